Background: an optimization exercise with open tools, aiming at small area and a short achievable clock period. Do not read the settings as production practice. Function was checked by simulation only, so behaviour that the tests miss may differ from the original. The runs stand in the order in which they began. Some may have run side by side, so a run need not build on the results above it, and the first need not be the original design. The series may have gaps, and a smaller design here may also do less where the tests do not look. Power is estimated from default activity; no workload was simulated.

File: flow/config.mk
export PLATFORM = sky130hd
export DESIGN_NAME = mac_top
export DESIGN_NICKNAME = mac_top
export VERILOG_FILES = /design/flow/design.v
export SDC_FILE = /design/flow/constraint.sdc
export NUM_CORES = 4
export LEC_CHECK = 0
export CAP_MARGIN = 20
export CORE_MARGIN = 2
export CORE_UTILIZATION = 45
export SLEW_MARGIN = 20
File: flow/constraint.sdc
create_clock -name core_clock -period 8.0 [get_ports {clk}]
set_input_delay 1.6000 -clock core_clock [delete_from_list [all_inputs] [get_ports {clk}]]
set_output_delay 1.6000 -clock core_clock [all_outputs]
set_load 0.01 [all_outputs]
File: flow/design.v
`default_nettype none
package mac_pkg;
	localparam int PIXEL_W      = 16;    
	localparam int WEIGHT_W     = 16;    
	localparam int ACC_W        = 32;    
	localparam int LANES        = 4;     
	localparam int HID_DEPTH    = 16;    
	localparam int HID_ADDR_W   = 4;
	localparam int NEURONS      = 64;    
	localparam int NEURON_IDX_W = 6;
	localparam int DRAIN_CYCLES = 2;
	typedef logic signed [PIXEL_W-1:0]        pixel_t;
	typedef logic [LANES*WEIGHT_W-1:0]        weight_word_t;   
	typedef logic [LANES*ACC_W-1:0]           acc_word_t;      
	typedef logic [HID_ADDR_W-1:0]            hid_addr_t;
	typedef logic [NEURON_IDX_W-1:0]          neuron_idx_t;    
	typedef enum logic [1:0] {
		SEQ_IDLE,    
		SEQ_RUN,     
		SEQ_DRAIN,   
		SEQ_DUMP     
	} seq_state_t;
endpackage
`default_nettype wire
`timescale 1ns/1ps
`default_nettype none
module input_sequencer (
	input  logic                  clk,
	input  logic                  reset,
	input  logic                  i_start,       
	input  logic                  i_valid,       
	input  mac_pkg::pixel_t       i_pixel,
	input  mac_pkg::weight_word_t i_weights,
	input  logic                  i_last,
	input  logic                  i_dump_done,   
	output logic                  o_busy,
	output logic                  o_op_valid,
	output mac_pkg::pixel_t       o_pixel,
	output mac_pkg::weight_word_t o_weights,
	output mac_pkg::hid_addr_t    o_addr,
	output logic                  o_first,       
	output logic                  o_dump_start
);
	mac_pkg::seq_state_t state;
	mac_pkg::hid_addr_t  addr;            
	logic       first;           
	logic [1:0] drain_cnt;
	logic       accept;
	logic       at_last_addr;
	assign accept       = i_valid && (state == mac_pkg::SEQ_RUN);
	assign at_last_addr = (addr == mac_pkg::hid_addr_t'(mac_pkg::HID_DEPTH - 1));
	assign o_busy       = (state != mac_pkg::SEQ_IDLE);
	always_ff @(posedge clk) begin
		if (reset) begin
			state        <= mac_pkg::SEQ_IDLE;
			addr         <= '0;
			first        <= 1'b0;
			drain_cnt    <= '0;
			o_op_valid   <= 1'b0;
			o_dump_start <= 1'b0;
		end else begin
			o_op_valid   <= accept;      
			o_dump_start <= 1'b0;
			case (state)
				mac_pkg::SEQ_IDLE: begin
					if (i_start) begin
						state <= mac_pkg::SEQ_RUN;
						addr  <= '0;
						first <= 1'b1;       
					end
				end
				mac_pkg::SEQ_RUN: begin
					if (i_valid) begin
						addr <= addr + 1'b1;   
						if (at_last_addr) begin
							first <= 1'b0;
							if (i_last) begin
								state     <= mac_pkg::SEQ_DRAIN;
								drain_cnt <= '0;
							end
						end
					end
				end
				mac_pkg::SEQ_DRAIN: begin
					drain_cnt <= drain_cnt + 1'b1;
					if (drain_cnt == 2'(mac_pkg::DRAIN_CYCLES - 1)) begin
						o_dump_start <= 1'b1;
						state        <= mac_pkg::SEQ_DUMP;
					end
				end
				mac_pkg::SEQ_DUMP: begin
					if (i_dump_done)
						state <= mac_pkg::SEQ_IDLE;
				end
				default: state <= mac_pkg::SEQ_IDLE;
			endcase
		end
	end
	always_ff @(posedge clk) begin
		if (accept) begin
			o_pixel   <= i_pixel;
			o_weights <= i_weights;
			o_addr    <= addr;
			o_first   <= first;
		end
	end
endmodule
`default_nettype wire
`timescale 1ns/1ps
`default_nettype none
module mac_lane_array (
	input  logic                  clk,
	input  logic                  reset,
	input  logic                  i_op_valid,
	input  mac_pkg::pixel_t       i_pixel,
	input  mac_pkg::weight_word_t i_weights,
	input  mac_pkg::hid_addr_t    i_addr,
	input  logic                  i_first,
	input  mac_pkg::acc_word_t    i_rdata,    
	output mac_pkg::hid_addr_t    o_raddr,
	output logic                  o_write,
	output mac_pkg::hid_addr_t    o_waddr,
	output mac_pkg::acc_word_t    o_wdata
);
	logic                    s1_valid;
	mac_pkg::hid_addr_t               s1_addr;
	logic                    s1_first;
	logic signed [mac_pkg::ACC_W-1:0] s1_prod [mac_pkg::LANES];   
	assign o_raddr = i_addr;
	always_ff @(posedge clk) begin
		if (reset) begin
			s1_valid <= 1'b0;
			o_write  <= 1'b0;
		end else begin
			s1_valid <= i_op_valid;
			o_write  <= s1_valid;      
		end
	end
	always_ff @(posedge clk) begin
		s1_addr  <= i_addr;
		s1_first <= i_first;
		o_waddr  <= s1_addr;
	end
	for (genvar l = 0; l < mac_pkg::LANES; l++) begin : g_lane
		logic signed [mac_pkg::WEIGHT_W-1:0] weight;
		logic signed [mac_pkg::ACC_W-1:0]    old_acc;
		assign weight  = i_weights[l*mac_pkg::WEIGHT_W +: mac_pkg::WEIGHT_W];
		assign old_acc = i_rdata[l*mac_pkg::ACC_W +: mac_pkg::ACC_W];
		always_ff @(posedge clk) begin
			s1_prod[l] <= i_pixel * weight;    
			o_wdata[l*mac_pkg::ACC_W +: mac_pkg::ACC_W] <= s1_first ? s1_prod[l] : old_acc + s1_prod[l];
		end
	end
endmodule
`default_nettype wire
`timescale 1ns/1ps
`default_nettype none
module hidden_ram (
	input  logic               clk,
	input  logic               i_write,
	input  mac_pkg::hid_addr_t i_waddr,
	input  mac_pkg::acc_word_t i_wdata,
	input  mac_pkg::hid_addr_t i_raddr_a,   
	input  mac_pkg::hid_addr_t i_raddr_b,   
	output mac_pkg::acc_word_t o_rdata_a,
	output mac_pkg::acc_word_t o_rdata_b
);
	mac_pkg::acc_word_t mem [mac_pkg::HID_DEPTH];   
	always_ff @(posedge clk) begin
		if (i_write)
			mem[i_waddr] <= i_wdata;
	end
	always_ff @(posedge clk) begin
		o_rdata_a <= mem[i_raddr_a];
		o_rdata_b <= mem[i_raddr_b];
	end
endmodule
`default_nettype wire
`timescale 1ns/1ps
`default_nettype none
module result_reader (
	input  logic                        clk,
	input  logic                        reset,
	input  logic                        i_dump_start,
	input  mac_pkg::acc_word_t          i_rdata,
	output mac_pkg::hid_addr_t          o_raddr,
	output logic                        o_valid,
	output mac_pkg::neuron_idx_t        o_index,
	output logic signed [mac_pkg::ACC_W-1:0] o_value,
	output logic                        o_dump_done   
);
	logic        active;
	mac_pkg::neuron_idx_t idx;          
	logic        at_last_idx;
	assign at_last_idx = (idx == mac_pkg::neuron_idx_t'(mac_pkg::NEURONS - 1));
	assign o_raddr = idx[mac_pkg::NEURON_IDX_W-1 -: mac_pkg::HID_ADDR_W];
	assign o_value = i_rdata[o_index[mac_pkg::NEURON_IDX_W-mac_pkg::HID_ADDR_W-1:0] * mac_pkg::ACC_W +: mac_pkg::ACC_W];
	always_ff @(posedge clk) begin
		if (reset) begin
			active      <= 1'b0;
			idx         <= '0;
			o_valid     <= 1'b0;
			o_dump_done <= 1'b0;
		end else begin
			o_valid     <= active;      
			o_dump_done <= active && at_last_idx;
			if (i_dump_start) begin
				active <= 1'b1;
				idx    <= '0;
			end else if (active) begin
				idx <= idx + 1'b1;
				if (at_last_idx)
					active <= 1'b0;
			end
		end
	end
	always_ff @(posedge clk) begin
		o_index <= idx;     
	end
endmodule
`default_nettype wire
`timescale 1ns/1ps
`default_nettype none
module mac_top (
	input  logic                        clk,
	input  logic                        reset,
	input  logic                        i_start,
	input  logic                        i_valid,
	input  mac_pkg::pixel_t             i_pixel,
	input  mac_pkg::weight_word_t       i_weights,
	input  logic                        i_last,
	output logic                        o_busy,
	output logic                        o_valid,
	output mac_pkg::neuron_idx_t        o_index,
	output logic signed [mac_pkg::ACC_W-1:0] o_value,
	output logic                        o_done
);
	logic         op_valid;
	mac_pkg::pixel_t       op_pixel;
	mac_pkg::weight_word_t op_weights;
	mac_pkg::hid_addr_t    op_addr;
	logic         op_first;
	mac_pkg::hid_addr_t    raddr_a;
	mac_pkg::acc_word_t    rdata_a;
	logic         wr_en;
	mac_pkg::hid_addr_t    waddr;
	mac_pkg::acc_word_t    wdata;
	mac_pkg::hid_addr_t    raddr_b;
	mac_pkg::acc_word_t    rdata_b;
	logic         dump_start;
	input_sequencer seq_i (
		.clk          (clk),
		.reset        (reset),
		.i_start      (i_start),
		.i_valid      (i_valid),
		.i_pixel      (i_pixel),
		.i_weights    (i_weights),
		.i_last       (i_last),
		.i_dump_done  (o_done),       
		.o_busy       (o_busy),
		.o_op_valid   (op_valid),
		.o_pixel      (op_pixel),
		.o_weights    (op_weights),
		.o_addr       (op_addr),
		.o_first      (op_first),
		.o_dump_start (dump_start)
	);
	mac_lane_array mac_i (
		.clk        (clk),
		.reset      (reset),
		.i_op_valid (op_valid),
		.i_pixel    (op_pixel),
		.i_weights  (op_weights),
		.i_addr     (op_addr),
		.i_first    (op_first),
		.i_rdata    (rdata_a),
		.o_raddr    (raddr_a),
		.o_write    (wr_en),
		.o_waddr    (waddr),
		.o_wdata    (wdata)
	);
	hidden_ram ram_i (
		.clk       (clk),
		.i_write   (wr_en),
		.i_waddr   (waddr),
		.i_wdata   (wdata),
		.i_raddr_a (raddr_a),
		.i_raddr_b (raddr_b),
		.o_rdata_a (rdata_a),
		.o_rdata_b (rdata_b)
	);
	result_reader rd_i (
		.clk          (clk),
		.reset        (reset),
		.i_dump_start (dump_start),
		.i_rdata      (rdata_b),
		.o_raddr      (raddr_b),
		.o_valid      (o_valid),
		.o_index      (o_index),
		.o_value      (o_value),
		.o_dump_done  (o_done)
	);
endmodule
`default_nettype wire
File: flow/run.sh
#!/bin/bash
# synth_recipe.tcl (not shown) runs the flow's synth.tcl, then flattens the netlist and writes it again
# the make line also repeats each setting of config.mk as NAME=value (left out here)
make -C /OpenROAD-flow-scripts/flow DESIGN_CONFIG=/design/flow/config.mk WORK_HOME=/design/flow/orfs CLKGATE_MAP_FILE= SYNTH_SCRIPT=/design/flow/synth_recipe.tcl finish
==> report_table.html, run 1 <==
<table>
<tr><th>Metric</th><th>Value</th></tr>
<tr><th colspan="2">Status</th></tr>
<tr><td>Status</td><td>timing/DRC/antenna clean</td></tr>
<tr><th colspan="2">Global routing</th></tr>
<tr><td>Overflow left after global routing</td><td>0</td></tr>
<tr><td>Number of antenna violations at the first check in global routing</td><td>20</td></tr>
<tr><td>Vias in the first global route</td><td>between 90000 and 100k</td></tr>
<tr><td>Pin count of the biggest net entering global routing</td><td>between 100 and 150</td></tr>
<tr><td>Total global-route track usage</td><td>0.253</td></tr>
<tr><td>First-pass GRT wire length</td><td>641000 um</td></tr>
<tr><th colspan="2">STA</th></tr>
<tr><td>Clock tree skew after final layout</td><td>0.0784 ns</td></tr>
<tr><td>Share of the clock period used by the worst path</td><td>0.902</td></tr>
<tr><td>Max frequency</td><td>~0.14 GHz</td></tr>
<tr><td>Setup Viol. Count Final</td><td>0</td></tr>
<tr><td>Hold slack</td><td>0.315 ns</td></tr>
<tr><td>Normalized max-slew margin</td><td>0.157</td></tr>
<tr><td>Max-slew violation total from the final report</td><td>0</td></tr>
<tr><td>Hold violation count in the final report</td><td>0</td></tr>
<tr><td>Unrepaired setup endpoints after global routing</td><td>false</td></tr>
<tr><td>Post-layout min period</td><td>7.22 ns</td></tr>
<tr><td>Final sum of negative setup slack</td><td>0 ns</td></tr>
<tr><td>Slew at the pin closest to its max-slew limit</td><td>1.25 ns</td></tr>
<tr><th colspan="2">Synth</th></tr>
<tr><td>Flip-flop cell with the highest count after synthesis</td><td>sky130_fd_sc_hd__edfxtp_1</td></tr>
<tr><td>Largest family of logic cells by synthesized area</td><td>multiplexers</td></tr>
<tr><td>Number of different library cells in the post-synthesis netlist</td><td>79</td></tr>
<tr><td>Synth Cell Area</td><td>153000 sq um</td></tr>
<tr><td>Cell count after synthesis</td><td>9953</td></tr>
<tr><td>Adder and majority cell fraction of the synthesized area</td><td>0.175</td></tr>
<tr><td>#FFs+latches synth</td><td>2682</td></tr>
<tr><td>Share of the yosys chip area belonging to registers</td><td>0.490</td></tr>
<tr><td>Synth Area per Inst</td><td>15.4 sq um</td></tr>
<tr><td>Post-synth EDFFs</td><td>approximately 2100</td></tr>
<tr><td>Syn_nets</td><td>11500</td></tr>
<tr><td>Async set or reset register ratio after synthesis</td><td>0</td></tr>
<tr><td>Complex-gate fraction of the synthesized area</td><td>0.0324</td></tr>
<tr><td>Share of cell area taken by muxes after synthesis</td><td>0.192</td></tr>
<tr><td>Xor/xnor cell area share of the yosys netlist</td><td>0.0140</td></tr>
<tr><td>Number of synthesis warnings</td><td>5</td></tr>
<tr><td>Fraction of the mapped netlist area in simple logic gates</td><td>0.0536</td></tr>
<tr><th colspan="2">Setup path</th></tr>
<tr><td>Kind of cell adding the most delay to the critical path</td><td>adder cells</td></tr>
<tr><td>Worst setup SP type</td><td>register</td></tr>
<tr><td>List of cells traversed by the critical path</td><td>buf_4 &gt; nand2_1 &gt; fa_1 &gt; inv_1 &gt; fa_1 &gt; inv_1 &gt; fa_1 &gt; inv_1 &gt; fa_1 &gt; fa_1 &gt; inv_1 &gt; fa_1 &gt; inv_1 &gt; ha_1 &gt; nand3_1 &gt; nor3_1 &gt; a31oi_1 &gt; o31ai_1 &gt; o21ai_0 &gt; xnor2_1 &gt; buf_4</td></tr>
<tr><td>Buffer and inverter count on the worst path</td><td>7</td></tr>
<tr><td>Crit Reg-Reg Endpoint</td><td>mac_i.s1_prod[2][26]$_DFF_P_</td></tr>
<tr><td>Critical Path Fanout Max</td><td>17</td></tr>
<tr><td>Arrival @ worst endpoint</td><td>~8 ns</td></tr>
<tr><td>Reg2reg start</td><td>seq_i.o_pixel[7]$_DFFE_PP_</td></tr>
<tr><td>Cell at the slowest stage of the critical path</td><td>sky130_fd_sc_hd__edfxtp_1</td></tr>
<tr><td>Critical path required time</td><td>roughly 8.8 ns</td></tr>
<tr><td>Critical Path Most Common Cell</td><td>sky130_fd_sc_hd__fa_1</td></tr>
<tr><td>Maximum single-stage delay on the critical path</td><td>between 0.8 and 0.9 ns</td></tr>
<tr><td>Worst reg-to-reg setup slack</td><td>0.78 ns</td></tr>
<tr><td>Critical path endpoint category</td><td>register</td></tr>
<tr><td>Worst reg-to-reg path cell count</td><td>21</td></tr>
<tr><td>Category of the critical setup timing path</td><td>register to register</td></tr>
<tr><th colspan="2">Min path</th></tr>
<tr><td>Classification of the worst-slack hold path</td><td>register to register</td></tr>
<tr><td>Worst hold path cell count</td><td>0</td></tr>
<tr><td>End point of the most critical hold path</td><td>mac_i.o_waddr[3]$_DFF_P_</td></tr>
<tr><td>Hold path startpoint</td><td>mac_i.s1_addr[3]$_DFF_P_</td></tr>
<tr><th colspan="2">CTS</th></tr>
<tr><td>CTS Root Buffer Type</td><td>sky130_fd_sc_hd__clkbuf_16</td></tr>
<tr><td>Count of clock tree sinks</td><td>about 2700</td></tr>
<tr><td>Number of buffers inserted by post-CTS setup repair</td><td>0</td></tr>
<tr><td># hold bufs at CTS</td><td>0</td></tr>
<tr><td>Clk Latency, worst-skew pair</td><td>0.93 ns</td></tr>
<tr><td>Post-CTS sizing</td><td>0</td></tr>
<tr><td>Worst-path clk slew</td><td>0.06 ns</td></tr>
<tr><td>CTS tree</td><td>done</td></tr>
<tr><td>Number of clock buffers inserted by TritonCTS</td><td>296</td></tr>
<tr><td>Largest buffer count on any clock path</td><td>4</td></tr>
<tr><td>H-tree level count</td><td>5</td></tr>
<tr><th colspan="2">Drt</th></tr>
<tr><td>Vias after detailed routing</td><td>slightly below 90000</td></tr>
<tr><td>DRT iter0 DRCs</td><td>9123</td></tr>
<tr><td>Number of vias per cell</td><td>5.97</td></tr>
<tr><td>WL per Instance</td><td>between 20 and 30 um</td></tr>
<tr><td>Final wirelength</td><td>roughly 430000 um</td></tr>
<tr><td>Remaining design rule violation count</td><td>0</td></tr>
<tr><td>Pre-Repair DR Iteration Count</td><td>5</td></tr>
<tr><td>Number of routed nets with antenna violations</td><td>0</td></tr>
<tr><th colspan="2">Cells and area</th></tr>
<tr><td>Final Net Count</td><td>11600</td></tr>
<tr><td>Post-synthesis to final-layout area growth</td><td>11.2%</td></tr>
<tr><td>Ratio of cells with drive above 1 in the final layout</td><td>0.192</td></tr>
<tr><th colspan="2">Placement</th></tr>
<tr><td>DPL Wire Length</td><td>273000 um</td></tr>
<tr><td>Number of buffers added on ports</td><td>125</td></tr>
<tr><td>Placer congestion estimate</td><td>a little under 0.9</td></tr>
<tr><th colspan="2">Floorplan</th></tr>
<tr><td>Placeable core area</td><td>339000 sq um</td></tr>
<tr><td>Die ar.</td><td>345000 sq um</td></tr>
<tr><td>Starting utilization of the core area</td><td>0.451</td></tr>
<tr><td>I/O pin count</td><td>between 100 and 150</td></tr>
<tr><td>Die X-Extent</td><td>587 um</td></tr>
<tr><td>Number of cell rows</td><td>214</td></tr>
<tr><td>Die Span Y</td><td>587 um</td></tr>
<tr><th colspan="2">Job</th></tr>
<tr><td>Number of max-cap violations</td><td>0</td></tr>
</table>
==> layout make-up <==
| cell class | instances | area [sq um] |
|---|---|---|
| clock inverter | 153 | 2040 |
| clock buffer | 391 | 8100 |
| antenna | 6 | 15.0 |
| tap | 4536 | 5680 |
| timing repair buffer | 305 | 3170 |
| sequential | 2682 | 75100 |
| inverter | 1200 | 4500 |
| fill | 28200 | 169000 |
| multi-input combinational | 5543 | 71600 |
==> flip-flops by register name (all words and copies together) (netlist names), 6 cells and up <==
| name | count |
|---|---|
| seq_i.o_weights | 64 |
| ram_i.o_rdata_b | 128 |
| ram_i.o_rdata_a | 128 |
| ram_i.mem | 2048 |
| mac_i.s1_prod | 128 |
| rd_i.o_index | 6 |
| seq_i.o_pixel | 16 |
| rd_i.idx | 6 |
| mac_i.o_wdata | 128 |
==> worst reg2reg max path, delay by kind of cell, from the launching register on <==
kind / cells / cell delay [ns]
adder cells (fa/ha/maj): 7 / 3.50
AO/OA/AOI/OAI: 3 / 1.19
flip-flops: 1 / 0.88
buffers and inverters: 7 / 0.83
AND/OR/NAND/NOR: 3 / 0.53
XOR/XNOR: 1 / 0.20
==> synthesized netlist by cell type, types with 47 or more instances <==
master / number / area, sq um
sky130_fd_sc_hd__xor2_1: 84 / 736
sky130_fd_sc_hd__nand2b_1: 51 / 319
sky130_fd_sc_hd__dfxtp_1: 549 / 11000
sky130_fd_sc_hd__nor3_1: 47 / 235
sky130_fd_sc_hd__buf_1: 105 / 394
sky130_fd_sc_hd__xnor2_1: 160 / 1400
sky130_fd_sc_hd__clkbuf_1: 421 / 1580
sky130_fd_sc_hd__edfxtp_1: 2133 / 64100
sky130_fd_sc_hd__a211oi_1: 51 / 383
sky130_fd_sc_hd__and2_1: 501 / 3130
sky130_fd_sc_hd__a21oi_1: 222 / 1110
sky130_fd_sc_hd__ha_1: 459 / 5740
sky130_fd_sc_hd__nand3_1: 48 / 240
sky130_fd_sc_hd__a21o_1: 93 / 698
sky130_fd_sc_hd__fa_1: 1052 / 21100
sky130_fd_sc_hd__nor2_1: 196 / 736
sky130_fd_sc_hd__o21ai_0: 198 / 991
sky130_fd_sc_hd__inv_1: 1200 / 4500
sky130_fd_sc_hd__nand2_1: 695 / 2610
sky130_fd_sc_hd__mux4_2: 1290 / 29100
==> layout by cell type (no fill, tap or decap), types with 27 or more instances in the layout <==
cell type,count
sky130_fd_sc_hd__edfxtp_1,2133
sky130_fd_sc_hd__mux4_2,1290
sky130_fd_sc_hd__inv_1,1200
sky130_fd_sc_hd__fa_1,1052
sky130_fd_sc_hd__nand2_1,695
sky130_fd_sc_hd__dfxtp_1,542
sky130_fd_sc_hd__and2_1,501
sky130_fd_sc_hd__ha_1,459
sky130_fd_sc_hd__clkbuf_16,301
sky130_fd_sc_hd__a21oi_1,222
sky130_fd_sc_hd__o21ai_0,197
sky130_fd_sc_hd__nor2_1,183
sky130_fd_sc_hd__xnor2_1,160
sky130_fd_sc_hd__buf_4,135
sky130_fd_sc_hd__clkdlybuf4s50_1,125
sky130_fd_sc_hd__a21o_1,93
sky130_fd_sc_hd__xor2_1,84
sky130_fd_sc_hd__clkbuf_1,66
sky130_fd_sc_hd__nand2b_1,51
sky130_fd_sc_hd__a211oi_1,50
sky130_fd_sc_hd__nand3_1,48
sky130_fd_sc_hd__buf_12,44
sky130_fd_sc_hd__nor3_1,43
sky130_fd_sc_hd__nor2b_1,42
sky130_fd_sc_hd__clkinv_2,41
sky130_fd_sc_hd__o21a_1,34
sky130_fd_sc_hd__o31ai_1,32
sky130_fd_sc_hd__bufinv_16,32
sky130_fd_sc_hd__o21bai_1,29
sky130_fd_sc_hd__mux2i_1,27
==> metal layers <==
| layer | vias up | routed length [um] | track usage | part of all wire |
|---|---|---|---|---|
| met5 | - | 54 | 0 | 0.00012 |
| met4 | 2 | 13300 | 0.0750 | 0.031 |
| met3 | 682 | 34600 | 0.0425 | 0.080 |
| met2 | 3779 | 206000 | 0.406 | 0.48 |
| met1 | 47400 | 179000 | 0.358 | 0.41 |
| li1 | 36500 | - | - | - |
==> logic make-up after synthesis <==
| family | Yosys count |
|---|---|
| compound gates | 790 |
| buf+inv | 1728 |
| xor+xnor | 244 |
| fa+ha+maj | 1511 |
| flops | 2682 |
| simple gates | 1675 |
| mux | 1323 |
==> worst max path at each step <==
stage                                start                           end  cells after the start
3_3_place_gp    seq_i.o_pixel[5]$_DFFE_PP_  mac_i.s1_prod[0][31]$_DFF_P_                     24
2_1_floorplan     mac_i.o_write$_SDFF_PP0_     ram_i.mem[1][0]$_DFFE_PP_                      2
6_report        seq_i.o_pixel[7]$_DFFE_PP_  mac_i.s1_prod[2][26]$_DFF_P_                     21
3_5_place_dp    seq_i.o_pixel[5]$_DFFE_PP_  mac_i.s1_prod[3][31]$_DFF_P_                     21
4_1_cts        seq_i.o_pixel[15]$_DFFE_PP_  mac_i.s1_prod[0][30]$_DFF_P_                     21
5_1_grt         seq_i.o_pixel[2]$_DFFE_PP_  mac_i.s1_prod[0][30]$_DFF_P_                     22
==> stage by stage <==
| step | setup WS, ns | cells | utilization | cell area, sq um |
|---|---|---|---|---|
| 4_1_cts | 0.818 | 14800 | 0.502 | 170000 |
| 5_1_grt | 0.302 | 14800 | 0.502 | 170000 |
| 6_report | 0.781 | 14800 | 0.502 | 170000 |
| 2_1_floorplan | 1.21 | 9953 | - | 153000 |
| 3_5_place_dp | 0.906 | 14300 | 0.472 | 160000 |
| 3_3_place_gp | 0.935 | 14300 | 0.472 | 160000 |
Power of run 1 is not shown: default switching activity piles up to over one toggle a cycle in this logic, so the estimate is an artifact.
==> run 2: changes to the inputs <==
==> flow/design.v (replaced) <==
`default_nettype none
package mac_pkg;
	localparam int PIXEL_W      = 16;    
	localparam int WEIGHT_W     = 16;    
	localparam int ACC_W        = 32;    
	localparam int LANES        = 4;     
	localparam int HID_DEPTH    = 16;    
	localparam int HID_ADDR_W   = 4;
	localparam int NEURONS      = 64;    
	localparam int NEURON_IDX_W = 6;
	typedef logic signed [PIXEL_W-1:0]        pixel_t;
	typedef logic [LANES*WEIGHT_W-1:0]        weight_word_t;   
	typedef logic [LANES*ACC_W-1:0]           acc_word_t;      
	typedef logic [HID_ADDR_W-1:0]            hid_addr_t;
	typedef logic [NEURON_IDX_W-1:0]          neuron_idx_t;    
endpackage
`default_nettype wire
`timescale 1ns/1ps
`default_nettype none
module input_sequencer (
	input  logic                  clk,
	input  logic                  reset,
	input  logic                  i_start,       
	input  logic                  i_valid,       
	input  mac_pkg::pixel_t       i_pixel,
	input  mac_pkg::weight_word_t i_weights,
	input  logic                  i_last,
	output logic                  o_busy,
	output logic                  o_op_valid,
	output mac_pkg::pixel_t       o_pixel,
	output mac_pkg::weight_word_t o_weights,
	output logic                  o_first,       
	output logic                  o_dump,        
	output logic [6:0]            o_dcnt         
);
	logic                run;
	mac_pkg::hid_addr_t  addr;            
	logic                first;           
	logic                accept;
	logic                fin;
	assign accept = i_valid && run;
	assign fin    = accept && (addr == 4'd15) && i_last;
	always_ff @(posedge clk) begin
		if (reset) begin
			run        <= 1'b0;
			o_dump     <= 1'b0;
			o_busy     <= 1'b0;
			o_op_valid <= 1'b0;
		end else begin
			o_op_valid <= accept;
			if (!o_busy) begin
				if (i_start) begin
					run    <= 1'b1;
					o_busy <= 1'b1;
				end
			end
			if (fin) begin
				run    <= 1'b0;
				o_dump <= 1'b1;
			end
			if (o_dump && o_dcnt == 7'd67) begin
				o_dump <= 1'b0;
				o_busy <= 1'b0;
			end
		end
	end
	always_ff @(posedge clk) begin
		if (!o_busy) begin
			addr  <= '0;
			first <= 1'b1;
		end else if (accept) begin
			addr <= addr + 1'b1;    
			if (addr == 4'd15)
				first <= 1'b0;
		end
		o_dcnt <= o_dump ? o_dcnt + 1'b1 : 7'd0;
	end
	always_ff @(posedge clk) begin
		o_pixel   <= accept ? i_pixel : '0;
		o_weights <= i_weights;
		o_first   <= accept && first;
	end
endmodule
`default_nettype wire
`timescale 1ns/1ps
`default_nettype none
module mac_lane_array (
	input  logic                  clk,
	input  mac_pkg::pixel_t       i_pixel,
	input  mac_pkg::weight_word_t i_weights,
	output mac_pkg::acc_word_t    o_prod
);
	for (genvar l = 0; l < mac_pkg::LANES; l++) begin : g_lane
		logic signed [mac_pkg::WEIGHT_W-1:0] weight;
		assign weight = i_weights[l*mac_pkg::WEIGHT_W +: mac_pkg::WEIGHT_W];
		always_ff @(posedge clk)
			o_prod[l*mac_pkg::ACC_W +: mac_pkg::ACC_W] <= i_pixel * weight;    
	end
endmodule
`default_nettype wire
`timescale 1ns/1ps
`default_nettype none
module hidden_ram (
	input  logic               clk,
	input  logic               i_shift,
	input  logic               i_first,     
	input  mac_pkg::acc_word_t i_prod,
	output mac_pkg::acc_word_t o_head
);
	localparam int W = mac_pkg::LANES * mac_pkg::ACC_W;
	logic [mac_pkg::HID_DEPTH*W-1:0] ring;    
	mac_pkg::acc_word_t              sum;
	assign o_head = ring[W-1:0];
	for (genvar l = 0; l < mac_pkg::LANES; l++) begin : g_lane
		assign sum[l*mac_pkg::ACC_W +: mac_pkg::ACC_W] =
			(i_first ? 32'd0 : o_head[l*mac_pkg::ACC_W +: mac_pkg::ACC_W]) + i_prod[l*mac_pkg::ACC_W +: mac_pkg::ACC_W];
	end
	always_ff @(posedge clk) begin
		if (i_shift)
			ring <= {sum, ring[mac_pkg::HID_DEPTH*W-1:W]};
	end
endmodule
`default_nettype wire
`timescale 1ns/1ps
`default_nettype none
module result_reader (
	input  logic                        clk,
	input  logic                        reset,
	input  logic                        i_dump,
	input  logic [6:0]                  i_dcnt,
	input  mac_pkg::acc_word_t          i_head,
	output logic                        o_rotate,
	output logic                        o_valid,
	output mac_pkg::neuron_idx_t        o_index,
	output logic signed [mac_pkg::ACC_W-1:0] o_value,
	output logic                        o_done
);
	logic [6:0] k;
	assign k = i_dcnt - 7'd3;
	assign o_rotate = i_dump && (k[1:0] == 2'd3) && (i_dcnt >= 7'd6);
	always_ff @(posedge clk) begin
		if (reset) begin
			o_valid <= 1'b0;
			o_done  <= 1'b0;
		end else begin
			o_valid <= i_dump && (i_dcnt >= 7'd3) && (i_dcnt <= 7'd66);
			o_done  <= i_dump && (i_dcnt == 7'd66);
		end
	end
	always_ff @(posedge clk) begin
		o_index <= k[5:0];
		o_value <= i_head[k[1:0]*mac_pkg::ACC_W +: mac_pkg::ACC_W];
	end
endmodule
`default_nettype wire
`timescale 1ns/1ps
`default_nettype none
module mac_top (
	input  logic                        clk,
	input  logic                        reset,
	input  logic                        i_start,
	input  logic                        i_valid,
	input  mac_pkg::pixel_t             i_pixel,
	input  mac_pkg::weight_word_t       i_weights,
	input  logic                        i_last,
	output logic                        o_busy,
	output logic                        o_valid,
	output mac_pkg::neuron_idx_t        o_index,
	output logic signed [mac_pkg::ACC_W-1:0] o_value,
	output logic                        o_done
);
	logic                  op_valid;
	mac_pkg::pixel_t       op_pixel;
	mac_pkg::weight_word_t op_weights;
	logic                  op_first;
	logic                  dump;
	logic [6:0]            dcnt;
	mac_pkg::acc_word_t    prod;
	logic                  pr_valid;
	logic                  pr_first;
	mac_pkg::acc_word_t    head;
	logic                  rotate;
	input_sequencer seq_i (
		.clk        (clk),
		.reset      (reset),
		.i_start    (i_start),
		.i_valid    (i_valid),
		.i_pixel    (i_pixel),
		.i_weights  (i_weights),
		.i_last     (i_last),
		.o_busy     (o_busy),
		.o_op_valid (op_valid),
		.o_pixel    (op_pixel),
		.o_weights  (op_weights),
		.o_first    (op_first),
		.o_dump     (dump),
		.o_dcnt     (dcnt)
	);
	mac_lane_array mac_i (
		.clk       (clk),
		.i_pixel   (op_pixel),
		.i_weights (op_weights),
		.o_prod    (prod)
	);
	always_ff @(posedge clk) begin
		if (reset)
			pr_valid <= 1'b0;
		else
			pr_valid <= op_valid;
		pr_first <= op_first;
	end
	hidden_ram ram_i (
		.clk     (clk),
		.i_shift (pr_valid || rotate),
		.i_first (pr_first),
		.i_prod  (prod),
		.o_head  (head)
	);
	result_reader rd_i (
		.clk      (clk),
		.reset    (reset),
		.i_dump   (dump),
		.i_dcnt   (dcnt),
		.i_head   (head),
		.o_rotate (rotate),
		.o_valid  (o_valid),
		.o_index  (o_index),
		.o_value  (o_value),
		.o_done   (o_done)
	);
endmodule
`default_nettype wire
==> report_table.html, run 2 <==
<table>
<tr><th>Metric</th><th>Value</th></tr>
<tr><th colspan="2">STA</th></tr>
<tr><td>Setup Viol. Count Final</td><td>0 (unchanged)</td></tr>
<tr><td>Share of the clock period used by the worst path</td><td>0.938 (+0.0359)</td></tr>
<tr><td>Normalized max-slew margin</td><td>0.209 (+0.0526)</td></tr>
<tr><td>Unrepaired setup endpoints after global routing</td><td>false</td></tr>
<tr><td>Max frequency</td><td>0.133 GHz (-3.8%)</td></tr>
<tr><td>Post-layout min period</td><td>7.51 ns (+0.287 ns)</td></tr>
<tr><td>Slew at the pin closest to its max-slew limit</td><td>1.19 ns (-0.0657 ns)</td></tr>
<tr><td>Clock tree skew after final layout</td><td>0.0888 ns (+0.0105 ns)</td></tr>
<tr><td>Hold violation count in the final report</td><td>0 (unchanged)</td></tr>
<tr><td>Max-slew violation total from the final report</td><td>0 (unchanged)</td></tr>
<tr><td>Final sum of negative setup slack</td><td>0 ns (unchanged)</td></tr>
<tr><th colspan="2">Setup path</th></tr>
<tr><td>Reg2reg start</td><td>seq_i.o_pixel[12]$_SDFF_PN0_</td></tr>
<tr><td>Kind of cell adding the most delay to the critical path</td><td>adder cells</td></tr>
<tr><td>Worst reg-to-reg setup slack</td><td>0.49 ns (-0.29 ns)</td></tr>
<tr><td>Worst setup SP type</td><td>register</td></tr>
<tr><td>Critical path endpoint category</td><td>register</td></tr>
<tr><td>Worst reg-to-reg path cell count</td><td>21 (unchanged)</td></tr>
<tr><td>Maximum single-stage delay on the critical path</td><td>0.96 ns (+0.08 ns)</td></tr>
<tr><td>Category of the critical setup timing path</td><td>register to register</td></tr>
<tr><td>Buffer and inverter count on the worst path</td><td>4 (-3)</td></tr>
<tr><td>Crit Reg-Reg Endpoint</td><td>mac_i.o_prod[127]$_DFF_P_</td></tr>
<tr><td>Cell at the slowest stage of the critical path</td><td>sky130_fd_sc_hd__dfxtp_2</td></tr>
<tr><td>Critical Path Fanout Max</td><td>33 (+16)</td></tr>
<tr><td>Critical Path Most Common Cell</td><td>sky130_fd_sc_hd__fa_1</td></tr>
<tr><td>List of cells traversed by the critical path</td><td>buf_4 &gt; nand2_1 &gt; fa_1 &gt; inv_1 &gt; fa_1 &gt; fa_1 &gt; fa_1 &gt; fa_1 &gt; inv_1 &gt; fa_1 &gt; inv_1 &gt; ha_1 &gt; a21o_1 &gt; a21oi_1 &gt; o21ai_1 &gt; o41ai_1 &gt; nand2_1 &gt; o21ai_0 &gt; o21ai_1 &gt; o41ai_1 &gt; xnor2_1</td></tr>
<tr><td>Arrival @ worst endpoint</td><td>8.25 ns (+0.27 ns)</td></tr>
<tr><td>Critical path required time</td><td>8.75 ns (-0.02 ns)</td></tr>
<tr><th colspan="2">Synth</th></tr>
<tr><td>Async set or reset register ratio after synthesis</td><td>0 (unchanged)</td></tr>
<tr><td>Share of the synthesized area in the top cell type</td><td>0.538 (+0.119)</td></tr>
<tr><td>Synth Area per Inst</td><td>14.7 sq um (-4.6%)</td></tr>
<tr><td>Share of the yosys chip area belonging to registers</td><td>0.584 (+0.0940)</td></tr>
<tr><td>Flip-flop cell with the highest count after synthesis</td><td>sky130_fd_sc_hd__edfxtp_1</td></tr>
<tr><td>Largest cells by area after synthesis</td><td>sky130_fd_sc_hd__edfxtp_1, sky130_fd_sc_hd__fa_1, sky130_fd_sc_hd__ha_1, sky130_fd_sc_hd__dfxtp_1, sky130_fd_sc_hd__inv_1</td></tr>
<tr><td>Syn_nets</td><td>9392 (-19%)</td></tr>
<tr><td>Most instantiated library cell after synthesis</td><td>sky130_fd_sc_hd__edfxtp_1</td></tr>
<tr><td>Number of different library cells in the post-synthesis netlist</td><td>77 (-2.5%)</td></tr>
<tr><td>Cell count after synthesis</td><td>7799 (-22%)</td></tr>
<tr><td>Number of synthesis warnings</td><td>5 (unchanged)</td></tr>
<tr><td>Post-synth EDFFs</td><td>2048 (-4.0%)</td></tr>
<tr><td>Most frequent cells after synthesis</td><td>sky130_fd_sc_hd__edfxtp_1, sky130_fd_sc_hd__inv_1, sky130_fd_sc_hd__fa_1</td></tr>
<tr><td>Synth Cell Area</td><td>114000 sq um (-25%)</td></tr>
<tr><td>Cell accounting for the most synthesized area</td><td>sky130_fd_sc_hd__edfxtp_1</td></tr>
<tr><td>#FFs+latches synth</td><td>2315 (-14%)</td></tr>
<tr><th colspan="2">Cells and area</th></tr>
<tr><td>Leading cell types in the layout, fill and taps excluded</td><td>sky130_fd_sc_hd__edfxtp_1, sky130_fd_sc_hd__inv_1, sky130_fd_sc_hd__fa_1, sky130_fd_sc_hd__nand2_1, sky130_fd_sc_hd__and2_1</td></tr>
<tr><td>Most common cell after layout, fill and taps aside</td><td>sky130_fd_sc_hd__edfxtp_1</td></tr>
<tr><td>Biggest registers after layout</td><td>ram_i.ring x2048, mac_i.o_prod x128, seq_i.o_weights x64</td></tr>
<tr><td>Final Net Count</td><td>9635 (-17%)</td></tr>
<tr><td>Reg with most FFs</td><td>ram_i.ring</td></tr>
<tr><td>Footprint of the flip-flops and latches</td><td>66900 sq um (-11%)</td></tr>
<tr><td>Flip-flop count of the largest register after layout</td><td>2048 (unchanged)</td></tr>
<tr><td>Multi-input gate area in the final layout</td><td>42200 sq um (-41%)</td></tr>
<tr><td>Number of inserted filler cells in the final layout</td><td>21400 (-24%)</td></tr>
<tr><td>Ratio of cells with drive above 1 in the final layout</td><td>0.0642 (-0.128)</td></tr>
<tr><td>Post-synthesis to final-layout area growth</td><td>11.7%</td></tr>
<tr><th colspan="2">Drt</th></tr>
<tr><td>Vias after detailed routing</td><td>58500 (-34%)</td></tr>
<tr><td>Remaining design rule violation count</td><td>0 (unchanged)</td></tr>
<tr><td>Met1 Routed Length</td><td>110000 um (-38%)</td></tr>
<tr><td>Metal3 WL</td><td>11200 um (-68%)</td></tr>
<tr><td>Final wirelength</td><td>240000 um (-45%)</td></tr>
<tr><td>Number of vias per cell</td><td>5.03 (-16%)</td></tr>
<tr><td>Highest routing layer actually used</td><td>met5</td></tr>
<tr><td>Pre-Repair DR Iteration Count</td><td>5 (unchanged)</td></tr>
<tr><td>Number of routed nets with antenna violations</td><td>0 (unchanged)</td></tr>
<tr><td>WL per Instance</td><td>20.6 um (-29%)</td></tr>
<tr><td>DRT iter0 DRCs</td><td>4863 (-47%)</td></tr>
<tr><td>Wire length on met2</td><td>111000 um (-46%)</td></tr>
<tr><th colspan="2">CTS</th></tr>
<tr><td>H-tree level count</td><td>4 (-1)</td></tr>
<tr><td>Worst-path clk slew</td><td>0.07 ns (about the same)</td></tr>
<tr><td>CTS Root Buffer Type</td><td>sky130_fd_sc_hd__clkbuf_16</td></tr>
<tr><td>CTS tree</td><td>done</td></tr>
<tr><td># hold bufs at CTS</td><td>0 (unchanged)</td></tr>
<tr><td>Number of clock buffers inserted by TritonCTS</td><td>232 (-22%)</td></tr>
<tr><td>Post-CTS sizing</td><td>0 (unchanged)</td></tr>
<tr><td>Number of buffers inserted by post-CTS setup repair</td><td>0 (unchanged)</td></tr>
<tr><td>Largest buffer count on any clock path</td><td>3 (-1)</td></tr>
<tr><td>Count of clock tree sinks</td><td>2315 (-14%)</td></tr>
<tr><td>Clk Latency, worst-skew pair</td><td>0.90 ns (-0.03 ns)</td></tr>
<tr><th colspan="2">Power and ir drop</th></tr>
<tr><td>Pwr per Cell Area</td><td>~240 nW/um^2</td></tr>
<tr><td>Static leakage</td><td>0.0508 uW</td></tr>
<tr><td>Worst IR Drop VDD</td><td>0.228 mV</td></tr>
<tr><td>PnR Total Power</td><td>between 30000 and 40000 uW</td></tr>
<tr><th colspan="2">Floorplan</th></tr>
<tr><td>Placeable core area</td><td>253000 sq um (-25%)</td></tr>
<tr><td>Die Span Y</td><td>508 um (-13%)</td></tr>
<tr><td>Die X-Extent</td><td>508 um (-13%)</td></tr>
<tr><td>I/O pin count</td><td>126 (unchanged)</td></tr>
<tr><td>Number of cell rows</td><td>185 (-14%)</td></tr>
<tr><td>Starting utilization of the core area</td><td>0.451 (about the same)</td></tr>
<tr><td>Die ar.</td><td>258000 sq um (-25%)</td></tr>
<tr><th colspan="2">Global routing</th></tr>
<tr><td>Number of antenna violations at the first check in global routing</td><td>30 (+50%)</td></tr>
<tr><td>Total global-route track usage</td><td>0.190 (-0.0632)</td></tr>
<tr><td>Overflow left after global routing</td><td>0 (unchanged)</td></tr>
<tr><td>Vias in the first global route</td><td>62200 (-34%)</td></tr>
<tr><td>Pin count of the biggest net entering global routing</td><td>200 (+64%)</td></tr>
<tr><td>First-pass GRT wire length</td><td>370000 um (-42%)</td></tr>
<tr><th colspan="2">Min path</th></tr>
<tr><td>End point of the most critical hold path</td><td>pr_first$_DFF_P_</td></tr>
<tr><td>Worst hold path cell count</td><td>0 (unchanged)</td></tr>
<tr><td>Hold path startpoint</td><td>seq_i.o_first$_DFF_P_</td></tr>
<tr><td>Classification of the worst-slack hold path</td><td>register to register</td></tr>
<tr><th colspan="2">Status</th></tr>
<tr><td>Status</td><td>timing/DRC/antenna clean</td></tr>
<tr><th colspan="2">Placement</th></tr>
<tr><td>DPL Wire Length</td><td>174000 um (-36%)</td></tr>
<tr><td>Placer congestion estimate</td><td>0.875 (-0.61%)</td></tr>
<tr><td>Number of buffers added on ports</td><td>125 (unchanged)</td></tr>
<tr><th colspan="2">Job</th></tr>
<tr><td>Number of max-cap violations</td><td>0 (unchanged)</td></tr>
</table>
run 2: cell types whose count changed after synthesis, sizes merged, moves of 28 or more:
cell	delta
dfxtp	-282
a21oi	-37
nand2	-131
edfxtp	-85
nor2b	+106
mux4	-1258
o21ai	-104
buf	-104
and3	+29
clkbuf	-208
xnor2	+28
run 2: where the power goes:
part           switching [uW]  internal, uW  leakage (uW)
registers                 320         13600        0.0207
clock network            4650          6060       0.00372
logic                    3900          2530        0.0263
run 2: per-layer routing:
layer | global-route usage | vias up
li1 | - | 26600
met3 | 0.0268 | 423
met2 | 0.300 | 1418
met5 | 0 | -
met4 | 0.0626 | 2
met1 | 0.273 | 30100
run 2: how the worst max path moves through the flow:
stage / depth (start not counted) / endpoint / startpoint / slack (ns)
floorplan: 5 / ram_i.ring[0]$_DFFE_PP_ / seq_i.o_dcnt[0]$_SDFF_PN0_ / -8.56
global route: 20 / mac_i.o_prod[62]$_DFF_P_ / seq_i.o_pixel[12]$_SDFF_PN0_ / 0.05
detailed placement: 20 / mac_i.o_prod[127]$_DFF_P_ / seq_i.o_pixel[15]$_SDFF_PN0_ / 0.45
finish: 21 / mac_i.o_prod[127]$_DFF_P_ / seq_i.o_pixel[12]$_SDFF_PN0_ / 0.49
global placement: 20 / mac_i.o_prod[127]$_DFF_P_ / seq_i.o_pixel[15]$_SDFF_PN0_ / 0.39
CTS: 20 / mac_i.o_prod[62]$_DFF_P_ / seq_i.o_pixel[12]$_SDFF_PN0_ / 0.45
run 2: metrics by stage:
| step | hold slack, ns | util | cell area (sq um) | setup slack, ns | instances |
|---|---|---|---|---|---|
| after floorplan | 0.310 | - | 114000 | -8.56 | 7799 |
| after global placement | 0.323 | 0.473 | 120000 | 0.388 | 11200 |
| after detailed placement | 0.324 | 0.473 | 120000 | 0.447 | 11200 |
| after CTS | 0.336 | 0.504 | 128000 | 0.446 | 11600 |
| after global routing | 0.340 | 0.504 | 128000 | 0.0520 | 11600 |
| final | 0.336 | 0.504 | 128000 | 0.494 | 11600 |
run 2: cells by family (layout without fill, tap and decap cells):
group,Yosys count,in the layout,share of synthesized area
fa+ha+maj,1508,1508,0.234
other cells,0,16,0
compound gates,646,646,0.0373
buf+inv,1427,1879,0.0468
mux,36,36,0.00666
flops,2315,2315,0.584
xor+xnor,246,246,0.0188
simple gates,1621,1621,0.0719
run 2: final cells by class:
type	count	area share
Antenna cell	16	0.000313
Clock buffer	301	0.0487
Clock inverter	142	0.0116
Inverter	1211	0.0356
Multi-Input combinational cell	4057	0.330
Sequential cell	2315	0.523
Tap cell	3366	0.0330
Timing Repair Buffer	225	0.0169
==> run 3: changes to the inputs <==
--- a/flow/design.v
+++ b/flow/design.v
@@ -29,3 +29,5 @@
 	output logic                  o_op_valid,
-	output mac_pkg::pixel_t       o_pixel,
+	output logic [7:0]            o_one,         
+	output logic [7:0]            o_two,
+	output logic [7:0]            o_neg,
 	output mac_pkg::weight_word_t o_weights,
@@ -77,4 +79,14 @@
 	end
+	logic [16:0] pb;
+	logic [7:0]  one, two, neg;
+	assign pb = {i_pixel, 1'b0};
+	for (genvar i = 0; i < 8; i++) begin : g_enc
+		assign one[i] = pb[2*i+1] ^ pb[2*i];
+		assign two[i] = (pb[2*i+2] & ~pb[2*i+1] & ~pb[2*i]) | (~pb[2*i+2] & pb[2*i+1] & pb[2*i]);
+		assign neg[i] = pb[2*i+2];
+	end
 	always_ff @(posedge clk) begin
-		o_pixel   <= accept ? i_pixel : '0;
+		o_one     <= accept ? one : '0;
+		o_two     <= accept ? two : '0;
+		o_neg     <= accept ? neg : '0;
 		o_weights <= i_weights;
@@ -88,11 +100,384 @@
 	input  logic                  clk,
-	input  mac_pkg::pixel_t       i_pixel,
+	input  logic [7:0]            i_one,      
+	input  logic [7:0]            i_two,      
+	input  logic [7:0]            i_neg,      
 	input  mac_pkg::weight_word_t i_weights,
-	output mac_pkg::acc_word_t    o_prod
+	output mac_pkg::acc_word_t    o_sum,
+	output mac_pkg::acc_word_t    o_carry
 );
 	for (genvar l = 0; l < mac_pkg::LANES; l++) begin : g_lane
-		logic signed [mac_pkg::WEIGHT_W-1:0] weight;
-		assign weight = i_weights[l*mac_pkg::WEIGHT_W +: mac_pkg::WEIGHT_W];
-		always_ff @(posedge clk)
-			o_prod[l*mac_pkg::ACC_W +: mac_pkg::ACC_W] <= i_pixel * weight;    
+		logic [15:0] a;
+		logic [7:0]  one, two, neg;
+		logic [31:0] srow, crow;
+		assign a   = i_weights[l*16 +: 16];
+		assign one = i_one;
+		assign two = i_two;
+		assign neg = i_neg;
+		logic k138, k140, k142, k144, k146, k148, k150, k152, k154, k156, k158, k160, k162, k164, k166, k168, k170, k172, k174, k176, k178, k180, k182, k184, k186, k188, k190, k192, k194, k196, k198, k200, k202, k204, k206, k208, k210, k212, k214, k216, k218, k220, k222, k224, k226, k228, k230, k232, k234, k236, k238, k240, k242, k244, k246, k248, k250, k252, k254, k256, k258, k260, k262, k264, k266, k268, k270, k272, k274, k276, k278, k280, k282, k284, k286, k288, k290, k292, k294, k296, k298, k300, k302, k304, k306, k308, k310, k312, k314, k316, k318, k320, k322, k324, k326, k328, k330, k332, k334, k336, k338, k340, k342, k344, k346, k348, k350, k352, k354, k356, k358, k360, p1, p2, p3, p4, p5, p6, p7, p8, p9, p10, p11, p12, p13, p14, p15, p16, p17, p18, p19, p20, p21, p22, p23, p24, p25, p26, p27, p28, p29, p30, p31, p32, p33, p34, p35, p36, p37, p38, p39, p40, p41, p42, p43, p44, p45, p46, p47, p48, p49, p50, p51, p52, p53, p54, p55, p56, p57, p58, p59, p60, p61, p62, p63, p64, p65, p66, p67, p68, p69, p70, p71, p72, p73, p74, p75, p76, p77, p78, p79, p80, p81, p82, p83, p84, p85, p86, p87, p88, p89, p90, p91, p92, p93, p94, p95, p96, p97, p98, p99, p100, p101, p102, p103, p104, p105, p106, p107, p108, p109, p110, p111, p112, p113, p114, p115, p116, p117, p118, p119, p120, p121, p122, p123, p124, p125, p126, p127, p128, p129, p130, p131, p132, p133, p134, p135, p136, s137, s139, s141, s143, s145, s147, s149, s151, s153, s155, s157, s159, s161, s163, s165, s167, s169, s171, s173, s175, s177, s179, s181, s183, s185, s187, s189, s191, s193, s195, s197, s199, s201, s203, s205, s207, s209, s211, s213, s215, s217, s219, s221, s223, s225, s227, s229, s231, s233, s235, s237, s239, s241, s243, s245, s247, s249, s251, s253, s255, s257, s259, s261, s263, s265, s267, s269, s271, s273, s275, s277, s279, s281, s283, s285, s287, s289, s291, s293, s295, s297, s299, s301, s303, s305, s307, s309, s311, s313, s315, s317, s319, s321, s323, s325, s327, s329, s331, s333, s335, s337, s339, s341, s343, s345, s347, s349, s351, s353, s355, s357, s359;
+		assign p1 = (one[0] & a[0]) ^ neg[0];
+		assign p2 = ((one[0] & a[1]) | (two[0] & a[0])) ^ neg[0];
+		assign p3 = ((one[0] & a[2]) | (two[0] & a[1])) ^ neg[0];
+		assign p4 = ((one[0] & a[3]) | (two[0] & a[2])) ^ neg[0];
+		assign p5 = ((one[0] & a[4]) | (two[0] & a[3])) ^ neg[0];
+		assign p6 = ((one[0] & a[5]) | (two[0] & a[4])) ^ neg[0];
+		assign p7 = ((one[0] & a[6]) | (two[0] & a[5])) ^ neg[0];
+		assign p8 = ((one[0] & a[7]) | (two[0] & a[6])) ^ neg[0];
+		assign p9 = ((one[0] & a[8]) | (two[0] & a[7])) ^ neg[0];
+		assign p10 = ((one[0] & a[9]) | (two[0] & a[8])) ^ neg[0];
+		assign p11 = ((one[0] & a[10]) | (two[0] & a[9])) ^ neg[0];
+		assign p12 = ((one[0] & a[11]) | (two[0] & a[10])) ^ neg[0];
+		assign p13 = ((one[0] & a[12]) | (two[0] & a[11])) ^ neg[0];
+		assign p14 = ((one[0] & a[13]) | (two[0] & a[12])) ^ neg[0];
+		assign p15 = ((one[0] & a[14]) | (two[0] & a[13])) ^ neg[0];
+		assign p16 = ((one[0] & a[15]) | (two[0] & a[14])) ^ neg[0];
+		assign p17 = ~(((one[0] & a[15]) | (two[0] & a[15])) ^ neg[0]);
+		assign p18 = (one[1] & a[0]) ^ neg[1];
+		assign p19 = ((one[1] & a[1]) | (two[1] & a[0])) ^ neg[1];
+		assign p20 = ((one[1] & a[2]) | (two[1] & a[1])) ^ neg[1];
+		assign p21 = ((one[1] & a[3]) | (two[1] & a[2])) ^ neg[1];
+		assign p22 = ((one[1] & a[4]) | (two[1] & a[3])) ^ neg[1];
+		assign p23 = ((one[1] & a[5]) | (two[1] & a[4])) ^ neg[1];
+		assign p24 = ((one[1] & a[6]) | (two[1] & a[5])) ^ neg[1];
+		assign p25 = ((one[1] & a[7]) | (two[1] & a[6])) ^ neg[1];
+		assign p26 = ((one[1] & a[8]) | (two[1] & a[7])) ^ neg[1];
+		assign p27 = ((one[1] & a[9]) | (two[1] & a[8])) ^ neg[1];
+		assign p28 = ((one[1] & a[10]) | (two[1] & a[9])) ^ neg[1];
+		assign p29 = ((one[1] & a[11]) | (two[1] & a[10])) ^ neg[1];
+		assign p30 = ((one[1] & a[12]) | (two[1] & a[11])) ^ neg[1];
+		assign p31 = ((one[1] & a[13]) | (two[1] & a[12])) ^ neg[1];
+		assign p32 = ((one[1] & a[14]) | (two[1] & a[13])) ^ neg[1];
+		assign p33 = ((one[1] & a[15]) | (two[1] & a[14])) ^ neg[1];
+		assign p34 = ~(((one[1] & a[15]) | (two[1] & a[15])) ^ neg[1]);
+		assign p35 = (one[2] & a[0]) ^ neg[2];
+		assign p36 = ((one[2] & a[1]) | (two[2] & a[0])) ^ neg[2];
+		assign p37 = ((one[2] & a[2]) | (two[2] & a[1])) ^ neg[2];
+		assign p38 = ((one[2] & a[3]) | (two[2] & a[2])) ^ neg[2];
+		assign p39 = ((one[2] & a[4]) | (two[2] & a[3])) ^ neg[2];
+		assign p40 = ((one[2] & a[5]) | (two[2] & a[4])) ^ neg[2];
+		assign p41 = ((one[2] & a[6]) | (two[2] & a[5])) ^ neg[2];
+		assign p42 = ((one[2] & a[7]) | (two[2] & a[6])) ^ neg[2];
+		assign p43 = ((one[2] & a[8]) | (two[2] & a[7])) ^ neg[2];
+		assign p44 = ((one[2] & a[9]) | (two[2] & a[8])) ^ neg[2];
+		assign p45 = ((one[2] & a[10]) | (two[2] & a[9])) ^ neg[2];
+		assign p46 = ((one[2] & a[11]) | (two[2] & a[10])) ^ neg[2];
+		assign p47 = ((one[2] & a[12]) | (two[2] & a[11])) ^ neg[2];
+		assign p48 = ((one[2] & a[13]) | (two[2] & a[12])) ^ neg[2];
+		assign p49 = ((one[2] & a[14]) | (two[2] & a[13])) ^ neg[2];
+		assign p50 = ((one[2] & a[15]) | (two[2] & a[14])) ^ neg[2];
+		assign p51 = ~(((one[2] & a[15]) | (two[2] & a[15])) ^ neg[2]);
+		assign p52 = (one[3] & a[0]) ^ neg[3];
+		assign p53 = ((one[3] & a[1]) | (two[3] & a[0])) ^ neg[3];
+		assign p54 = ((one[3] & a[2]) | (two[3] & a[1])) ^ neg[3];
+		assign p55 = ((one[3] & a[3]) | (two[3] & a[2])) ^ neg[3];
+		assign p56 = ((one[3] & a[4]) | (two[3] & a[3])) ^ neg[3];
+		assign p57 = ((one[3] & a[5]) | (two[3] & a[4])) ^ neg[3];
+		assign p58 = ((one[3] & a[6]) | (two[3] & a[5])) ^ neg[3];
+		assign p59 = ((one[3] & a[7]) | (two[3] & a[6])) ^ neg[3];
+		assign p60 = ((one[3] & a[8]) | (two[3] & a[7])) ^ neg[3];
+		assign p61 = ((one[3] & a[9]) | (two[3] & a[8])) ^ neg[3];
+		assign p62 = ((one[3] & a[10]) | (two[3] & a[9])) ^ neg[3];
+		assign p63 = ((one[3] & a[11]) | (two[3] & a[10])) ^ neg[3];
+		assign p64 = ((one[3] & a[12]) | (two[3] & a[11])) ^ neg[3];
+		assign p65 = ((one[3] & a[13]) | (two[3] & a[12])) ^ neg[3];
+		assign p66 = ((one[3] & a[14]) | (two[3] & a[13])) ^ neg[3];
+		assign p67 = ((one[3] & a[15]) | (two[3] & a[14])) ^ neg[3];
+		assign p68 = ~(((one[3] & a[15]) | (two[3] & a[15])) ^ neg[3]);
+		assign p69 = (one[4] & a[0]) ^ neg[4];
+		assign p70 = ((one[4] & a[1]) | (two[4] & a[0])) ^ neg[4];
+		assign p71 = ((one[4] & a[2]) | (two[4] & a[1])) ^ neg[4];
+		assign p72 = ((one[4] & a[3]) | (two[4] & a[2])) ^ neg[4];
+		assign p73 = ((one[4] & a[4]) | (two[4] & a[3])) ^ neg[4];
+		assign p74 = ((one[4] & a[5]) | (two[4] & a[4])) ^ neg[4];
+		assign p75 = ((one[4] & a[6]) | (two[4] & a[5])) ^ neg[4];
+		assign p76 = ((one[4] & a[7]) | (two[4] & a[6])) ^ neg[4];
+		assign p77 = ((one[4] & a[8]) | (two[4] & a[7])) ^ neg[4];
+		assign p78 = ((one[4] & a[9]) | (two[4] & a[8])) ^ neg[4];
+		assign p79 = ((one[4] & a[10]) | (two[4] & a[9])) ^ neg[4];
+		assign p80 = ((one[4] & a[11]) | (two[4] & a[10])) ^ neg[4];
+		assign p81 = ((one[4] & a[12]) | (two[4] & a[11])) ^ neg[4];
+		assign p82 = ((one[4] & a[13]) | (two[4] & a[12])) ^ neg[4];
+		assign p83 = ((one[4] & a[14]) | (two[4] & a[13])) ^ neg[4];
+		assign p84 = ((one[4] & a[15]) | (two[4] & a[14])) ^ neg[4];
+		assign p85 = ~(((one[4] & a[15]) | (two[4] & a[15])) ^ neg[4]);
+		assign p86 = (one[5] & a[0]) ^ neg[5];
+		assign p87 = ((one[5] & a[1]) | (two[5] & a[0])) ^ neg[5];
+		assign p88 = ((one[5] & a[2]) | (two[5] & a[1])) ^ neg[5];
+		assign p89 = ((one[5] & a[3]) | (two[5] & a[2])) ^ neg[5];
+		assign p90 = ((one[5] & a[4]) | (two[5] & a[3])) ^ neg[5];
+		assign p91 = ((one[5] & a[5]) | (two[5] & a[4])) ^ neg[5];
+		assign p92 = ((one[5] & a[6]) | (two[5] & a[5])) ^ neg[5];
+		assign p93 = ((one[5] & a[7]) | (two[5] & a[6])) ^ neg[5];
+		assign p94 = ((one[5] & a[8]) | (two[5] & a[7])) ^ neg[5];
+		assign p95 = ((one[5] & a[9]) | (two[5] & a[8])) ^ neg[5];
+		assign p96 = ((one[5] & a[10]) | (two[5] & a[9])) ^ neg[5];
+		assign p97 = ((one[5] & a[11]) | (two[5] & a[10])) ^ neg[5];
+		assign p98 = ((one[5] & a[12]) | (two[5] & a[11])) ^ neg[5];
+		assign p99 = ((one[5] & a[13]) | (two[5] & a[12])) ^ neg[5];
+		assign p100 = ((one[5] & a[14]) | (two[5] & a[13])) ^ neg[5];
+		assign p101 = ((one[5] & a[15]) | (two[5] & a[14])) ^ neg[5];
+		assign p102 = ~(((one[5] & a[15]) | (two[5] & a[15])) ^ neg[5]);
+		assign p103 = (one[6] & a[0]) ^ neg[6];
+		assign p104 = ((one[6] & a[1]) | (two[6] & a[0])) ^ neg[6];
+		assign p105 = ((one[6] & a[2]) | (two[6] & a[1])) ^ neg[6];
+		assign p106 = ((one[6] & a[3]) | (two[6] & a[2])) ^ neg[6];
+		assign p107 = ((one[6] & a[4]) | (two[6] & a[3])) ^ neg[6];
+		assign p108 = ((one[6] & a[5]) | (two[6] & a[4])) ^ neg[6];
+		assign p109 = ((one[6] & a[6]) | (two[6] & a[5])) ^ neg[6];
+		assign p110 = ((one[6] & a[7]) | (two[6] & a[6])) ^ neg[6];
+		assign p111 = ((one[6] & a[8]) | (two[6] & a[7])) ^ neg[6];
+		assign p112 = ((one[6] & a[9]) | (two[6] & a[8])) ^ neg[6];
+		assign p113 = ((one[6] & a[10]) | (two[6] & a[9])) ^ neg[6];
+		assign p114 = ((one[6] & a[11]) | (two[6] & a[10])) ^ neg[6];
+		assign p115 = ((one[6] & a[12]) | (two[6] & a[11])) ^ neg[6];
+		assign p116 = ((one[6] & a[13]) | (two[6] & a[12])) ^ neg[6];
+		assign p117 = ((one[6] & a[14]) | (two[6] & a[13])) ^ neg[6];
+		assign p118 = ((one[6] & a[15]) | (two[6] & a[14])) ^ neg[6];
+		assign p119 = ~(((one[6] & a[15]) | (two[6] & a[15])) ^ neg[6]);
+		assign p120 = (one[7] & a[0]) ^ neg[7];
+		assign p121 = ((one[7] & a[1]) | (two[7] & a[0])) ^ neg[7];
+		assign p122 = ((one[7] & a[2]) | (two[7] & a[1])) ^ neg[7];
+		assign p123 = ((one[7] & a[3]) | (two[7] & a[2])) ^ neg[7];
+		assign p124 = ((one[7] & a[4]) | (two[7] & a[3])) ^ neg[7];
+		assign p125 = ((one[7] & a[5]) | (two[7] & a[4])) ^ neg[7];
+		assign p126 = ((one[7] & a[6]) | (two[7] & a[5])) ^ neg[7];
+		assign p127 = ((one[7] & a[7]) | (two[7] & a[6])) ^ neg[7];
+		assign p128 = ((one[7] & a[8]) | (two[7] & a[7])) ^ neg[7];
+		assign p129 = ((one[7] & a[9]) | (two[7] & a[8])) ^ neg[7];
+		assign p130 = ((one[7] & a[10]) | (two[7] & a[9])) ^ neg[7];
+		assign p131 = ((one[7] & a[11]) | (two[7] & a[10])) ^ neg[7];
+		assign p132 = ((one[7] & a[12]) | (two[7] & a[11])) ^ neg[7];
+		assign p133 = ((one[7] & a[13]) | (two[7] & a[12])) ^ neg[7];
+		assign p134 = ((one[7] & a[14]) | (two[7] & a[13])) ^ neg[7];
+		assign p135 = ((one[7] & a[15]) | (two[7] & a[14])) ^ neg[7];
+		assign p136 = ~(((one[7] & a[15]) | (two[7] & a[15])) ^ neg[7]);
+		assign s137 = p11 ^ p26;
+		assign k138 = p11 & p26;
+		assign s139 = p12 ^ p27;
+		assign k140 = p12 & p27;
+		assign s141 = p13 ^ p28 ^ p43;
+		assign k142 = (p13 & p28) | (p13 & p43) | (p28 & p43);
+		assign s143 = p58 ^ p73;
+		assign k144 = p58 & p73;
+		assign s145 = p14 ^ p29 ^ p44;
+		assign k146 = (p14 & p29) | (p14 & p44) | (p29 & p44);
+		assign s147 = p59 ^ p74;
+		assign k148 = p59 & p74;
+		assign s149 = p15 ^ p30 ^ p45;
+		assign k150 = (p15 & p30) | (p15 & p45) | (p30 & p45);
+		assign s151 = p60 ^ p75 ^ p90;
+		assign k152 = (p60 & p75) | (p60 & p90) | (p75 & p90);
+		assign s153 = p105 ^ p120;
+		assign k154 = p105 & p120;
+		assign s155 = p16 ^ p31 ^ p46;
+		assign k156 = (p16 & p31) | (p16 & p46) | (p31 & p46);
+		assign s157 = p61 ^ p76 ^ p91;
+		assign k158 = (p61 & p76) | (p61 & p91) | (p76 & p91);
+		assign s159 = p106 ^ p121;
+		assign k160 = p106 & p121;
+		assign s161 = p17 ^ p32 ^ p47;
+		assign k162 = (p17 & p32) | (p17 & p47) | (p32 & p47);
+		assign s163 = p62 ^ p77 ^ p92;
+		assign k164 = (p62 & p77) | (p62 & p92) | (p77 & p92);
+		assign s165 = p107 ^ p122 ^ 1'b1;
+		assign k166 = (p107 & p122) | (p107 & 1'b1) | (p122 & 1'b1);
+		assign s167 = p33 ^ p48 ^ p63;
+		assign k168 = (p33 & p48) | (p33 & p63) | (p48 & p63);
+		assign s169 = p78 ^ p93 ^ p108;
+		assign k170 = (p78 & p93) | (p78 & p108) | (p93 & p108);
+		assign s171 = p123 ^ 1'b1;
+		assign k172 = p123 & 1'b1;
+		assign s173 = p34 ^ p49 ^ p64;
+		assign k174 = (p34 & p49) | (p34 & p64) | (p49 & p64);
+		assign s175 = p79 ^ p94 ^ p109;
+		assign k176 = (p79 & p94) | (p79 & p109) | (p94 & p109);
+		assign s177 = p50 ^ p65 ^ p80;
+		assign k178 = (p50 & p65) | (p50 & p80) | (p65 & p80);
+		assign s179 = p95 ^ p110;
+		assign k180 = p95 & p110;
+		assign s181 = p51 ^ p66 ^ p81;
+		assign k182 = (p51 & p66) | (p51 & p81) | (p66 & p81);
+		assign s183 = p67 ^ p82;
+		assign k184 = p67 & p82;
+		assign s185 = p7 ^ p22;
+		assign k186 = p7 & p22;
+		assign s187 = p8 ^ p23;
+		assign k188 = p8 & p23;
+		assign s189 = p9 ^ p24 ^ p39;
+		assign k190 = (p9 & p24) | (p9 & p39) | (p24 & p39);
+		assign s191 = p54 ^ p69;
+		assign k192 = p54 & p69;
+		assign s193 = p10 ^ p25 ^ p40;
+		assign k194 = (p10 & p25) | (p10 & p40) | (p25 & p40);
+		assign s195 = p55 ^ p70;
+		assign k196 = p55 & p70;
+		assign s197 = s137 ^ p41 ^ p56;
+		assign k198 = (s137 & p41) | (s137 & p56) | (p41 & p56);
+		assign s199 = p71 ^ p86 ^ neg[5];
+		assign k200 = (p71 & p86) | (p71 & neg[5]) | (p86 & neg[5]);
+		assign s201 = s139 ^ p42 ^ p57;
+		assign k202 = (s139 & p42) | (s139 & p57) | (p42 & p57);
+		assign s203 = p72 ^ p87 ^ k138;
+		assign k204 = (p72 & p87) | (p72 & k138) | (p87 & k138);
+		assign s205 = s141 ^ s143 ^ p88;
+		assign k206 = (s141 & s143) | (s141 & p88) | (s143 & p88);
+		assign s207 = p103 ^ neg[6] ^ k140;
+		assign k208 = (p103 & neg[6]) | (p103 & k140) | (neg[6] & k140);
+		assign s209 = s145 ^ s147 ^ p89;
+		assign k210 = (s145 & s147) | (s145 & p89) | (s147 & p89);
+		assign s211 = p104 ^ k142 ^ k144;
+		assign k212 = (p104 & k142) | (p104 & k144) | (k142 & k144);
+		assign s213 = s149 ^ s151 ^ s153;
+		assign k214 = (s149 & s151) | (s149 & s153) | (s151 & s153);
+		assign s215 = neg[7] ^ k146 ^ k148;
+		assign k216 = (neg[7] & k146) | (neg[7] & k148) | (k146 & k148);
+		assign s217 = s155 ^ s157 ^ s159;
+		assign k218 = (s155 & s157) | (s155 & s159) | (s157 & s159);
+		assign s219 = k150 ^ k152 ^ k154;
+		assign k220 = (k150 & k152) | (k150 & k154) | (k152 & k154);
+		assign s221 = s161 ^ s163 ^ s165;
+		assign k222 = (s161 & s163) | (s161 & s165) | (s163 & s165);
+		assign s223 = k156 ^ k158 ^ k160;
+		assign k224 = (k156 & k158) | (k156 & k160) | (k158 & k160);
+		assign s225 = s167 ^ s169 ^ s171;
+		assign k226 = (s167 & s169) | (s167 & s171) | (s169 & s171);
+		assign s227 = k162 ^ k164 ^ k166;
+		assign k228 = (k162 & k164) | (k162 & k166) | (k164 & k166);
+		assign s229 = s173 ^ s175 ^ p124;
+		assign k230 = (s173 & s175) | (s173 & p124) | (s175 & p124);
+		assign s231 = k168 ^ k170 ^ k172;
+		assign k232 = (k168 & k170) | (k168 & k172) | (k170 & k172);
+		assign s233 = s177 ^ s179 ^ p125;
+		assign k234 = (s177 & s179) | (s177 & p125) | (s179 & p125);
+		assign s235 = 1'b1 ^ k174 ^ k176;
+		assign k236 = (1'b1 & k174) | (1'b1 & k176) | (k174 & k176);
+		assign s237 = s181 ^ p96 ^ p111;
+		assign k238 = (s181 & p96) | (s181 & p111) | (p96 & p111);
+		assign s239 = p126 ^ k178 ^ k180;
+		assign k240 = (p126 & k178) | (p126 & k180) | (k178 & k180);
+		assign s241 = s183 ^ p97 ^ p112;
+		assign k242 = (s183 & p97) | (s183 & p112) | (p97 & p112);
+		assign s243 = p127 ^ 1'b1 ^ k182;
+		assign k244 = (p127 & 1'b1) | (p127 & k182) | (1'b1 & k182);
+		assign s245 = p68 ^ p83 ^ p98;
+		assign k246 = (p68 & p83) | (p68 & p98) | (p83 & p98);
+		assign s247 = p113 ^ p128 ^ k184;
+		assign k248 = (p113 & p128) | (p113 & k184) | (p128 & k184);
+		assign s249 = p84 ^ p99 ^ p114;
+		assign k250 = (p84 & p99) | (p84 & p114) | (p99 & p114);
+		assign s251 = p129 ^ 1'b1;
+		assign k252 = p129 & 1'b1;
+		assign s253 = p85 ^ p100 ^ p115;
+		assign k254 = (p85 & p100) | (p85 & p115) | (p100 & p115);
+		assign s255 = p101 ^ p116;
+		assign k256 = p101 & p116;
+		assign s257 = p5 ^ p20;
+		assign k258 = p5 & p20;
+		assign s259 = p6 ^ p21;
+		assign k260 = p6 & p21;
+		assign s261 = s185 ^ p37 ^ p52;
+		assign k262 = (s185 & p37) | (s185 & p52) | (p37 & p52);
+		assign s263 = s187 ^ p38 ^ p53;
+		assign k264 = (s187 & p38) | (s187 & p53) | (p38 & p53);
+		assign s265 = s189 ^ s191 ^ neg[4];
+		assign k266 = (s189 & s191) | (s189 & neg[4]) | (s191 & neg[4]);
+		assign s267 = s193 ^ s195 ^ k190;
+		assign k268 = (s193 & s195) | (s193 & k190) | (s195 & k190);
+		assign s269 = s197 ^ s199 ^ k194;
+		assign k270 = (s197 & s199) | (s197 & k194) | (s199 & k194);
+		assign s271 = s201 ^ s203 ^ k198;
+		assign k272 = (s201 & s203) | (s201 & k198) | (s203 & k198);
+		assign s273 = s205 ^ s207 ^ k202;
+		assign k274 = (s205 & s207) | (s205 & k202) | (s207 & k202);
+		assign s275 = s209 ^ s211 ^ k206;
+		assign k276 = (s209 & s211) | (s209 & k206) | (s211 & k206);
+		assign s277 = s213 ^ s215 ^ k210;
+		assign k278 = (s213 & s215) | (s213 & k210) | (s215 & k210);
+		assign s279 = s217 ^ s219 ^ k214;
+		assign k280 = (s217 & s219) | (s217 & k214) | (s219 & k214);
+		assign s281 = s221 ^ s223 ^ k218;
+		assign k282 = (s221 & s223) | (s221 & k218) | (s223 & k218);
+		assign s283 = s225 ^ s227 ^ k222;
+		assign k284 = (s225 & s227) | (s225 & k222) | (s227 & k222);
+		assign s285 = s229 ^ s231 ^ k226;
+		assign k286 = (s229 & s231) | (s229 & k226) | (s231 & k226);
+		assign s287 = s233 ^ s235 ^ k230;
+		assign k288 = (s233 & s235) | (s233 & k230) | (s235 & k230);
+		assign s289 = s237 ^ s239 ^ k234;
+		assign k290 = (s237 & s239) | (s237 & k234) | (s239 & k234);
+		assign s291 = s241 ^ s243 ^ k238;
+		assign k292 = (s241 & s243) | (s241 & k238) | (s243 & k238);
+		assign s293 = s245 ^ s247 ^ k242;
+		assign k294 = (s245 & s247) | (s245 & k242) | (s247 & k242);
+		assign s295 = s249 ^ s251 ^ k246;
+		assign k296 = (s249 & s251) | (s249 & k246) | (s251 & k246);
+		assign s297 = s253 ^ p130 ^ k250;
+		assign k298 = (s253 & p130) | (s253 & k250) | (p130 & k250);
+		assign s299 = s255 ^ p131 ^ 1'b1;
+		assign k300 = (s255 & p131) | (s255 & 1'b1) | (p131 & 1'b1);
+		assign s301 = p102 ^ p117 ^ p132;
+		assign k302 = (p102 & p117) | (p102 & p132) | (p117 & p132);
+		assign s303 = p118 ^ p133;
+		assign k304 = p118 & p133;
+		assign s305 = p3 ^ p18;
+		assign k306 = p3 & p18;
+		assign s307 = p4 ^ p19;
+		assign k308 = p4 & p19;
+		assign s309 = s257 ^ p35 ^ neg[2];
+		assign k310 = (s257 & p35) | (s257 & neg[2]) | (p35 & neg[2]);
+		assign s311 = s259 ^ p36 ^ k258;
+		assign k312 = (s259 & p36) | (s259 & k258) | (p36 & k258);
+		assign s313 = s261 ^ neg[3] ^ k260;
+		assign k314 = (s261 & neg[3]) | (s261 & k260) | (neg[3] & k260);
+		assign s315 = s263 ^ k186 ^ k262;
+		assign k316 = (s263 & k186) | (s263 & k262) | (k186 & k262);
+		assign s317 = s265 ^ k188 ^ k264;
+		assign k318 = (s265 & k188) | (s265 & k264) | (k188 & k264);
+		assign s319 = s267 ^ k192 ^ k266;
+		assign k320 = (s267 & k192) | (s267 & k266) | (k192 & k266);
+		assign s321 = s269 ^ k196 ^ k268;
+		assign k322 = (s269 & k196) | (s269 & k268) | (k196 & k268);
+		assign s323 = s271 ^ k200 ^ k270;
+		assign k324 = (s271 & k200) | (s271 & k270) | (k200 & k270);
+		assign s325 = s273 ^ k204 ^ k272;
+		assign k326 = (s273 & k204) | (s273 & k272) | (k204 & k272);
+		assign s327 = s275 ^ k208 ^ k274;
+		assign k328 = (s275 & k208) | (s275 & k274) | (k208 & k274);
+		assign s329 = s277 ^ k212 ^ k276;
+		assign k330 = (s277 & k212) | (s277 & k276) | (k212 & k276);
+		assign s331 = s279 ^ k216 ^ k278;
+		assign k332 = (s279 & k216) | (s279 & k278) | (k216 & k278);
+		assign s333 = s281 ^ k220 ^ k280;
+		assign k334 = (s281 & k220) | (s281 & k280) | (k220 & k280);
+		assign s335 = s283 ^ k224 ^ k282;
+		assign k336 = (s283 & k224) | (s283 & k282) | (k224 & k282);
+		assign s337 = s285 ^ k228 ^ k284;
+		assign k338 = (s285 & k228) | (s285 & k284) | (k228 & k284);
+		assign s339 = s287 ^ k232 ^ k286;
+		assign k340 = (s287 & k232) | (s287 & k286) | (k232 & k286);
+		assign s341 = s289 ^ k236 ^ k288;
+		assign k342 = (s289 & k236) | (s289 & k288) | (k236 & k288);
+		assign s343 = s291 ^ k240 ^ k290;
+		assign k344 = (s291 & k240) | (s291 & k290) | (k240 & k290);
+		assign s345 = s293 ^ k244 ^ k292;
+		assign k346 = (s293 & k244) | (s293 & k292) | (k244 & k292);
+		assign s347 = s295 ^ k248 ^ k294;
+		assign k348 = (s295 & k248) | (s295 & k294) | (k248 & k294);
+		assign s349 = s297 ^ k252 ^ k296;
+		assign k350 = (s297 & k252) | (s297 & k296) | (k252 & k296);
+		assign s351 = s299 ^ k254 ^ k298;
+		assign k352 = (s299 & k254) | (s299 & k298) | (k254 & k298);
+		assign s353 = s301 ^ k256 ^ k300;
+		assign k354 = (s301 & k256) | (s301 & k300) | (k256 & k300);
+		assign s355 = s303 ^ 1'b1 ^ k302;
+		assign k356 = (s303 & 1'b1) | (s303 & k302) | (1'b1 & k302);
+		assign s357 = p119 ^ p134 ^ k304;
+		assign k358 = (p119 & p134) | (p119 & k304) | (p134 & k304);
+		assign s359 = p135 ^ 1'b1;
+		assign k360 = p135 & 1'b1;
+		assign srow = {1'b1, p136, s359, s357, s355, s353, s351, s349, s347, s345, s343, s341, s339, s337, s335, s333, s331, s329, s327, s325, s323, s321, s319, s317, s315, s313, s311, s309, s307, s305, p2, p1};
+		assign crow = {1'b0, k360, k358, k356, k354, k352, k350, k348, k346, k344, k342, k340, k338, k336, k334, k332, k330, k328, k326, k324, k322, k320, k318, k316, k314, k312, k310, k308, k306, neg[1], 1'b0, neg[0]};
+		always_ff @(posedge clk) begin
+			o_sum  [l*32 +: 32] <= srow;
+			o_carry[l*32 +: 32] <= crow;
+		end
 	end
@@ -106,3 +491,4 @@
 	input  logic               i_first,     
-	input  mac_pkg::acc_word_t i_prod,
+	input  mac_pkg::acc_word_t i_psum,      
+	input  mac_pkg::acc_word_t i_pcarry,    
 	output mac_pkg::acc_word_t o_head
@@ -114,4 +500,9 @@
 	for (genvar l = 0; l < mac_pkg::LANES; l++) begin : g_lane
-		assign sum[l*mac_pkg::ACC_W +: mac_pkg::ACC_W] =
-			(i_first ? 32'd0 : o_head[l*mac_pkg::ACC_W +: mac_pkg::ACC_W]) + i_prod[l*mac_pkg::ACC_W +: mac_pkg::ACC_W];
+		logic [31:0] acc, s, c, x, y;
+		assign acc = i_first ? 32'd0 : o_head[l*32 +: 32];
+		assign s   = i_psum[l*32 +: 32];
+		assign c   = i_pcarry[l*32 +: 32];
+		assign x   = acc ^ s ^ c;
+		assign y   = {(acc[30:0] & s[30:0]) | (acc[30:0] & c[30:0]) | (s[30:0] & c[30:0]), 1'b0};
+		assign sum[l*32 +: 32] = x + y;
 	end
@@ -172,3 +563,3 @@
 	logic                  op_valid;
-	mac_pkg::pixel_t       op_pixel;
+	logic [7:0]            op_one, op_two, op_neg;
 	mac_pkg::weight_word_t op_weights;
@@ -177,3 +568,3 @@
 	logic [6:0]            dcnt;
-	mac_pkg::acc_word_t    prod;
+	mac_pkg::acc_word_t    psum, pcarry;
 	logic                  pr_valid;
@@ -192,3 +583,5 @@
 		.o_op_valid (op_valid),
-		.o_pixel    (op_pixel),
+		.o_one      (op_one),
+		.o_two      (op_two),
+		.o_neg      (op_neg),
 		.o_weights  (op_weights),
@@ -200,5 +593,8 @@
 		.clk       (clk),
-		.i_pixel   (op_pixel),
+		.i_one     (op_one),
+		.i_two     (op_two),
+		.i_neg     (op_neg),
 		.i_weights (op_weights),
-		.o_prod    (prod)
+		.o_sum     (psum),
+		.o_carry   (pcarry)
 	);
@@ -215,3 +611,4 @@
 		.i_first (pr_first),
-		.i_prod  (prod),
+		.i_psum   (psum),
+		.i_pcarry (pcarry),
 		.o_head  (head)
==> report_table.html, run 3 <==
<table>
<tr><th>Metric</th><th>Value</th></tr>
<tr><th colspan="2">Synth</th></tr>
<tr><td>Synth Area per Inst</td><td>16.0 sq um (+9.2%)</td></tr>
<tr><td>Share of the synthesized area in the top cell type</td><td>0.611 (+0.0738)</td></tr>
<tr><td>Number of synthesis warnings</td><td>5 (unchanged)</td></tr>
<tr><td>Post-synth EDFFs</td><td>2048 (unchanged)</td></tr>
<tr><td>Flip-flop cell with the highest count after synthesis</td><td>sky130_fd_sc_hd__edfxtp_1</td></tr>
<tr><td>Syn_nets</td><td>7039 (-25%)</td></tr>
<tr><td>Share of the yosys chip area belonging to registers</td><td>0.688 (+0.104)</td></tr>
<tr><td>Cell count after synthesis</td><td>6279 (-19%)</td></tr>
<tr><td>Most instantiated library cell after synthesis</td><td>sky130_fd_sc_hd__edfxtp_1</td></tr>
<tr><td>Synth Cell Area</td><td>101000 sq um (-12%)</td></tr>
<tr><td>#FFs+latches synth</td><td>2433 (+5.1%)</td></tr>
<tr><td>Cell accounting for the most synthesized area</td><td>sky130_fd_sc_hd__edfxtp_1</td></tr>
<tr><td>Largest cells by area after synthesis</td><td>sky130_fd_sc_hd__edfxtp_1, sky130_fd_sc_hd__fa_1, sky130_fd_sc_hd__dfxtp_1, sky130_fd_sc_hd__a22oi_1, sky130_fd_sc_hd__xnor2_1</td></tr>
<tr><td>Async set or reset register ratio after synthesis</td><td>0 (unchanged)</td></tr>
<tr><td>Most frequent cells after synthesis</td><td>sky130_fd_sc_hd__edfxtp_1, sky130_fd_sc_hd__inv_1, sky130_fd_sc_hd__a22oi_1</td></tr>
<tr><td>Number of different library cells in the post-synthesis netlist</td><td>77 (unchanged)</td></tr>
<tr><th colspan="2">STA</th></tr>
<tr><td>Normalized max-slew margin</td><td>0.135 (-0.0742)</td></tr>
<tr><td>Unrepaired setup endpoints after global routing</td><td>false</td></tr>
<tr><td>Max frequency</td><td>0.209 GHz (+57%)</td></tr>
<tr><td>Clock tree skew after final layout</td><td>0.0933 ns (+0.00441 ns)</td></tr>
<tr><td>Post-layout min period</td><td>4.78 ns (-2.73 ns)</td></tr>
<tr><td>Setup ws final</td><td>3.22 ns (+2.73 ns)</td></tr>
<tr><td>Final sum of negative setup slack</td><td>0 ns (unchanged)</td></tr>
<tr><td>Hold slack</td><td>0.350 ns (+0.0140 ns)</td></tr>
<tr><td>Slew at the pin closest to its max-slew limit</td><td>1.29 ns (+0.102 ns)</td></tr>
<tr><td>Setup Viol. Count Final</td><td>0 (unchanged)</td></tr>
<tr><td>Share of the clock period used by the worst path</td><td>0.597 (-0.341)</td></tr>
<tr><td>Hold violation count in the final report</td><td>0 (unchanged)</td></tr>
<tr><td>Max-slew violation total from the final report</td><td>0 (unchanged)</td></tr>
<tr><th colspan="2">CTS</th></tr>
<tr><td>CTS tree</td><td>done</td></tr>
<tr><td>Number of buffers inserted by post-CTS setup repair</td><td>0 (unchanged)</td></tr>
<tr><td>Worst-path clk slew</td><td>0.06 ns (about the same)</td></tr>
<tr><td>Clk Latency, worst-skew pair</td><td>0.90 ns (about the same)</td></tr>
<tr><td># hold bufs at CTS</td><td>0 (unchanged)</td></tr>
<tr><td>Largest buffer count on any clock path</td><td>3 (unchanged)</td></tr>
<tr><td>Post-CTS sizing</td><td>0 (unchanged)</td></tr>
<tr><td>H-tree level count</td><td>4 (unchanged)</td></tr>
<tr><td>Count of clock tree sinks</td><td>2433 (+5.1%)</td></tr>
<tr><td>CTS Root Buffer Type</td><td>sky130_fd_sc_hd__clkbuf_16</td></tr>
<tr><td>Number of clock buffers inserted by TritonCTS</td><td>241 (+3.9%)</td></tr>
<tr><th colspan="2">Job</th></tr>
<tr><td>Number of max-cap violations</td><td>0 (unchanged)</td></tr>
<tr><th colspan="2">Floorplan</th></tr>
<tr><td>Die ar.</td><td>227000 sq um (-12%)</td></tr>
<tr><td>Number of cell rows</td><td>173 (-6.5%)</td></tr>
<tr><td>Die X-Extent</td><td>477 um (-6.2%)</td></tr>
<tr><td>Die Span Y</td><td>477 um (-6.2%)</td></tr>
<tr><td>I/O pin count</td><td>126 (unchanged)</td></tr>
<tr><td>Placeable core area</td><td>222000 sq um (-12%)</td></tr>
<tr><td>Starting utilization of the core area</td><td>0.452 (+0.00119)</td></tr>
<tr><th colspan="2">Global routing</th></tr>
<tr><td>Pin count of the biggest net entering global routing</td><td>192 (-4.0%)</td></tr>
<tr><td>Overflow left after global routing</td><td>0 (unchanged)</td></tr>
<tr><td>Number of antenna violations at the first check in global routing</td><td>36 (+20%)</td></tr>
<tr><td>First-pass GRT wire length</td><td>323000 um (-13%)</td></tr>
<tr><td>Total global-route track usage</td><td>0.190 (-0.000542)</td></tr>
<tr><td>Vias in the first global route</td><td>51400 (-17%)</td></tr>
<tr><th colspan="2">Power and ir drop</th></tr>
<tr><td>Static leakage</td><td>0.0409 uW (-20%)</td></tr>
<tr><td>PnR Total Power</td><td>33300 uW (+7.0%)</td></tr>
<tr><td>Pwr per Cell Area</td><td>294 nW/um^2 (+21%)</td></tr>
<tr><td>Worst IR Drop VDD</td><td>0.201 mV (-12%)</td></tr>
<tr><th colspan="2">Drt</th></tr>
<tr><td>DRT iter0 DRCs</td><td>5057 (+4.0%)</td></tr>
<tr><td>Final wirelength</td><td>216000 um (-10%)</td></tr>
<tr><td>Vias after detailed routing</td><td>50100 (-14%)</td></tr>
<tr><td>Number of routed nets with antenna violations</td><td>0 (unchanged)</td></tr>
<tr><td>WL per Instance</td><td>22.5 um (+9.2%)</td></tr>
<tr><td>Number of vias per cell</td><td>5.23 (+4.0%)</td></tr>
<tr><td>Pre-Repair DR Iteration Count</td><td>6 (+1)</td></tr>
<tr><td>Remaining design rule violation count</td><td>0 (unchanged)</td></tr>
<tr><th colspan="2">Status</th></tr>
<tr><td>Status</td><td>timing/DRC/antenna clean</td></tr>
<tr><th colspan="2">Cells and area</th></tr>
<tr><td>Biggest registers after layout</td><td>ram_i.ring x2048, mac_i.o_sum x124, mac_i.o_carry x114</td></tr>
<tr><td>Number of inserted filler cells in the final layout</td><td>18300 (-14%)</td></tr>
<tr><td>Flip-flop count of the largest register after layout</td><td>2048 (unchanged)</td></tr>
<tr><td>Most common cell after layout, fill and taps aside</td><td>sky130_fd_sc_hd__edfxtp_1</td></tr>
<tr><td>Multi-input gate area in the final layout</td><td>27000 sq um (-36%)</td></tr>
<tr><td>Post-synthesis to final-layout area growth</td><td>12.6%</td></tr>
<tr><td>Reg with most FFs</td><td>ram_i.ring</td></tr>
<tr><td>Footprint of the flip-flops and latches</td><td>69300 sq um (+3.6%)</td></tr>
<tr><td>Leading cell types in the layout, fill and taps excluded</td><td>sky130_fd_sc_hd__edfxtp_1, sky130_fd_sc_hd__inv_1, sky130_fd_sc_hd__a22oi_1, sky130_fd_sc_hd__fa_1, sky130_fd_sc_hd__xnor2_1</td></tr>
<tr><td>Final Net Count</td><td>7143 (-26%)</td></tr>
<tr><td>Ratio of cells with drive above 1 in the final layout</td><td>0.0836 (+0.0194)</td></tr>
<tr><th colspan="2">Setup path</th></tr>
<tr><td>Worst setup SP type</td><td>register</td></tr>
<tr><td>Cell at the slowest stage of the critical path</td><td>sky130_fd_sc_hd__dfxtp_4</td></tr>
<tr><td>Critical path endpoint category</td><td>register</td></tr>
<tr><td>Critical path required time</td><td>8.63 ns (-0.12 ns)</td></tr>
<tr><td>Arrival @ worst endpoint</td><td>5.41 ns (-2.84 ns)</td></tr>
<tr><td>Category of the critical setup timing path</td><td>register to register</td></tr>
<tr><td>Critical Path Fanout Max</td><td>63 (+91%)</td></tr>
<tr><td>Maximum single-stage delay on the critical path</td><td>0.82 ns (-0.14 ns)</td></tr>
<tr><td>List of cells traversed by the critical path</td><td>nor2b_1 &gt; fa_1 &gt; ha_1 &gt; fa_1 &gt; a211oi_1 &gt; o211a_1 &gt; o21ai_0 &gt; a211oi_1 &gt; nor3_1 &gt; a31o_2 &gt; a21oi_1 &gt; xnor2_1</td></tr>
<tr><th colspan="2">Placement</th></tr>
<tr><td>Number of buffers added on ports</td><td>125 (unchanged)</td></tr>
<tr><td>Setup slack after placement</td><td>3.19 ns (+2.74 ns)</td></tr>
<tr><td>DPL Wire Length</td><td>138000 um (-21%)</td></tr>
<tr><td>Placer congestion estimate</td><td>0.870 (-0.53%)</td></tr>
<tr><th colspan="2">Min path</th></tr>
<tr><td>Classification of the worst-slack hold path</td><td>register to register</td></tr>
</table>
==> run 3: cell types whose count changed in the layout (fill, tap and decap cells not counted), sizes merged, moves of 118 or more <==
cell   delta
xor2    +213
ha      -237
dfxtp   +118
a22oi   +478
nand2   -461
nor2b   -125
and2    -489
fa      -596
inv     -410
xnor2   +219
==> run 3: power breakdown <==
part / internal [uW] / total (uW) / switching (uW) / leakage, uW
Sequential: 14400 / 14700 / 270 / 0.0217
Clock: 6470 / 11300 / 4800 / 0.00394
Combinational: 2600 / 7270 / 4670 / 0.0152
==> run 3: routing by layer <==
layer  wire, um  track usage
met5         70            0
met4       6550       0.0683
met3      16000       0.0391
met2      95800        0.281
met1      97600        0.278
==> run 3: layout make-up <==
type,instances,share of cell area
Antenna cell,12,0.000265
Clock buffer,338,0.0596
Clock inverter,123,0.0121
Inverter,804,0.0267
Multi-Input combinational cell,2689,0.239
Sequential cell,2433,0.612
Tap cell,2975,0.0329
Timing Repair Buffer,214,0.0181
==> run 3: cell families after synthesis <==
family,Yosys count,share of synthesized area
flip-flops,2433,0.688
buffers and inverters,1157,0.0433
AO/OA/AOI/OAI,871,0.0609
XOR/XNOR,678,0.0590
adder cells (fa/ha/maj),675,0.118
AND/OR/NAND/NOR,421,0.0222
multiplexers,44,0.00841
==> run 3: final timing paths <==
path | from | end | slack [ns] | depth (start not counted)
max | pr_first$_DFF_P_ | ram_i.ring[2015]$_DFFE_PP_ | 3.22 | 12
min | ram_i.ring[1428]$_DFFE_PP_ | ram_i.ring[1300]$_DFFE_PP_ | 0.35 | 0
max reg2reg | pr_first$_DFF_P_ | ram_i.ring[2015]$_DFFE_PP_ | 3.22 | 12
min reg2reg | ram_i.ring[1428]$_DFFE_PP_ | ram_i.ring[1300]$_DFFE_PP_ | 0.35 | 0
==> run 3: stage by stage <==
step,utilization,instance area (sq um),std cells
after global routing,0.509,113000,9578
after floorplan,-,101000,6279
final,0.509,113000,9588
after global placement,0.473,105000,9115
after detailed placement,0.473,105000,9115
after CTS,0.509,113000,9576
==> run 3: critical path: cells and delay by family (launching register included) <==
| kind | cells | cell delay [ns] |
|---|---|---|
| DFF | 1 | 0.82 |
| and+or+nand+nor | 2 | 0.48 |
| adders and majority gates | 3 | 1.19 |
| xor gates and xnor gates | 1 | 0.09 |
| AOI/OAI and AO/OA | 6 | 1.98 |
==> run 4: changes to the inputs <==
--- a/flow/config.mk
+++ b/flow/config.mk
@@ -7,2 +7,3 @@
 export LEC_CHECK = 0
+export ABC_CLOCK_PERIOD_IN_PS = 3400
 export CAP_MARGIN = 20
@@ -10,2 +11,3 @@
 export CORE_UTILIZATION = 45
+export SETUP_SLACK_MARGIN = 4.6
 export SLEW_MARGIN = 20
==> report_table.html, run 4 <==
<table>
<tr><th>Metric</th><th>Value</th></tr>
<tr><th colspan="2">STA</th></tr>
<tr><td>Unrepaired setup endpoints after global routing</td><td>true</td></tr>
<tr><td>Max-slew violation total from the final report</td><td>0 (unchanged)</td></tr>
<tr><td>Slew at the pin closest to its max-slew limit</td><td>1.02 ns (-0.271 ns)</td></tr>
<tr><td>Max frequency</td><td>0.264 GHz (+26%)</td></tr>
<tr><td>Clock tree skew after final layout</td><td>0.103 ns (+0.00986 ns)</td></tr>
<tr><td>Setup Viol. Count Final</td><td>0 (unchanged)</td></tr>
<tr><td>Final sum of negative setup slack</td><td>0 ns (unchanged)</td></tr>
<tr><td>Normalized max-slew margin</td><td>0.322 (+0.187)</td></tr>
<tr><td>Post-layout min period</td><td>3.78 ns (-0.996 ns)</td></tr>
<tr><td>Share of the clock period used by the worst path</td><td>0.473 (-0.124)</td></tr>
<tr><td>Hold violation count in the final report</td><td>0 (unchanged)</td></tr>
<tr><th colspan="2">Drt</th></tr>
<tr><td>Remaining design rule violation count</td><td>0 (unchanged)</td></tr>
<tr><td>Number of vias per cell</td><td>5.36 (+2.5%)</td></tr>
<tr><td>Vias after detailed routing</td><td>52800 (+5.4%)</td></tr>
<tr><td>Met1 Routed Length</td><td>106000 um (+8.1%)</td></tr>
<tr><td>Pre-Repair DR Iteration Count</td><td>6 (unchanged)</td></tr>
<tr><td>DRT iter0 DRCs</td><td>6123 (+21%)</td></tr>
<tr><td>WL per Instance</td><td>24.6 um (+9.2%)</td></tr>
<tr><td>Number of routed nets with antenna violations</td><td>0 (unchanged)</td></tr>
<tr><td>Highest routing layer actually used</td><td>met5</td></tr>
<tr><td>Metal3 WL</td><td>22500 um (+41%)</td></tr>
<tr><td>Wire length on met2</td><td>107000 um (+11%)</td></tr>
<tr><td>Final wirelength</td><td>242000 um (+12%)</td></tr>
<tr><th colspan="2">Setup path</th></tr>
<tr><td>Worst reg-to-reg path cell count</td><td>17 (+5)</td></tr>
<tr><td>Cell at the slowest stage of the critical path</td><td>sky130_fd_sc_hd__fa_1</td></tr>
<tr><td>Crit Reg-Reg Endpoint</td><td>ram_i.ring[2047]$_DFFE_PP_</td></tr>
<tr><td>Buffer and inverter count on the worst path</td><td>6 (+6)</td></tr>
<tr><td>Kind of cell adding the most delay to the critical path</td><td>compound AO/OA/AOI/OAI gates</td></tr>
<tr><td>Critical path required time</td><td>8.60 ns (-0.03 ns)</td></tr>
<tr><td>Arrival @ worst endpoint</td><td>4.38 ns (-1.03 ns)</td></tr>
<tr><td>Critical path endpoint category</td><td>register</td></tr>
<tr><td>Worst reg-to-reg setup slack</td><td>4.22 ns (+1.00 ns)</td></tr>
<tr><td>List of cells traversed by the critical path</td><td>buf_6 &gt; buf_12 &gt; buf_12 &gt; buf_16 &gt; nand2b_4 &gt; fa_1 &gt; inv_2 &gt; ha_4 &gt; a21oi_4 &gt; o211ai_1 &gt; nand4_1 &gt; a21oi_4 &gt; a31oi_4 &gt; buf_6 &gt; o31ai_4 &gt; a21oi_2 &gt; xnor2_1</td></tr>
<tr><td>Worst setup SP type</td><td>register</td></tr>
<tr><td>Maximum single-stage delay on the critical path</td><td>0.53 ns (-0.29 ns)</td></tr>
<tr><td>Critical Path Fanout Max</td><td>8 (-87%)</td></tr>
<tr><td>Category of the critical setup timing path</td><td>register to register</td></tr>
<tr><td>Reg2reg start</td><td>pr_first$_DFF_P_</td></tr>
<tr><th colspan="2">Synth</th></tr>
<tr><td>Most instantiated library cell after synthesis</td><td>sky130_fd_sc_hd__edfxtp_1</td></tr>
<tr><td>Syn_nets</td><td>7039 (unchanged)</td></tr>
<tr><td>Share of the yosys chip area belonging to registers</td><td>0.688 (unchanged)</td></tr>
<tr><td>Number of synthesis warnings</td><td>5 (unchanged)</td></tr>
<tr><td>Synth Cell Area</td><td>101000 sq um (unchanged)</td></tr>
<tr><td>Async set or reset register ratio after synthesis</td><td>0 (unchanged)</td></tr>
<tr><td>Largest family of logic cells by synthesized area</td><td>adder cells</td></tr>
<tr><td>Xor/xnor cell area share of the yosys netlist</td><td>0.0590 (unchanged)</td></tr>
<tr><td>Adder and majority cell fraction of the synthesized area</td><td>0.118 (unchanged)</td></tr>
<tr><td>Post-synth EDFFs</td><td>2048 (unchanged)</td></tr>
<tr><td>Synth Area per Inst</td><td>16.0 sq um (unchanged)</td></tr>
<tr><td>Share of cell area taken by muxes after synthesis</td><td>0.00841 (unchanged)</td></tr>
<tr><td>Most frequent cells after synthesis</td><td>sky130_fd_sc_hd__edfxtp_1, sky130_fd_sc_hd__inv_1, sky130_fd_sc_hd__a22oi_1</td></tr>
<tr><td>Complex-gate fraction of the synthesized area</td><td>0.0609 (unchanged)</td></tr>
<tr><td>Share of the synthesized area in the top cell type</td><td>0.611 (unchanged)</td></tr>
<tr><td>Largest cells by area after synthesis</td><td>sky130_fd_sc_hd__edfxtp_1, sky130_fd_sc_hd__fa_1, sky130_fd_sc_hd__dfxtp_1, sky130_fd_sc_hd__a22oi_1, sky130_fd_sc_hd__xnor2_1</td></tr>
<tr><td>Number of different library cells in the post-synthesis netlist</td><td>77 (unchanged)</td></tr>
<tr><td>Cell count after synthesis</td><td>6279 (unchanged)</td></tr>
<tr><td>Fraction of the mapped netlist area in simple logic gates</td><td>0.0222 (unchanged)</td></tr>
<tr><td>Cell accounting for the most synthesized area</td><td>sky130_fd_sc_hd__edfxtp_1</td></tr>
<tr><td>#FFs+latches synth</td><td>2433 (unchanged)</td></tr>
<tr><td>Flip-flop cell with the highest count after synthesis</td><td>sky130_fd_sc_hd__edfxtp_1</td></tr>
<tr><th colspan="2">Floorplan</th></tr>
<tr><td>Placeable core area</td><td>222000 sq um (unchanged)</td></tr>
<tr><td>Number of cell rows</td><td>173 (unchanged)</td></tr>
<tr><td>I/O pin count</td><td>126 (unchanged)</td></tr>
<tr><td>Die ar.</td><td>227000 sq um (unchanged)</td></tr>
<tr><td>Die Span Y</td><td>477 um (unchanged)</td></tr>
<tr><td>Die X-Extent</td><td>477 um (unchanged)</td></tr>
<tr><td>Starting utilization of the core area</td><td>0.452 (unchanged)</td></tr>
<tr><th colspan="2">Min path</th></tr>
<tr><td>Classification of the worst-slack hold path</td><td>register to register</td></tr>
<tr><td>Worst hold path cell count</td><td>0 (unchanged)</td></tr>
<tr><td>Hold path startpoint</td><td>ram_i.ring[1428]$_DFFE_PP_</td></tr>
<tr><td>End point of the most critical hold path</td><td>ram_i.ring[1300]$_DFFE_PP_</td></tr>
<tr><th colspan="2">CTS</th></tr>
<tr><td>Largest buffer count on any clock path</td><td>3 (unchanged)</td></tr>
<tr><td>H-tree level count</td><td>4 (unchanged)</td></tr>
<tr><td># hold bufs at CTS</td><td>0 (unchanged)</td></tr>
<tr><td>CTS tree</td><td>done</td></tr>
<tr><td>CTS Root Buffer Type</td><td>sky130_fd_sc_hd__clkbuf_16</td></tr>
<tr><td>Worst-path clk slew</td><td>0.06 ns (about the same)</td></tr>
<tr><td>Number of clock buffers inserted by TritonCTS</td><td>241 (unchanged)</td></tr>
<tr><td>Clk Latency, worst-skew pair</td><td>0.91 ns (about the same)</td></tr>
<tr><td>Count of clock tree sinks</td><td>2433 (unchanged)</td></tr>
<tr><th colspan="2">Cells and area</th></tr>
<tr><td>Ratio of cells with drive above 1 in the final layout</td><td>0.182 (+0.0983)</td></tr>
<tr><td>Flip-flop count of the largest register after layout</td><td>2048 (unchanged)</td></tr>
<tr><td>Number of inserted filler cells in the final layout</td><td>17600 (-4.1%)</td></tr>
<tr><td>Count of placed standard cells in the final layout, fillers left out</td><td>9858 (+2.8%)</td></tr>
<tr><td>Reg with most FFs</td><td>ram_i.ring</td></tr>
<tr><td>Biggest registers after layout</td><td>ram_i.ring x2048, mac_i.o_sum x124, mac_i.o_carry x114</td></tr>
<tr><td>Post-synthesis to final-layout area growth</td><td>19.5%</td></tr>
<tr><td>Final Net Count</td><td>7407 (+3.7%)</td></tr>
<tr><td>Leading cell types in the layout, fill and taps excluded</td><td>sky130_fd_sc_hd__edfxtp_1, sky130_fd_sc_hd__inv_1, sky130_fd_sc_hd__a22oi_1, sky130_fd_sc_hd__fa_1, sky130_fd_sc_hd__xnor2_1</td></tr>
<tr><td>Most common cell after layout, fill and taps aside</td><td>sky130_fd_sc_hd__edfxtp_1</td></tr>
<tr><th colspan="2">Global routing</th></tr>
<tr><td>Number of antenna violations at the first check in global routing</td><td>42 (+17%)</td></tr>
<tr><td>Overflow left after global routing</td><td>0 (unchanged)</td></tr>
<tr><td>Vias in the first global route</td><td>52900 (+3.0%)</td></tr>
<tr><td>Pin count of the biggest net entering global routing</td><td>192 (unchanged)</td></tr>
<tr><td>Total global-route track usage</td><td>0.204 (+0.0148)</td></tr>
<tr><td>First-pass GRT wire length</td><td>344000 um (+6.4%)</td></tr>
<tr><th colspan="2">Job</th></tr>
<tr><td>Number of max-cap violations</td><td>0 (unchanged)</td></tr>
<tr><th colspan="2">Power and ir drop</th></tr>
<tr><td>Internal power</td><td>24900 uW (+6.0%)</td></tr>
<tr><td>Share of total power in the clock network</td><td>0.315 (-0.024)</td></tr>
<tr><td>Pwr per Cell Area</td><td>298 nW/um^2 (+1.6%)</td></tr>
<tr><td>Net Switching</td><td>11000 uW (+12%)</td></tr>
<tr><td>Static leakage</td><td>0.0433 uW (+6.0%)</td></tr>
<tr><td>Sequential share of power</td><td>0.409 (-0.033)</td></tr>
<tr><td>Net switching share of the total power</td><td>0.305 (+0.0123)</td></tr>
<tr><td>Proportion of power drawn by combinational gates</td><td>0.276 (+0.057)</td></tr>
<tr><td>Worst IR Drop VDD</td><td>0.207 mV (+3.1%)</td></tr>
<tr><td>PnR Total Power</td><td>35900 uW (+7.9%)</td></tr>
<tr><th colspan="2">Placement</th></tr>
<tr><td>Inst Count DP</td><td>9115 (unchanged)</td></tr>
<tr><td>DPL Wire Length</td><td>138000 um (unchanged)</td></tr>
<tr><td>Placer congestion estimate</td><td>0.870 (unchanged)</td></tr>
<tr><td>Number of buffers added on ports</td><td>125 (unchanged)</td></tr>
<tr><th colspan="2">Status</th></tr>
<tr><td>Status</td><td>timing/DRC/antenna clean</td></tr>
</table>
## run 4: cell types whose count changed in the layout (fill, tap and decap cells not counted), moves of 39 or more
| cell | delta |
|---|---|
| sky130_fd_sc_hd__ha_4 | +47 |
| sky130_fd_sc_hd__inv_2 | +39 |
| sky130_fd_sc_hd__buf_6 | +60 |
| sky130_fd_sc_hd__ha_1 | -68 |
| sky130_fd_sc_hd__nand2b_1 | -40 |
| sky130_fd_sc_hd__buf_4 | +97 |
| sky130_fd_sc_hd__buf_16 | +39 |
| sky130_fd_sc_hd__o21ai_0 | -41 |
| sky130_fd_sc_hd__inv_1 | -39 |
## run 4: how the worst max path moves through the flow
stage | start | slack (ns) | cells after the start | end
final | pr_first$_DFF_P_ | 4.22 | 17 | ram_i.ring[2047]$_DFFE_PP_
after global routing | pr_first$_DFF_P_ | 4.14 | 15 | ram_i.ring[1973]$_DFFE_PP_
after CTS | pr_first$_DFF_P_ | 4.25 | 14 | ram_i.ring[1983]$_DFFE_PP_
after detailed placement | pr_first$_DFF_P_ | 3.19 | 12 | ram_i.ring[2015]$_DFFE_PP_
after global placement | pr_first$_DFF_P_ | 3.14 | 13 | ram_i.ring[2046]$_DFFE_PP_
after floorplan | seq_i.o_dcnt[0]$_SDFF_PN0_ | -8.52 | 5 | ram_i.ring[0]$_DFFE_PP_
## run 4: layout make-up
type / count / area (sq um) / area share
clock buffers: 338 / 6750 / 0.0561
clock inverters: 123 / 1370 / 0.0114
diodes: 18 / 45.0 / 0.000375
inverters: 804 / 3020 / 0.0251
repair buffers: 477 / 6000 / 0.0499
multi-input cells: 2690 / 29900 / 0.249
flip-flops and latches: 2433 / 69400 / 0.577
well taps: 2975 / 3720 / 0.0310
## run 4: timing repair
item                                    CTS  global route
gates resized for setup                 546           302
endpoints found under the setup margin  506          1389
cloned                                   18            25
setup buffers                           144            77
pin swaps                               153           220
## run 4: worst reg2reg max path, delay by kind of cell, from the launching register on
| kind | cells | cell delay (ns) |
|---|---|---|
| and+or+nand+nor | 2 | 0.45 |
| AOI/OAI and AO/OA | 6 | 1.05 |
| adders and majority gates | 2 | 0.83 |
| xor gates and xnor gates | 1 | 0.12 |
| buffers and inverters | 6 | 0.75 |
| DFF | 1 | 0.37 |
## run 4: cells by family after synthesis
| kind of cell | count (synthesis) |
|---|---|
| xor+xnor | 678 |
| fa+ha+maj | 675 |
| flops | 2433 |
| mux | 44 |
| compound gates | 871 |
| simple gates | 421 |
| buf+inv | 1157 |
## run 4: routing by layer
layer / GRT usage / up-vias
met2: 0.301 / 2273
met4: 0.0715 / 18
li1: - / 22800
met3: 0.0485 / 570
met5: 0 / -
met1: 0.297 / 27200
## run 4: power groups by stage
stage / logic (uW) / registers, uW / clock network, uW
3_5_place_dp: 7150 / 15000 / 0
5_1_grt: 10700 / 14700 / 12100
6_report: 9890 / 14700 / 11300
2_1_floorplan: 4760 / 14900 / 0
4_1_cts: 8830 / 14700 / 11600
3_3_place_gp: 7140 / 15000 / 0
## run 4: metrics by stage
step	hold WS (ns)	cell area (sq um)	setup WS (ns)	utilization
after CTS	0.328	118000	4.25	0.529
final	0.347	120000	4.22	0.541
after detailed placement	0.386	105000	3.19	0.473
after global routing	0.347	120000	4.14	0.541
after floorplan	0.310	101000	-8.52	-
after global placement	0.400	105000	3.14	0.473
==> run 5: changes to the inputs <==
--- a/flow/design.v
+++ b/flow/design.v
@@ -32,4 +32,8 @@
 	output logic [7:0]            o_neg,
+	output logic [7:0]            o_one_n,       
+	output logic [7:0]            o_two_n,
+	output logic [7:0]            o_negz,
 	output mac_pkg::weight_word_t o_weights,
-	output logic                  o_first,       
+	output logic                  o_mask,        
+	output logic                  o_clr,         
 	output logic                  o_dump,        
@@ -44,2 +48,3 @@
 	assign fin    = accept && (addr == 4'd15) && i_last;
+	assign o_clr  = i_start && !o_busy;
 	always_ff @(posedge clk) begin
@@ -91,4 +96,7 @@
 		o_neg     <= accept ? neg : '0;
+		o_one_n   <= accept ? ~one : '1;
+		o_two_n   <= accept ? ~two : '1;
+		o_negz    <= accept ? (neg & (one | two)) : '0;
 		o_weights <= i_weights;
-		o_first   <= accept && first;
+		o_mask    <= accept && first && (addr != 4'd15);
 	end
@@ -103,2 +111,5 @@
 	input  logic [7:0]            i_neg,      
+	input  logic [7:0]            i_one_n,    
+	input  logic [7:0]            i_two_n,    
+	input  logic [7:0]            i_negz,
 	input  mac_pkg::weight_word_t i_weights,
@@ -112,5 +123,11 @@
 		assign a   = i_weights[l*16 +: 16];
-		assign one = i_one;
-		assign two = i_two;
-		assign neg = i_neg;
+		if (l < 2) begin : g_pos
+			assign one = i_one;
+			assign two = i_two;
+			assign neg = i_neg;
+		end else begin : g_inv
+			assign one = ~i_one_n;
+			assign two = ~i_two_n;
+			assign neg = i_negz;
+		end
 		logic k138, k140, k142, k144, k146, k148, k150, k152, k154, k156, k158, k160, k162, k164, k166, k168, k170, k172, k174, k176, k178, k180, k182, k184, k186, k188, k190, k192, k194, k196, k198, k200, k202, k204, k206, k208, k210, k212, k214, k216, k218, k220, k222, k224, k226, k228, k230, k232, k234, k236, k238, k240, k242, k244, k246, k248, k250, k252, k254, k256, k258, k260, k262, k264, k266, k268, k270, k272, k274, k276, k278, k280, k282, k284, k286, k288, k290, k292, k294, k296, k298, k300, k302, k304, k306, k308, k310, k312, k314, k316, k318, k320, k322, k324, k326, k328, k330, k332, k334, k336, k338, k340, k342, k344, k346, k348, k350, k352, k354, k356, k358, k360, p1, p2, p3, p4, p5, p6, p7, p8, p9, p10, p11, p12, p13, p14, p15, p16, p17, p18, p19, p20, p21, p22, p23, p24, p25, p26, p27, p28, p29, p30, p31, p32, p33, p34, p35, p36, p37, p38, p39, p40, p41, p42, p43, p44, p45, p46, p47, p48, p49, p50, p51, p52, p53, p54, p55, p56, p57, p58, p59, p60, p61, p62, p63, p64, p65, p66, p67, p68, p69, p70, p71, p72, p73, p74, p75, p76, p77, p78, p79, p80, p81, p82, p83, p84, p85, p86, p87, p88, p89, p90, p91, p92, p93, p94, p95, p96, p97, p98, p99, p100, p101, p102, p103, p104, p105, p106, p107, p108, p109, p110, p111, p112, p113, p114, p115, p116, p117, p118, p119, p120, p121, p122, p123, p124, p125, p126, p127, p128, p129, p130, p131, p132, p133, p134, p135, p136, s137, s139, s141, s143, s145, s147, s149, s151, s153, s155, s157, s159, s161, s163, s165, s167, s169, s171, s173, s175, s177, s179, s181, s183, s185, s187, s189, s191, s193, s195, s197, s199, s201, s203, s205, s207, s209, s211, s213, s215, s217, s219, s221, s223, s225, s227, s229, s231, s233, s235, s237, s239, s241, s243, s245, s247, s249, s251, s253, s255, s257, s259, s261, s263, s265, s267, s269, s271, s273, s275, s277, s279, s281, s283, s285, s287, s289, s291, s293, s295, s297, s299, s301, s303, s305, s307, s309, s311, s313, s315, s317, s319, s321, s323, s325, s327, s329, s331, s333, s335, s337, s339, s341, s343, s345, s347, s349, s351, s353, s355, s357, s359;
@@ -490,3 +507,4 @@
 	input  logic               i_shift,
-	input  logic               i_first,     
+	input  logic               i_mask,      
+	input  logic               i_clr,       
 	input  mac_pkg::acc_word_t i_psum,      
@@ -501,3 +519,3 @@
 		logic [31:0] acc, s, c, x, y;
-		assign acc = i_first ? 32'd0 : o_head[l*32 +: 32];
+		assign acc = o_head[l*32 +: 32];
 		assign s   = i_psum[l*32 +: 32];
@@ -510,3 +528,9 @@
 		if (i_shift)
-			ring <= {sum, ring[mac_pkg::HID_DEPTH*W-1:W]};
+			ring[mac_pkg::HID_DEPTH*W-1:W] <= {sum, ring[mac_pkg::HID_DEPTH*W-1:2*W]};
+	end
+	always_ff @(posedge clk) begin
+		if (i_clr)
+			ring[W-1:0] <= '0;
+		else if (i_shift)
+			ring[W-1:0] <= i_mask ? '0 : ring[2*W-1:W];
 	end
@@ -522,3 +546,3 @@
 	input  mac_pkg::acc_word_t          i_head,
-	output logic                        o_rotate,
+	output logic                        o_rotate_next,   
 	output logic                        o_valid,
@@ -530,3 +554,3 @@
 	assign k = i_dcnt - 7'd3;
-	assign o_rotate = i_dump && (k[1:0] == 2'd3) && (i_dcnt >= 7'd6);
+	assign o_rotate_next = i_dump && (i_dcnt[1:0] == 2'd1) && (i_dcnt >= 7'd5) && (i_dcnt <= 7'd65);
 	always_ff @(posedge clk) begin
@@ -564,4 +588,6 @@
 	logic [7:0]            op_one, op_two, op_neg;
+	logic [7:0]            op_one_n, op_two_n, op_negz;
 	mac_pkg::weight_word_t op_weights;
-	logic                  op_first;
+	logic                  op_mask;
+	logic                  clr;
 	logic                  dump;
@@ -569,6 +595,6 @@
 	mac_pkg::acc_word_t    psum, pcarry;
-	logic                  pr_valid;
-	logic                  pr_first;
+	logic                  shift;
+	logic                  pr_mask;
 	mac_pkg::acc_word_t    head;
-	logic                  rotate;
+	logic                  rotate_next;
 	input_sequencer seq_i (
@@ -586,4 +612,8 @@
 		.o_neg      (op_neg),
+		.o_one_n    (op_one_n),
+		.o_two_n    (op_two_n),
+		.o_negz     (op_negz),
 		.o_weights  (op_weights),
-		.o_first    (op_first),
+		.o_mask     (op_mask),
+		.o_clr      (clr),
 		.o_dump     (dump),
@@ -596,2 +626,5 @@
 		.i_neg     (op_neg),
+		.i_one_n   (op_one_n),
+		.i_two_n   (op_two_n),
+		.i_negz    (op_negz),
 		.i_weights (op_weights),
@@ -602,6 +635,6 @@
 		if (reset)
-			pr_valid <= 1'b0;
+			shift <= 1'b0;
 		else
-			pr_valid <= op_valid;
-		pr_first <= op_first;
+			shift <= op_valid || rotate_next;
+		pr_mask <= op_mask;
 	end
@@ -609,4 +642,5 @@
 		.clk     (clk),
-		.i_shift (pr_valid || rotate),
-		.i_first (pr_first),
+		.i_shift  (shift),
+		.i_mask   (pr_mask),
+		.i_clr    (clr),
 		.i_psum   (psum),
@@ -621,3 +655,3 @@
 		.i_head   (head),
-		.o_rotate (rotate),
+		.o_rotate_next (rotate_next),
 		.o_valid  (o_valid),
--- a/flow/config.mk
+++ b/flow/config.mk
@@ -7,7 +7,9 @@
 export LEC_CHECK = 0
-export ABC_CLOCK_PERIOD_IN_PS = 3400
+export ABC_CLOCK_PERIOD_IN_PS = 3200
 export CAP_MARGIN = 20
 export CORE_MARGIN = 2
-export CORE_UTILIZATION = 45
-export SETUP_SLACK_MARGIN = 4.6
+export CORE_UTILIZATION = 65
+export CTS_CLUSTER_DIAMETER = 100
+export CTS_CLUSTER_SIZE = 24
+export SETUP_SLACK_MARGIN = 4.8
 export SLEW_MARGIN = 20
==> report_table.html, run 5 <==
<table>
<tr><th>Metric</th><th>Value</th></tr>
<tr><th colspan="2">STA</th></tr>
<tr><td>Unrepaired setup endpoints after global routing</td><td>true</td></tr>
<tr><td>Share of the clock period used by the worst path</td><td>0.424 (-0.0489)</td></tr>
<tr><td>Slew at the pin closest to its max-slew limit</td><td>1.13 ns (+0.109 ns)</td></tr>
<tr><td>Max frequency</td><td>0.295 GHz (+12%)</td></tr>
<tr><td>Final sum of negative setup slack</td><td>0 ns (unchanged)</td></tr>
<tr><td>Hold violation count in the final report</td><td>0 (unchanged)</td></tr>
<tr><td>Post-layout min period</td><td>3.39 ns (-0.391 ns)</td></tr>
<tr><td>Max-slew violation total from the final report</td><td>0 (unchanged)</td></tr>
<tr><td>Normalized max-slew margin</td><td>0.249 (-0.0727)</td></tr>
<tr><td>Clock tree skew after final layout</td><td>0.0316 ns (-0.0715 ns)</td></tr>
<tr><td>Setup Viol. Count Final</td><td>0 (unchanged)</td></tr>
<tr><th colspan="2">CTS</th></tr>
<tr><td>CTS Root Buffer Type</td><td>sky130_fd_sc_hd__clkbuf_16</td></tr>
<tr><td>H-tree level count</td><td>3 (-1)</td></tr>
<tr><td>CTS tree</td><td>done</td></tr>
<tr><td>Worst-path clk slew</td><td>0.10 ns (+0.04 ns)</td></tr>
<tr><td>Largest buffer count on any clock path</td><td>3 (unchanged)</td></tr>
<tr><td>Count of clock tree sinks</td><td>2459 (+1.1%)</td></tr>
<tr><td>Number of clock buffers inserted by TritonCTS</td><td>114 (-53%)</td></tr>
<tr><td>Clk Latency, worst-skew pair</td><td>0.77 ns (-0.14 ns)</td></tr>
<tr><th colspan="2">Power and ir drop</th></tr>
<tr><td>Internal power</td><td>19400 uW (-22%)</td></tr>
<tr><td>Pwr per Cell Area</td><td>237 nW/um^2 (-21%)</td></tr>
<tr><td>Worst IR Drop VDD</td><td>0.287 mV (+39%)</td></tr>
<tr><td>Share of total power in the clock network</td><td>0.246 (-0.069)</td></tr>
<tr><td>Net switching share of the total power</td><td>0.270 (-0.0359)</td></tr>
<tr><td>Net Switching</td><td>7170 uW (-35%)</td></tr>
<tr><td>Proportion of power drawn by combinational gates</td><td>0.201 (-0.075)</td></tr>
<tr><td>Sequential share of power</td><td>0.552 (+0.143)</td></tr>
<tr><td>Static leakage</td><td>0.0407 uW (-6.0%)</td></tr>
<tr><th colspan="2">Setup path</th></tr>
<tr><td>Critical Path Fanout Max</td><td>5 (-3)</td></tr>
<tr><td>Arrival @ worst endpoint</td><td>4.04 ns (-0.34 ns)</td></tr>
<tr><td>Critical path endpoint category</td><td>register</td></tr>
<tr><td>Category of the critical setup timing path</td><td>register to register</td></tr>
<tr><td>Critical path required time</td><td>8.65 ns (+0.05 ns)</td></tr>
<tr><td>Worst reg-to-reg setup slack</td><td>4.61 ns (+0.39 ns)</td></tr>
<tr><td>Worst setup SP type</td><td>register</td></tr>
<tr><th colspan="2">Synth</th></tr>
<tr><td>Syn_nets</td><td>6994 (-0.64%)</td></tr>
<tr><td>Share of the synthesized area in the top cell type</td><td>0.579 (-0.0321)</td></tr>
<tr><td>Number of synthesis warnings</td><td>5 (unchanged)</td></tr>
<tr><td>Share of the yosys chip area belonging to registers</td><td>0.688 (about the same)</td></tr>
<tr><td>Post-synth EDFFs</td><td>1920 (-6.3%)</td></tr>
<tr><td>Cell accounting for the most synthesized area</td><td>sky130_fd_sc_hd__edfxtp_1</td></tr>
<tr><td>Async set or reset register ratio after synthesis</td><td>0 (unchanged)</td></tr>
<tr><td>Most frequent cells after synthesis</td><td>sky130_fd_sc_hd__edfxtp_1, sky130_fd_sc_hd__dfxtp_1, sky130_fd_sc_hd__fa_1</td></tr>
<tr><td>Synth Cell Area</td><td>99500 sq um (-1.0%)</td></tr>
<tr><td>Number of different library cells in the post-synthesis netlist</td><td>73 (-5.2%)</td></tr>
<tr><td>Flip-flop cell with the highest count after synthesis</td><td>sky130_fd_sc_hd__edfxtp_1</td></tr>
<tr><td>Synth Area per Inst</td><td>16.0 sq um (-0.32%)</td></tr>
<tr><td>Most instantiated library cell after synthesis</td><td>sky130_fd_sc_hd__edfxtp_1</td></tr>
<tr><td>#FFs+latches synth</td><td>2459 (+1.1%)</td></tr>
<tr><td>Largest cells by area after synthesis</td><td>sky130_fd_sc_hd__edfxtp_1, sky130_fd_sc_hd__dfxtp_1, sky130_fd_sc_hd__fa_1, sky130_fd_sc_hd__xnor2_1, sky130_fd_sc_hd__ha_1</td></tr>
<tr><td>Cell count after synthesis</td><td>6233 (-0.73%)</td></tr>
<tr><th colspan="2">Floorplan</th></tr>
<tr><td>Number of cell rows</td><td>143 (-17%)</td></tr>
<tr><td>Die ar.</td><td>156000 sq um (-31%)</td></tr>
<tr><td>I/O pin count</td><td>126 (unchanged)</td></tr>
<tr><td>Starting utilization of the core area</td><td>0.655 (+0.203)</td></tr>
<tr><td>Die X-Extent</td><td>395 um (-17%)</td></tr>
<tr><td>Die Span Y</td><td>395 um (-17%)</td></tr>
<tr><td>Placeable core area</td><td>152000 sq um (-32%)</td></tr>
<tr><th colspan="2">Cells and area</th></tr>
<tr><td>Post-synthesis to final-layout area growth</td><td>12.8%</td></tr>
<tr><td>Ratio of cells with drive above 1 in the final layout</td><td>0.163 (-0.0187)</td></tr>
<tr><td>Final Net Count</td><td>7239 (-2.3%)</td></tr>
<tr><td>Reg with most FFs</td><td>ram_i.ring</td></tr>
<tr><td>Biggest registers after layout</td><td>ram_i.ring x2048, mac_i.o_sum x124, mac_i.o_carry x116</td></tr>
<tr><td>Most common cell after layout, fill and taps aside</td><td>sky130_fd_sc_hd__edfxtp_1</td></tr>
<tr><td>Leading cell types in the layout, fill and taps excluded</td><td>sky130_fd_sc_hd__edfxtp_1, sky130_fd_sc_hd__fa_1, sky130_fd_sc_hd__dfxtp_1, sky130_fd_sc_hd__xnor2_1, sky130_fd_sc_hd__inv_1</td></tr>
<tr><td>Core utilization of the finished layout</td><td>0.739 (+0.198)</td></tr>
<tr><td>Flip-flop count of the largest register after layout</td><td>2048 (unchanged)</td></tr>
<tr><th colspan="2">Min path</th></tr>
<tr><td>Classification of the worst-slack hold path</td><td>register to register</td></tr>
<tr><th colspan="2">Drt</th></tr>
<tr><td>WL per Instance</td><td>25.1 um (+2.0%)</td></tr>
<tr><td>Vias after detailed routing</td><td>51700 (-2.2%)</td></tr>
<tr><td>Final wirelength</td><td>216000 um (-11%)</td></tr>
<tr><td>DRT iter0 DRCs</td><td>5273 (-14%)</td></tr>
<tr><td>Pre-Repair DR Iteration Count</td><td>7 (+1)</td></tr>
<tr><td>Remaining design rule violation count</td><td>0 (unchanged)</td></tr>
<tr><td>Number of routed nets with antenna violations</td><td>0 (unchanged)</td></tr>
<tr><td>Number of vias per cell</td><td>6.00 (+12%)</td></tr>
<tr><th colspan="2">Placement</th></tr>
<tr><td>Placer congestion estimate</td><td>0.900 (+3.4%)</td></tr>
<tr><td>Number of buffers added on ports</td><td>125 (unchanged)</td></tr>
<tr><td>DPL Wire Length</td><td>130000 um (-5.8%)</td></tr>
<tr><th colspan="2">Global routing</th></tr>
<tr><td>First-pass GRT wire length</td><td>319000 um (-7.2%)</td></tr>
<tr><td>Vias in the first global route</td><td>51500 (-2.6%)</td></tr>
<tr><td>Pin count of the biggest net entering global routing</td><td>211 (+9.9%)</td></tr>
<tr><td>Total global-route track usage</td><td>0.274 (+0.0700)</td></tr>
<tr><td>Number of antenna violations at the first check in global routing</td><td>21 (-50%)</td></tr>
<tr><td>Overflow left after global routing</td><td>0 (unchanged)</td></tr>
<tr><th colspan="2">Status</th></tr>
<tr><td>Status</td><td>timing/DRC/antenna clean</td></tr>
<tr><th colspan="2">Job</th></tr>
<tr><td>Number of max-cap violations</td><td>0 (unchanged)</td></tr>
</table>
## run 5: critical path: stages, from the launching register on
cell                         delay (ns)
sky130_fd_sc_hd__dfxtp_4           0.38
sky130_fd_sc_hd__clkinvlp_4        0.19
sky130_fd_sc_hd__buf_4             0.19
sky130_fd_sc_hd__buf_4             0.14
sky130_fd_sc_hd__o22ai_2           0.21
sky130_fd_sc_hd__xnor2_2           0.15
sky130_fd_sc_hd__fa_2              0.48
sky130_fd_sc_hd__fa_1              0.56
sky130_fd_sc_hd__inv_2             0.04
sky130_fd_sc_hd__fa_1              0.52
sky130_fd_sc_hd__fa_2              0.43
## run 5: timing repair
action | in CTS | in global routing
resized for setup | 547 | 327
gates cloned | 20 | 4
pin swaps | 133 | 231
setup buffers | 159 | 102
setup endpoints to repair | 749 | 437
hold buffers | 0 | 0
## run 5: layout make-up
cell class | instances | area [sq um]
Antenna cell | 8 | 20.0
Inverter | 406 | 1650
Tap cell | 2030 | 2540
Timing Repair Buffer | 471 | 5330
Multi-Input combinational cell | 3025 | 30400
Clock inverter | 13 | 209
Clock buffer | 203 | 3190
Sequential cell | 2459 | 68900
Fill cell | 9130 | 39700
Timing Repair inverter | 1 | 7.51
## run 5: final timing paths
| check | start | end | depth (start not counted) |
|---|---|---|---|
| setup / recovery | seq_i.o_weights[60]$_DFF_P_ | mac_i.o_sum[113]$_DFF_P_ | 10 |
| hold / removal | seq_i.o_mask$_DFF_P_ | pr_mask$_DFF_P_ | 0 |
| setup reg to reg | seq_i.o_weights[60]$_DFF_P_ | mac_i.o_sum[113]$_DFF_P_ | 10 |
| hold reg to reg | seq_i.o_mask$_DFF_P_ | pr_mask$_DFF_P_ | 0 |
## run 5: cell families (layout without fill, tap and decap cells)
group	count (synthesis)	in the layout	synth area share
and+or+nand+nor	641	641	0.0314
muxes	45	45	0.00861
other	0	8	0
AOI/OAI and AO/OA	993	993	0.0656
buffers and inverters	749	1094	0.0283
DFF	2459	2459	0.688
xor gates and xnor gates	670	670	0.0590
adders and majority gates	676	676	0.119
## run 5: power by group through the flow
| stage | registers (uW) | logic, uW | clock network, uW |
|---|---|---|---|
| after floorplan | 14900 | 3390 | 0 |
| after global placement | 15000 | 4500 | 0 |
| after detailed placement | 15000 | 4600 | 0 |
| after CTS | 14700 | 5010 | 6740 |
| after global routing | 14700 | 5910 | 7150 |
| final | 14700 | 5360 | 6550 |
## run 5: routing by layer
layer,GRT usage,part of all wire,vias up
li1,-,-,22700
met1,0.403,0.43,26400
met2,0.416,0.45,2121
met3,0.0573,0.080,487
met4,0.0930,0.035,8
met5,0,0.00022,-
## run 5: per-stage QoR
step	total power [uW]	setup slack, ns	cells	area (sq um)	hold slack [ns]
2_1_floorplan	18300	-6.43	6233	99600	0.310
3_3_place_gp	19500	4.01	8107	103000	0.345
3_5_place_dp	19600	3.97	8107	103000	0.330
4_1_cts	26400	4.69	8502	110000	0.352
5_1_grt	27800	4.59	8608	112000	0.369
6_report	26600	4.61	8616	112000	0.360
==> run 6: changes to the inputs <==
--- a/flow/design.v
+++ b/flow/design.v
@@ -515,6 +515,9 @@
 	logic [mac_pkg::HID_DEPTH*W-1:0] ring;    
-	mac_pkg::acc_word_t              sum;
+	mac_pkg::acc_word_t              sum;      
+	logic [mac_pkg::LANES-1:0]       sum_c;    
+	logic [mac_pkg::LANES-1:0]       tail_c;   
+	mac_pkg::acc_word_t              tail;     
 	assign o_head = ring[W-1:0];
 	for (genvar l = 0; l < mac_pkg::LANES; l++) begin : g_lane
-		logic [31:0] acc, s, c, x, y;
+		logic [31:0] acc, s, c, x, y, t;
 		assign acc = o_head[l*32 +: 32];
@@ -524,7 +527,12 @@
 		assign y   = {(acc[30:0] & s[30:0]) | (acc[30:0] & c[30:0]) | (s[30:0] & c[30:0]), 1'b0};
-		assign sum[l*32 +: 32] = x + y;
+		assign {sum_c[l], sum[l*32 +: 16]} = {1'b0, x[15:0]} + {1'b0, y[15:0]};
+		assign sum[l*32+16 +: 16] = x[31:16] + y[31:16];
+		assign t = ring[(mac_pkg::HID_DEPTH-1)*W + l*32 +: 32];
+		assign tail[l*32 +: 32] = {t[31:16] + {15'd0, tail_c[l]}, t[15:0]};
 	end
 	always_ff @(posedge clk) begin
-		if (i_shift)
-			ring[mac_pkg::HID_DEPTH*W-1:W] <= {sum, ring[mac_pkg::HID_DEPTH*W-1:2*W]};
+		if (i_shift) begin
+			ring[mac_pkg::HID_DEPTH*W-1:W] <= {sum, tail, ring[(mac_pkg::HID_DEPTH-1)*W-1:2*W]};
+			tail_c <= sum_c;
+		end
 	end
==> report_table.html, run 6 <==
<table>
<tr><th>Metric</th><th>Value</th></tr>
<tr><th colspan="2">Cells and area</th></tr>
<tr><td>Footprint of the flip-flops and latches</td><td>68900 sq um (about the same)</td></tr>
<tr><td>Flip-flop count of the largest register after layout</td><td>2048 (unchanged)</td></tr>
<tr><td>Core utilization of the finished layout</td><td>0.725 (-0.0137)</td></tr>
<tr><td>Multi-input gate area in the final layout</td><td>28800 sq um (-5.3%)</td></tr>
<tr><td>Biggest registers after layout</td><td>ram_i.ring x2048, mac_i.o_sum x124, mac_i.o_carry x116</td></tr>
<tr><td>Most common cell after layout, fill and taps aside</td><td>sky130_fd_sc_hd__edfxtp_1</td></tr>
<tr><td>Ratio of cells with drive above 1 in the final layout</td><td>0.117 (-0.0464)</td></tr>
<tr><td>Leading cell types in the layout, fill and taps excluded</td><td>sky130_fd_sc_hd__edfxtp_1, sky130_fd_sc_hd__fa_1, sky130_fd_sc_hd__xnor2_1, sky130_fd_sc_hd__dfxtp_1, sky130_fd_sc_hd__inv_1</td></tr>
<tr><td>Final Net Count</td><td>7174 (-0.90%)</td></tr>
<tr><td>Reg with most FFs</td><td>ram_i.ring</td></tr>
<tr><td>Post-synthesis to final-layout area growth</td><td>10.8%</td></tr>
<tr><td>Number of inserted filler cells in the final layout</td><td>9441 (+3.4%)</td></tr>
<tr><td>Final Instance Area</td><td>110000 sq um (-1.9%)</td></tr>
<tr><th colspan="2">Synth</th></tr>
<tr><td>Share of the synthesized area in the top cell type</td><td>0.581 (+0.00186)</td></tr>
<tr><td>Number of different library cells in the post-synthesis netlist</td><td>70 (-4.1%)</td></tr>
<tr><td>Synth Cell Area</td><td>99400 sq um (-0.11%)</td></tr>
<tr><td>Most instantiated library cell after synthesis</td><td>sky130_fd_sc_hd__edfxtp_1</td></tr>
<tr><td>Cell accounting for the most synthesized area</td><td>sky130_fd_sc_hd__edfxtp_1</td></tr>
<tr><td>Number of synthesis warnings</td><td>5 (unchanged)</td></tr>
<tr><td>Flip-flop cell with the highest count after synthesis</td><td>sky130_fd_sc_hd__edfxtp_1</td></tr>
<tr><td>#FFs+latches synth</td><td>2463 (+0.16%)</td></tr>
<tr><td>Share of the yosys chip area belonging to registers</td><td>0.690 (+0.00199)</td></tr>
<tr><td>Async set or reset register ratio after synthesis</td><td>0 (unchanged)</td></tr>
<tr><td>Largest cells by area after synthesis</td><td>sky130_fd_sc_hd__edfxtp_1, sky130_fd_sc_hd__dfxtp_1, sky130_fd_sc_hd__fa_1, sky130_fd_sc_hd__xnor2_1, sky130_fd_sc_hd__ha_1</td></tr>
<tr><td>Cell count after synthesis</td><td>6193 (-0.64%)</td></tr>
<tr><td>Most frequent cells after synthesis</td><td>sky130_fd_sc_hd__edfxtp_1, sky130_fd_sc_hd__dfxtp_1, sky130_fd_sc_hd__fa_1</td></tr>
<tr><td>Post-synth EDFFs</td><td>1924 (+0.21%)</td></tr>
<tr><td>Syn_nets</td><td>6966 (-0.40%)</td></tr>
<tr><td>Synth Area per Inst</td><td>16.1 sq um (+0.53%)</td></tr>
<tr><th colspan="2">Setup path</th></tr>
<tr><td>Reg2reg start</td><td>seq_i.o_weights[57]$_DFF_P_</td></tr>
<tr><td>Maximum single-stage delay on the critical path</td><td>0.54 ns (-0.02 ns)</td></tr>
<tr><td>Arrival @ worst endpoint</td><td>3.96 ns (-0.08 ns)</td></tr>
<tr><td>Critical path required time</td><td>8.66 ns (about the same)</td></tr>
<tr><td>Category of the critical setup timing path</td><td>register to register</td></tr>
<tr><td>Critical path endpoint category</td><td>register</td></tr>
<tr><td>Cell at the slowest stage of the critical path</td><td>sky130_fd_sc_hd__fa_1</td></tr>
<tr><td>Critical Path Fanout Max</td><td>5 (unchanged)</td></tr>
<tr><td>Worst setup SP type</td><td>register</td></tr>
<tr><td>Worst setup path start</td><td>seq_i.o_weights[57]$_DFF_P_</td></tr>
<tr><td>Worst reg-to-reg path cell count</td><td>10 (unchanged)</td></tr>
<tr><td>List of cells traversed by the critical path</td><td>clkinvlp_4 &gt; o22ai_2 &gt; xnor2_1 &gt; fa_1 &gt; inv_1 &gt; fa_1 &gt; inv_1 &gt; fa_1 &gt; inv_1 &gt; fa_1</td></tr>
<tr><td>Critical Path Most Common Cell</td><td>sky130_fd_sc_hd__fa_1</td></tr>
<tr><th colspan="2">CTS</th></tr>
<tr><td>Largest buffer count on any clock path</td><td>3 (unchanged)</td></tr>
<tr><td>CTS Root Buffer Type</td><td>sky130_fd_sc_hd__clkbuf_16</td></tr>
<tr><td>Number of clock buffers inserted by TritonCTS</td><td>115 (+0.88%)</td></tr>
<tr><td>Worst-path clk slew</td><td>0.11 ns (about the same)</td></tr>
<tr><td>Count of clock tree sinks</td><td>2463 (+0.16%)</td></tr>
<tr><td>H-tree level count</td><td>3 (unchanged)</td></tr>
<tr><td>Clk Latency, worst-skew pair</td><td>0.78 ns (about the same)</td></tr>
<tr><td>CTS tree</td><td>done</td></tr>
<tr><th colspan="2">Global routing</th></tr>
<tr><td>Total global-route track usage</td><td>0.261 (-0.0129)</td></tr>
<tr><td>Vias in the first global route</td><td>50500 (-2.1%)</td></tr>
<tr><td>Overflow left after global routing</td><td>0 (unchanged)</td></tr>
<tr><td>First-pass GRT wire length</td><td>306000 um (-4.0%)</td></tr>
<tr><td>Pin count of the biggest net entering global routing</td><td>199 (-5.7%)</td></tr>
<tr><td>Number of antenna violations at the first check in global routing</td><td>28 (+33%)</td></tr>
<tr><th colspan="2">Power and ir drop</th></tr>
<tr><td>Sequential share of power</td><td>0.577 (+0.025)</td></tr>
<tr><td>Net Switching</td><td>6480 uW (-9.5%)</td></tr>
<tr><td>Worst IR Drop VDD</td><td>0.191 mV (-33%)</td></tr>
<tr><td>Internal power</td><td>19000 uW (-2.0%)</td></tr>
<tr><td>Net switching share of the total power</td><td>0.254 (-0.0154)</td></tr>
<tr><td>Proportion of power drawn by combinational gates</td><td>0.164 (-0.037)</td></tr>
<tr><td>Static leakage</td><td>0.0399 uW (-1.9%)</td></tr>
<tr><td>Share of total power in the clock network</td><td>0.259 (+0.013)</td></tr>
<tr><td>Pwr per Cell Area</td><td>232 nW/um^2 (-2.2%)</td></tr>
<tr><th colspan="2">Floorplan</th></tr>
<tr><td>Die Span Y</td><td>395 um (about the same)</td></tr>
<tr><td>Number of cell rows</td><td>143 (unchanged)</td></tr>
<tr><td>Die X-Extent</td><td>395 um (about the same)</td></tr>
<tr><td>Starting utilization of the core area</td><td>0.654 (-0.000741)</td></tr>
<tr><td>Die ar.</td><td>156000 sq um (-0.11%)</td></tr>
<tr><td>I/O pin count</td><td>126 (unchanged)</td></tr>
<tr><td>Placeable core area</td><td>152000 sq um (unchanged)</td></tr>
<tr><th colspan="2">STA</th></tr>
<tr><td>Slew at the pin closest to its max-slew limit</td><td>1.15 ns (+0.0263 ns)</td></tr>
<tr><td>Max frequency</td><td>0.304 GHz (+2.9%)</td></tr>
<tr><td>Unrepaired setup endpoints after global routing</td><td>true</td></tr>
<tr><td>Post-layout min period</td><td>3.29 ns (-0.0970 ns)</td></tr>
<tr><td>Max-slew violation total from the final report</td><td>0 (unchanged)</td></tr>
<tr><td>Setup ws final</td><td>4.71 ns (+0.0970 ns)</td></tr>
<tr><td>Hold violation count in the final report</td><td>0 (unchanged)</td></tr>
<tr><td>Final sum of negative setup slack</td><td>0 ns (unchanged)</td></tr>
<tr><td>Setup Viol. Count Final</td><td>0 (unchanged)</td></tr>
<tr><td>Share of the clock period used by the worst path</td><td>0.412 (-0.0121)</td></tr>
<tr><td>Normalized max-slew margin</td><td>0.232 (-0.0176)</td></tr>
<tr><td>Clock tree skew after final layout</td><td>0.0375 ns (+0.00588 ns)</td></tr>
<tr><th colspan="2">Drt</th></tr>
<tr><td>Met1 Routed Length</td><td>91100 um (-2.4%)</td></tr>
<tr><td>Number of vias per cell</td><td>5.94 (-1.0%)</td></tr>
<tr><td>Wire length on met2</td><td>92300 um (-5.8%)</td></tr>
<tr><td>Pre-Repair DR Iteration Count</td><td>6 (-1)</td></tr>
<tr><td>Remaining design rule violation count</td><td>0 (unchanged)</td></tr>
<tr><td>WL per Instance</td><td>24.1 um (-3.8%)</td></tr>
<tr><td>Highest routing layer actually used</td><td>met5</td></tr>
<tr><td>Final wirelength</td><td>206000 um (-4.5%)</td></tr>
<tr><td>DRT iter0 DRCs</td><td>5453 (+3.4%)</td></tr>
<tr><td>Vias after detailed routing</td><td>50800 (-1.8%)</td></tr>
<tr><td>Number of routed nets with antenna violations</td><td>0 (unchanged)</td></tr>
<tr><td>Metal3 WL</td><td>17100 um (-0.97%)</td></tr>
<tr><th colspan="2">Placement</th></tr>
<tr><td>Standard cell area after detailed placement</td><td>103000 sq um (about the same)</td></tr>
<tr><td>Setup slack after placement</td><td>4.00 ns (+0.0275 ns)</td></tr>
<tr><td>DPL Wire Length</td><td>128000 um (-2.2%)</td></tr>
<tr><td>Placer congestion estimate</td><td>0.866 (-3.8%)</td></tr>
<tr><td>Number of buffers added on ports</td><td>125 (unchanged)</td></tr>
<tr><th colspan="2">Min path</th></tr>
<tr><td>Classification of the worst-slack hold path</td><td>register to register</td></tr>
<tr><td>Hold path startpoint</td><td>ram_i.ring[650]$_DFFE_PP_</td></tr>
<tr><td>Worst hold path cell count</td><td>0 (unchanged)</td></tr>
<tr><th colspan="2">Status</th></tr>
<tr><td>Status</td><td>timing/DRC/antenna clean</td></tr>
<tr><th colspan="2">Job</th></tr>
<tr><td>Number of max-cap violations</td><td>0 (unchanged)</td></tr>
</table>
## run 6: logic make-up (layout without fill, tap and decap cells)
group	Yosys count	count (layout)	share of synthesized area
other	0	19	0
DFF	2463	2463	0.690
AOI/OAI and AO/OA	868	868	0.0569
buffers and inverters	759	1069	0.0287
xor gates and xnor gates	717	717	0.0632
adders and majority gates	688	688	0.121
and+or+nand+nor	654	654	0.0316
muxes	44	44	0.00851
## run 6: cell type report
type / count / area share
sequential: 2463 / 0.625
multi-input combinational: 2971 / 0.261
timing repair buffer: 410 / 0.0422
clock buffer: 205 / 0.0295
tap: 2030 / 0.0231
inverter: 436 / 0.0160
clock inverter: 14 / 0.00185
antenna: 19 / 0.000432
timing repair inverter: 4 / 0.000273
## run 6: final timing paths
kind | slack (ns) | end
worst max-delay path | 4.71 | mac_i.o_sum[108]$_DFF_P_
worst min-delay path | 0.40 | ram_i.ring[522]$_DFFE_PP_
worst max register to register | 4.71 | mac_i.o_sum[108]$_DFF_P_
worst min register to register | 0.40 | ram_i.ring[522]$_DFFE_PP_
## run 6: power groups by stage
stage          combinational [uW]  clock (uW)  sequential (uW)
2_1_floorplan                2960           0            15000
3_3_place_gp                 3820           0            15000
3_5_place_dp                 3940           0            15000
4_1_cts                      4090        6800            14700
5_1_grt                      4750        7220            14800
6_report                     4190        6600            14700
## run 6: repair_timing
action / 4_1_cts / 5_1_grt
pin swaps: 43 / 107
hold buffers: 0 / 0
setup buffers: 113 / 75
gates resized for setup: 339 / 183
endpoints found under the setup margin: 246 / 155
cloned: 17 / 11
## run 6: metrics by stage
stage	hold WS, ns	power (uW)	std cells
global placement	0.400	18800	8095
floorplan	0.310	17900	6193
detailed placement	0.405	19000	8097
CTS	0.408	25600	8446
global route	0.412	26700	8533
finish	0.405	25500	8552
## run 6: worst max-delay path: cells and delay by family (launching register included)
family,cells,cell delay [ns]
AO/OA/AOI/OAI,1,0.21
XOR/XNOR,1,0.11
adder cells (fa/ha/maj),4,2.08
buffers and inverters,4,0.39
flip-flops,1,0.40
## run 6: layer usage
| layer | track usage | vias up |
|---|---|---|
| li1 | - | 22300 |
| met1 | 0.396 | 25800 |
| met2 | 0.395 | 2119 |
| met3 | 0.0521 | 468 |
| met4 | 0.0670 | 22 |
| met5 | 0 | - |
==> run 7: changes to the inputs <==
--- a/flow/design.v
+++ b/flow/design.v
@@ -42,2 +42,3 @@
 	logic                run;
+	logic                idle;            
 	mac_pkg::hid_addr_t  addr;            
@@ -48,3 +49,3 @@
 	assign fin    = accept && (addr == 4'd15) && i_last;
-	assign o_clr  = i_start && !o_busy;
+	assign o_clr  = i_start && idle;
 	always_ff @(posedge clk) begin
@@ -54,2 +55,3 @@
 			o_busy     <= 1'b0;
+			idle       <= 1'b1;
 			o_op_valid <= 1'b0;
@@ -57,3 +59,3 @@
 			o_op_valid <= accept;
-			if (!o_busy) begin
+			if (idle) begin
 				if (i_start) begin
@@ -61,2 +63,3 @@
 					o_busy <= 1'b1;
+					idle   <= 1'b0;
 				end
@@ -70,2 +73,3 @@
 				o_busy <= 1'b0;
+				idle   <= 1'b1;
 			end
@@ -74,3 +78,3 @@
 	always_ff @(posedge clk) begin
-		if (!o_busy) begin
+		if (idle) begin
 			addr  <= '0;
@@ -115,4 +119,5 @@
 	input  mac_pkg::weight_word_t i_weights,
-	output mac_pkg::acc_word_t    o_sum,
-	output mac_pkg::acc_word_t    o_carry
+	output mac_pkg::acc_word_t    o_row0,
+	output mac_pkg::acc_word_t    o_row1,
+	output mac_pkg::acc_word_t    o_row2
 );
@@ -121,3 +126,3 @@
 		logic [7:0]  one, two, neg;
-		logic [31:0] srow, crow;
+		logic [31:0] row0, row1, row2;
 		assign a   = i_weights[l*16 +: 16];
@@ -132,3 +137,3 @@
 		end
-		logic k138, k140, k142, k144, k146, k148, k150, k152, k154, k156, k158, k160, k162, k164, k166, k168, k170, k172, k174, k176, k178, k180, k182, k184, k186, k188, k190, k192, k194, k196, k198, k200, k202, k204, k206, k208, k210, k212, k214, k216, k218, k220, k222, k224, k226, k228, k230, k232, k234, k236, k238, k240, k242, k244, k246, k248, k250, k252, k254, k256, k258, k260, k262, k264, k266, k268, k270, k272, k274, k276, k278, k280, k282, k284, k286, k288, k290, k292, k294, k296, k298, k300, k302, k304, k306, k308, k310, k312, k314, k316, k318, k320, k322, k324, k326, k328, k330, k332, k334, k336, k338, k340, k342, k344, k346, k348, k350, k352, k354, k356, k358, k360, p1, p2, p3, p4, p5, p6, p7, p8, p9, p10, p11, p12, p13, p14, p15, p16, p17, p18, p19, p20, p21, p22, p23, p24, p25, p26, p27, p28, p29, p30, p31, p32, p33, p34, p35, p36, p37, p38, p39, p40, p41, p42, p43, p44, p45, p46, p47, p48, p49, p50, p51, p52, p53, p54, p55, p56, p57, p58, p59, p60, p61, p62, p63, p64, p65, p66, p67, p68, p69, p70, p71, p72, p73, p74, p75, p76, p77, p78, p79, p80, p81, p82, p83, p84, p85, p86, p87, p88, p89, p90, p91, p92, p93, p94, p95, p96, p97, p98, p99, p100, p101, p102, p103, p104, p105, p106, p107, p108, p109, p110, p111, p112, p113, p114, p115, p116, p117, p118, p119, p120, p121, p122, p123, p124, p125, p126, p127, p128, p129, p130, p131, p132, p133, p134, p135, p136, s137, s139, s141, s143, s145, s147, s149, s151, s153, s155, s157, s159, s161, s163, s165, s167, s169, s171, s173, s175, s177, s179, s181, s183, s185, s187, s189, s191, s193, s195, s197, s199, s201, s203, s205, s207, s209, s211, s213, s215, s217, s219, s221, s223, s225, s227, s229, s231, s233, s235, s237, s239, s241, s243, s245, s247, s249, s251, s253, s255, s257, s259, s261, s263, s265, s267, s269, s271, s273, s275, s277, s279, s281, s283, s285, s287, s289, s291, s293, s295, s297, s299, s301, s303, s305, s307, s309, s311, s313, s315, s317, s319, s321, s323, s325, s327, s329, s331, s333, s335, s337, s339, s341, s343, s345, s347, s349, s351, s353, s355, s357, s359;
+		logic k138, k140, k142, k144, k146, k148, k150, k152, k154, k156, k158, k160, k162, k164, k166, k168, k170, k172, k174, k176, k178, k180, k182, k184, k186, k188, k190, k192, k194, k196, k198, k200, k202, k204, k206, k208, k210, k212, k214, k216, k218, k220, k222, k224, k226, k228, k230, k232, k234, k236, k238, k240, k242, k244, k246, k248, k250, k252, k254, k256, k258, k260, k262, k264, k266, k268, k270, k272, k274, k276, k278, k280, k282, k284, k286, k288, k290, k292, k294, k296, k298, k300, k302, k304, p1, p2, p3, p4, p5, p6, p7, p8, p9, p10, p11, p12, p13, p14, p15, p16, p17, p18, p19, p20, p21, p22, p23, p24, p25, p26, p27, p28, p29, p30, p31, p32, p33, p34, p35, p36, p37, p38, p39, p40, p41, p42, p43, p44, p45, p46, p47, p48, p49, p50, p51, p52, p53, p54, p55, p56, p57, p58, p59, p60, p61, p62, p63, p64, p65, p66, p67, p68, p69, p70, p71, p72, p73, p74, p75, p76, p77, p78, p79, p80, p81, p82, p83, p84, p85, p86, p87, p88, p89, p90, p91, p92, p93, p94, p95, p96, p97, p98, p99, p100, p101, p102, p103, p104, p105, p106, p107, p108, p109, p110, p111, p112, p113, p114, p115, p116, p117, p118, p119, p120, p121, p122, p123, p124, p125, p126, p127, p128, p129, p130, p131, p132, p133, p134, p135, p136, s137, s139, s141, s143, s145, s147, s149, s151, s153, s155, s157, s159, s161, s163, s165, s167, s169, s171, s173, s175, s177, s179, s181, s183, s185, s187, s189, s191, s193, s195, s197, s199, s201, s203, s205, s207, s209, s211, s213, s215, s217, s219, s221, s223, s225, s227, s229, s231, s233, s235, s237, s239, s241, s243, s245, s247, s249, s251, s253, s255, s257, s259, s261, s263, s265, s267, s269, s271, s273, s275, s277, s279, s281, s283, s285, s287, s289, s291, s293, s295, s297, s299, s301, s303;
 		assign p1 = (one[0] & a[0]) ^ neg[0];
@@ -437,63 +442,9 @@
 		assign k304 = p118 & p133;
-		assign s305 = p3 ^ p18;
-		assign k306 = p3 & p18;
-		assign s307 = p4 ^ p19;
-		assign k308 = p4 & p19;
-		assign s309 = s257 ^ p35 ^ neg[2];
-		assign k310 = (s257 & p35) | (s257 & neg[2]) | (p35 & neg[2]);
-		assign s311 = s259 ^ p36 ^ k258;
-		assign k312 = (s259 & p36) | (s259 & k258) | (p36 & k258);
-		assign s313 = s261 ^ neg[3] ^ k260;
-		assign k314 = (s261 & neg[3]) | (s261 & k260) | (neg[3] & k260);
-		assign s315 = s263 ^ k186 ^ k262;
-		assign k316 = (s263 & k186) | (s263 & k262) | (k186 & k262);
-		assign s317 = s265 ^ k188 ^ k264;
-		assign k318 = (s265 & k188) | (s265 & k264) | (k188 & k264);
-		assign s319 = s267 ^ k192 ^ k266;
-		assign k320 = (s267 & k192) | (s267 & k266) | (k192 & k266);
-		assign s321 = s269 ^ k196 ^ k268;
-		assign k322 = (s269 & k196) | (s269 & k268) | (k196 & k268);
-		assign s323 = s271 ^ k200 ^ k270;
-		assign k324 = (s271 & k200) | (s271 & k270) | (k200 & k270);
-		assign s325 = s273 ^ k204 ^ k272;
-		assign k326 = (s273 & k204) | (s273 & k272) | (k204 & k272);
-		assign s327 = s275 ^ k208 ^ k274;
-		assign k328 = (s275 & k208) | (s275 & k274) | (k208 & k274);
-		assign s329 = s277 ^ k212 ^ k276;
-		assign k330 = (s277 & k212) | (s277 & k276) | (k212 & k276);
-		assign s331 = s279 ^ k216 ^ k278;
-		assign k332 = (s279 & k216) | (s279 & k278) | (k216 & k278);
-		assign s333 = s281 ^ k220 ^ k280;
-		assign k334 = (s281 & k220) | (s281 & k280) | (k220 & k280);
-		assign s335 = s283 ^ k224 ^ k282;
-		assign k336 = (s283 & k224) | (s283 & k282) | (k224 & k282);
-		assign s337 = s285 ^ k228 ^ k284;
-		assign k338 = (s285 & k228) | (s285 & k284) | (k228 & k284);
-		assign s339 = s287 ^ k232 ^ k286;
-		assign k340 = (s287 & k232) | (s287 & k286) | (k232 & k286);
-		assign s341 = s289 ^ k236 ^ k288;
-		assign k342 = (s289 & k236) | (s289 & k288) | (k236 & k288);
-		assign s343 = s291 ^ k240 ^ k290;
-		assign k344 = (s291 & k240) | (s291 & k290) | (k240 & k290);
-		assign s345 = s293 ^ k244 ^ k292;
-		assign k346 = (s293 & k244) | (s293 & k292) | (k244 & k292);
-		assign s347 = s295 ^ k248 ^ k294;
-		assign k348 = (s295 & k248) | (s295 & k294) | (k248 & k294);
-		assign s349 = s297 ^ k252 ^ k296;
-		assign k350 = (s297 & k252) | (s297 & k296) | (k252 & k296);
-		assign s351 = s299 ^ k254 ^ k298;
-		assign k352 = (s299 & k254) | (s299 & k298) | (k254 & k298);
-		assign s353 = s301 ^ k256 ^ k300;
-		assign k354 = (s301 & k256) | (s301 & k300) | (k256 & k300);
-		assign s355 = s303 ^ 1'b1 ^ k302;
-		assign k356 = (s303 & 1'b1) | (s303 & k302) | (1'b1 & k302);
-		assign s357 = p119 ^ p134 ^ k304;
-		assign k358 = (p119 & p134) | (p119 & k304) | (p134 & k304);
-		assign s359 = p135 ^ 1'b1;
-		assign k360 = p135 & 1'b1;
-		assign srow = {1'b1, p136, s359, s357, s355, s353, s351, s349, s347, s345, s343, s341, s339, s337, s335, s333, s331, s329, s327, s325, s323, s321, s319, s317, s315, s313, s311, s309, s307, s305, p2, p1};
-		assign crow = {1'b0, k360, k358, k356, k354, k352, k350, k348, k346, k344, k342, k340, k338, k336, k334, k332, k330, k328, k326, k324, k322, k320, k318, k316, k314, k312, k310, k308, k306, neg[1], 1'b0, neg[0]};
+		assign row0 = {1'b1, p136, p135, p119, s303, s301, s299, s297, s295, s293, s291, s289, s287, s285, s283, s281, s279, s277, s275, s273, s271, s269, s267, s265, s263, s261, s259, s257, p4, p3, p2, p1};
+		assign row1 = {1'b0, 1'b0, 1'b1, p134, 1'b1, k256, k254, k252, k248, k244, k240, k236, k232, k228, k224, k220, k216, k212, k208, k204, k200, k196, k192, k188, k186, neg[3], p36, p35, p19, p18, 1'b0, neg[0]};
+		assign row2 = {1'b0, 1'b0, 1'b0, k304, k302, k300, k298, k296, k294, k292, k290, k288, k286, k284, k282, k280, k278, k276, k274, k272, k270, k268, k266, k264, k262, k260, k258, neg[2], 1'b0, neg[1], 1'b0, 1'b0};
 		always_ff @(posedge clk) begin
-			o_sum  [l*32 +: 32] <= srow;
-			o_carry[l*32 +: 32] <= crow;
+			o_row0[l*32 +: 32] <= row0;
+			o_row1[l*32 +: 32] <= row1;
+			o_row2[l*32 +: 32] <= row2;
 		end
@@ -509,4 +460,5 @@
 	input  logic               i_clr,       
-	input  mac_pkg::acc_word_t i_psum,      
-	input  mac_pkg::acc_word_t i_pcarry,    
+	input  mac_pkg::acc_word_t i_row0,      
+	input  mac_pkg::acc_word_t i_row1,
+	input  mac_pkg::acc_word_t i_row2,
 	output mac_pkg::acc_word_t o_head
@@ -516,4 +468,4 @@
 	mac_pkg::acc_word_t              sum;      
-	logic [mac_pkg::LANES-1:0]       sum_c;    
-	logic [mac_pkg::LANES-1:0]       tail_c;   
+	logic [3*mac_pkg::LANES-1:0]     sum_c;    
+	logic [3*mac_pkg::LANES-1:0]     tail_c;   
 	mac_pkg::acc_word_t              tail;     
@@ -521,12 +473,19 @@
 	for (genvar l = 0; l < mac_pkg::LANES; l++) begin : g_lane
-		logic [31:0] acc, s, c, x, y, t;
+		logic [31:0] acc, r0, r1, r2, x1, y1, x, y, t, tc;
+		logic        c3;
 		assign acc = o_head[l*32 +: 32];
-		assign s   = i_psum[l*32 +: 32];
-		assign c   = i_pcarry[l*32 +: 32];
-		assign x   = acc ^ s ^ c;
-		assign y   = {(acc[30:0] & s[30:0]) | (acc[30:0] & c[30:0]) | (s[30:0] & c[30:0]), 1'b0};
-		assign {sum_c[l], sum[l*32 +: 16]} = {1'b0, x[15:0]} + {1'b0, y[15:0]};
-		assign sum[l*32+16 +: 16] = x[31:16] + y[31:16];
-		assign t = ring[(mac_pkg::HID_DEPTH-1)*W + l*32 +: 32];
-		assign tail[l*32 +: 32] = {t[31:16] + {15'd0, tail_c[l]}, t[15:0]};
+		assign r0  = i_row0[l*32 +: 32];
+		assign r1  = i_row1[l*32 +: 32];
+		assign r2  = i_row2[l*32 +: 32];
+		assign x1  = acc ^ r0 ^ r1;
+		assign y1  = {(acc[30:0] & r0[30:0]) | (acc[30:0] & r1[30:0]) | (r0[30:0] & r1[30:0]), 1'b0};
+		assign x   = x1 ^ y1 ^ r2;
+		assign y   = {(x1[30:0] & y1[30:0]) | (x1[30:0] & r2[30:0]) | (y1[30:0] & r2[30:0]), 1'b0};
+		assign {sum_c[3*l],   sum[l*32    +: 8]} = {1'b0, x[ 7: 0]} + {1'b0, y[ 7: 0]};
+		assign {sum_c[3*l+1], sum[l*32+8  +: 8]} = {1'b0, x[15: 8]} + {1'b0, y[15: 8]};
+		assign {sum_c[3*l+2], sum[l*32+16 +: 8]} = {1'b0, x[23:16]} + {1'b0, y[23:16]};
+		assign {c3,           sum[l*32+24 +: 8]} = {1'b0, x[31:24]} + {1'b0, y[31:24]};
+		assign t  = ring[(mac_pkg::HID_DEPTH-1)*W + l*32 +: 32];
+		assign tc = {7'd0, tail_c[3*l+2], 7'd0, tail_c[3*l+1], 7'd0, tail_c[3*l], 8'd0};
+		assign tail[l*32 +: 32] = t + tc;
 	end
@@ -602,3 +561,3 @@
 	logic [6:0]            dcnt;
-	mac_pkg::acc_word_t    psum, pcarry;
+	mac_pkg::acc_word_t    prow0, prow1, prow2;
 	logic                  shift;
@@ -638,4 +597,5 @@
 		.i_weights (op_weights),
-		.o_sum     (psum),
-		.o_carry   (pcarry)
+		.o_row0    (prow0),
+		.o_row1    (prow1),
+		.o_row2    (prow2)
 	);
@@ -653,4 +613,5 @@
 		.i_clr    (clr),
-		.i_psum   (psum),
-		.i_pcarry (pcarry),
+		.i_row0   (prow0),
+		.i_row1   (prow1),
+		.i_row2   (prow2),
 		.o_head  (head)
--- a/flow/config.mk
+++ b/flow/config.mk
@@ -7,3 +7,2 @@
 export LEC_CHECK = 0
-export ABC_CLOCK_PERIOD_IN_PS = 3200
 export CAP_MARGIN = 20
@@ -13,3 +12,3 @@
 export CTS_CLUSTER_SIZE = 24
-export SETUP_SLACK_MARGIN = 4.8
+export SETUP_SLACK_MARGIN = 5.0
 export SLEW_MARGIN = 20
==> report_table.html, run 7 <==
<table>
<tr><th>Metric</th><th>Value</th></tr>
<tr><th colspan="2">Global routing</th></tr>
<tr><td>Overflow left after global routing</td><td>0 (unchanged)</td></tr>
<tr><td>Vias in the first global route</td><td>51800 (+2.7%)</td></tr>
<tr><td>Number of antenna violations at the first check in global routing</td><td>13 (-54%)</td></tr>
<tr><td>Pin count of the biggest net entering global routing</td><td>202 (+1.5%)</td></tr>
<tr><td>Total global-route track usage</td><td>0.258 (-0.00332)</td></tr>
<tr><td>First-pass GRT wire length</td><td>312000 um (+1.8%)</td></tr>
<tr><th colspan="2">STA</th></tr>
<tr><td>Hold violation count in the final report</td><td>0 (unchanged)</td></tr>
<tr><td>Clock tree skew after final layout</td><td>0.0334 ns (-0.00407 ns)</td></tr>
<tr><td>Slew at the pin closest to its max-slew limit</td><td>1.17 ns (+0.0201 ns)</td></tr>
<tr><td>Post-layout min period</td><td>3.06 ns (-0.236 ns)</td></tr>
<tr><td>Unrepaired setup endpoints after global routing</td><td>true</td></tr>
<tr><td>Setup Viol. Count Final</td><td>0 (unchanged)</td></tr>
<tr><td>Normalized max-slew margin</td><td>0.215 (-0.0171)</td></tr>
<tr><td>Share of the clock period used by the worst path</td><td>0.382 (-0.0295)</td></tr>
<tr><td>Final sum of negative setup slack</td><td>0 ns (unchanged)</td></tr>
<tr><td>Max frequency</td><td>0.327 GHz (+7.7%)</td></tr>
<tr><td>Max-slew violation total from the final report</td><td>0 (unchanged)</td></tr>
<tr><th colspan="2">Synth</th></tr>
<tr><td>Async set or reset register ratio after synthesis</td><td>0 (unchanged)</td></tr>
<tr><td>Largest cells by area after synthesis</td><td>sky130_fd_sc_hd__edfxtp_1, sky130_fd_sc_hd__dfxtp_1, sky130_fd_sc_hd__fa_1, sky130_fd_sc_hd__xnor2_1, sky130_fd_sc_hd__inv_1</td></tr>
<tr><td>Flip-flop cell with the highest count after synthesis</td><td>sky130_fd_sc_hd__edfxtp_1</td></tr>
<tr><td>Syn_nets</td><td>7438 (+6.8%)</td></tr>
<tr><td>Most frequent cells after synthesis</td><td>sky130_fd_sc_hd__edfxtp_1, sky130_fd_sc_hd__inv_1, sky130_fd_sc_hd__dfxtp_1</td></tr>
<tr><td>Post-synth EDFFs</td><td>1932 (+0.42%)</td></tr>
<tr><td>Complex-gate fraction of the synthesized area</td><td>0.0524 (-0.00450)</td></tr>
<tr><td>Synth Area per Inst</td><td>15.6 sq um (-3.1%)</td></tr>
<tr><td>Number of different library cells in the post-synthesis netlist</td><td>61 (-13%)</td></tr>
<tr><td>Most instantiated library cell after synthesis</td><td>sky130_fd_sc_hd__edfxtp_1</td></tr>
<tr><td>Cell count after synthesis</td><td>6637 (+7.2%)</td></tr>
<tr><td>Largest family of logic cells by synthesized area</td><td>adder cells</td></tr>
<tr><td>#FFs+latches synth</td><td>2560 (+3.9%)</td></tr>
<tr><td>Xor/xnor cell area share of the yosys netlist</td><td>0.0629 (-0.000223)</td></tr>
<tr><td>Fraction of the mapped netlist area in simple logic gates</td><td>0.0289 (-0.00272)</td></tr>
<tr><td>Adder and majority cell fraction of the synthesized area</td><td>0.121 (-0.000527)</td></tr>
<tr><td>Synth Cell Area</td><td>103000 sq um (+3.9%)</td></tr>
<tr><td>Share of the synthesized area in the top cell type</td><td>0.562 (-0.0192)</td></tr>
<tr><td>Cell accounting for the most synthesized area</td><td>sky130_fd_sc_hd__edfxtp_1</td></tr>
<tr><td>Number of synthesis warnings</td><td>5 (unchanged)</td></tr>
<tr><td>Share of cell area taken by muxes after synthesis</td><td>0.00805 (-0.000461)</td></tr>
<tr><td>Share of the yosys chip area belonging to registers</td><td>0.684 (-0.00601)</td></tr>
<tr><th colspan="2">Setup path</th></tr>
<tr><td>Arrival @ worst endpoint</td><td>3.75 ns (-0.21 ns)</td></tr>
<tr><td>Category of the critical setup timing path</td><td>input port to register</td></tr>
<tr><td>Maximum single-stage delay on the critical path</td><td>0.85 ns (+0.31 ns)</td></tr>
<tr><td>Buffer and inverter count on the worst path</td><td>2 (-2)</td></tr>
<tr><td>List of cells traversed by the critical path</td><td>clkdlybuf4s50_1 &gt; and2_4 &gt; buf_8 &gt; nor2_1 &gt; nor3_1</td></tr>
<tr><td>Critical Path Fanout Max</td><td>59 (+54)</td></tr>
<tr><td>Cell at the slowest stage of the critical path</td><td>sky130_fd_sc_hd__clkdlybuf4s50_1</td></tr>
<tr><td>Worst setup SP type</td><td>input port</td></tr>
<tr><td>Critical path required time</td><td>8.69 ns (+0.03 ns)</td></tr>
<tr><td>Kind of cell adding the most delay to the critical path</td><td>buffers and inverters</td></tr>
<tr><td>Critical path endpoint category</td><td>register</td></tr>
<tr><th colspan="2">Drt</th></tr>
<tr><td>DRT iter0 DRCs</td><td>5505 (+0.95%)</td></tr>
<tr><td>Remaining design rule violation count</td><td>0 (unchanged)</td></tr>
<tr><td>Final wirelength</td><td>209000 um (+1.5%)</td></tr>
<tr><td>Number of vias per cell</td><td>5.80 (-2.2%)</td></tr>
<tr><td>Pre-Repair DR Iteration Count</td><td>6 (unchanged)</td></tr>
<tr><td>WL per Instance</td><td>23.5 um (-2.4%)</td></tr>
<tr><td>Number of routed nets with antenna violations</td><td>0 (unchanged)</td></tr>
<tr><td>Vias after detailed routing</td><td>51600 (+1.7%)</td></tr>
<tr><th colspan="2">Power and ir drop</th></tr>
<tr><td>Static leakage</td><td>0.0412 uW (+3.3%)</td></tr>
<tr><td>PnR Total Power</td><td>26200 uW (+2.8%)</td></tr>
<tr><td>Worst IR Drop VDD</td><td>0.184 mV (-4.0%)</td></tr>
<tr><td>Proportion of power drawn by combinational gates</td><td>0.168 (+0.004)</td></tr>
<tr><td>Internal power</td><td>19600 uW (+2.9%)</td></tr>
<tr><td>Share of total power in the clock network</td><td>0.255 (-0.004)</td></tr>
<tr><td>Net switching share of the total power</td><td>0.254 (about the same)</td></tr>
<tr><td>Sequential share of power</td><td>0.577 (about the same)</td></tr>
<tr><td>Net Switching</td><td>6660 uW (+2.8%)</td></tr>
<tr><td>Pwr per Cell Area</td><td>234 nW/um^2 (+1.2%)</td></tr>
<tr><th colspan="2">CTS</th></tr>
<tr><td>CTS tree</td><td>done</td></tr>
<tr><td>H-tree level count</td><td>3 (unchanged)</td></tr>
<tr><td>Largest buffer count on any clock path</td><td>3 (unchanged)</td></tr>
<tr><td>Count of clock tree sinks</td><td>2560 (+3.9%)</td></tr>
<tr><td>Number of clock buffers inserted by TritonCTS</td><td>116 (+0.87%)</td></tr>
<tr><td>CTS Root Buffer Type</td><td>sky130_fd_sc_hd__clkbuf_16</td></tr>
<tr><td>Clk Latency, worst-skew pair</td><td>0.78 ns (about the same)</td></tr>
<tr><td>Worst-path clk slew</td><td>0.10 ns (about the same)</td></tr>
<tr><th colspan="2">Cells and area</th></tr>
<tr><td>Biggest registers after layout</td><td>ram_i.ring x2048, mac_i.o_row0 x124, mac_i.o_row1 x104</td></tr>
<tr><td>Final Net Count</td><td>7516 (+4.8%)</td></tr>
<tr><td>Ratio of cells with drive above 1 in the final layout</td><td>0.0966 (-0.0202)</td></tr>
<tr><td>Post-synthesis to final-layout area growth</td><td>8.39%</td></tr>
<tr><td>Flip-flop count of the largest register after layout</td><td>2048 (unchanged)</td></tr>
<tr><td>Most common cell after layout, fill and taps aside</td><td>sky130_fd_sc_hd__edfxtp_1</td></tr>
<tr><td>Number of inserted filler cells in the final layout</td><td>10200 (+8.3%)</td></tr>
<tr><td>Leading cell types in the layout, fill and taps excluded</td><td>sky130_fd_sc_hd__edfxtp_1, sky130_fd_sc_hd__inv_1, sky130_fd_sc_hd__dfxtp_1, sky130_fd_sc_hd__fa_1, sky130_fd_sc_hd__xnor2_1</td></tr>
<tr><td>Final Instance Area</td><td>112000 sq um (+1.6%)</td></tr>
<tr><td>Reg with most FFs</td><td>ram_i.ring</td></tr>
<tr><th colspan="2">Placement</th></tr>
<tr><td>Number of buffers added on ports</td><td>125 (unchanged)</td></tr>
<tr><td>Standard cell area after detailed placement</td><td>107000 sq um (+3.8%)</td></tr>
<tr><td>DPL Wire Length</td><td>128000 um (about the same)</td></tr>
<tr><td>Placer congestion estimate</td><td>0.869 (+0.36%)</td></tr>
<tr><th colspan="2">Status</th></tr>
<tr><td>Status</td><td>timing/DRC/antenna clean</td></tr>
<tr><th colspan="2">Floorplan</th></tr>
<tr><td>Die X-Extent</td><td>403 um (+1.9%)</td></tr>
<tr><td>Number of cell rows</td><td>146 (+2.1%)</td></tr>
<tr><td>Die ar.</td><td>162000 sq um (+3.8%)</td></tr>
<tr><td>Die Span Y</td><td>403 um (+1.9%)</td></tr>
<tr><td>Placeable core area</td><td>158000 sq um (+4.0%)</td></tr>
<tr><td>I/O pin count</td><td>126 (unchanged)</td></tr>
<tr><td>Starting utilization of the core area</td><td>0.653 (-0.00106)</td></tr>
<tr><th colspan="2">Job</th></tr>
<tr><td>Number of max-cap violations</td><td>0 (unchanged)</td></tr>
<tr><th colspan="2">Min path</th></tr>
<tr><td>Classification of the worst-slack hold path</td><td>register to register</td></tr>
</table>
[run 7: changes by cell type after synthesis, moves of 28 or more]
| cell | before | now |
|---|---|---|
| sky130_fd_sc_hd__buf_2 | 5 | 40 |
| sky130_fd_sc_hd__a2bb2oi_1 | 7 | 82 |
| sky130_fd_sc_hd__inv_1 | 433 | 849 |
| sky130_fd_sc_hd__a21oi_1 | 181 | 97 |
| sky130_fd_sc_hd__xor2_1 | 277 | 350 |
| sky130_fd_sc_hd__nor2_1 | 234 | 206 |
| sky130_fd_sc_hd__nor2b_1 | 141 | 65 |
| sky130_fd_sc_hd__xnor2_1 | 440 | 392 |
| sky130_fd_sc_hd__dfxtp_1 | 539 | 628 |
[run 7: cells by family after synthesis]
family / count (synthesis)
and+or+nand+nor: 618
xor gates and xnor gates: 742
AOI/OAI and AO/OA: 785
adders and majority gates: 716
muxes: 42
DFF: 2560
buffers and inverters: 1174
[run 7: final timing paths]
check,from,end,slack [ns],cells after the start
worst max-delay path,i_start,seq_i.run$_SDFFE_PP0P_,4.94,5
worst min-delay path,seq_i.o_mask$_DFF_P_,pr_mask$_DFF_P_,0.34,0
worst max register to register,ram_i.ring[105]$_SDFFE_PP0P_,ram_i.ring[2031]$_DFFE_PP_,5.02,10
worst min register to register,seq_i.o_mask$_DFF_P_,pr_mask$_DFF_P_,0.34,0
[run 7: area by class of cell]
class | count | area, sq um | area share
diodes | 1 | 2.50 | 0.0000224
clock buffers | 214 | 3290 | 0.0294
clock inverters | 8 | 113 | 0.00101
inverters | 851 | 3290 | 0.0294
multi-input cells | 2905 | 28900 | 0.258
flip-flops and latches | 2560 | 70800 | 0.633
well taps | 2072 | 2590 | 0.0232
repair buffers | 280 | 2880 | 0.0257
repair inverters | 1 | 5.00 | 0.0000447
[run 7: what timing repair did]
item | 4_1_cts | 5_1_grt
setup buffers | 37 | 51
setup endpoints to repair | 261 | 777
gates cloned | 2 | 3
hold buffers | 0 | 0
resized for setup | 223 | 216
pin swaps | 41 | 94
[run 7: layer usage]
| layer | GRT usage | routed length (um) | vias to the layer above |
|---|---|---|---|
| met5 | 0 | 91 | - |
| met2 | 0.390 | 94100 | 1856 |
| met4 | 0.0856 | 6880 | 12 |
| met1 | 0.384 | 92000 | 26200 |
| met3 | 0.0496 | 16400 | 467 |
| li1 | - | - | 23000 |
[run 7: power by group through the flow]
stage               sequential [uW]  combinational, uW  clock, uW
floorplan                     15400               2980          0
global placement              15400               3840          0
detailed placement            15400               3960          0
CTS                           15100               4160       6900
global route                  15200               4970       7330
finish                        15100               4400       6700
[run 7: metrics by stage]
step	worst slack, ns	hold WS (ns)	std cells	util
floorplan	-7.37	0.310	6637	-
global placement	3.72	0.317	8576	0.675
detailed placement	3.75	0.318	8576	0.675
CTS	4.93	0.341	8837	0.701
global route	4.94	0.344	8891	0.708
finish	4.94	0.341	8892	0.708
==> run 8: changes to the inputs <==
--- a/flow/design.v
+++ b/flow/design.v
@@ -49,3 +49,2 @@
 	assign fin    = accept && (addr == 4'd15) && i_last;
-	assign o_clr  = i_start && idle;
 	always_ff @(posedge clk) begin
@@ -97,8 +96,9 @@
 	always_ff @(posedge clk) begin
-		o_one     <= accept ? one : '0;
-		o_two     <= accept ? two : '0;
-		o_neg     <= accept ? neg : '0;
-		o_one_n   <= accept ? ~one : '1;
-		o_two_n   <= accept ? ~two : '1;
-		o_negz    <= accept ? (neg & (one | two)) : '0;
+		o_clr     <= i_start && idle;
+		o_one     <= one;
+		o_two     <= two;
+		o_neg     <= neg;
+		o_one_n   <= ~one;
+		o_two_n   <= ~two;
+		o_negz    <= neg & (one | two);
 		o_weights <= i_weights;
==> report_table.html, run 8 <==
<table>
<tr><th>Metric</th><th>Value</th></tr>
<tr><th colspan="2">Status</th></tr>
<tr><td>Status</td><td>timing/DRC/antenna clean</td></tr>
<tr><th colspan="2">Synth</th></tr>
<tr><td>Share of the synthesized area in the top cell type</td><td>0.563 (+0.000900)</td></tr>
<tr><td>Cell count after synthesis</td><td>6590 (-0.71%)</td></tr>
<tr><td>Fraction of the mapped netlist area in simple logic gates</td><td>0.0279 (-0.000973)</td></tr>
<tr><td>Number of different library cells in the post-synthesis netlist</td><td>63 (+3.3%)</td></tr>
<tr><td>Synth Area per Inst</td><td>15.6 sq um (+0.55%)</td></tr>
<tr><td>Share of the yosys chip area belonging to registers</td><td>0.685 (+0.00129)</td></tr>
<tr><td>Syn_nets</td><td>7391 (-0.63%)</td></tr>
<tr><td>Number of synthesis warnings</td><td>5 (unchanged)</td></tr>
<tr><td>Async set or reset register ratio after synthesis</td><td>0 (unchanged)</td></tr>
<tr><td>Xor/xnor cell area share of the yosys netlist</td><td>0.0630 (about the same)</td></tr>
<tr><td>Share of cell area taken by muxes after synthesis</td><td>0.00816 (+0.000110)</td></tr>
<tr><td>Cell accounting for the most synthesized area</td><td>sky130_fd_sc_hd__edfxtp_1</td></tr>
<tr><td>Complex-gate fraction of the synthesized area</td><td>0.0522 (-0.000207)</td></tr>
<tr><td>Most frequent cells after synthesis</td><td>sky130_fd_sc_hd__edfxtp_1, sky130_fd_sc_hd__inv_1, sky130_fd_sc_hd__dfxtp_1</td></tr>
<tr><td>Flip-flop cell with the highest count after synthesis</td><td>sky130_fd_sc_hd__edfxtp_1</td></tr>
<tr><td>Post-synth EDFFs</td><td>1932 (unchanged)</td></tr>
<tr><td>Adder and majority cell fraction of the synthesized area</td><td>0.121 (+0.000194)</td></tr>
<tr><td>Most instantiated library cell after synthesis</td><td>sky130_fd_sc_hd__edfxtp_1</td></tr>
<tr><td>Largest family of logic cells by synthesized area</td><td>adder cells</td></tr>
<tr><td>#FFs+latches synth</td><td>2561 (+0.039%)</td></tr>
<tr><td>Largest cells by area after synthesis</td><td>sky130_fd_sc_hd__edfxtp_1, sky130_fd_sc_hd__dfxtp_1, sky130_fd_sc_hd__fa_1, sky130_fd_sc_hd__xnor2_1, sky130_fd_sc_hd__inv_1</td></tr>
<tr><td>Synth Cell Area</td><td>103000 sq um (-0.16%)</td></tr>
<tr><th colspan="2">Global routing</th></tr>
<tr><td>Number of antenna violations at the first check in global routing</td><td>17 (+4)</td></tr>
<tr><td>Vias in the first global route</td><td>50600 (-2.4%)</td></tr>
<tr><td>Total global-route track usage</td><td>0.254 (-0.00451)</td></tr>
<tr><td>Overflow left after global routing</td><td>0 (unchanged)</td></tr>
<tr><td>First-pass GRT wire length</td><td>307000 um (-1.5%)</td></tr>
<tr><td>Pin count of the biggest net entering global routing</td><td>184 (-8.9%)</td></tr>
<tr><th colspan="2">Floorplan</th></tr>
<tr><td>Number of cell rows</td><td>146 (unchanged)</td></tr>
<tr><td>I/O pin count</td><td>126 (unchanged)</td></tr>
<tr><td>Starting utilization of the core area</td><td>0.652 (-0.00105)</td></tr>
<tr><td>Die X-Extent</td><td>402 um (about the same)</td></tr>
<tr><td>Die Span Y</td><td>402 um (about the same)</td></tr>
<tr><td>Placeable core area</td><td>158000 sq um (unchanged)</td></tr>
<tr><td>Die ar.</td><td>162000 sq um (-0.16%)</td></tr>
<tr><th colspan="2">STA</th></tr>
<tr><td>Normalized max-slew margin</td><td>0.318 (+0.103)</td></tr>
<tr><td>Final sum of negative setup slack</td><td>0 ns (unchanged)</td></tr>
<tr><td>Max-slew violation total from the final report</td><td>0 (unchanged)</td></tr>
<tr><td>Share of the clock period used by the worst path</td><td>0.377 (-0.00557)</td></tr>
<tr><td>Unrepaired setup endpoints after global routing</td><td>true</td></tr>
<tr><td>Setup Viol. Count Final</td><td>0 (unchanged)</td></tr>
<tr><td>Hold slack</td><td>0.340 ns (-0.000400 ns)</td></tr>
<tr><td>Clock tree skew after final layout</td><td>0.0492 ns (+0.0158 ns)</td></tr>
<tr><td>Max frequency</td><td>0.332 GHz (+1.5%)</td></tr>
<tr><td>Slew at the pin closest to its max-slew limit</td><td>1.02 ns (-0.150 ns)</td></tr>
<tr><td>Hold violation count in the final report</td><td>0 (unchanged)</td></tr>
<tr><td>Post-layout min period</td><td>3.01 ns (-0.0445 ns)</td></tr>
<tr><th colspan="2">Setup path</th></tr>
<tr><td>List of cells traversed by the critical path</td><td>inv_1 &gt; fa_1 &gt; fa_1 &gt; inv_1 &gt; ha_1 &gt; a21oi_2 &gt; o211ai_1 &gt; or4_1 &gt; o311a_1 &gt; xor2_1</td></tr>
<tr><td>Category of the critical setup timing path</td><td>register to register</td></tr>
<tr><td>Worst setup SP type</td><td>register</td></tr>
<tr><td>Critical Path Fanout Max</td><td>2 (-97%)</td></tr>
<tr><td>Critical path endpoint category</td><td>register</td></tr>
<tr><td>Critical path required time</td><td>8.56 ns (-0.13 ns)</td></tr>
<tr><td>Buffer and inverter count on the worst path</td><td>2 (unchanged)</td></tr>
<tr><td>Kind of cell adding the most delay to the critical path</td><td>adder cells</td></tr>
<tr><td>Cell at the slowest stage of the critical path</td><td>sky130_fd_sc_hd__fa_1</td></tr>
<tr><td>Arrival @ worst endpoint</td><td>3.57 ns (-0.18 ns)</td></tr>
<tr><td>Maximum single-stage delay on the critical path</td><td>0.52 ns (-0.33 ns)</td></tr>
<tr><th colspan="2">Power and ir drop</th></tr>
<tr><td>Net switching share of the total power</td><td>0.314 (+0.0602)</td></tr>
<tr><td>Worst IR Drop VDD</td><td>0.398 mV (+120%)</td></tr>
<tr><td>Proportion of power drawn by combinational gates</td><td>0.344 (+0.176)</td></tr>
<tr><td>Pwr per Cell Area</td><td>313 nW/um^2 (+34%)</td></tr>
<tr><td>Net Switching</td><td>11000 uW (+65%)</td></tr>
<tr><td>Internal power</td><td>24000 uW (+23%)</td></tr>
<tr><td>Share of total power in the clock network</td><td>0.193 (-0.062)</td></tr>
<tr><td>Static leakage</td><td>0.0409 uW (-0.78%)</td></tr>
<tr><td>Sequential share of power</td><td>0.463 (-0.114)</td></tr>
<tr><th colspan="2">CTS</th></tr>
<tr><td>Largest buffer count on any clock path</td><td>3 (unchanged)</td></tr>
<tr><td>H-tree level count</td><td>3 (unchanged)</td></tr>
<tr><td>Count of clock tree sinks</td><td>2561 (+0.039%)</td></tr>
<tr><td>Clk Latency, worst-skew pair</td><td>0.80 ns (+0.02 ns)</td></tr>
<tr><td>Number of clock buffers inserted by TritonCTS</td><td>117 (+0.86%)</td></tr>
<tr><td>CTS tree</td><td>done</td></tr>
<tr><td>CTS Root Buffer Type</td><td>sky130_fd_sc_hd__clkbuf_16</td></tr>
<tr><td># hold bufs at CTS</td><td>0 (unchanged)</td></tr>
<tr><td>Worst-path clk slew</td><td>0.10 ns (about the same)</td></tr>
<tr><th colspan="2">Min path</th></tr>
<tr><td>Classification of the worst-slack hold path</td><td>register to register</td></tr>
<tr><th colspan="2">Cells and area</th></tr>
<tr><td>Post-synthesis to final-layout area growth</td><td>8.42% (about the same)</td></tr>
<tr><td>Leading cell types in the layout, fill and taps excluded</td><td>sky130_fd_sc_hd__edfxtp_1, sky130_fd_sc_hd__inv_1, sky130_fd_sc_hd__dfxtp_1, sky130_fd_sc_hd__fa_1, sky130_fd_sc_hd__xnor2_1</td></tr>
<tr><td>Most common cell after layout, fill and taps aside</td><td>sky130_fd_sc_hd__edfxtp_1</td></tr>
<tr><td>Reg with most FFs</td><td>ram_i.ring</td></tr>
<tr><td>Final Net Count</td><td>7478 (-0.51%)</td></tr>
<tr><td>Ratio of cells with drive above 1 in the final layout</td><td>0.102 (+0.00542)</td></tr>
<tr><td>Biggest registers after layout</td><td>ram_i.ring x2048, mac_i.o_row0 x124, mac_i.o_row1 x104</td></tr>
<tr><td>Flip-flop count of the largest register after layout</td><td>2048 (unchanged)</td></tr>
<tr><td>Number of inserted filler cells in the final layout</td><td>10400 (+1.2%)</td></tr>
<tr><th colspan="2">Drt</th></tr>
<tr><td>Pre-Repair DR Iteration Count</td><td>7 (+1)</td></tr>
<tr><td>Number of routed nets with antenna violations</td><td>0 (unchanged)</td></tr>
<tr><td>Remaining design rule violation count</td><td>0 (unchanged)</td></tr>
<tr><td>WL per Instance</td><td>23.1 um (-1.9%)</td></tr>
<tr><td>Number of vias per cell</td><td>5.78 (-0.45%)</td></tr>
<tr><td>Final wirelength</td><td>205000 um (-2.2%)</td></tr>
<tr><td>Vias after detailed routing</td><td>51200 (-0.81%)</td></tr>
<tr><td>DRT iter0 DRCs</td><td>5004 (-9.1%)</td></tr>
<tr><th colspan="2">Placement</th></tr>
<tr><td>Placer congestion estimate</td><td>0.852 (-1.9%)</td></tr>
<tr><td>Number of buffers added on ports</td><td>125 (unchanged)</td></tr>
<tr><td>DPL Wire Length</td><td>128000 um (+0.55%)</td></tr>
<tr><th colspan="2">Job</th></tr>
<tr><td>Number of max-cap violations</td><td>0 (unchanged)</td></tr>
</table>
-- run 8: cell types whose count changed after synthesis, moves of 4 or more --
cell and change:
sky130_fd_sc_hd__and3_1 -15, sky130_fd_sc_hd__a31oi_1 +4, sky130_fd_sc_hd__nand2b_1 +4, sky130_fd_sc_hd__nor2b_1 +5
sky130_fd_sc_hd__and2_1 -18, sky130_fd_sc_hd__buf_1 -11, sky130_fd_sc_hd__buf_2 +18, sky130_fd_sc_hd__a21oi_1 -7
sky130_fd_sc_hd__o21a_1 +7, sky130_fd_sc_hd__o21ai_0 -9, sky130_fd_sc_hd__inv_1 -21, sky130_fd_sc_hd__o21bai_1 -4
sky130_fd_sc_hd__clkbuf_1 -12
-- run 8: final cells by class --
type | count | area, sq um | share of cell area
antenna | 8 | 20.0 | 0.000179
clock buffer | 212 | 3320 | 0.0297
clock inverter | 10 | 170 | 0.00152
inverter | 830 | 3220 | 0.0288
multi-input combinational | 2878 | 28700 | 0.257
sequential | 2561 | 70800 | 0.634
tap | 2072 | 2590 | 0.0232
timing repair buffer | 286 | 2870 | 0.0256
timing repair inverter | 3 | 20.0 | 0.000179
-- run 8: kinds of logic (layout without fill, tap and decap cells) --
family / after synthesis / in the layout
fa+ha+maj: 716 / 716
buf+inv: 1151 / 1341
compound gates: 776 / 776
flops: 2561 / 2561
simple gates: 602 / 602
other cells: 0 / 8
xor+xnor: 741 / 741
mux: 43 / 43
-- run 8: final timing paths --
check	from	to	slack, ns	cells past startpoint
worst min register to register	seq_i.o_mask$_DFF_P_	pr_mask$_DFF_P_	0.34	0
worst max-delay path	mac_i.o_row0[17]$_DFF_P_	ram_i.ring[1943]$_DFFE_PP_	4.99	10
worst max register to register	mac_i.o_row0[17]$_DFF_P_	ram_i.ring[1943]$_DFFE_PP_	4.99	10
worst min-delay path	seq_i.o_mask$_DFF_P_	pr_mask$_DFF_P_	0.34	0
-- run 8: repair_timing --
item,in CTS,in global routing
gates cloned,1,3
pin swaps,37,87
setup endpoints to repair,201,137
resized for setup,290,187
endpoints found under the hold margin,0,0
setup buffers,38,52
-- run 8: power groups by stage --
stage          Clock, uW  Combinational, uW  Sequential (uW)
2_1_floorplan          0               8160            16400
3_3_place_gp           0              10500            16500
3_5_place_dp           0              10800            16500
4_1_cts             6980              11200            16200
5_1_grt             7390              13600            16300
6_report            6760              12000            16200
-- run 8: through the flow --
step | total power (uW) | setup slack [ns] | cells | utilization | cell area [sq um]
2_1_floorplan | 24600 | -7.36 | 6590 | - | 103000
3_3_place_gp | 27000 | 4.64 | 8536 | 0.674 | 106000
3_5_place_dp | 27300 | 4.56 | 8536 | 0.674 | 106000
4_1_cts | 34400 | 4.83 | 8797 | 0.700 | 111000
5_1_grt | 37300 | 4.89 | 8852 | 0.707 | 112000
6_report | 35000 | 4.99 | 8860 | 0.707 | 112000
-- run 8: metal layers --
layer	vias to the layer above	wire, um	global-route usage
met5	-	32	0
met4	6	5710	0.0756
met3	396	15300	0.0393
met2	1867	90800	0.375
met1	26000	93000	0.395
li1	22900	-	-
==> run 9: changes to the inputs <==
--- a/flow/design.v
+++ b/flow/design.v
@@ -37,3 +37,3 @@
 	output logic                  o_mask,        
-	output logic                  o_clr,         
+	output logic                  o_start,       
 	output logic                  o_dump,        
@@ -49,2 +49,3 @@
 	assign fin    = accept && (addr == 4'd15) && i_last;
+	assign o_start = i_start && idle;
 	always_ff @(posedge clk) begin
@@ -96,3 +97,2 @@
 	always_ff @(posedge clk) begin
-		o_clr     <= i_start && idle;
 		o_one     <= one;
@@ -458,4 +458,4 @@
 	input  logic               i_shift,
-	input  logic               i_mask,      
-	input  logic               i_clr,       
+	input  logic               i_head_load,  
+	input  logic               i_head_keep,  
 	input  mac_pkg::acc_word_t i_row0,      
@@ -468,4 +468,6 @@
 	mac_pkg::acc_word_t              sum;      
-	logic [3*mac_pkg::LANES-1:0]     sum_c;    
-	logic [3*mac_pkg::LANES-1:0]     tail_c;   
+	localparam int CH = 4;                     
+	localparam int NC = 32 / CH;               
+	logic [(NC-1)*mac_pkg::LANES-1:0] sum_c;   
+	logic [(NC-1)*mac_pkg::LANES-1:0] tail_c;  
 	mac_pkg::acc_word_t              tail;     
@@ -474,3 +476,2 @@
 		logic [31:0] acc, r0, r1, r2, x1, y1, x, y, t, tc;
-		logic        c3;
 		assign acc = o_head[l*32 +: 32];
@@ -483,8 +484,12 @@
 		assign y   = {(x1[30:0] & y1[30:0]) | (x1[30:0] & r2[30:0]) | (y1[30:0] & r2[30:0]), 1'b0};
-		assign {sum_c[3*l],   sum[l*32    +: 8]} = {1'b0, x[ 7: 0]} + {1'b0, y[ 7: 0]};
-		assign {sum_c[3*l+1], sum[l*32+8  +: 8]} = {1'b0, x[15: 8]} + {1'b0, y[15: 8]};
-		assign {sum_c[3*l+2], sum[l*32+16 +: 8]} = {1'b0, x[23:16]} + {1'b0, y[23:16]};
-		assign {c3,           sum[l*32+24 +: 8]} = {1'b0, x[31:24]} + {1'b0, y[31:24]};
+		for (genvar k = 0; k < NC; k++) begin : g_chunk
+			if (k < NC - 1) begin : g_c
+				assign {sum_c[(NC-1)*l+k], sum[l*32+k*CH +: CH]} = {1'b0, x[k*CH +: CH]} + {1'b0, y[k*CH +: CH]};
+				assign tc[(k+1)*CH +: CH] = {{(CH-1){1'b0}}, tail_c[(NC-1)*l+k]};
+			end else begin : g_top
+				assign sum[l*32+k*CH +: CH] = x[k*CH +: CH] + y[k*CH +: CH];
+			end
+		end
+		assign tc[CH-1:0] = '0;
 		assign t  = ring[(mac_pkg::HID_DEPTH-1)*W + l*32 +: 32];
-		assign tc = {7'd0, tail_c[3*l+2], 7'd0, tail_c[3*l+1], 7'd0, tail_c[3*l], 8'd0};
 		assign tail[l*32 +: 32] = t + tc;
@@ -498,6 +503,4 @@
 	always_ff @(posedge clk) begin
-		if (i_clr)
-			ring[W-1:0] <= '0;
-		else if (i_shift)
-			ring[W-1:0] <= i_mask ? '0 : ring[2*W-1:W];
+		if (i_head_load)
+			ring[W-1:0] <= ring[2*W-1:W] & {W{i_head_keep}};
 	end
@@ -558,3 +561,5 @@
 	logic                  op_mask;
-	logic                  clr;
+	logic                  start;
+	logic                  head_load;
+	logic                  head_keep;
 	logic                  dump;
@@ -563,3 +568,2 @@
 	logic                  shift;
-	logic                  pr_mask;
 	mac_pkg::acc_word_t    head;
@@ -584,3 +588,3 @@
 		.o_mask     (op_mask),
-		.o_clr      (clr),
+		.o_start    (start),
 		.o_dump     (dump),
@@ -602,7 +606,10 @@
 	always_ff @(posedge clk) begin
-		if (reset)
-			shift <= 1'b0;
-		else
-			shift <= op_valid || rotate_next;
-		pr_mask <= op_mask;
+		if (reset) begin
+			shift     <= 1'b0;
+			head_load <= 1'b0;
+		end else begin
+			shift     <= op_valid || rotate_next;
+			head_load <= op_valid || rotate_next || start;
+		end
+		head_keep <= !(op_mask || start);
 	end
@@ -611,4 +618,4 @@
 		.i_shift  (shift),
-		.i_mask   (pr_mask),
-		.i_clr    (clr),
+		.i_head_load (head_load),
+		.i_head_keep (head_keep),
 		.i_row0   (prow0),
==> flow/flow/run.sh (new file) <==
#!/bin/bash
# The standard layout (standard synthesis unchanged), with two settings
# changed on the make command line:
#  - the port buffers are buf_4 cells instead of the delay-cell buffers that
#    buffer_ports picks by default (every port still gets its own buffer);
#  - timing repair aims for 5.3 ns of setup slack at the 8 ns clock.
# The full output of the flow is kept in standard.log; ORFS writes each
# step's log under orfs/logs.
set -o pipefail
bash standard.sh "BUFFER_PORTS_ARGS=-buffer_cell sky130_fd_sc_hd__buf_4" SETUP_SLACK_MARGIN=5.3 finish > standard.log 2>&1
==> flow/standard.sh (new file) <==
#!/bin/bash
# synth_recipe.tcl (not shown) runs the flow's synth.tcl, then flattens the netlist and writes it again
# the make line also repeats each setting of config.mk as NAME=value (left out here)
make -C /OpenROAD-flow-scripts/flow DESIGN_CONFIG=/design/flow/config.mk WORK_HOME=/design/flow/orfs CLKGATE_MAP_FILE= SYNTH_SCRIPT=/design/flow/synth_recipe.tcl "${@:-finish}"
removed: flow/run.sh
==> report_table.html, run 9 <==
<table>
<tr><th>Metric</th><th>Value</th></tr>
<tr><th colspan="2">Status</th></tr>
<tr><td>Status</td><td>timing/DRC/antenna clean</td></tr>
<tr><th colspan="2">Floorplan</th></tr>
<tr><td>Die Span Y</td><td>404 um (+0.33%)</td></tr>
<tr><td>Number of cell rows</td><td>146 (unchanged)</td></tr>
<tr><td>Starting utilization of the core area</td><td>0.655 (+0.00278)</td></tr>
<tr><td>Placeable core area</td><td>158000 sq um (+0.23%)</td></tr>
<tr><td>Die ar.</td><td>163000 sq um (+0.65%)</td></tr>
<tr><td>Die X-Extent</td><td>404 um (+0.33%)</td></tr>
<tr><td>I/O pin count</td><td>126 (unchanged)</td></tr>
<tr><th colspan="2">STA</th></tr>
<tr><td>Max frequency</td><td>0.344 GHz (+3.6%)</td></tr>
<tr><td>Post-layout min period</td><td>2.91 ns (-0.104 ns)</td></tr>
<tr><td>Hold violation count in the final report</td><td>0 (unchanged)</td></tr>
<tr><td>Unrepaired setup endpoints after global routing</td><td>true</td></tr>
<tr><td>Normalized max-slew margin</td><td>0.268 (-0.0496)</td></tr>
<tr><td>Setup Viol. Count Final</td><td>0 (unchanged)</td></tr>
<tr><td>Slew at the pin closest to its max-slew limit</td><td>1.10 ns (+0.0744 ns)</td></tr>
<tr><td>Hold slack</td><td>0.385 ns (+0.0441 ns)</td></tr>
<tr><td>Max-slew violation total from the final report</td><td>0 (unchanged)</td></tr>
<tr><td>Clock tree skew after final layout</td><td>0.0263 ns (-0.0230 ns)</td></tr>
<tr><td>Share of the clock period used by the worst path</td><td>0.364 (-0.0129)</td></tr>
<tr><td>Final sum of negative setup slack</td><td>0 ns (unchanged)</td></tr>
<tr><th colspan="2">Setup path</th></tr>
<tr><td>Category of the critical setup timing path</td><td>register to output port</td></tr>
<tr><td>Maximum single-stage delay on the critical path</td><td>0.42 ns (-0.10 ns)</td></tr>
<tr><td>Buffer and inverter count on the worst path</td><td>1 (-1)</td></tr>
<tr><td>Kind of cell adding the most delay to the critical path</td><td>flip-flops</td></tr>
<tr><td>Cell at the slowest stage of the critical path</td><td>sky130_fd_sc_hd__dfxtp_4</td></tr>
<tr><td>Worst setup SP type</td><td>register</td></tr>
<tr><td>Arrival @ worst endpoint</td><td>1.31 ns (-2.26 ns)</td></tr>
<tr><td>Critical path endpoint category</td><td>output port</td></tr>
<tr><td>Critical path required time</td><td>6.40 ns (-2.16 ns)</td></tr>
<tr><td>Critical Path Fanout Max</td><td>1 (-1)</td></tr>
<tr><td>List of cells traversed by the critical path</td><td>buf_6</td></tr>
<tr><th colspan="2">Drt</th></tr>
<tr><td>DRT iter0 DRCs</td><td>5539 (+11%)</td></tr>
<tr><td>Final wirelength</td><td>207000 um (+1.1%)</td></tr>
<tr><td>Pre-Repair DR Iteration Count</td><td>9 (+2)</td></tr>
<tr><td>Vias after detailed routing</td><td>50300 (-1.7%)</td></tr>
<tr><td>WL per Instance</td><td>23.7 um (+2.4%)</td></tr>
<tr><td>Number of routed nets with antenna violations</td><td>0 (unchanged)</td></tr>
<tr><td>Remaining design rule violation count</td><td>0 (unchanged)</td></tr>
<tr><td>Number of vias per cell</td><td>5.75 (-0.41%)</td></tr>
<tr><th colspan="2">Synth</th></tr>
<tr><td>Cell count after synthesis</td><td>6324 (-4.0%)</td></tr>
<tr><td>#FFs+latches synth</td><td>2577 (+0.62%)</td></tr>
<tr><td>Largest cells by area after synthesis</td><td>sky130_fd_sc_hd__edfxtp_1, sky130_fd_sc_hd__dfxtp_1, sky130_fd_sc_hd__fa_1, sky130_fd_sc_hd__xnor2_1, sky130_fd_sc_hd__ha_1</td></tr>
<tr><td>Cell accounting for the most synthesized area</td><td>sky130_fd_sc_hd__edfxtp_1</td></tr>
<tr><td>Syn_nets</td><td>7153 (-3.2%)</td></tr>
<tr><td>Synth Cell Area</td><td>104000 sq um (+0.66%)</td></tr>
<tr><td>Flip-flop cell with the highest count after synthesis</td><td>sky130_fd_sc_hd__edfxtp_1</td></tr>
<tr><td>Most instantiated library cell after synthesis</td><td>sky130_fd_sc_hd__edfxtp_1</td></tr>
<tr><td>Most frequent cells after synthesis</td><td>sky130_fd_sc_hd__edfxtp_1, sky130_fd_sc_hd__inv_1, sky130_fd_sc_hd__dfxtp_1</td></tr>
<tr><td>Number of synthesis warnings</td><td>5 (unchanged)</td></tr>
<tr><td>Share of the synthesized area in the top cell type</td><td>0.601 (+0.0380)</td></tr>
<tr><td>Share of the yosys chip area belonging to registers</td><td>0.697 (+0.0125)</td></tr>
<tr><td>Number of different library cells in the post-synthesis netlist</td><td>56 (-11%)</td></tr>
<tr><td>Synth Area per Inst</td><td>16.4 sq um (+4.9%)</td></tr>
<tr><td>Async set or reset register ratio after synthesis</td><td>0 (unchanged)</td></tr>
<tr><td>Post-synth EDFFs</td><td>2076 (+7.5%)</td></tr>
<tr><th colspan="2">Global routing</th></tr>
<tr><td>Most used routing layer</td><td>met1</td></tr>
<tr><td>Vias in the first global route</td><td>49700 (-1.7%)</td></tr>
<tr><td>Met2 GRT Util</td><td>0.381 (+0.00534)</td></tr>
<tr><td>Routing usage on met1</td><td>0.381 (-0.0139)</td></tr>
<tr><td>Met3 track utilization from global routing</td><td>0.0442 (+0.00489)</td></tr>
<tr><td>Pin count of the biggest net entering global routing</td><td>206 (+12%)</td></tr>
<tr><td>Number of antenna violations at the first check in global routing</td><td>19 (+2)</td></tr>
<tr><td>Overflow left after global routing</td><td>0 (unchanged)</td></tr>
<tr><td>First-pass GRT wire length</td><td>304000 um (-0.83%)</td></tr>
<tr><td>Total global-route track usage</td><td>0.251 (-0.00266)</td></tr>
<tr><th colspan="2">Cells and area</th></tr>
<tr><td>Flip-flop count of the largest register after layout</td><td>2048 (unchanged)</td></tr>
<tr><td>Biggest registers after layout</td><td>ram_i.ring x2048, mac_i.o_row0 x124, mac_i.o_row1 x104</td></tr>
<tr><td>Most common cell after layout, fill and taps aside</td><td>sky130_fd_sc_hd__edfxtp_1</td></tr>
<tr><td>Core utilization of the finished layout</td><td>0.724 (+0.0168)</td></tr>
<tr><td>Reg with most FFs</td><td>ram_i.ring</td></tr>
<tr><td>Count of placed standard cells in the final layout, fillers left out</td><td>8748 (-1.3%)</td></tr>
<tr><td>Ratio of cells with drive above 1 in the final layout</td><td>0.144 (+0.0418)</td></tr>
<tr><td>Leading cell types in the layout, fill and taps excluded</td><td>sky130_fd_sc_hd__edfxtp_1, sky130_fd_sc_hd__inv_1, sky130_fd_sc_hd__fa_1, sky130_fd_sc_hd__xnor2_1, sky130_fd_sc_hd__dfxtp_1</td></tr>
<tr><td>Post-synthesis to final-layout area growth</td><td>10.5%</td></tr>
<tr><td>Final Net Count</td><td>7402 (-1.0%)</td></tr>
<tr><th colspan="2">Placement</th></tr>
<tr><td>Placer congestion estimate</td><td>0.836 (-1.9%)</td></tr>
<tr><td>DPL Wire Length</td><td>128000 um (-0.61%)</td></tr>
<tr><td>Number of buffers added on ports</td><td>125 (unchanged)</td></tr>
<tr><td>Inst Count DP</td><td>8302 (-2.7%)</td></tr>
<tr><th colspan="2">CTS</th></tr>
<tr><td>CTS Root Buffer Type</td><td>sky130_fd_sc_hd__clkbuf_16</td></tr>
<tr><td>CTS tree</td><td>done</td></tr>
<tr><td>Clk Latency, worst-skew pair</td><td>0.78 ns (-0.02 ns)</td></tr>
<tr><td>H-tree level count</td><td>3 (unchanged)</td></tr>
<tr><td>Worst-path clk slew</td><td>0.09 ns (about the same)</td></tr>
<tr><td># hold bufs at CTS</td><td>0 (unchanged)</td></tr>
<tr><td>Largest buffer count on any clock path</td><td>3 (unchanged)</td></tr>
<tr><td>Count of clock tree sinks</td><td>2577 (+0.62%)</td></tr>
<tr><td>Number of clock buffers inserted by TritonCTS</td><td>117 (unchanged)</td></tr>
<tr><th colspan="2">Power and ir drop</th></tr>
<tr><td>Static leakage</td><td>0.0420 uW (+2.7%)</td></tr>
<tr><td>Pwr per Cell Area</td><td>290 nW/um^2 (-7.2%)</td></tr>
<tr><td>Worst IR Drop VDD</td><td>0.322 mV (-19%)</td></tr>
<tr><th colspan="2">Min path</th></tr>
<tr><td>Classification of the worst-slack hold path</td><td>register to register</td></tr>
<tr><th colspan="2">Job</th></tr>
<tr><td>Number of max-cap violations</td><td>0 (unchanged)</td></tr>
</table>
run 9: layout make-up:
type	instances	area [sq um]
repair buffers	418	4580
diodes	1	2.50
repair inverters	8	60.1
clock buffers	213	3310
fillers	10000	43700
inverters	804	3140
flip-flops and latches	2577	72700
multi-input cells	2647	28200
clock inverters	8	123
well taps	2072	2590
run 9: kinds of logic (layout without fill, tap and decap cells):
logic type	count (synthesis)	in the layout	synth area share
adder cells (fa/ha/maj)	744	744	0.125
AO/OA/AOI/OAI	694	694	0.0452
other	0	1	0
flip-flops	2577	2577	0.697
multiplexers	40	40	0.00781
XOR/XNOR	725	725	0.0612
AND/OR/NAND/NOR	444	444	0.0234
buffers and inverters	1100	1451	0.0401
run 9: repair_timing:
item	CTS	global route
gates cloned	12	22
endpoints found under the hold margin	0	0
setup buffers	117	73
pin swaps	20	139
setup endpoints to repair	537	738
resized for setup	303	293
run 9: final timing paths:
path,startpoint,end,slack (ns),cells past startpoint
worst min-delay path,seq_i.o_mask$_DFF_P_,head_keep$_DFF_P_,0.38,1
worst max-delay path,rd_i.o_value[19]$_DFF_P_,o_value[19],5.09,1
worst min register to register,seq_i.o_mask$_DFF_P_,head_keep$_DFF_P_,0.38,1
worst max register to register,seq_i.o_weights[45]$_DFF_P_,mac_i.o_row0[81]$_DFF_P_,5.27,9
run 9: stage by stage:
step / instance area, sq um / worst slack (ns) / total power [uW]
global placement: 107000 / 4.72 / 25900
detailed placement: 107000 / 4.72 / 26200
floorplan: 104000 / -6.11 / 23700
global route: 115000 / 5.03 / 35600
finish: 115000 / 5.09 / 33300
CTS: 112000 / 5.04 / 33200
run 9: report_power, final:
part	internal [uW]	switching (uW)	total [uW]
clock	2830	3890	6720
sequential	16000	486	16400
combinational	4720	5440	10200
run 9: metal layers:
metal  vias up  share of wire
met1     25700           0.44
met5         -        0.00039
met4        12          0.029
met3       391          0.077
li1      22400              -
met2      1837           0.46
==> run 10: changes to the inputs <==
==> flow/flow/run.sh (replaced) <==
#!/bin/bash
# The standard layout (standard synthesis unchanged), with two settings
# changed on the make command line:
#  - the port buffers are buf_4 cells instead of the delay-cell buffers that
#    buffer_ports picks by default (every port still gets its own buffer);
#  - timing repair aims for 5.05 ns of setup slack at the 8 ns clock.
# The full output of the flow is kept in standard.log; ORFS writes each
# step's log under orfs/logs.
set -o pipefail
bash standard.sh "BUFFER_PORTS_ARGS=-buffer_cell sky130_fd_sc_hd__buf_4" SETUP_SLACK_MARGIN=5.05 finish > standard.log 2>&1
==> report_table.html, run 10 <==
<table>
<tr><th>Metric</th><th>Value</th></tr>
<tr><th colspan="2">STA</th></tr>
<tr><td>Share of the clock period used by the worst path</td><td>0.364 (+0.000434)</td></tr>
<tr><td>Setup Viol. Count Final</td><td>0 (unchanged)</td></tr>
<tr><td>Slew at the pin closest to its max-slew limit</td><td>1.09 ns (-0.00942 ns)</td></tr>
<tr><td>Final sum of negative setup slack</td><td>0 ns (unchanged)</td></tr>
<tr><td>Unrepaired setup endpoints after global routing</td><td>true</td></tr>
<tr><td>Normalized max-slew margin</td><td>0.275 (+0.00628)</td></tr>
<tr><td>Post-layout min period</td><td>2.91 ns (+0.00347 ns)</td></tr>
<tr><td>Hold violation count in the final report</td><td>0 (unchanged)</td></tr>
<tr><td>Max-slew violation total from the final report</td><td>0 (unchanged)</td></tr>
<tr><td>Max frequency</td><td>0.343 GHz (-0.12%)</td></tr>
<tr><td>Clock tree skew after final layout</td><td>0.0279 ns (+0.00169 ns)</td></tr>
<tr><th colspan="2">Drt</th></tr>
<tr><td>Number of vias per cell</td><td>5.72 (-0.58%)</td></tr>
<tr><td>Final wirelength</td><td>197000 um (-4.8%)</td></tr>
<tr><td>Met1 Routed Length</td><td>89000 um (-1.4%)</td></tr>
<tr><td>WL per Instance</td><td>23.0 um (-2.9%)</td></tr>
<tr><td>Number of routed nets with antenna violations</td><td>0 (unchanged)</td></tr>
<tr><td>Wire length on met2</td><td>89100 um (-5.8%)</td></tr>
<tr><td>Remaining design rule violation count</td><td>0 (unchanged)</td></tr>
<tr><td>Vias after detailed routing</td><td>49100 (-2.5%)</td></tr>
<tr><td>DRT iter0 DRCs</td><td>5175 (-6.6%)</td></tr>
<tr><td>Highest routing layer actually used</td><td>met5</td></tr>
<tr><td>Metal3 WL</td><td>14100 um (-12%)</td></tr>
<tr><td>Pre-Repair DR Iteration Count</td><td>6 (-3)</td></tr>
<tr><th colspan="2">Synth</th></tr>
<tr><td>Async set or reset register ratio after synthesis</td><td>0 (unchanged)</td></tr>
<tr><td>Adder and majority cell fraction of the synthesized area</td><td>0.125 (unchanged)</td></tr>
<tr><td>Share of the synthesized area in the top cell type</td><td>0.601 (unchanged)</td></tr>
<tr><td>Cell accounting for the most synthesized area</td><td>sky130_fd_sc_hd__edfxtp_1</td></tr>
<tr><td>Largest cells by area after synthesis</td><td>sky130_fd_sc_hd__edfxtp_1, sky130_fd_sc_hd__dfxtp_1, sky130_fd_sc_hd__fa_1, sky130_fd_sc_hd__xnor2_1, sky130_fd_sc_hd__ha_1</td></tr>
<tr><td>Most frequent cells after synthesis</td><td>sky130_fd_sc_hd__edfxtp_1, sky130_fd_sc_hd__inv_1, sky130_fd_sc_hd__dfxtp_1</td></tr>
<tr><td>Flip-flop cell with the highest count after synthesis</td><td>sky130_fd_sc_hd__edfxtp_1</td></tr>
<tr><td>Number of synthesis warnings</td><td>5 (unchanged)</td></tr>
<tr><td>Most instantiated library cell after synthesis</td><td>sky130_fd_sc_hd__edfxtp_1</td></tr>
<tr><td>Post-synth EDFFs</td><td>2076 (unchanged)</td></tr>
<tr><td>Synth Area per Inst</td><td>16.4 sq um (unchanged)</td></tr>
<tr><td>Share of the yosys chip area belonging to registers</td><td>0.697 (unchanged)</td></tr>
<tr><td>Fraction of the mapped netlist area in simple logic gates</td><td>0.0234 (unchanged)</td></tr>
<tr><td>Cell count after synthesis</td><td>6324 (unchanged)</td></tr>
<tr><td>Xor/xnor cell area share of the yosys netlist</td><td>0.0612 (unchanged)</td></tr>
<tr><td>Number of different library cells in the post-synthesis netlist</td><td>56 (unchanged)</td></tr>
<tr><td>Complex-gate fraction of the synthesized area</td><td>0.0452 (unchanged)</td></tr>
<tr><td>Share of cell area taken by muxes after synthesis</td><td>0.00781 (unchanged)</td></tr>
<tr><td>#FFs+latches synth</td><td>2577 (unchanged)</td></tr>
<tr><td>Synth Cell Area</td><td>104000 sq um (unchanged)</td></tr>
<tr><td>Syn_nets</td><td>7153 (unchanged)</td></tr>
<tr><td>Largest family of logic cells by synthesized area</td><td>adder cells</td></tr>
<tr><th colspan="2">Cells and area</th></tr>
<tr><td>Most common cell after layout, fill and taps aside</td><td>sky130_fd_sc_hd__edfxtp_1</td></tr>
<tr><td>Final Net Count</td><td>7231 (-2.3%)</td></tr>
<tr><td>Flip-flop count of the largest register after layout</td><td>2048 (unchanged)</td></tr>
<tr><td>Ratio of cells with drive above 1 in the final layout</td><td>0.0786 (-0.0653)</td></tr>
<tr><td>Reg with most FFs</td><td>ram_i.ring</td></tr>
<tr><td>Biggest registers after layout</td><td>ram_i.ring x2048, mac_i.o_row0 x124, mac_i.o_row1 x104</td></tr>
<tr><td>Post-synthesis to final-layout area growth</td><td>7.09%</td></tr>
<tr><td>Leading cell types in the layout, fill and taps excluded</td><td>sky130_fd_sc_hd__edfxtp_1, sky130_fd_sc_hd__inv_1, sky130_fd_sc_hd__fa_1, sky130_fd_sc_hd__dfxtp_1, sky130_fd_sc_hd__xnor2_1</td></tr>
<tr><td>Core utilization of the finished layout</td><td>0.702 (-0.0226)</td></tr>
<tr><th colspan="2">CTS</th></tr>
<tr><td>CTS Root Buffer Type</td><td>sky130_fd_sc_hd__clkbuf_16</td></tr>
<tr><td>Worst-path clk slew</td><td>0.09 ns (about the same)</td></tr>
<tr><td>Count of clock tree sinks</td><td>2577 (unchanged)</td></tr>
<tr><td>CTS tree</td><td>done</td></tr>
<tr><td>Largest buffer count on any clock path</td><td>3 (unchanged)</td></tr>
<tr><td>Number of clock buffers inserted by TritonCTS</td><td>117 (unchanged)</td></tr>
<tr><td>H-tree level count</td><td>3 (unchanged)</td></tr>
<tr><td># hold bufs at CTS</td><td>0 (unchanged)</td></tr>
<tr><td>Clk Latency, worst-skew pair</td><td>0.77 ns (about the same)</td></tr>
<tr><th colspan="2">Placement</th></tr>
<tr><td>Placer congestion estimate</td><td>0.836 (unchanged)</td></tr>
<tr><td>DPL Wire Length</td><td>128000 um (unchanged)</td></tr>
<tr><td>Number of buffers added on ports</td><td>125 (unchanged)</td></tr>
<tr><th colspan="2">Setup path</th></tr>
<tr><td>Total number of cells along the worst setup path</td><td>1 (unchanged)</td></tr>
<tr><td>Cell at the slowest stage of the critical path</td><td>sky130_fd_sc_hd__dfxtp_4</td></tr>
<tr><td>Critical Path Fanout Max</td><td>1 (unchanged)</td></tr>
<tr><td>Kind of cell adding the most delay to the critical path</td><td>flip-flops</td></tr>
<tr><td>Critical path endpoint category</td><td>output port</td></tr>
<tr><td>Worst setup SP type</td><td>register</td></tr>
<tr><td>Maximum single-stage delay on the critical path</td><td>0.42 ns (about the same)</td></tr>
<tr><td>Buffer and inverter count on the worst path</td><td>1 (unchanged)</td></tr>
<tr><td>Critical path required time</td><td>6.40 ns (about the same)</td></tr>
<tr><td>List of cells traversed by the critical path</td><td>buf_6</td></tr>
<tr><td>Worst reg-to-reg path cell count</td><td>8 (-1)</td></tr>
<tr><td>Arrival @ worst endpoint</td><td>1.31 ns (about the same)</td></tr>
<tr><td>Category of the critical setup timing path</td><td>register to output port</td></tr>
<tr><th colspan="2">Job</th></tr>
<tr><td>Number of max-cap violations</td><td>0 (unchanged)</td></tr>
<tr><th colspan="2">Floorplan</th></tr>
<tr><td>Placeable core area</td><td>158000 sq um (unchanged)</td></tr>
<tr><td>Number of cell rows</td><td>146 (unchanged)</td></tr>
<tr><td>Die X-Extent</td><td>404 um (unchanged)</td></tr>
<tr><td>Die ar.</td><td>163000 sq um (unchanged)</td></tr>
<tr><td>I/O pin count</td><td>126 (unchanged)</td></tr>
<tr><td>Die Span Y</td><td>404 um (unchanged)</td></tr>
<tr><td>Starting utilization of the core area</td><td>0.655 (unchanged)</td></tr>
<tr><th colspan="2">Global routing</th></tr>
<tr><td>First-pass GRT wire length</td><td>298000 um (-1.9%)</td></tr>
<tr><td>Total global-route track usage</td><td>0.245 (-0.00568)</td></tr>
<tr><td>Overflow left after global routing</td><td>0 (unchanged)</td></tr>
<tr><td>Number of antenna violations at the first check in global routing</td><td>19 (unchanged)</td></tr>
<tr><td>Vias in the first global route</td><td>49000 (-1.4%)</td></tr>
<tr><td>Pin count of the biggest net entering global routing</td><td>206 (unchanged)</td></tr>
<tr><th colspan="2">Power and ir drop</th></tr>
<tr><td>Net switching share of the total power</td><td>0.292 (-0.00239)</td></tr>
<tr><td>Worst IR Drop VDD</td><td>0.296 mV (-8.2%)</td></tr>
<tr><td>Sequential share of power</td><td>0.504 (+0.011)</td></tr>
<tr><td>Internal power</td><td>23100 uW (-1.7%)</td></tr>
<tr><td>Proportion of power drawn by combinational gates</td><td>0.291 (-0.014)</td></tr>
<tr><td>Pwr per Cell Area</td><td>294 nW/um^2 (+1.1%)</td></tr>
<tr><td>Share of total power in the clock network</td><td>0.206 (+0.004)</td></tr>
<tr><td>Static leakage</td><td>0.0407 uW (-3.1%)</td></tr>
<tr><td>Net Switching</td><td>9530 uW (-2.9%)</td></tr>
<tr><th colspan="2">Status</th></tr>
<tr><td>Status</td><td>timing/DRC/antenna clean</td></tr>
<tr><th colspan="2">Min path</th></tr>
<tr><td>Worst hold path cell count</td><td>1 (unchanged)</td></tr>
<tr><td>Classification of the worst-slack hold path</td><td>register to register</td></tr>
</table>
[run 10: cell counts after synthesis]
No cell type changed its count.
[run 10: path summary, 6_finish.rpt]
path / startpoint / to / slack (ns)
setup / recovery: rd_i.o_value[18]$_DFF_P_ / o_value[18] / 5.09
hold / removal: seq_i.o_mask$_DFF_P_ / head_keep$_DFF_P_ / 0.38
setup reg to reg: seq_i.o_one[1]$_DFF_P_ / mac_i.o_row0[49]$_DFF_P_ / 5.09
hold reg to reg: seq_i.o_mask$_DFF_P_ / head_keep$_DFF_P_ / 0.38
[run 10: per-stage QoR]
step,total power [uW],hold WS [ns],instance area (sq um),worst slack (ns),std cells
CTS,33000,0.387,110000,5.04,8527
finish,32600,0.384,111000,5.09,8577
detailed placement,26200,0.362,107000,4.72,8302
floorplan,23700,0.329,104000,-6.11,6324
global placement,25900,0.367,107000,4.72,8301
global route,34900,0.413,111000,5.00,8576
[run 10: kinds of logic after synthesis]
logic type | Yosys count
compound gates | 694
mux | 40
fa+ha+maj | 744
xor+xnor | 725
simple gates | 444
buf+inv | 1100
flops | 2577
[run 10: metal layers]
metal / GRT usage / vias to the layer above
li1: - / 22100
met1: 0.377 / 25100
met2: 0.370 / 1525
met3: 0.0425 / 330
met4: 0.0619 / 12
met5: 0 / -
[run 10: final cells by class]
type	count	area [sq um]
Sequential cell	2577	72500
Multi-Input combinational cell	2647	27200
Timing Repair Buffer	255	2280
Antenna cell	1	2.50
Tap cell	2072	2590
Inverter	804	3090
Clock buffer	213	3310
Clock inverter	8	123
Fill cell	10500	47300
[run 10: worst reg2reg max path: cells and delay by family, from the launching register on]
kind	cells	cell delay, ns
fa+ha+maj	3	1.65
buf+inv	3	0.46
flops	1	0.35
compound gates	1	0.24
xor+xnor	1	0.19
[run 10: power groups by stage]
stage          Clock (uW)  Combinational (uW)  Sequential [uW]
5_1_grt              7360               11000            16500
2_1_floorplan           0                7020            16700
4_1_cts              6940                9610            16400
3_3_place_gp            0                9200            16700
3_5_place_dp            0                9440            16700
6_report             6710                9480            16400
[run 10: timing repair]
item,4_1_cts,5_1_grt
setup buffers,4,49
pin swaps,0,0
endpoints found under the setup margin,71,131
gates resized for setup,55,49
==> run 11: changes to the inputs <==
--- a/flow/design.v
+++ b/flow/design.v
@@ -523,4 +523,7 @@
 	logic [6:0] k;
-	assign k = i_dcnt - 7'd3;
-	assign o_rotate_next = i_dump && (i_dcnt[1:0] == 2'd1) && (i_dcnt >= 7'd5) && (i_dcnt <= 7'd65);
+	logic [1:0] lane;
+	logic signed [mac_pkg::ACC_W-1:0] stage;
+	assign k    = i_dcnt - 7'd3;
+	assign lane = i_dcnt[1:0] - 2'd2;    
+	assign o_rotate_next = i_dump && (i_dcnt[1:0] == 2'd0) && (i_dcnt >= 7'd4) && (i_dcnt <= 7'd64);
 	always_ff @(posedge clk) begin
@@ -536,3 +539,4 @@
 		o_index <= k[5:0];
-		o_value <= i_head[k[1:0]*mac_pkg::ACC_W +: mac_pkg::ACC_W];
+		stage   <= i_head[lane*mac_pkg::ACC_W +: mac_pkg::ACC_W];
+		o_value <= stage;
 	end
==> flow/flow/run.sh (replaced) <==
#!/bin/bash
# The standard layout (standard synthesis unchanged), with two settings
# changed on the make command line:
#  - the port buffers are buf_4 cells instead of the delay-cell buffers that
#    buffer_ports picks by default (every port still gets its own buffer);
#  - timing repair aims for 5.3 ns of setup slack at the 8 ns clock.
# The full output of the flow is kept in standard.log; ORFS writes each
# step's log under orfs/logs.
set -o pipefail
bash standard.sh "BUFFER_PORTS_ARGS=-buffer_cell sky130_fd_sc_hd__buf_4" SETUP_SLACK_MARGIN=5.3 finish > standard.log 2>&1
==> report_table.html, run 11 <==
<table>
<tr><th>Metric</th><th>Value</th></tr>
<tr><th colspan="2">Status</th></tr>
<tr><td>Status</td><td>timing/DRC/antenna clean</td></tr>
<tr><th colspan="2">Setup path</th></tr>
<tr><td>Kind of cell adding the most delay to the critical path</td><td>flip-flops</td></tr>
<tr><td>Worst setup SP type</td><td>register</td></tr>
<tr><td>Cell at the slowest stage of the critical path</td><td>sky130_fd_sc_hd__dfxtp_2</td></tr>
<tr><td>Category of the critical setup timing path</td><td>register to output port</td></tr>
<tr><td>Total number of cells along the worst setup path</td><td>1 (unchanged)</td></tr>
<tr><td>Critical path endpoint category</td><td>output port</td></tr>
<tr><td>Worst reg-to-reg path cell count</td><td>7 (-1)</td></tr>
<tr><td>Maximum single-stage delay on the critical path</td><td>0.33 ns (-0.09 ns)</td></tr>
<tr><td>List of cells traversed by the critical path</td><td>buf_6</td></tr>
<tr><td>Critical Path Fanout Max</td><td>1 (unchanged)</td></tr>
<tr><td>Arrival @ worst endpoint</td><td>1.24 ns (-0.07 ns)</td></tr>
<tr><td>Buffer and inverter count on the worst path</td><td>1 (unchanged)</td></tr>
<tr><td>Critical path required time</td><td>6.40 ns (about the same)</td></tr>
<tr><th colspan="2">Global routing</th></tr>
<tr><td>Vias in the first global route</td><td>49400 (+0.76%)</td></tr>
<tr><td>Pin count of the biggest net entering global routing</td><td>183 (-11%)</td></tr>
<tr><td>Total global-route track usage</td><td>0.252 (+0.00707)</td></tr>
<tr><td>Number of antenna violations at the first check in global routing</td><td>21 (+2)</td></tr>
<tr><td>Overflow left after global routing</td><td>0 (unchanged)</td></tr>
<tr><td>First-pass GRT wire length</td><td>305000 um (+2.3%)</td></tr>
<tr><th colspan="2">Placement</th></tr>
<tr><td>Placer congestion estimate</td><td>0.868 (+3.9%)</td></tr>
<tr><td>Number of buffers added on ports</td><td>125 (unchanged)</td></tr>
<tr><td>DPL Wire Length</td><td>129000 um (+1.0%)</td></tr>
<tr><th colspan="2">Synth</th></tr>
<tr><td>Number of different library cells in the post-synthesis netlist</td><td>56 (unchanged)</td></tr>
<tr><td>Synth Cell Area</td><td>104000 sq um (+0.32%)</td></tr>
<tr><td>Cell accounting for the most synthesized area</td><td>sky130_fd_sc_hd__edfxtp_1</td></tr>
<tr><td>Synth Area per Inst</td><td>16.5 sq um (+0.62%)</td></tr>
<tr><td>Largest cells by area after synthesis</td><td>sky130_fd_sc_hd__edfxtp_1, sky130_fd_sc_hd__dfxtp_1, sky130_fd_sc_hd__fa_1, sky130_fd_sc_hd__xnor2_1, sky130_fd_sc_hd__ha_1</td></tr>
<tr><td>Share of the yosys chip area belonging to registers</td><td>0.701 (+0.00394)</td></tr>
<tr><td>Most instantiated library cell after synthesis</td><td>sky130_fd_sc_hd__edfxtp_1</td></tr>
<tr><td>#FFs+latches synth</td><td>2609 (+1.2%)</td></tr>
<tr><td>Number of synthesis warnings</td><td>5 (unchanged)</td></tr>
<tr><td>Post-synth EDFFs</td><td>2076 (unchanged)</td></tr>
<tr><td>Syn_nets</td><td>7134 (-0.27%)</td></tr>
<tr><td>Flip-flop cell with the highest count after synthesis</td><td>sky130_fd_sc_hd__edfxtp_1</td></tr>
<tr><td>Async set or reset register ratio after synthesis</td><td>0 (unchanged)</td></tr>
<tr><td>Most frequent cells after synthesis</td><td>sky130_fd_sc_hd__edfxtp_1, sky130_fd_sc_hd__inv_1, sky130_fd_sc_hd__dfxtp_1</td></tr>
<tr><td>Cell count after synthesis</td><td>6305 (-0.30%)</td></tr>
<tr><td>Share of the synthesized area in the top cell type</td><td>0.599 (-0.00191)</td></tr>
<tr><th colspan="2">Cells and area</th></tr>
<tr><td>Reg with most FFs</td><td>ram_i.ring</td></tr>
<tr><td>Final Net Count</td><td>7393 (+2.2%)</td></tr>
<tr><td>Post-synthesis to final-layout area growth</td><td>10.6%</td></tr>
<tr><td>Leading cell types in the layout, fill and taps excluded</td><td>sky130_fd_sc_hd__edfxtp_1, sky130_fd_sc_hd__inv_1, sky130_fd_sc_hd__fa_1, sky130_fd_sc_hd__xnor2_1, sky130_fd_sc_hd__dfxtp_1</td></tr>
<tr><td>Biggest registers after layout</td><td>ram_i.ring x2048, mac_i.o_row0 x124, mac_i.o_row1 x104</td></tr>
<tr><td>Flip-flop count of the largest register after layout</td><td>2048 (unchanged)</td></tr>
<tr><td>Ratio of cells with drive above 1 in the final layout</td><td>0.146 (+0.0673)</td></tr>
<tr><td>Most common cell after layout, fill and taps aside</td><td>sky130_fd_sc_hd__edfxtp_1</td></tr>
<tr><td>Inserted Diodes</td><td>0 (-1)</td></tr>
<tr><td>Number of inserted filler cells in the final layout</td><td>9951 (-5.2%)</td></tr>
<tr><th colspan="2">Floorplan</th></tr>
<tr><td>Starting utilization of the core area</td><td>0.656 (about the same)</td></tr>
<tr><td>Die X-Extent</td><td>404 um (+0.16%)</td></tr>
<tr><td>Number of cell rows</td><td>146 (unchanged)</td></tr>
<tr><td>Die Span Y</td><td>404 um (+0.16%)</td></tr>
<tr><td>Placeable core area</td><td>159000 sq um (+0.23%)</td></tr>
<tr><td>Die ar.</td><td>163000 sq um (+0.32%)</td></tr>
<tr><td>I/O pin count</td><td>126 (unchanged)</td></tr>
<tr><th colspan="2">Job</th></tr>
<tr><td>Number of max-cap violations</td><td>0 (unchanged)</td></tr>
<tr><th colspan="2">CTS</th></tr>
<tr><td>CTS tree</td><td>done</td></tr>
<tr><td>Largest buffer count on any clock path</td><td>3 (unchanged)</td></tr>
<tr><td>Clk Latency, worst-skew pair</td><td>0.80 ns (+0.03 ns)</td></tr>
<tr><td>Count of clock tree sinks</td><td>2609 (+1.2%)</td></tr>
<tr><td>CTS Root Buffer Type</td><td>sky130_fd_sc_hd__clkbuf_16</td></tr>
<tr><td>H-tree level count</td><td>3 (unchanged)</td></tr>
<tr><td>Number of clock buffers inserted by TritonCTS</td><td>119 (+1.7%)</td></tr>
<tr><td>Worst-path clk slew</td><td>0.09 ns (about the same)</td></tr>
<tr><th colspan="2">Drt</th></tr>
<tr><td>Number of vias per cell</td><td>5.77 (+0.79%)</td></tr>
<tr><td>WL per Instance</td><td>23.8 um (+3.8%)</td></tr>
<tr><td>Vias after detailed routing</td><td>50400 (+2.7%)</td></tr>
<tr><td>DRT iter0 DRCs</td><td>5472 (+5.7%)</td></tr>
<tr><td>Pre-Repair DR Iteration Count</td><td>7 (+1)</td></tr>
<tr><td>Remaining design rule violation count</td><td>0 (unchanged)</td></tr>
<tr><td>Number of routed nets with antenna violations</td><td>0 (unchanged)</td></tr>
<tr><td>Final wirelength</td><td>208000 um (+5.8%)</td></tr>
<tr><th colspan="2">Power and ir drop</th></tr>
<tr><td>Sequential share of power</td><td>0.481 (-0.023)</td></tr>
<tr><td>Static leakage</td><td>0.0422 uW (+3.7%)</td></tr>
<tr><td>Pwr per Cell Area</td><td>300 nW/um^2 (+2.1%)</td></tr>
<tr><td>PnR Total Power</td><td>34500 uW (+5.8%)</td></tr>
<tr><td>Net Switching</td><td>10500 uW (+10%)</td></tr>
<tr><td>Net switching share of the total power</td><td>0.304 (+0.0117)</td></tr>
<tr><td>Proportion of power drawn by combinational gates</td><td>0.319 (+0.028)</td></tr>
<tr><td>Share of total power in the clock network</td><td>0.200 (-0.006)</td></tr>
<tr><td>Internal power</td><td>24000 uW (+4.0%)</td></tr>
<tr><td>Worst IR Drop VDD</td><td>0.228 mV (-23%)</td></tr>
<tr><th colspan="2">STA</th></tr>
<tr><td>Clock tree skew after final layout</td><td>0.0434 ns (+0.0155 ns)</td></tr>
<tr><td>Max-slew violation total from the final report</td><td>0 (unchanged)</td></tr>
<tr><td>Unrepaired setup endpoints after global routing</td><td>true</td></tr>
<tr><td>Setup Viol. Count Final</td><td>0 (unchanged)</td></tr>
<tr><td>Max frequency</td><td>0.352 GHz (+2.5%)</td></tr>
<tr><td>Final sum of negative setup slack</td><td>0 ns (unchanged)</td></tr>
<tr><td>Post-layout min period</td><td>2.84 ns (-0.0708 ns)</td></tr>
<tr><td>Normalized max-slew margin</td><td>0.300 (+0.0256)</td></tr>
<tr><td>Hold violation count in the final report</td><td>0 (unchanged)</td></tr>
<tr><td>Share of the clock period used by the worst path</td><td>0.355 (-0.00885)</td></tr>
<tr><td>Slew at the pin closest to its max-slew limit</td><td>1.05 ns (-0.0384 ns)</td></tr>
<tr><th colspan="2">Min path</th></tr>
<tr><td>Classification of the worst-slack hold path</td><td>register to register</td></tr>
<tr><td>Worst hold path cell count</td><td>0 (-1)</td></tr>
</table>
-- run 11: changes by cell type after synthesis, sizes merged, moves of 5 or more --
cell	delta
and3	+8
nand4	-9
a21oi	-6
xor2	+6
o21bai	+5
inv	-20
o2111ai	-6
a21o	-5
dfxtp	+32
buf	-13
and4	-9
clkbuf	+8
-- run 11: cells by family after synthesis --
family                   after synthesis  share of synthesized area
AND/OR/NAND/NOR                      439                     0.0229
multiplexers                          40                    0.00779
buffers and inverters               1075                     0.0389
adder cells (fa/ha/maj)              744                      0.124
XOR/XNOR                             728                     0.0613
AO/OA/AOI/OAI                        670                     0.0434
flip-flops                          2609                      0.701
-- run 11: timing repair --
| item | CTS | global route |
|---|---|---|
| gates resized for setup | 308 | 291 |
| setup buffers | 116 | 77 |
| setup endpoints to repair | 504 | 925 |
| pin swaps | 18 | 117 |
| hold buffers | 0 | 0 |
| gates cloned | 13 | 18 |
-- run 11: cell type report --
type	instances	area, sq um	area share
Clock inverter	8	159	0.00138
Tap cell	2072	2590	0.0225
Timing Repair Buffer	417	4440	0.0385
Inverter	784	3060	0.0266
Clock buffer	218	3410	0.0296
Sequential cell	2609	73300	0.637
Timing Repair inverter	12	90.1	0.000782
Multi-Input combinational cell	2621	28100	0.244
-- run 11: path summary, 6_finish.rpt --
kind                               startpoint                        end  slack, ns
hold / removal         rd_i.stage[10]$_DFF_P_   rd_i.o_value[10]$_DFF_P_       0.33
setup / recovery      rd_i.o_value[9]$_DFF_P_                 o_value[9]       5.16
hold reg to reg        rd_i.stage[10]$_DFF_P_   rd_i.o_value[10]$_DFF_P_       0.33
setup reg to reg  seq_i.o_weights[54]$_DFF_P_  mac_i.o_row0[111]$_DFF_P_       5.23
-- run 11: through the flow --
stage	worst slack (ns)	hold WS (ns)	cells	util	instance area [sq um]
4_1_cts	5.10	0.331	8646	0.711	113000
2_1_floorplan	-6.11	0.310	6305	-	104000
5_1_grt	5.11	0.334	8741	0.725	115000
6_report	5.16	0.330	8741	0.725	115000
3_3_place_gp	4.65	0.311	8291	0.676	107000
3_5_place_dp	4.63	0.312	8291	0.676	107000
-- run 11: power groups by stage --
stage / clock (uW) / sequential, uW / combinational (uW)
2_1_floorplan: 0 / 16800 / 7010
3_3_place_gp: 0 / 16900 / 9690
3_5_place_dp: 0 / 16900 / 9860
4_1_cts: 7130 / 16600 / 10400
5_1_grt: 7560 / 16700 / 12500
6_report: 6900 / 16600 / 11000
-- run 11: routing by layer --
metal / up-vias / routed length [um] / part of all wire / global-route usage
met3: 391 / 15900 / 0.076 / 0.0424
met4: 6 / 5690 / 0.027 / 0.0692
met5: - / 41 / 0.00020 / 0
met1: 25800 / 94100 / 0.45 / 0.396
li1: 22300 / - / - / -
met2: 1839 / 92800 / 0.45 / 0.371
==> run 12: changes to the inputs <==
==> flow/flow/run.sh (replaced) <==
#!/bin/bash
# The standard layout (standard synthesis unchanged), with two settings
# changed on the make command line:
#  - the port buffers are buf_4 cells instead of the delay-cell buffers that
#    buffer_ports picks by default (every port still gets its own buffer);
#  - timing repair aims for 5.15 ns of setup slack at the 8 ns clock.
# The full output of the flow is kept in standard.log; ORFS writes each
# step's log under orfs/logs.
set -o pipefail
bash standard.sh "BUFFER_PORTS_ARGS=-buffer_cell sky130_fd_sc_hd__buf_4" SETUP_SLACK_MARGIN=5.15 finish > standard.log 2>&1
==> report_table.html, run 12 <==
<table>
<tr><th>Metric</th><th>Value</th></tr>
<tr><th colspan="2">Synth</th></tr>
<tr><td>Number of synthesis warnings</td><td>5 (unchanged)</td></tr>
<tr><td>Largest cells by area after synthesis</td><td>sky130_fd_sc_hd__edfxtp_1, sky130_fd_sc_hd__dfxtp_1, sky130_fd_sc_hd__fa_1, sky130_fd_sc_hd__xnor2_1, sky130_fd_sc_hd__ha_1</td></tr>
<tr><td>Share of the yosys chip area belonging to registers</td><td>0.701 (unchanged)</td></tr>
<tr><td>Most frequent cells after synthesis</td><td>sky130_fd_sc_hd__edfxtp_1, sky130_fd_sc_hd__inv_1, sky130_fd_sc_hd__dfxtp_1</td></tr>
<tr><td>Synth Area per Inst</td><td>16.5 sq um (unchanged)</td></tr>
<tr><td>Most instantiated library cell after synthesis</td><td>sky130_fd_sc_hd__edfxtp_1</td></tr>
<tr><td>#FFs+latches synth</td><td>2609 (unchanged)</td></tr>
<tr><td>Cell accounting for the most synthesized area</td><td>sky130_fd_sc_hd__edfxtp_1</td></tr>
<tr><td>Cell count after synthesis</td><td>6305 (unchanged)</td></tr>
<tr><td>Synth Cell Area</td><td>104000 sq um (unchanged)</td></tr>
<tr><td>Share of the synthesized area in the top cell type</td><td>0.599 (unchanged)</td></tr>
<tr><td>Post-synth EDFFs</td><td>2076 (unchanged)</td></tr>
<tr><td>Async set or reset register ratio after synthesis</td><td>0 (unchanged)</td></tr>
<tr><td>Number of different library cells in the post-synthesis netlist</td><td>56 (unchanged)</td></tr>
<tr><td>Flip-flop cell with the highest count after synthesis</td><td>sky130_fd_sc_hd__edfxtp_1</td></tr>
<tr><td>Syn_nets</td><td>7134 (unchanged)</td></tr>
<tr><th colspan="2">STA</th></tr>
<tr><td>Clock tree skew after final layout</td><td>0.0448 ns (+0.00135 ns)</td></tr>
<tr><td>Slew at the pin closest to its max-slew limit</td><td>1.05 ns (-0.000262 ns)</td></tr>
<tr><td>Unrepaired setup endpoints after global routing</td><td>true</td></tr>
<tr><td>Max-slew violation total from the final report</td><td>0 (unchanged)</td></tr>
<tr><td>Normalized max-slew margin</td><td>0.300 (about the same)</td></tr>
<tr><td>Hold slack</td><td>0.330 ns (-0.000668 ns)</td></tr>
<tr><td>Max frequency</td><td>0.351 GHz (-0.18%)</td></tr>
<tr><td>Share of the clock period used by the worst path</td><td>0.356 (+0.000623)</td></tr>
<tr><td>Final sum of negative setup slack</td><td>0 ns (unchanged)</td></tr>
<tr><td>Setup Viol. Count Final</td><td>0 (unchanged)</td></tr>
<tr><td>Hold violation count in the final report</td><td>0 (unchanged)</td></tr>
<tr><td>Post-layout min period</td><td>2.85 ns (+0.00498 ns)</td></tr>
<tr><th colspan="2">Global routing</th></tr>
<tr><td>Number of antenna violations at the first check in global routing</td><td>26 (+24%)</td></tr>
<tr><td>Vias in the first global route</td><td>48700 (-1.4%)</td></tr>
<tr><td>Met3 track utilization from global routing</td><td>0.0416 (-0.000751)</td></tr>
<tr><td>Total global-route track usage</td><td>0.248 (-0.00451)</td></tr>
<tr><td>Pin count of the biggest net entering global routing</td><td>183 (unchanged)</td></tr>
<tr><td>Met2 GRT Util</td><td>0.360 (-0.0110)</td></tr>
<tr><td>Most used routing layer</td><td>met1</td></tr>
<tr><td>First-pass GRT wire length</td><td>300000 um (-1.6%)</td></tr>
<tr><td>Routing usage on met1</td><td>0.395 (-0.00157)</td></tr>
<tr><td>Overflow left after global routing</td><td>0 (unchanged)</td></tr>
<tr><th colspan="2">CTS</th></tr>
<tr><td>Clk Latency, worst-skew pair</td><td>0.80 ns (about the same)</td></tr>
<tr><td>CTS tree</td><td>done</td></tr>
<tr><td># hold bufs at CTS</td><td>0 (unchanged)</td></tr>
<tr><td>Number of clock buffers inserted by TritonCTS</td><td>119 (unchanged)</td></tr>
<tr><td>Largest buffer count on any clock path</td><td>3 (unchanged)</td></tr>
<tr><td>CTS Root Buffer Type</td><td>sky130_fd_sc_hd__clkbuf_16</td></tr>
<tr><td>H-tree level count</td><td>3 (unchanged)</td></tr>
<tr><td>Count of clock tree sinks</td><td>2609 (unchanged)</td></tr>
<tr><td>Worst-path clk slew</td><td>0.10 ns (about the same)</td></tr>
<tr><th colspan="2">Cells and area</th></tr>
<tr><td>Biggest registers after layout</td><td>ram_i.ring x2048, mac_i.o_row0 x124, mac_i.o_row1 x104</td></tr>
<tr><td>Footprint of the flip-flops and latches</td><td>73200 sq um (-0.19%)</td></tr>
<tr><td>Final Net Count</td><td>7282 (-1.5%)</td></tr>
<tr><td>Multi-input gate area in the final layout</td><td>27100 sq um (-3.3%)</td></tr>
<tr><td>Number of inserted filler cells in the final layout</td><td>10200 (+2.9%)</td></tr>
<tr><td>Most common cell after layout, fill and taps aside</td><td>sky130_fd_sc_hd__edfxtp_1</td></tr>
<tr><td>Core utilization of the finished layout</td><td>0.708 (-0.0171)</td></tr>
<tr><td>Leading cell types in the layout, fill and taps excluded</td><td>sky130_fd_sc_hd__edfxtp_1, sky130_fd_sc_hd__inv_1, sky130_fd_sc_hd__fa_1, sky130_fd_sc_hd__dfxtp_1, sky130_fd_sc_hd__xnor2_1</td></tr>
<tr><td>Reg with most FFs</td><td>ram_i.ring</td></tr>
<tr><td>Flip-flop count of the largest register after layout</td><td>2048 (unchanged)</td></tr>
<tr><td>Inserted Diodes</td><td>0 (unchanged)</td></tr>
<tr><td>Ratio of cells with drive above 1 in the final layout</td><td>0.0990 (-0.0469)</td></tr>
<tr><td>Count of placed standard cells in the final layout, fillers left out</td><td>8630 (-1.3%)</td></tr>
<tr><td>Post-synthesis to final-layout area growth</td><td>8.03%</td></tr>
<tr><th colspan="2">Setup path</th></tr>
<tr><td>Critical Path Fanout Max</td><td>1 (unchanged)</td></tr>
<tr><td>Kind of cell adding the most delay to the critical path</td><td>flip-flops</td></tr>
<tr><td>Critical path required time</td><td>6.40 ns (about the same)</td></tr>
<tr><td>Arrival @ worst endpoint</td><td>1.25 ns (about the same)</td></tr>
<tr><td>Worst reg-to-reg setup slack</td><td>5.19 ns (-0.04 ns)</td></tr>
<tr><td>Buffer and inverter count on the worst path</td><td>1 (unchanged)</td></tr>
<tr><td>List of cells traversed by the critical path</td><td>buf_6</td></tr>
<tr><td>Worst setup SP type</td><td>register</td></tr>
<tr><td>Reg2reg start</td><td>seq_i.o_one[2]$_DFF_P_</td></tr>
<tr><td>Maximum single-stage delay on the critical path</td><td>0.34 ns (about the same)</td></tr>
<tr><td>Cell at the slowest stage of the critical path</td><td>sky130_fd_sc_hd__dfxtp_2</td></tr>
<tr><td>Crit Reg-Reg Endpoint</td><td>mac_i.o_row0[52]$_DFF_P_</td></tr>
<tr><td>Critical path endpoint category</td><td>output port</td></tr>
<tr><td>Worst reg-to-reg path cell count</td><td>8 (+1)</td></tr>
<tr><td>Category of the critical setup timing path</td><td>register to output port</td></tr>
<tr><th colspan="2">Job</th></tr>
<tr><td>Number of max-cap violations</td><td>0 (unchanged)</td></tr>
<tr><th colspan="2">Power and ir drop</th></tr>
<tr><td>Static leakage</td><td>0.0412 uW (-2.4%)</td></tr>
<tr><td>Worst IR Drop VDD</td><td>0.229 mV (+0.52%)</td></tr>
<tr><td>Pwr per Cell Area</td><td>300 nW/um^2 (about the same)</td></tr>
<tr><th colspan="2">Placement</th></tr>
<tr><td>Placer congestion estimate</td><td>0.868 (unchanged)</td></tr>
<tr><td>DPL Wire Length</td><td>129000 um (unchanged)</td></tr>
<tr><td>Inst Count DP</td><td>8291 (unchanged)</td></tr>
<tr><td>Number of buffers added on ports</td><td>125 (unchanged)</td></tr>
<tr><th colspan="2">Floorplan</th></tr>
<tr><td>Die ar.</td><td>163000 sq um (unchanged)</td></tr>
<tr><td>Number of cell rows</td><td>146 (unchanged)</td></tr>
<tr><td>Die X-Extent</td><td>404 um (unchanged)</td></tr>
<tr><td>Die Span Y</td><td>404 um (unchanged)</td></tr>
<tr><td>Placeable core area</td><td>159000 sq um (unchanged)</td></tr>
<tr><td>Starting utilization of the core area</td><td>0.656 (unchanged)</td></tr>
<tr><td>I/O pin count</td><td>126 (unchanged)</td></tr>
<tr><th colspan="2">Drt</th></tr>
<tr><td>Number of routed nets with antenna violations</td><td>0 (unchanged)</td></tr>
<tr><td>Remaining design rule violation count</td><td>0 (unchanged)</td></tr>
<tr><td>Pre-Repair DR Iteration Count</td><td>9 (+2)</td></tr>
<tr><td>WL per Instance</td><td>23.3 um (-2.3%)</td></tr>
<tr><td>Vias after detailed routing</td><td>49400 (-2.0%)</td></tr>
<tr><td>DRT iter0 DRCs</td><td>5210 (-4.8%)</td></tr>
<tr><td>Final wirelength</td><td>201000 um (-3.5%)</td></tr>
<tr><td>Number of vias per cell</td><td>5.72 (-0.73%)</td></tr>
<tr><th colspan="2">Min path</th></tr>
<tr><td>End point of the most critical hold path</td><td>rd_i.o_value[22]$_DFF_P_</td></tr>
<tr><td>Classification of the worst-slack hold path</td><td>register to register</td></tr>
<tr><td>Worst hold path cell count</td><td>0 (unchanged)</td></tr>
<tr><td>Hold path startpoint</td><td>rd_i.stage[22]$_DFF_P_</td></tr>
<tr><th colspan="2">Status</th></tr>
<tr><td>Status</td><td>timing/DRC/antenna clean</td></tr>
</table>
run 12: cell counts after synthesis:
Identical to the previous run, type by type.
run 12: per-layer routing:
| metal | part of all wire | routed length [um] |
|---|---|---|
| met3 | 0.076 | 15200 |
| met2 | 0.44 | 88800 |
| met5 | 0.00023 | 46 |
| met4 | 0.024 | 4790 |
| met1 | 0.46 | 92300 |
run 12: stage by stage:
step	power (uW)	setup slack, ns	cell area (sq um)
floorplan	23800	-6.11	104000
global placement	26600	4.65	107000
detailed placement	26800	4.63	107000
CTS	33900	5.10	112000
global route	35900	5.05	112000
finish	33700	5.15	112000
run 12: how the worst max path moves through the flow:
stage / startpoint / endpoint / slack (ns) / cells after the start
finish: rd_i.o_value[22]$_DFF_P_ / o_value[22] / 5.15 / 1
global route: ram_i.ring[47]$_DFFE_PP_ / ram_i.tail_c[11]$_DFFE_PP_ / 5.05 / 10
CTS: rd_i.o_value[22]$_DFF_P_ / o_value[22] / 5.10 / 1
detailed placement: seq_i.o_negz[4]$_DFF_P_ / mac_i.o_row0[116]$_DFF_P_ / 4.63 / 8
global placement: seq_i.o_negz[4]$_DFF_P_ / mac_i.o_row0[116]$_DFF_P_ / 4.65 / 8
floorplan: shift$_SDFF_PP0_ / ram_i.ring[1000]$_DFFE_PP_ / -6.11 / 0
run 12: cell type report:
class                      count  share of cell area
clock buffer                 218              0.0304
timing repair inverter         7            0.000356
tap                         2072              0.0231
sequential                  2609               0.651
inverter                     784              0.0271
clock inverter                 8             0.00141
multi-input combinational   2621               0.241
timing repair buffer         311              0.0254
run 12: power by group:
group | internal [uW] | total, uW | switching [uW]
Combinational | 4490 | 10200 | 5700
Sequential | 16100 | 16600 | 502
Clock | 2920 | 6890 | 3970
Total | 23500 | 33700 | 10200
run 12: timing repair:
action	4_1_cts	5_1_grt
endpoints found under the setup margin	183	490
gates resized for setup	155	100
setup buffers	39	66
gates cloned	2	6
pin swaps	1	8
run 12: logic make-up after synthesis:
group / Yosys count / synth area share
simple gates: 439 / 0.0229
fa+ha+maj: 744 / 0.124
compound gates: 670 / 0.0434
mux: 40 / 0.00779
flops: 2609 / 0.701
buf+inv: 1075 / 0.0389
xor+xnor: 728 / 0.0613
==> run 13: changes to the inputs <==
==> flow/flow/run.sh (replaced) <==
#!/bin/bash
# The standard layout (standard synthesis unchanged), with two settings
# changed on the make command line:
#  - the port buffers are buf_4 cells instead of the delay-cell buffers that
#    buffer_ports picks by default (every port still gets its own buffer);
#  - timing repair aims for 5.3 ns of setup slack at the 8 ns clock.
# The full output of the flow is kept in standard.log; ORFS writes each
# step's log under orfs/logs.
set -o pipefail
bash standard.sh "BUFFER_PORTS_ARGS=-buffer_cell sky130_fd_sc_hd__buf_4" SETUP_SLACK_MARGIN=5.3 finish > standard.log 2>&1
--- a/flow/config.mk
+++ b/flow/config.mk
@@ -10,4 +10,4 @@
 export CORE_UTILIZATION = 65
-export CTS_CLUSTER_DIAMETER = 100
-export CTS_CLUSTER_SIZE = 24
+export CTS_CLUSTER_DIAMETER = 80
+export CTS_CLUSTER_SIZE = 20
 export SETUP_SLACK_MARGIN = 5.0
==> report_table.html, run 13 <==
<table>
<tr><th>Metric</th><th>Value</th></tr>
<tr><th colspan="2">Status</th></tr>
<tr><td>Status</td><td>timing/DRC/antenna clean</td></tr>
<tr><th colspan="2">CTS</th></tr>
<tr><td>H-tree level count</td><td>4 (+1)</td></tr>
<tr><td>Count of clock tree sinks</td><td>2609 (unchanged)</td></tr>
<tr><td>CTS tree</td><td>done</td></tr>
<tr><td>CTS Root Buffer Type</td><td>sky130_fd_sc_hd__clkbuf_16</td></tr>
<tr><td># hold bufs at CTS</td><td>0 (unchanged)</td></tr>
<tr><td>Largest buffer count on any clock path</td><td>3 (unchanged)</td></tr>
<tr><td>Worst-path clk slew</td><td>0.08 ns (-0.02 ns)</td></tr>
<tr><td>Clk Latency, worst-skew pair</td><td>0.80 ns (about the same)</td></tr>
<tr><td>Number of clock buffers inserted by TritonCTS</td><td>153 (+29%)</td></tr>
<tr><th colspan="2">Cells and area</th></tr>
<tr><td>Count of placed standard cells in the final layout, fillers left out</td><td>8814 (+2.1%)</td></tr>
<tr><td>Reg with most FFs</td><td>ram_i.ring</td></tr>
<tr><td>Leading cell types in the layout, fill and taps excluded</td><td>sky130_fd_sc_hd__edfxtp_1, sky130_fd_sc_hd__inv_1, sky130_fd_sc_hd__fa_1, sky130_fd_sc_hd__xnor2_1, sky130_fd_sc_hd__dfxtp_1</td></tr>
<tr><td>Flip-flop count of the largest register after layout</td><td>2048 (unchanged)</td></tr>
<tr><td>Ratio of cells with drive above 1 in the final layout</td><td>0.155 (+0.0559)</td></tr>
<tr><td>Post-synthesis to final-layout area growth</td><td>11.9%</td></tr>
<tr><td>Inserted Diodes</td><td>0 (unchanged)</td></tr>
<tr><td>Biggest registers after layout</td><td>ram_i.ring x2048, mac_i.o_row0 x124, mac_i.o_row1 x104</td></tr>
<tr><td>Final Net Count</td><td>7447 (+2.3%)</td></tr>
<tr><td>Most common cell after layout, fill and taps aside</td><td>sky130_fd_sc_hd__edfxtp_1</td></tr>
<tr><th colspan="2">STA</th></tr>
<tr><td>Setup Viol. Count Final</td><td>0 (unchanged)</td></tr>
<tr><td>Clock tree skew after final layout</td><td>0.0241 ns (-0.0207 ns)</td></tr>
<tr><td>Normalized max-slew margin</td><td>0.303 (+0.00217)</td></tr>
<tr><td>Unrepaired setup endpoints after global routing</td><td>true</td></tr>
<tr><td>Final sum of negative setup slack</td><td>0 ns (unchanged)</td></tr>
<tr><td>Max frequency</td><td>0.353 GHz (+0.40%)</td></tr>
<tr><td>Share of the clock period used by the worst path</td><td>0.354 (-0.00140)</td></tr>
<tr><td>Hold violation count in the final report</td><td>0 (unchanged)</td></tr>
<tr><td>Post-layout min period</td><td>2.84 ns (-0.0112 ns)</td></tr>
<tr><td>Slew at the pin closest to its max-slew limit</td><td>1.05 ns (-0.00326 ns)</td></tr>
<tr><td>Max-slew violation total from the final report</td><td>0 (unchanged)</td></tr>
<tr><th colspan="2">Floorplan</th></tr>
<tr><td>I/O pin count</td><td>126 (unchanged)</td></tr>
<tr><td>Number of cell rows</td><td>146 (unchanged)</td></tr>
<tr><td>Placeable core area</td><td>159000 sq um (unchanged)</td></tr>
<tr><td>Starting utilization of the core area</td><td>0.656 (unchanged)</td></tr>
<tr><td>Die Span Y</td><td>404 um (unchanged)</td></tr>
<tr><td>Die ar.</td><td>163000 sq um (unchanged)</td></tr>
<tr><td>Die X-Extent</td><td>404 um (unchanged)</td></tr>
<tr><th colspan="2">Min path</th></tr>
<tr><td>Classification of the worst-slack hold path</td><td>register to register</td></tr>
<tr><th colspan="2">Synth</th></tr>
<tr><td>#FFs+latches synth</td><td>2609 (unchanged)</td></tr>
<tr><td>Fraction of the mapped netlist area in simple logic gates</td><td>0.0229 (unchanged)</td></tr>
<tr><td>Xor/xnor cell area share of the yosys netlist</td><td>0.0613 (unchanged)</td></tr>
<tr><td>Cell count after synthesis</td><td>6305 (unchanged)</td></tr>
<tr><td>Largest family of logic cells by synthesized area</td><td>adder cells</td></tr>
<tr><td>Cell accounting for the most synthesized area</td><td>sky130_fd_sc_hd__edfxtp_1</td></tr>
<tr><td>Number of different library cells in the post-synthesis netlist</td><td>56 (unchanged)</td></tr>
<tr><td>Share of cell area taken by muxes after synthesis</td><td>0.00779 (unchanged)</td></tr>
<tr><td>Async set or reset register ratio after synthesis</td><td>0 (unchanged)</td></tr>
<tr><td>Share of the synthesized area in the top cell type</td><td>0.599 (unchanged)</td></tr>
<tr><td>Share of the yosys chip area belonging to registers</td><td>0.701 (unchanged)</td></tr>
<tr><td>Synth Area per Inst</td><td>16.5 sq um (unchanged)</td></tr>
<tr><td>Adder and majority cell fraction of the synthesized area</td><td>0.124 (unchanged)</td></tr>
<tr><td>Most frequent cells after synthesis</td><td>sky130_fd_sc_hd__edfxtp_1, sky130_fd_sc_hd__inv_1, sky130_fd_sc_hd__dfxtp_1</td></tr>
<tr><td>Complex-gate fraction of the synthesized area</td><td>0.0434 (unchanged)</td></tr>
<tr><td>Synth Cell Area</td><td>104000 sq um (unchanged)</td></tr>
<tr><td>Most instantiated library cell after synthesis</td><td>sky130_fd_sc_hd__edfxtp_1</td></tr>
<tr><td>Flip-flop cell with the highest count after synthesis</td><td>sky130_fd_sc_hd__edfxtp_1</td></tr>
<tr><td>Syn_nets</td><td>7134 (unchanged)</td></tr>
<tr><td>Largest cells by area after synthesis</td><td>sky130_fd_sc_hd__edfxtp_1, sky130_fd_sc_hd__dfxtp_1, sky130_fd_sc_hd__fa_1, sky130_fd_sc_hd__xnor2_1, sky130_fd_sc_hd__ha_1</td></tr>
<tr><td>Number of synthesis warnings</td><td>5 (unchanged)</td></tr>
<tr><td>Post-synth EDFFs</td><td>2076 (unchanged)</td></tr>
<tr><th colspan="2">Global routing</th></tr>
<tr><td>Total global-route track usage</td><td>0.254 (+0.00636)</td></tr>
<tr><td>Overflow left after global routing</td><td>0 (unchanged)</td></tr>
<tr><td>Number of antenna violations at the first check in global routing</td><td>24 (-7.7%)</td></tr>
<tr><td>First-pass GRT wire length</td><td>307000 um (+2.3%)</td></tr>
<tr><td>Pin count of the biggest net entering global routing</td><td>183 (unchanged)</td></tr>
<tr><td>Vias in the first global route</td><td>50000 (+2.7%)</td></tr>
<tr><th colspan="2">Power and ir drop</th></tr>
<tr><td>Share of total power in the clock network</td><td>0.226 (+0.021)</td></tr>
<tr><td>Sequential share of power</td><td>0.466 (-0.027)</td></tr>
<tr><td>Net switching share of the total power</td><td>0.302 (about the same)</td></tr>
<tr><td>Worst IR Drop VDD</td><td>0.277 mV (+21%)</td></tr>
<tr><td>Static leakage</td><td>0.0428 uW (+4.0%)</td></tr>
<tr><td>Proportion of power drawn by combinational gates</td><td>0.308 (+0.006)</td></tr>
<tr><td>Internal power</td><td>24900 uW (+5.8%)</td></tr>
<tr><td>Pwr per Cell Area</td><td>306 nW/um^2 (+2.1%)</td></tr>
<tr><td>Net Switching</td><td>10800 uW (+5.8%)</td></tr>
<tr><th colspan="2">Setup path</th></tr>
<tr><td>Worst setup SP type</td><td>register</td></tr>
<tr><td>Critical path endpoint category</td><td>output port</td></tr>
<tr><td>Arrival @ worst endpoint</td><td>1.24 ns (about the same)</td></tr>
<tr><td>Buffer and inverter count on the worst path</td><td>1 (unchanged)</td></tr>
<tr><td>Category of the critical setup timing path</td><td>register to output port</td></tr>
<tr><td>Critical Path Fanout Max</td><td>1 (unchanged)</td></tr>
<tr><td>Critical path required time</td><td>6.40 ns (about the same)</td></tr>
<tr><td>Cell at the slowest stage of the critical path</td><td>sky130_fd_sc_hd__dfxtp_2</td></tr>
<tr><td>List of cells traversed by the critical path</td><td>buf_6</td></tr>
<tr><td>Kind of cell adding the most delay to the critical path</td><td>flip-flops</td></tr>
<tr><td>Maximum single-stage delay on the critical path</td><td>0.33 ns (about the same)</td></tr>
<tr><th colspan="2">Drt</th></tr>
<tr><td>WL per Instance</td><td>23.7 um (+1.8%)</td></tr>
<tr><td>Pre-Repair DR Iteration Count</td><td>6 (-3)</td></tr>
<tr><td>Number of routed nets with antenna violations</td><td>0 (unchanged)</td></tr>
<tr><td>Vias after detailed routing</td><td>50900 (+3.1%)</td></tr>
<tr><td>Remaining design rule violation count</td><td>0 (unchanged)</td></tr>
<tr><td>Number of vias per cell</td><td>5.78 (+0.91%)</td></tr>
<tr><td>Metal3 WL</td><td>16200 um (+6.6%)</td></tr>
<tr><td>Highest routing layer actually used</td><td>met5</td></tr>
<tr><td>Final wirelength</td><td>209000 um (+4.0%)</td></tr>
<tr><td>Wire length on met2</td><td>93300 um (+5.1%)</td></tr>
<tr><td>DRT iter0 DRCs</td><td>5685 (+9.1%)</td></tr>
<tr><td>Met1 Routed Length</td><td>93700 um (+1.6%)</td></tr>
<tr><th colspan="2">Job</th></tr>
<tr><td>Number of max-cap violations</td><td>0 (unchanged)</td></tr>
<tr><th colspan="2">Placement</th></tr>
<tr><td>Inst Count DP</td><td>8291 (unchanged)</td></tr>
<tr><td>Placer congestion estimate</td><td>0.868 (unchanged)</td></tr>
<tr><td>DPL Wire Length</td><td>129000 um (unchanged)</td></tr>
<tr><td>Number of buffers added on ports</td><td>125 (unchanged)</td></tr>
</table>
-- run 13: cell types whose count changed in the layout (fill, tap and decap cells not counted), sizes merged --
| cell | previous run | this run |
|---|---|---|
| clkbuf | 222 | 270 |
| bufinv | 0 | 1 |
| clkinvlp | 36 | 45 |
| clkinv | 7 | 12 |
| inv | 756 | 764 |
| bufbuf | 0 | 5 |
| buf | 307 | 415 |
-- run 13: path summary, 6_finish.rpt --
path                                    start                        end  slack [ns]  cells past startpoint
setup / recovery     rd_i.o_value[27]$_DFF_P_                o_value[27]        5.16                      1
hold / removal         rd_i.stage[27]$_DFF_P_   rd_i.o_value[27]$_DFF_P_        0.32                      0
setup reg to reg  seq_i.o_weights[54]$_DFF_P_  mac_i.o_row0[111]$_DFF_P_        5.21                      7
hold reg to reg        rd_i.stage[27]$_DFF_P_   rd_i.o_value[27]$_DFF_P_        0.32                      0
-- run 13: power groups by stage --
stage                     clock, uW  combinational (uW)  sequential (uW)
after CTS                      8300               10400            16600
final                          8050               11000            16600
after floorplan                   0                7010            16800
after global placement            0                9690            16900
after global routing           8740               12500            16700
after detailed placement          0                9860            16900
-- run 13: final cells by class --
type / instances / area [sq um]
Multi-Input combinational cell: 2621 / 28100
Timing Repair Buffer: 437 / 4670
Clock inverter: 26 / 350
Tap cell: 2072 / 2590
Fill cell: 9772 / 42200
Clock buffer: 253 / 4290
Sequential cell: 2609 / 73300
Timing Repair inverter: 12 / 90.1
Inverter: 784 / 3070
-- run 13: cells by family after synthesis --
group           Yosys count
compound gates          670
flops                  2609
mux                      40
buf+inv                1075
simple gates            439
xor+xnor                728
fa+ha+maj               744
-- run 13: routing by layer --
metal | global-route usage | vias up
met5 | 0 | -
met4 | 0.0755 | 10
met3 | 0.0465 | 437
met2 | 0.370 | 1961
met1 | 0.397 | 26000
li1 | - | 22500
-- run 13: through the flow --
| stage | worst slack, ns | hold slack, ns | instance area, sq um | util | power (uW) |
|---|---|---|---|---|---|
| finish | 5.16 | 0.324 | 117000 | 0.734 | 35700 |
| floorplan | -6.11 | 0.310 | 104000 | - | 23800 |
| global placement | 4.65 | 0.311 | 107000 | 0.676 | 26600 |
| CTS | 5.09 | 0.329 | 114000 | 0.718 | 35400 |
| global route | 5.09 | 0.327 | 117000 | 0.734 | 37900 |
| detailed placement | 4.63 | 0.312 | 107000 | 0.676 | 26800 |
-- run 13: timing repair --
item                                    4_1_cts  5_1_grt
pin swaps                                    17      125
setup buffers                               115       97
cloned                                       13       19
gates resized for setup                     309      296
endpoints found under the setup margin      605      927

separate check: timing with driven ports:
In the flow no input, the clock included, has a driving cell. The finished layouts below were timed again as built, in two steps.
Step 1, drivers: a clkbuf_16 drives clk and a buf_2 each remaining input, both assumed.
Step 2, shift: input delay + t, output delay - t, t = (earliest + latest rising clock arrival at the registers) / 2. This alone moves slack from input paths to output paths.
a / b / c = ideal / step 1 / step 2; a / b = the first two.
run | shift t [ns] | slack for setup (ns) | worst hold slack (ns) | latest minus earliest clock arrival (ns)
run 1 | 0.996 | 0.781 / 0.781 / 0.781 | 0.315 / 0.315 / 0.315 | 0.079 / 0.079
run 2 | 0.953 | 0.494 / 0.494 / 0.494 | 0.336 / 0.336 / 0.336 | 0.092 / 0.092
run 3 | 0.942 | 3.223 / 3.223 / 3.223 | 0.350 / 0.350 / 0.350 | 0.093 / 0.093
run 4 | 0.946 | 4.219 / 4.219 / 4.219 | 0.347 / 0.347 / 0.347 | 0.110 / 0.110
run 5 | 0.831 | 4.610 / 4.610 / 4.159 | 0.360 / 0.360 / 0.360 | 0.035 / 0.035
run 6 | 0.845 | 4.707 / 4.707 / 4.078 | 0.405 / 0.405 / 0.405 | 0.037 / 0.037
run 7 | 0.845 | 4.943 / 4.985 / 4.145 | 0.341 / 0.341 / 0.341 | 0.041 / 0.041
run 8 | 0.859 | 4.988 / 4.975 / 4.882 | 0.340 / 0.340 / 0.340 | 0.053 / 0.053
run 9 | 0.847 | 5.091 / 5.010 / 5.268 | 0.385 / 0.385 / 0.385 | 0.034 / 0.034
run 10 | 0.841 | 5.088 / 5.006 / 5.092 | 0.384 / 0.384 / 0.384 | 0.039 / 0.039
run 11 | 0.869 | 5.158 / 5.073 / 5.232 | 0.330 / 0.330 / 0.330 | 0.059 / 0.059
run 12 | 0.865 | 5.153 / 5.069 / 5.194 | 0.330 / 0.330 / 0.330 | 0.053 / 0.053
run 13 | 0.870 | 5.165 / 5.081 / 5.210 | 0.324 / 0.324 / 0.324 | 0.028 / 0.028
After both steps setup and hold are still met in every run listed. The setup slack of run 7, which loses most, moves by +0.042 ns with the drivers and by -0.798 ns with both steps.
